What follows belongs to an exercise in optimizing a design on an open flow for small area, a short achievable clock period and few clock cycles per item; a production flow would make more cautious choices.
RTL that was checked went through simulation tests only; none was proved equivalent to the original.
The runs stand in the order in which they began. Some may have run side by side, so a run need not build on the results above it, and the first need not be the original design.
The series may have gaps, and a smaller design here may also do less where the tests do not look.
Function not checked in runs 2, 4 and 5: the RTL went through the layout flow alone.
Power figures rest on the tool's default switching activity, not on a simulated workload.

==> flow/run.sh <==
#!/bin/bash
# synth_recipe.tcl (not shown) runs the flow's synth.tcl, then flattens the netlist and writes it again
# the make line also repeats each setting of config.mk as NAME=value (left out here)
make -C /OpenROAD-flow-scripts/flow DESIGN_CONFIG=/design/flow/config.mk WORK_HOME=/design/flow/orfs CLKGATE_MAP_FILE= SYNTH_SCRIPT=/design/flow/synth_recipe.tcl finish
==> flow/config.mk <==
export PLATFORM = sky130hd
export DESIGN_NAME = mac_array_top
export DESIGN_NICKNAME = mac_array_top
export VERILOG_FILES = /design/flow/design.v
export SDC_FILE = /design/flow/constraint.sdc
export NUM_CORES = 4
export LEC_CHECK = 0
export CAP_MARGIN = 20
export CORE_MARGIN = 2
export CORE_UTILIZATION = 40
export SLEW_MARGIN = 20
==> flow/constraint.sdc <==
create_clock -name core_clock -period 5.5 [get_ports {clk}]
set_input_delay 1.1000 -clock core_clock [delete_from_list [all_inputs] [get_ports {clk}]]
set_output_delay 1.1000 -clock core_clock [all_outputs]
set_load 0.01 [all_outputs]
==> flow/design.v <==
package mac_array_pkg;
    localparam int STATE_W     = 2;
    localparam int SAT_LIMIT_W = 64;
    typedef enum logic [STATE_W-1:0] {
        ST_IDLE  = 2'd0,
        ST_ACCUM = 2'd1,
        ST_DRAIN = 2'd2,
        ST_HOLD  = 2'd3
    } state_e;
    function automatic logic [SAT_LIMIT_W-1:0] sat_limit(input int unsigned acc_width,
                                                          input logic        negative);
        logic [SAT_LIMIT_W-1:0] lim;
        if (negative) begin
            lim = {SAT_LIMIT_W{1'b1}} << (acc_width - 32'd1);
        end else begin
            lim = ({{(SAT_LIMIT_W-1){1'b0}}, 1'b1} << (acc_width - 32'd1)) - 64'd1;
        end
        sat_limit = lim;
    endfunction
endpackage
module mac_array_lane
#(
    parameter int DATA_WIDTH   = 16,
    parameter int WEIGHT_WIDTH = 8,
    parameter int ACCUM_WIDTH  = 32
) (
    input  logic                    clk,
    input  logic                    rst,
    input  logic                    in_fire,
    input  logic                    in_first,
    input  logic [DATA_WIDTH-1:0]   in_data,
    input  logic [WEIGHT_WIDTH-1:0] in_weight,
    output logic [ACCUM_WIDTH-1:0]  acc,
    output logic                    sat
);
    localparam int PROD_WIDTH = DATA_WIDTH + WEIGHT_WIDTH;
    logic signed [PROD_WIDTH-1:0]  prod_d, prod_q;
    logic                          s1_valid_d, s1_valid_q;
    logic                          s1_first_d, s1_first_q;
    logic signed [ACCUM_WIDTH-1:0] prod_ext_s;
    logic signed [ACCUM_WIDTH-1:0] acc_d, acc_q;
    always_comb begin
        s1_valid_d = in_fire;
        if (in_fire) begin
            prod_d     = PROD_WIDTH'($signed(in_data)) * PROD_WIDTH'($signed(in_weight));
            s1_first_d = in_first;
        end else begin
            prod_d     = prod_q;
            s1_first_d = s1_first_q;
        end
    end
    localparam logic [mac_array_pkg::SAT_LIMIT_W-1:0] SAT_MAX_W = mac_array_pkg::sat_limit(ACCUM_WIDTH, 1'b0);
    localparam logic [mac_array_pkg::SAT_LIMIT_W-1:0] SAT_MIN_W = mac_array_pkg::sat_limit(ACCUM_WIDTH, 1'b1);
    localparam logic [ACCUM_WIDTH-1:0] SAT_MAX   = SAT_MAX_W[ACCUM_WIDTH-1:0];
    localparam logic [ACCUM_WIDTH-1:0] SAT_MIN   = SAT_MIN_W[ACCUM_WIDTH-1:0];
    logic [ACCUM_WIDTH:0] sum_g_s;
    logic                 sat_d, sat_q;
    always_comb begin
        prod_ext_s = ACCUM_WIDTH'(prod_q);
        sum_g_s    = {acc_q[ACCUM_WIDTH-1], acc_q} + {prod_ext_s[ACCUM_WIDTH-1], prod_ext_s};
        if (!s1_valid_q) begin
            acc_d = acc_q;
            sat_d = sat_q;
        end else if (s1_first_q) begin
            acc_d = prod_ext_s;
            sat_d = 1'b0;
        end else if (sum_g_s[ACCUM_WIDTH] != sum_g_s[ACCUM_WIDTH-1]) begin
            acc_d = sum_g_s[ACCUM_WIDTH] ? SAT_MIN : SAT_MAX;
            sat_d = 1'b1;
        end else begin
            acc_d = sum_g_s[ACCUM_WIDTH-1:0];
            sat_d = sat_q;
        end
    end
    always_ff @(posedge clk) begin
        if (rst) begin
            sat_q <= 1'b0;
        end else begin
            sat_q <= sat_d;
        end
    end
    assign sat = sat_q;
    always_ff @(posedge clk) begin
        if (rst) begin
            prod_q     <= {PROD_WIDTH{1'b0}};
            s1_valid_q <= 1'b0;
            s1_first_q <= 1'b0;
            acc_q      <= {ACCUM_WIDTH{1'b0}};
        end else begin
            prod_q     <= prod_d;
            s1_valid_q <= s1_valid_d;
            s1_first_q <= s1_first_d;
            acc_q      <= acc_d;
        end
    end
    assign acc = acc_q;
endmodule
module mac_array
#(
    parameter int DATA_WIDTH   = 16,
    parameter int WEIGHT_WIDTH = 8,
    parameter int ACCUM_WIDTH  = 32,
    parameter int LANES        = 4,
    parameter int LEN_WIDTH    = 8
) (
    input  logic                          clk,
    input  logic                          rst,
    input  logic [LEN_WIDTH-1:0]          cfg_len_m1,
    input  logic                          in_valid,
    output logic                          in_ready,
    input  logic [LANES*DATA_WIDTH-1:0]   in_data,
    input  logic [LANES*WEIGHT_WIDTH-1:0] in_weight,
    output logic                          out_valid,
    input  logic                          out_ready,
    output logic [LANES*ACCUM_WIDTH-1:0]  out_accum,
    output logic [LANES-1:0]              out_sat
);
    mac_array_pkg::state_e               state_d, state_q;
    logic [LEN_WIDTH-1:0] len_d, len_q;
    logic [LEN_WIDTH-1:0] cnt_d, cnt_q;
    logic                 s1_last_d, s1_last_q;
    logic                 in_ready_d, in_ready_q;
    logic                 out_valid_d, out_valid_q;
    logic                 in_fire_s;
    logic                 first_s;
    always_ff @(posedge clk) begin
        if (rst) begin
            state_q <= mac_array_pkg::ST_IDLE;
        end else begin
            state_q <= state_d;
        end
    end
    always_comb begin
        in_fire_s = in_valid && in_ready_q;
        first_s   = (state_q == mac_array_pkg::ST_IDLE);
        state_d   = state_q;
        len_d     = len_q;
        cnt_d     = cnt_q;
        s1_last_d = 1'b0;
        case (state_q)
            mac_array_pkg::ST_IDLE: begin
                if (in_fire_s) begin
                    len_d     = cfg_len_m1;
                    cnt_d     = LEN_WIDTH'(1);
                    s1_last_d = (cfg_len_m1 == {LEN_WIDTH{1'b0}});
                    state_d   = s1_last_d ? mac_array_pkg::ST_DRAIN : mac_array_pkg::ST_ACCUM;
                end else begin
                    state_d = mac_array_pkg::ST_IDLE;
                end
            end
            mac_array_pkg::ST_ACCUM: begin
                if (in_fire_s) begin
                    cnt_d = cnt_q + LEN_WIDTH'(1);
                    if (cnt_q == len_q) begin
                        s1_last_d = 1'b1;
                        state_d   = mac_array_pkg::ST_DRAIN;
                    end else begin
                        state_d = mac_array_pkg::ST_ACCUM;
                    end
                end else begin
                    state_d = mac_array_pkg::ST_ACCUM;
                end
            end
            mac_array_pkg::ST_DRAIN: begin
                if (s1_last_q) begin
                    state_d = mac_array_pkg::ST_HOLD;
                end else begin
                    state_d = mac_array_pkg::ST_DRAIN;
                end
            end
            mac_array_pkg::ST_HOLD: begin
                if (out_valid_q && out_ready) begin
                    state_d = mac_array_pkg::ST_IDLE;
                end else begin
                    state_d = mac_array_pkg::ST_HOLD;
                end
            end
            default: begin
                state_d = mac_array_pkg::ST_IDLE;
            end
        endcase
    end
    always_comb begin
        in_ready_d  = (state_d == mac_array_pkg::ST_IDLE) || (state_d == mac_array_pkg::ST_ACCUM);
        out_valid_d = (state_d == mac_array_pkg::ST_HOLD);
    end
    always_ff @(posedge clk) begin
        if (rst) begin
            len_q       <= {LEN_WIDTH{1'b0}};
            cnt_q       <= {LEN_WIDTH{1'b0}};
            s1_last_q   <= 1'b0;
            in_ready_q  <= 1'b0;
            out_valid_q <= 1'b0;
        end else begin
            len_q       <= len_d;
            cnt_q       <= cnt_d;
            s1_last_q   <= s1_last_d;
            in_ready_q  <= in_ready_d;
            out_valid_q <= out_valid_d;
        end
    end
    assign in_ready  = in_ready_q;
    assign out_valid = out_valid_q;
    for (genvar g = 0; g < LANES; g++) begin : g_lane
        mac_array_lane #(
            .DATA_WIDTH  (DATA_WIDTH),
            .WEIGHT_WIDTH(WEIGHT_WIDTH),
            .ACCUM_WIDTH (ACCUM_WIDTH)
        ) u_lane (
            .clk      (clk),
            .rst      (rst),
            .in_fire  (in_fire_s),
            .in_first (first_s),
            .in_data  (in_data[g*DATA_WIDTH +: DATA_WIDTH]),
            .in_weight(in_weight[g*WEIGHT_WIDTH +: WEIGHT_WIDTH]),
            .acc      (out_accum[g*ACCUM_WIDTH +: ACCUM_WIDTH]),
            .sat      (out_sat[g])
        );
    end
endmodule
module mac_array_top (
    input  logic         clk,
    input  logic         rst,
    input  logic [7:0]   cfg_len_m1,
    input  logic         in_valid,
    output logic         in_ready,
    input  logic [127:0] in_data,
    input  logic [63:0]  in_weight,
    output logic         out_valid,
    input  logic         out_ready,
    output logic [191:0] out_accum,
    output logic [7:0]   out_sat
);
    mac_array #(
        .DATA_WIDTH  (16),
        .WEIGHT_WIDTH(8),
        .ACCUM_WIDTH (24),
        .LANES       (8),
        .LEN_WIDTH   (8)
    ) u_mac_array (
        .clk       (clk),
        .rst       (rst),
        .cfg_len_m1(cfg_len_m1),
        .in_valid  (in_valid),
        .in_ready  (in_ready),
        .in_data   (in_data),
        .in_weight (in_weight),
        .out_valid (out_valid),
        .out_ready (out_ready),
        .out_accum (out_accum),
        .out_sat   (out_sat)
    );
endmodule
==> results of run 1 <==
## cells by family (layout without fill, tap and decap cells)
logic type                 Yosys count  after routing  share of synthesized area (%)
buffers and inverters             1421           2344                          8.881
other                                0              1                              0
DFF                                415            415                          13.62
AOI/OAI and AO/OA                 1499           1499                          15.44
xor gates and xnor gates           316            316                          4.538
muxes                               12             12                         0.2195
adders and majority gates         1387           1387                          38.69
and+or+nand+nor                   2271           2271                          18.62
## power breakdown
part	switching, W	internal [W]	total [W]
clock network	0.00154	0.00236	0.00390
logic	0.0108	0.0107	0.0214
registers	0.000572	0.00357	0.00414
## sequential cells by signal, indices dropped and copies added (netlist names)
| name | flops |
|---|---|
| u_mac_array.len_q | 8 |
| u_mac_array.g_lane.u_lane.prod_q | 192 |
| u_mac_array.s1_last_q | 1 |
| u_mac_array.g_lane.u_lane.s1_first_q | 1 |
| u_mac_array.g_lane.u_lane.s1_valid_q | 1 |
| u_mac_array.out_valid_q | 1 |
| u_mac_array.g_lane.u_lane.sat_q | 8 |
| u_mac_array.g_lane.u_lane.acc_q | 192 |
| u_mac_array.in_ready_q | 1 |
| u_mac_array.state_q | 2 |
| u_mac_array.cnt_q | 8 |
## routing by layer
metal	wire (microns)	global-route usage, %	share of wire [%]	vias up
li1	-	-	-	25540
met1	76420	28.92	44	26132
met2	83840	38.42	48	1002
met3	10480	4.587	6.0	213
met4	4471	5.657	2.6	0
met5	0	0	0	-
## through the flow
step                      TNS [ps]  hold WS, ps
final                            0        459.0
after global routing        -221.9        479.2
after CTS                 -0.08038        463.2
after detailed placement    -44200        444.4
after global placement      -39260        436.7
after floorplan             -62.76        426.3
## cell type report
cell class	instances	area share (%)
multi-input combinational	5485	64.18
timing repair buffer	1084	12.72
sequential	415	11.19
inverter	1161	5.878
tap	2030	3.418
clock buffer	74	2.095
clock inverter	25	0.5237
antenna	1	0.003368
## cell usage in the layout (no fill, tap or decap), types with 233 or more instances in the layout
master	instances
inv_1	1152
fa_1	829
nand2_1	746
and2_1	713
buf_4	665
ha_1	549
a21oi_1	440
dfxtp_1	413
nor2_1	333
clkdlybuf4s50_1	304
o21ai_0	303
xnor2_1	233
## cell usage after synthesis, drive strengths merged, types with 141 or more instances
cell type  count  area share [%]
nand2        749             4.6
ha           553              11
inv         1159             7.1
nor2         347             2.1
a21oi        476             4.0
o21ai        366             3.0
fa           832              27
xnor2        234             3.4
dfxtp        415              14
and2         717             7.4
clkbuf       210             1.3
a21o         141             1.7
## repair_timing
item	4_1_cts	5_1_grt
setup buffers	0	7
setup endpoints to repair	9	55
resized for setup	27	181
hold buffers	0	0
pin swaps	2	48
## worst max-delay path, delay by kind of cell
| family | cells | cell delay (ps) |
|---|---|---|
| fa+ha+maj | 5 | 2140 |
| buf+inv | 7 | 1150 |
| compound gates | 4 | 870 |
| simple gates | 3 | 530 |
| xor+xnor | 1 | 180 |
## worst min-delay path by stage
stage	startpoint	to	slack [ps]	depth (start not counted)
6_report	u_mac_array.g_lane[1].u_lane.sat_q$_SDFFE_PP0P_	u_mac_array.g_lane[1].u_lane.sat_q$_SDFFE_PP0P_	460	1
2_1_floorplan	u_mac_array.g_lane[2].u_lane.sat_q$_SDFFE_PP0P_	u_mac_array.g_lane[2].u_lane.sat_q$_SDFFE_PP0P_	430	2
5_1_grt	u_mac_array.g_lane[1].u_lane.sat_q$_SDFFE_PP0P_	u_mac_array.g_lane[1].u_lane.sat_q$_SDFFE_PP0P_	480	1
3_5_place_dp	u_mac_array.g_lane[1].u_lane.sat_q$_SDFFE_PP0P_	u_mac_array.g_lane[1].u_lane.sat_q$_SDFFE_PP0P_	440	1
3_3_place_gp	u_mac_array.g_lane[1].u_lane.sat_q$_SDFFE_PP0P_	u_mac_array.g_lane[1].u_lane.sat_q$_SDFFE_PP0P_	440	1
4_1_cts	u_mac_array.g_lane[1].u_lane.sat_q$_SDFFE_PP0P_	u_mac_array.g_lane[1].u_lane.sat_q$_SDFFE_PP0P_	460	1
==> flow_metrics.py, run 1 <==
metrics = {
    "worst_setup_path": {
        "r2r_start": "u_mac_array.g_lane[1].u_lane.acc_q[0]$_SDFFE_PP0P_",
        "max_stage_delay_ps": 500,
        "startpoint": "in_weight[39]",
        "critPathKind": "in2reg",
        "crit_chain": "clkdlybuf4s50_1 -> inv_1 -> buf_4 -> buf_4 -> buf_4 -> nor2_1 -> fa_1 -> fa_1 -> fa_1 -> inv_1 -> fa_1 -> inv_1 -> ha_1 -> or2_2 -> a21oi_1 -> a211oi_4 -> o31ai_2 -> xnor2_1 -> nand2_1 -> a21oi_1",
        "r2r.worst_path.cells": 13,
        "timing.rr.end": "u_mac_array.g_lane[1].u_lane.acc_q[2]$_SDFFE_PP0P_",
        "crit_path_max_fanout": 8,
        "regToRegSetupSlack_ps": 1260,
        "endpoint_kind": "flop",
        "worstPathArrival_ps": 5970,
        "crit_path_start_kind": "input port",
        "cp_slowest_cell": "clkdlybuf4s50_1",
        "endpoint": "u_mac_array.g_lane[4].u_lane.prod_q[22]$_SDFFE_PP0P_",
        "crit_top_cell": "fa_1",
        "critPathRequiredTime_ps": 6080,
    },
    "flow_run": {
        "cap_violations": 0,
    },
    "synth": {
        "synth-seq-cells": 415,
        "synthFlopType": "dfxtp_1",
        "ys_types": 98,
        "syn-num-nets": 8910,
        "netlist_area_sq_um": 60990,
        "synth_edf_count": 0,
        "async_flop_share_pct": 0,
        "syn_inst": 7321,
        "synth_warnings": 2,
        "post_synth.cell_area_avg_sq_um": 8.331,
        "yosysSeqAreaShare_pct": 13.62,
    },
    "cells_and_area": {
        "finalCoreUtilization_pct": 48.98,
        "multi_input_area_sq_um": 47690,
        "design_area_sq_um": 74310,
        "drive_gt1_share_pct": 11.39,
        "stdcell_count": 10275,
        "nNetsFinal": 9790,
        "synthToLayoutAreaGrowth_pct": 21.84,
        "nFillCells": 14745,
        "seq_area_sq_um": 8313,
    },
    "timing": {
        "finalClockSkew_ps": 40.61,
        "tightest_slew_ps": 1107,
        "post-route-period-util_pct": 97.85,
        "final.min_clock_period_ps": 5382,
        "setup_viol_count_final": 0,
        "finalMaxSlewViolations": 0,
        "max_slew_margin_pct": 25.85,
        "clock.fmax_mhz": 185.8,
        "hold_viol": 0,
        "layout_setup_ws_ps": 118.1,
    },
    "floorplan": {
        "die_width_microns": 394.5,
        "core_region_area_sq_um": 151700,
        "die-area_sq_um": 155600,
        "start_util_pct": 40.20,
        "io-pin-count": 406,
        "rows": 143,
        "die_y_microns": 394.5,
    },
    "global_route": {
        "antenna_found_initial": 5,
        "grt_max_degree": 114,
        "grt_pass1_wl_microns": 285200,
        "grt_overflow": 0,
        "track_usage_pct": 22.48,
        "grt_pass1_vias": 54460,
    },
    "clock_network": {
        "htree_levels": 2,
        "cts.root.buffer_cell": "clkbuf_16",
        "clk_pin_slew_ps": 60,
        "clk_latency_ps": 680,
        "tritoncts": "done",
        "cts_max_path_buffers": 3,
        "cts_buffers": 54,
        "clkSinkCount": 415,
    },
    "drt": {
        "drcViolationCount": 0,
        "ant_nets": 0,
        "via_per_inst": 5.147,
        "drt_iter0_markers": 2637,
        "vias": 52887,
        "wl_per_cell_microns": 17.05,
        "routed_wl_microns": 175200,
        "first_pass_iters": 6,
    },
    "placement": {
        "gp_congestion": 0.8980,
        "placed_cells": 10167,
        "dpl.hpwl_microns": 142700,
        "port_buffers": 405,
        "place_area_sq_um": 71810,
        "dp_slack_ps": -905.0,
    },
    "worst_hold_path": {
        "hold_class": "reg2reg",
    },
    "power_and_ir_drop": {
        "leakage_nw": 35.86,
        "p_per_area_nw_per_um2": 396.8,
        "power_w": 0.02948,
        "vdd.ir_drop.worst_uv": 339.6,
    },
    "run_status": {
        "status": "no timing/DRC/antenna violations",
    },
}
Testbench counts, summed over its fixed seeds: cycles 33,763, items 3,200.
==> run 2, diff against run 1 <==
==> flow/design.v (replaced) <==
package mac_array_pkg;
    localparam int LEN_W = 8;
endpackage
module mac_array_lane (
    input  logic        clk,
    input  logic        fire,
    input  logic [15:0] in_data,
    input  logic [7:0]  in_weight,
    input  logic        clr,
    input  logic        o_load,
    output logic [23:0] out_acc,
    output logic        out_sat
);
    logic [24:0] s_c, c_c;
    logic [24:0] s2, c2;
    logic [23:0] acc;
    logic        sat;
    logic [24:0] t;
    logic        ovf;
    logic [23:0] res;
    logic        sat_new;
    mac_array_tree u_tree (
        .x (in_data),
        .w (in_weight),
        .en(fire),
        .s (s_c),
        .c (c_c)
    );
    always_ff @(posedge clk) begin
        s2 <= s_c;
        c2 <= c_c;
    end
    always_comb begin
        t       = {acc[23], acc} + s2 + c2;
        ovf     = t[24] ^ t[23];
        res     = {t[24], ovf ? {23{~t[24]}} : t[22:0]};
        sat_new = sat | ovf;
    end
    always_ff @(posedge clk) begin
        acc <= clr ? 24'd0 : res;
        sat <= clr ? 1'b0 : sat_new;
        if (o_load) begin
            out_acc <= res;
            out_sat <= sat_new;
        end
    end
endmodule
module mac_array_tree (
    input  logic [15:0] x,
    input  logic [7:0]  w,
    input  logic        en,
    output logic [24:0] s,
    output logic [24:0] c
);
    wire one0 = (w[0] ^ 1'b0) & en;
    wire two0 = ((w[1] & ~w[0] & ~1'b0) | (~w[1] & w[0] & 1'b0)) & en;
    wire neg0 = w[1] & en;
    wire one1 = (w[2] ^ w[1]) & en;
    wire two1 = ((w[3] & ~w[2] & ~w[1]) | (~w[3] & w[2] & w[1])) & en;
    wire neg1 = w[3] & en;
    wire one2 = (w[4] ^ w[3]) & en;
    wire two2 = ((w[5] & ~w[4] & ~w[3]) | (~w[5] & w[4] & w[3])) & en;
    wire neg2 = w[5] & en;
    wire one3 = (w[6] ^ w[5]) & en;
    wire two3 = ((w[7] & ~w[6] & ~w[5]) | (~w[7] & w[6] & w[5])) & en;
    wire neg3 = w[7] & en;
    wire r0_0 = (one0 & x[0]) ^ neg0;
    wire r0_1 = ((one0 & x[1]) | (two0 & x[0])) ^ neg0;
    wire r0_2 = ((one0 & x[2]) | (two0 & x[1])) ^ neg0;
    wire r0_3 = ((one0 & x[3]) | (two0 & x[2])) ^ neg0;
    wire r0_4 = ((one0 & x[4]) | (two0 & x[3])) ^ neg0;
    wire r0_5 = ((one0 & x[5]) | (two0 & x[4])) ^ neg0;
    wire r0_6 = ((one0 & x[6]) | (two0 & x[5])) ^ neg0;
    wire r0_7 = ((one0 & x[7]) | (two0 & x[6])) ^ neg0;
    wire r0_8 = ((one0 & x[8]) | (two0 & x[7])) ^ neg0;
    wire r0_9 = ((one0 & x[9]) | (two0 & x[8])) ^ neg0;
    wire r0_10 = ((one0 & x[10]) | (two0 & x[9])) ^ neg0;
    wire r0_11 = ((one0 & x[11]) | (two0 & x[10])) ^ neg0;
    wire r0_12 = ((one0 & x[12]) | (two0 & x[11])) ^ neg0;
    wire r0_13 = ((one0 & x[13]) | (two0 & x[12])) ^ neg0;
    wire r0_14 = ((one0 & x[14]) | (two0 & x[13])) ^ neg0;
    wire r0_15 = ((one0 & x[15]) | (two0 & x[14])) ^ neg0;
    wire r0_16 = ((one0 & x[15]) | (two0 & x[15])) ^ neg0;
    wire r1_0 = (one1 & x[0]) ^ neg1;
    wire r1_1 = ((one1 & x[1]) | (two1 & x[0])) ^ neg1;
    wire r1_2 = ((one1 & x[2]) | (two1 & x[1])) ^ neg1;
    wire r1_3 = ((one1 & x[3]) | (two1 & x[2])) ^ neg1;
    wire r1_4 = ((one1 & x[4]) | (two1 & x[3])) ^ neg1;
    wire r1_5 = ((one1 & x[5]) | (two1 & x[4])) ^ neg1;
    wire r1_6 = ((one1 & x[6]) | (two1 & x[5])) ^ neg1;
    wire r1_7 = ((one1 & x[7]) | (two1 & x[6])) ^ neg1;
    wire r1_8 = ((one1 & x[8]) | (two1 & x[7])) ^ neg1;
    wire r1_9 = ((one1 & x[9]) | (two1 & x[8])) ^ neg1;
    wire r1_10 = ((one1 & x[10]) | (two1 & x[9])) ^ neg1;
    wire r1_11 = ((one1 & x[11]) | (two1 & x[10])) ^ neg1;
    wire r1_12 = ((one1 & x[12]) | (two1 & x[11])) ^ neg1;
    wire r1_13 = ((one1 & x[13]) | (two1 & x[12])) ^ neg1;
    wire r1_14 = ((one1 & x[14]) | (two1 & x[13])) ^ neg1;
    wire r1_15 = ((one1 & x[15]) | (two1 & x[14])) ^ neg1;
    wire r1_16 = ((one1 & x[15]) | (two1 & x[15])) ^ neg1;
    wire r2_0 = (one2 & x[0]) ^ neg2;
    wire r2_1 = ((one2 & x[1]) | (two2 & x[0])) ^ neg2;
    wire r2_2 = ((one2 & x[2]) | (two2 & x[1])) ^ neg2;
    wire r2_3 = ((one2 & x[3]) | (two2 & x[2])) ^ neg2;
    wire r2_4 = ((one2 & x[4]) | (two2 & x[3])) ^ neg2;
    wire r2_5 = ((one2 & x[5]) | (two2 & x[4])) ^ neg2;
    wire r2_6 = ((one2 & x[6]) | (two2 & x[5])) ^ neg2;
    wire r2_7 = ((one2 & x[7]) | (two2 & x[6])) ^ neg2;
    wire r2_8 = ((one2 & x[8]) | (two2 & x[7])) ^ neg2;
    wire r2_9 = ((one2 & x[9]) | (two2 & x[8])) ^ neg2;
    wire r2_10 = ((one2 & x[10]) | (two2 & x[9])) ^ neg2;
    wire r2_11 = ((one2 & x[11]) | (two2 & x[10])) ^ neg2;
    wire r2_12 = ((one2 & x[12]) | (two2 & x[11])) ^ neg2;
    wire r2_13 = ((one2 & x[13]) | (two2 & x[12])) ^ neg2;
    wire r2_14 = ((one2 & x[14]) | (two2 & x[13])) ^ neg2;
    wire r2_15 = ((one2 & x[15]) | (two2 & x[14])) ^ neg2;
    wire r2_16 = ((one2 & x[15]) | (two2 & x[15])) ^ neg2;
    wire r3_0 = (one3 & x[0]) ^ neg3;
    wire r3_1 = ((one3 & x[1]) | (two3 & x[0])) ^ neg3;
    wire r3_2 = ((one3 & x[2]) | (two3 & x[1])) ^ neg3;
    wire r3_3 = ((one3 & x[3]) | (two3 & x[2])) ^ neg3;
    wire r3_4 = ((one3 & x[4]) | (two3 & x[3])) ^ neg3;
    wire r3_5 = ((one3 & x[5]) | (two3 & x[4])) ^ neg3;
    wire r3_6 = ((one3 & x[6]) | (two3 & x[5])) ^ neg3;
    wire r3_7 = ((one3 & x[7]) | (two3 & x[6])) ^ neg3;
    wire r3_8 = ((one3 & x[8]) | (two3 & x[7])) ^ neg3;
    wire r3_9 = ((one3 & x[9]) | (two3 & x[8])) ^ neg3;
    wire r3_10 = ((one3 & x[10]) | (two3 & x[9])) ^ neg3;
    wire r3_11 = ((one3 & x[11]) | (two3 & x[10])) ^ neg3;
    wire r3_12 = ((one3 & x[12]) | (two3 & x[11])) ^ neg3;
    wire r3_13 = ((one3 & x[13]) | (two3 & x[12])) ^ neg3;
    wire r3_14 = ((one3 & x[14]) | (two3 & x[13])) ^ neg3;
    wire r3_15 = ((one3 & x[15]) | (two3 & x[14])) ^ neg3;
    wire r3_16 = ((one3 & x[15]) | (two3 & x[15])) ^ neg3;
    wire t0 = r0_6 ^ r1_4;
    wire t1 = r0_6 & r1_4;
    wire t2 = r0_7 ^ r1_5;
    wire t3 = r0_7 & r1_5;
    wire t4 = r0_8 ^ r1_6;
    wire t5 = r0_8 & r1_6;
    wire t6 = r0_9 ^ r1_7;
    wire t7 = r0_9 & r1_7;
    wire t8 = r0_10 ^ r1_8;
    wire t9 = r0_10 & r1_8;
    wire t10 = r0_11 ^ r1_9;
    wire t11 = r0_11 & r1_9;
    wire t12 = r0_12 ^ r1_10;
    wire t13 = r0_12 & r1_10;
    wire t14 = r0_13 ^ r1_11;
    wire t15 = r0_13 & r1_11;
    wire t16 = r0_14 ^ r1_12;
    wire t17 = r0_14 & r1_12;
    wire t18 = r0_15 ^ r1_13;
    wire t19 = r0_15 & r1_13;
    wire t20 = r0_16 ^ r1_14;
    wire t21 = r0_16 & r1_14;
    wire t22 = r0_16 ^ r1_15;
    wire t23 = r0_16 & r1_15;
    wire t24 = ~r0_16 ^ ~r1_16;
    wire t25 = ~r0_16 & ~r1_16;
    wire t26 = r0_4 ^ r1_2;
    wire t27 = r0_4 & r1_2;
    wire t28 = r0_5 ^ r1_3;
    wire t29 = r0_5 & r1_3;
    wire t30 = r2_2 ^ r3_0 ^ neg3;
    wire t31 = (r2_2 & r3_0) | (r2_2 & neg3) | (r3_0 & neg3);
    wire t32 = r2_3 ^ r3_1 ^ t1;
    wire t33 = (r2_3 & r3_1) | (r2_3 & t1) | (r3_1 & t1);
    wire t34 = r2_4 ^ r3_2 ^ t3;
    wire t35 = (r2_4 & r3_2) | (r2_4 & t3) | (r3_2 & t3);
    wire t36 = r2_5 ^ r3_3 ^ t5;
    wire t37 = (r2_5 & r3_3) | (r2_5 & t5) | (r3_3 & t5);
    wire t38 = r2_6 ^ r3_4 ^ t7;
    wire t39 = (r2_6 & r3_4) | (r2_6 & t7) | (r3_4 & t7);
    wire t40 = r2_7 ^ r3_5 ^ t9;
    wire t41 = (r2_7 & r3_5) | (r2_7 & t9) | (r3_5 & t9);
    wire t42 = r2_8 ^ r3_6 ^ t11;
    wire t43 = (r2_8 & r3_6) | (r2_8 & t11) | (r3_6 & t11);
    wire t44 = r2_9 ^ r3_7 ^ t13;
    wire t45 = (r2_9 & r3_7) | (r2_9 & t13) | (r3_7 & t13);
    wire t46 = r2_10 ^ r3_8 ^ t15;
    wire t47 = (r2_10 & r3_8) | (r2_10 & t15) | (r3_8 & t15);
    wire t48 = r2_11 ^ r3_9 ^ t17;
    wire t49 = (r2_11 & r3_9) | (r2_11 & t17) | (r3_9 & t17);
    wire t50 = r2_12 ^ r3_10 ^ t19;
    wire t51 = (r2_12 & r3_10) | (r2_12 & t19) | (r3_10 & t19);
    wire t52 = r2_13 ^ r3_11 ^ t21;
    wire t53 = (r2_13 & r3_11) | (r2_13 & t21) | (r3_11 & t21);
    wire t54 = r2_14 ^ r3_12 ^ t23;
    wire t55 = (r2_14 & r3_12) | (r2_14 & t23) | (r3_12 & t23);
    wire t56 = 1'b1 ^ r2_15 ^ r3_13;
    wire t57 = (1'b1 & r2_15) | (1'b1 & r3_13) | (r2_15 & r3_13);
    wire t58 = r0_2 ^ r1_0;
    wire t59 = r0_2 & r1_0;
    wire t60 = r0_3 ^ r1_1;
    wire t61 = r0_3 & r1_1;
    wire t62 = r2_0 ^ neg2 ^ t26;
    wire t63 = (r2_0 & neg2) | (r2_0 & t26) | (neg2 & t26);
    wire t64 = r2_1 ^ t27 ^ t28;
    wire t65 = (r2_1 & t27) | (r2_1 & t28) | (t27 & t28);
    wire t66 = t0 ^ t29 ^ t30;
    wire t67 = (t0 & t29) | (t0 & t30) | (t29 & t30);
    wire t68 = t2 ^ t31 ^ t32;
    wire t69 = (t2 & t31) | (t2 & t32) | (t31 & t32);
    wire t70 = t4 ^ t33 ^ t34;
    wire t71 = (t4 & t33) | (t4 & t34) | (t33 & t34);
    wire t72 = t6 ^ t35 ^ t36;
    wire t73 = (t6 & t35) | (t6 & t36) | (t35 & t36);
    wire t74 = t8 ^ t37 ^ t38;
    wire t75 = (t8 & t37) | (t8 & t38) | (t37 & t38);
    wire t76 = t10 ^ t39 ^ t40;
    wire t77 = (t10 & t39) | (t10 & t40) | (t39 & t40);
    wire t78 = t12 ^ t41 ^ t42;
    wire t79 = (t12 & t41) | (t12 & t42) | (t41 & t42);
    wire t80 = t14 ^ t43 ^ t44;
    wire t81 = (t14 & t43) | (t14 & t44) | (t43 & t44);
    wire t82 = t16 ^ t45 ^ t46;
    wire t83 = (t16 & t45) | (t16 & t46) | (t45 & t46);
    wire t84 = t18 ^ t47 ^ t48;
    wire t85 = (t18 & t47) | (t18 & t48) | (t47 & t48);
    wire t86 = t20 ^ t49 ^ t50;
    wire t87 = (t20 & t49) | (t20 & t50) | (t49 & t50);
    wire t88 = t22 ^ t51 ^ t52;
    wire t89 = (t22 & t51) | (t22 & t52) | (t51 & t52);
    wire t90 = t24 ^ t53 ^ t54;
    wire t91 = (t24 & t53) | (t24 & t54) | (t53 & t54);
    wire t92 = t25 ^ t55 ^ t56;
    wire t93 = (t25 & t55) | (t25 & t56) | (t55 & t56);
    wire t94 = ~r2_16 ^ r3_14 ^ t57;
    wire t95 = (~r2_16 & r3_14) | (~r2_16 & t57) | (r3_14 & t57);
    wire t96 = 1'b1 ^ r3_15;
    wire t97 = 1'b1 & r3_15;
    assign s = {1'b1, 1'b1, ~r3_16, t95, t93, t91, t89, t87, t85, t83, t81, t79, t77, t75, t73, t71, t69, t67, t65, t63, t61, t59, neg1, r0_1, r0_0};
    assign c = {1'b0, 1'b0, t97, t96, t94, t92, t90, t88, t86, t84, t82, t80, t78, t76, t74, t72, t70, t68, t66, t64, t62, t60, t58, 1'b0, neg0};
endmodule
module mac_array
#(
    parameter int DATA_WIDTH   = 16,
    parameter int WEIGHT_WIDTH = 8,
    parameter int ACCUM_WIDTH  = 24,
    parameter int LANES        = 8,
    parameter int LEN_WIDTH    = 8
) (
    input  logic                          clk,
    input  logic                          rst,
    input  logic [LEN_WIDTH-1:0]          cfg_len_m1,
    input  logic                          in_valid,
    output logic                          in_ready,
    input  logic [LANES*DATA_WIDTH-1:0]   in_data,
    input  logic [LANES*WEIGHT_WIDTH-1:0] in_weight,
    output logic                          out_valid,
    input  logic                          out_ready,
    output logic [LANES*ACCUM_WIDTH-1:0]  out_accum,
    output logic [LANES-1:0]              out_sat
);
    logic                 in_ready_q;
    logic                 inprog_q;       
    logic [LEN_WIDTH-1:0] rem_q;          
    logic                 v2_q, l2_q;     
    logic                 afin_q;         
    logic                 ovalid_q;
    logic                 fire, first, last, clr;
    logic                 inprog_d;
    logic [LEN_WIDTH-1:0] rem_d;
    logic                 ofree, fin, o_load, afin_d, ovalid_d;
    logic                 fin1, a1, in_ready_d;
    always_comb begin
        fire  = in_valid && in_ready_q && !rst;
        first = !inprog_q;
        last  = first ? (cfg_len_m1 == '0) : (rem_q == LEN_WIDTH'(1));
        clr   = fire && first;
        if (fire) begin
            inprog_d = !last;
            rem_d    = first ? cfg_len_m1 : rem_q - LEN_WIDTH'(1);
        end else begin
            inprog_d = inprog_q;
            rem_d    = rem_q;
        end
        ofree    = !ovalid_q || out_ready;
        fin      = v2_q && l2_q;
        o_load   = ofree && (fin || (!v2_q && afin_q));
        afin_d   = fin ? !ofree : (afin_q && !(!v2_q && ofree));
        ovalid_d = o_load || (ovalid_q && !out_ready);
        fin1 = fire && last;
        a1   = fin1 ? (ovalid_d || afin_d) : (afin_d && !(!fire && !ovalid_d));
        in_ready_d = !(!inprog_d && a1);
    end
    always_ff @(posedge clk) begin
        if (rst) begin
            in_ready_q <= 1'b1;
            inprog_q   <= 1'b0;
            rem_q      <= '0;
            v2_q       <= 1'b0;
            l2_q       <= 1'b0;
            afin_q     <= 1'b0;
            ovalid_q   <= 1'b0;
        end else begin
            in_ready_q <= in_ready_d;
            inprog_q   <= inprog_d;
            rem_q      <= rem_d;
            v2_q       <= fire;
            l2_q       <= fire && last;
            afin_q     <= afin_d;
            ovalid_q   <= ovalid_d;
        end
    end
    assign in_ready  = in_ready_q;
    assign out_valid = ovalid_q;
    for (genvar g = 0; g < LANES; g++) begin : g_lane
        mac_array_lane u_lane (
            .clk      (clk),
            .fire     (fire),
            .in_data  (in_data[g*DATA_WIDTH +: DATA_WIDTH]),
            .in_weight(in_weight[g*WEIGHT_WIDTH +: WEIGHT_WIDTH]),
            .clr      (clr),
            .o_load   (o_load),
            .out_acc  (out_accum[g*ACCUM_WIDTH +: ACCUM_WIDTH]),
            .out_sat  (out_sat[g])
        );
    end
endmodule
module mac_array_top (
    input  logic         clk,
    input  logic         rst,
    input  logic [7:0]   cfg_len_m1,
    input  logic         in_valid,
    output logic         in_ready,
    input  logic [127:0] in_data,
    input  logic [63:0]  in_weight,
    output logic         out_valid,
    input  logic         out_ready,
    output logic [191:0] out_accum,
    output logic [7:0]   out_sat
);
    mac_array #(
        .DATA_WIDTH  (16),
        .WEIGHT_WIDTH(8),
        .ACCUM_WIDTH (24),
        .LANES       (8),
        .LEN_WIDTH   (8)
    ) u_mac_array (
        .clk       (clk),
        .rst       (rst),
        .cfg_len_m1(cfg_len_m1),
        .in_valid  (in_valid),
        .in_ready  (in_ready),
        .in_data   (in_data),
        .in_weight (in_weight),
        .out_valid (out_valid),
        .out_ready (out_ready),
        .out_accum (out_accum),
        .out_sat   (out_sat)
    );
endmodule
--- a/flow/config.mk
+++ b/flow/config.mk
@@ -8,4 +8,5 @@
 export CAP_MARGIN = 20
 export CORE_MARGIN = 2
 export CORE_UTILIZATION = 40
+export SETUP_SLACK_MARGIN = 2.3
 export SLEW_MARGIN = 20
==> run 2 against run 1 <==
Effect of this change:
- combinational power is 42% higher
- final cell count is 1.7% higher
- clock power is 63% higher
- via count is 13% higher
- sequential power is 110% higher
- die area is 6.8% higher
- register-to-register slack better by 720 ps
- critical path type is now reg2reg
- still clean on timing, DRC and antenna
- wire length is 25% higher
- largest cell class unchanged
- synthesized cell count is 8.5% higher
- worst hold slack better by 15 ps
- critical path depth is 4 lower
==> flow_metrics.py, run 2 <==
metrics = {
    "power_and_ir_drop": {
        "power_frac_seq_pct": 18.9,
        "power_w": 0.04519,
        "p_per_area_nw_per_um2": 552.8,
        "power.share.clock_pct": 14.1,
        "p_int_w": 0.02570,
        "leakage_nw": 32.63,
        "p_comb_share_pct": 67.1,
        "p_switching_w": 0.01949,
        "vdd.ir_drop.worst_uv": 518.9,
        "p_sw_share_pct": 43.13,
    },
    "floorplan": {
        "rows": 148,
        "die_y_microns": 407.7,
        "core_region_area_sq_um": 162200,
        "start_util_pct": 40.19,
        "die-area_sq_um": 166200,
        "die_width_microns": 407.7,
        "io-pin-count": 406,
    },
    "synth": {
        "syn_inst": 7942,
        "synthFlopType": "dfxtp_1",
        "yosysMostFrequentCell": "nand2_1",
        "synth_top_area_share_pct": 17.63,
        "synth-seq-cells": 774,
        "yosys.area.top_type": "dfxtp_1",
        "yosys-top-cells-area": "dfxtp_1 18%, fa_1 13%, edfxtp_1 9.2%, ha_1 6.5%, nand2_1 6.4%",
        "async_flop_share_pct": 0,
        "ys_top_cells_by_count": "1105 x nand2_1, 734 x o21ai_0, 587 x inv_1",
        "yosysSeqAreaShare_pct": 26.84,
        "ys_types": 89,
        "syn-num-nets": 8892,
        "synth_edf_count": 200,
        "synth_warnings": 2,
        "post_synth.cell_area_avg_sq_um": 8.208,
        "netlist_area_sq_um": 65190,
    },
    "worst_setup_path": {
        "r2r.worst_path.cells": 16,
        "critPathKind": "reg2reg",
        "crit_top_cell": "inv_2",
        "endpoint": "u_mac_array.g_lane[7].u_lane.out_acc[16]$_DFFE_PP_",
        "r2r_start": "u_mac_array.g_lane[7].u_lane.c2[0]$_DFF_P_",
        "regToRegSetupSlack_ps": 1980,
        "cp_slowest_cell": "or3_4",
        "endpoint_kind": "flop",
        "crit_chain": "inv_2 -> fa_2 -> inv_2 -> ha_4 -> inv_2 -> fa_2 -> nor2b_4 -> o21bai_4 -> a31oi_4 -> o21ai_4 -> o31a_1 -> or3_4 -> a21oi_4 -> buf_6 -> nand2b_4 -> nand2_1",
        "worstPathArrival_ps": 3970,
        "critPathRequiredTime_ps": 5950,
        "crit_path_start_kind": "flop",
        "crit_path_max_fanout": 5,
        "max_stage_delay_ps": 400,
        "startpoint": "u_mac_array.g_lane[7].u_lane.c2[0]$_DFF_P_",
        "timing.rr.end": "u_mac_array.g_lane[7].u_lane.out_acc[16]$_DFFE_PP_",
    },
    "placement": {
        "gp_congestion": 0.9189,
        "port_buffers": 405,
        "placed_cells": 9940,
        "dpl.hpwl_microns": 145000,
    },
    "flow_run": {
        "cap_violations": 0,
    },
    "clock_network": {
        "cts_hold_buf": 0,
        "cts_buffers": 91,
        "clk_pin_slew_ps": 60,
        "htree_levels": 3,
        "tritoncts": "done",
        "clkSinkCount": 774,
        "cts.root.buffer_cell": "clkbuf_16",
        "clk_latency_ps": 730,
        "cts_max_path_buffers": 3,
    },
    "cells_and_area": {
        "stdcell_count": 10448,
        "layout_commonest_cell": "nand2_1",
        "mostFrequentLayoutCells": "1088 x nand2_1, 610 x o21ai_0, 537 x inv_1",
        "reg_top3": "u_mac_array.g_lane.u_lane.acc (192), u_mac_array.g_lane.u_lane.out_acc (192), u_mac_array.g_lane.u_lane.s2 (184)",
        "nNetsFinal": 9126,
        "drive_gt1_share_pct": 20.49,
        "synthToLayoutAreaGrowth_pct": 25.41,
    },
    "drt": {
        "drt_iter0_markers": 5502,
        "vias": 59903,
        "first_pass_iters": 8,
        "wl_per_cell_microns": 20.91,
        "drcViolationCount": 0,
        "ant_nets": 0,
        "via_per_inst": 5.733,
        "routed_wl_microns": 218500,
    },
    "global_route": {
        "grt_max_degree": 101,
        "grt_overflow": 0,
        "track_usage_pct": 24.66,
        "grt_pass1_wl_microns": 329300,
        "grt_pass1_vias": 57177,
        "antenna_found_initial": 58,
    },
    "timing": {
        "rsz0062_at_grt": "yes",
        "finalClockSkew_ps": 43.91,
        "fin_setup_tns_ps": 0,
        "hold_viol": 0,
        "setup_viol_count_final": 0,
        "final.min_clock_period_ps": 3516,
        "post-route-period-util_pct": 63.92,
        "tightest_slew_ps": 1054,
        "finalMaxSlewViolations": 0,
        "max_slew_margin_pct": 29.71,
        "clock.fmax_mhz": 284.4,
    },
    "run_status": {
        "status": "no timing/DRC/antenna violations",
    },
    "worst_hold_path": {
        "hold_class": "reg2reg",
    },
}
-- run 2: logic make-up (layout without fill, tap and decap cells) --
logic type | count (synthesis) | in the layout | synth area share (%)
other | 0 | 24 | 0
muxes | 45 | 45 | 0.6929
AOI/OAI and AO/OA | 2197 | 2198 | 20.98
and+or+nand+nor | 2173 | 2183 | 14.69
buffers and inverters | 1315 | 1611 | 7.741
xor gates and xnor gates | 321 | 321 | 4.324
DFF | 774 | 774 | 26.84
adders and majority gates | 1117 | 1117 | 24.73
-- run 2: worst max-delay path: cells and delay by family (launching register included) --
| family | cells | cell delay (ps) |
|---|---|---|
| flops | 1 | 360 |
| simple gates | 4 | 780 |
| fa+ha+maj | 3 | 820 |
| compound gates | 5 | 960 |
| buf+inv | 4 | 320 |
-- run 2: worst min-delay path by stage --
stage                                                           start                                     endpoint  slack [ps]  depth (start not counted)
after floorplan           u_mac_array.g_lane[6].u_lane.sat$_SDFF_PP0_  u_mac_array.g_lane[6].u_lane.sat$_SDFF_PP0_         450                          1
after global placement    u_mac_array.g_lane[4].u_lane.sat$_SDFF_PP0_  u_mac_array.g_lane[4].u_lane.sat$_SDFF_PP0_         460                          1
after detailed placement  u_mac_array.g_lane[6].u_lane.sat$_SDFF_PP0_  u_mac_array.g_lane[6].u_lane.sat$_SDFF_PP0_         460                          1
after CTS                 u_mac_array.g_lane[6].u_lane.sat$_SDFF_PP0_  u_mac_array.g_lane[6].u_lane.sat$_SDFF_PP0_         470                          1
after global routing      u_mac_array.g_lane[6].u_lane.sat$_SDFF_PP0_  u_mac_array.g_lane[6].u_lane.sat$_SDFF_PP0_         500                          1
final                     u_mac_array.g_lane[6].u_lane.sat$_SDFF_PP0_  u_mac_array.g_lane[6].u_lane.sat$_SDFF_PP0_         470                          1
-- run 2: power by group through the flow --
stage               clock network [W]  registers, W  logic, W
floorplan                           0       0.00842    0.0135
global placement                    0       0.00861    0.0181
detailed placement                  0       0.00862    0.0183
CTS                           0.00651       0.00853    0.0253
global route                  0.00670       0.00862    0.0324
finish                        0.00636       0.00853    0.0303
-- run 2: area by class of cell --
type	instances	area, sq um
clock inverter	43	550.5
multi-input combinational	5864	47710
timing repair inverter	2	17.52
inverter	603	2318
clock buffer	123	2520
fill	14863	80460
antenna	24	60.06
timing repair buffer	840	8298
tap	2175	2721
sequential	774	17560
-- run 2: metrics by stage --
step | instance area (sq um) | util [%] | hold WS [ps] | setup WS [ps]
final | 81750 | 50.40 | 474.4 | 1984
after global routing | 81730 | 50.38 | 501.0 | 1886
after CTS | 78620 | 48.47 | 474.8 | 2020
after detailed placement | 70740 | 43.61 | 463.6 | 1086
after global placement | 70730 | 43.60 | 456.3 | 1147
after floorplan | 66480 | - | 445.9 | 870.8
-- run 2: layer usage --
metal	global-route usage (%)	vias up	share of wire (%)	wire, microns
li1	-	28039	-	-
met1	33.00	29078	43	93800
met2	39.58	2266	46	101200
met3	4.744	474	7.2	15640
met4	8.851	46	3.4	7506
met5	0	-	0.13	285
-- run 2: timing repair --
action	4_1_cts	5_1_grt
setup buffers	192	89
setup endpoints to repair	615	579
gates cloned	26	11
resized for setup	874	762
pin swaps	242	273
==> run 3, diff against run 2 <==
--- a/flow/design.v
+++ b/flow/design.v
@@ -11,6 +11,8 @@
     output logic [23:0] out_acc,
     output logic        out_sat
 );
+    logic [15:0] x1;
+    logic [7:0]  w1;
     logic [24:0] s_c, c_c;
     logic [24:0] s2, c2;
     logic [23:0] acc;
@@ -19,10 +21,13 @@
     logic        ovf;
     logic [23:0] res;
     logic        sat_new;
+    always_ff @(posedge clk) begin
+        x1 <= in_data;
+        w1 <= fire ? in_weight : 8'd0;
+    end
     mac_array_tree u_tree (
-        .x (in_data),
-        .w (in_weight),
-        .en(fire),
+        .x (x1),
+        .w (w1),
         .s (s_c),
         .c (c_c)
     );
@@ -48,22 +53,21 @@
 module mac_array_tree (
     input  logic [15:0] x,
     input  logic [7:0]  w,
-    input  logic        en,
     output logic [24:0] s,
     output logic [24:0] c
 );
-    wire one0 = (w[0] ^ 1'b0) & en;
-    wire two0 = ((w[1] & ~w[0] & ~1'b0) | (~w[1] & w[0] & 1'b0)) & en;
-    wire neg0 = w[1] & en;
-    wire one1 = (w[2] ^ w[1]) & en;
-    wire two1 = ((w[3] & ~w[2] & ~w[1]) | (~w[3] & w[2] & w[1])) & en;
-    wire neg1 = w[3] & en;
-    wire one2 = (w[4] ^ w[3]) & en;
-    wire two2 = ((w[5] & ~w[4] & ~w[3]) | (~w[5] & w[4] & w[3])) & en;
-    wire neg2 = w[5] & en;
-    wire one3 = (w[6] ^ w[5]) & en;
-    wire two3 = ((w[7] & ~w[6] & ~w[5]) | (~w[7] & w[6] & w[5])) & en;
-    wire neg3 = w[7] & en;
+    wire one0 = (w[0] ^ 1'b0);
+    wire two0 = ((w[1] & ~w[0] & ~1'b0) | (~w[1] & w[0] & 1'b0));
+    wire neg0 = w[1];
+    wire one1 = (w[2] ^ w[1]);
+    wire two1 = ((w[3] & ~w[2] & ~w[1]) | (~w[3] & w[2] & w[1]));
+    wire neg1 = w[3];
+    wire one2 = (w[4] ^ w[3]);
+    wire two2 = ((w[5] & ~w[4] & ~w[3]) | (~w[5] & w[4] & w[3]));
+    wire neg2 = w[5];
+    wire one3 = (w[6] ^ w[5]);
+    wire two3 = ((w[7] & ~w[6] & ~w[5]) | (~w[7] & w[6] & w[5]));
+    wire neg3 = w[7];
     wire r0_0 = (one0 & x[0]) ^ neg0;
     wire r0_1 = ((one0 & x[1]) | (two0 & x[0])) ^ neg0;
     wire r0_2 = ((one0 & x[2]) | (two0 & x[1])) ^ neg0;
@@ -256,19 +260,20 @@
     logic                 in_ready_q;
     logic                 inprog_q;       
     logic [LEN_WIDTH-1:0] rem_q;          
-    logic                 v2_q, l2_q;     
+    logic                 v1_q, f1_q, l1_q;  
+    logic                 v2_q, l2_q;        
     logic                 afin_q;         
     logic                 ovalid_q;
     logic                 fire, first, last, clr;
     logic                 inprog_d;
     logic [LEN_WIDTH-1:0] rem_d;
     logic                 ofree, fin, o_load, afin_d, ovalid_d;
-    logic                 fin1, a1, in_ready_d;
+    logic                 fin1, a1, o1, fin2, a2, in_ready_d;
     always_comb begin
         fire  = in_valid && in_ready_q && !rst;
         first = !inprog_q;
         last  = first ? (cfg_len_m1 == '0) : (rem_q == LEN_WIDTH'(1));
-        clr   = fire && first;
+        clr   = f1_q;
         if (fire) begin
             inprog_d = !last;
             rem_d    = first ? cfg_len_m1 : rem_q - LEN_WIDTH'(1);
@@ -281,15 +286,21 @@
         o_load   = ofree && (fin || (!v2_q && afin_q));
         afin_d   = fin ? !ofree : (afin_q && !(!v2_q && ofree));
         ovalid_d = o_load || (ovalid_q && !out_ready);
-        fin1 = fire && last;
-        a1   = fin1 ? (ovalid_d || afin_d) : (afin_d && !(!fire && !ovalid_d));
-        in_ready_d = !(!inprog_d && a1);
+        fin1 = v1_q && l1_q;
+        a1   = fin1 ? (ovalid_d || afin_d) : (afin_d && !(!v1_q && !ovalid_d));
+        o1   = ovalid_d || fin1 || (!v1_q && afin_d);
+        fin2 = fire && last;
+        a2   = fin2 ? (o1 || a1) : (a1 && !(!fire && !o1));
+        in_ready_d = !(!inprog_d && a2);
     end
     always_ff @(posedge clk) begin
         if (rst) begin
             in_ready_q <= 1'b1;
             inprog_q   <= 1'b0;
             rem_q      <= '0;
+            v1_q       <= 1'b0;
+            f1_q       <= 1'b0;
+            l1_q       <= 1'b0;
             v2_q       <= 1'b0;
             l2_q       <= 1'b0;
             afin_q     <= 1'b0;
@@ -298,8 +309,11 @@
             in_ready_q <= in_ready_d;
             inprog_q   <= inprog_d;
             rem_q      <= rem_d;
-            v2_q       <= fire;
-            l2_q       <= fire && last;
+            v1_q       <= fire;
+            f1_q       <= fire && first;
+            l1_q       <= fire && last;
+            v2_q       <= v1_q;
+            l2_q       <= l1_q;
             afin_q     <= afin_d;
             ovalid_q   <= ovalid_d;
         end
--- a/flow/config.mk
+++ b/flow/config.mk
@@ -8,5 +8,5 @@
 export CAP_MARGIN = 20
 export CORE_MARGIN = 2
 export CORE_UTILIZATION = 40
-export SETUP_SLACK_MARGIN = 2.3
+export SETUP_SLACK_MARGIN = 2.6
 export SLEW_MARGIN = 20
==> run 3 against run 2 <==
Effect of this change:
- still clean on timing, DRC and antenna
- worst hold slack lost 18 ps
- count of clock-buffer cells in the layout grew 26
- critical path depth shrank 1
- final cell count grew 1.0%
- utilization grew 0.52 points
- via count shrank 1.5%
- die area grew 2.9%
- critical endpoint is now u_mac_array.g_lane[7].u_lane.sat$_SDFF_PP0_
- highest routed layer unchanged
==> flow_metrics.py, run 3 <==
metrics = {
    "run_status": {
        "status": "no timing/DRC/antenna violations",
    },
    "synth": {
        "synth_adder_area_share_pct": 21.56,
        "synth_edf_count": 200,
        "synth-xor-area-share_pct": 4.190,
        "synth_comb_area_leader": "compound AO/OA/AOI/OAI gates",
        "ys_top_cells_by_count": "1016 x a21oi_1, 769 x dfxtp_1, 708 x nor2_1",
        "yosysSeqAreaShare_pct": 31.91,
        "yosys.area.top_type": "dfxtp_1",
        "synth_warnings": 2,
        "yosys-top-cells-area": "dfxtp_1 23%, fa_1 12%, edfxtp_1 9.0%, a21oi_1 7.6%, ha_1 6.3%",
        "synth-compound-area-share_pct": 22.33,
        "synthSimpleGateAreaFrac_pct": 12.24,
        "yosysMostFrequentCell": "a21oi_1",
        "synth-seq-cells": 969,
        "syn_inst": 7886,
        "synthFlopType": "dfxtp_1",
        "netlist_area_sq_um": 67070,
        "synth_top_area_share_pct": 22.95,
        "async_flop_share_pct": 0,
        "post_synth.cell_area_avg_sq_um": 8.505,
        "synth.area.mux_share_pct": 0.5746,
        "ys_types": 87,
        "syn-num-nets": 8836,
    },
    "clock_network": {
        "htree_levels": 3,
        "cts_hold_buf": 0,
        "tritoncts": "done",
        "cts_buffers": 111,
        "clk_latency_ps": 770,
        "cts.root.buffer_cell": "clkbuf_16",
        "clk_pin_slew_ps": 60,
        "cts_max_path_buffers": 3,
        "clkSinkCount": 969,
    },
    "floorplan": {
        "die-area_sq_um": 171000,
        "io-pin-count": 406,
        "core_region_area_sq_um": 166800,
        "die_width_microns": 413.5,
        "die_y_microns": 413.5,
        "start_util_pct": 40.20,
        "rows": 150,
    },
    "worst_setup_path": {
        "cp.buffers_inverters": 4,
        "cp_slowest_cell": "fa_1",
        "critPathRequiredTime_ps": 6120,
        "crit_path_start_kind": "flop",
        "endpoint_kind": "flop",
        "crit_family": "compound AO/OA/AOI/OAI gates",
        "critPathKind": "reg2reg",
        "crit_chain": "inv_2 -> fa_1 -> inv_2 -> ha_4 -> a21oi_4 -> o211ai_1 -> o21ai_2 -> o31a_1 -> o41ai_2 -> o21a_2 -> buf_6 -> buf_6 -> nor2_4 -> or3_4 -> nor2b_1",
        "crit_path_max_fanout": 4,
        "max_stage_delay_ps": 590,
        "worstPathArrival_ps": 4170,
    },
    "drt": {
        "wl_per_cell_microns": 19.63,
        "vias": 59004,
        "via_per_inst": 5.591,
        "first_pass_iters": 7,
        "ant_nets": 0,
        "routed_wl_microns": 207100,
        "drcViolationCount": 0,
        "drt_iter0_markers": 4987,
    },
    "global_route": {
        "grt_overflow": 0,
        "grt_max_degree": 95,
        "grt_pass1_vias": 55840,
        "antenna_found_initial": 11,
        "grt_pass1_wl_microns": 316200,
        "track_usage_pct": 23.08,
    },
    "timing": {
        "clock.fmax_mhz": 281.4,
        "rsz0062_at_grt": "yes",
        "max_slew_margin_pct": 41.76,
        "fin_setup_tns_ps": 0,
        "tightest_slew_ps": 873.6,
        "finalMaxSlewViolations": 0,
        "final.min_clock_period_ps": 3553,
        "finalClockSkew_ps": 43.15,
        "hold_viol": 0,
        "setup_viol_count_final": 0,
        "post-route-period-util_pct": 64.60,
    },
    "flow_run": {
        "cap_violations": 0,
    },
    "placement": {
        "gp_congestion": 0.8845,
        "placed_cells": 9907,
        "dpl.hpwl_microns": 139200,
        "port_buffers": 405,
    },
    "cells_and_area": {
        "mostFrequentLayoutCells": "910 x a21oi_1, 707 x dfxtp_1, 580 x nand2_1",
        "nNetsFinal": 9198,
        "reg_top3": "u_mac_array.g_lane.u_lane.acc (192), u_mac_array.g_lane.u_lane.out_acc (192), u_mac_array.g_lane.u_lane.s2 (184)",
        "layout_commonest_cell": "a21oi_1",
        "drive_gt1_share_pct": 18.22,
        "finalCoreUtilization_pct": 50.92,
        "stdcell_count": 10553,
        "synthToLayoutAreaGrowth_pct": 26.67,
    },
    "worst_hold_path": {
        "hold_class": "reg2reg",
    },
}
## run 3: cell count changes in the layout (fill, tap and decap cells not counted), sizes merged, moves of 79 or more
cell    delta
dfxtp    +195
nor2     +248
a221oi    -83
o22ai     +99
a21oi    +457
nand2    -503
o311a     +79
maj3     -165
o311ai   -193
o21ai    -226
nand3b    -80
## run 3: worst reg2reg max path, stage by stage (launching register included)
cell,delay (ps)
dfxtp_2,320
inv_2,30
fa_1,590
inv_2,70
ha_4,280
a21oi_4,50
o211ai_1,300
o21ai_2,120
o31a_1,350
o41ai_2,370
o21a_2,220
buf_6,110
buf_6,100
nor2_4,50
or3_4,330
nor2b_1,130
## run 3: stage by stage
step / hold slack, ps / cell area (sq um) / setup slack [ps]
after floorplan: 329.0 / 68110 / 664.6
after global placement: 442.0 / 72770 / 1264
after detailed placement: 444.5 / 72770 / 1132
after CTS: 457.6 / 82280 / 1940
after global routing: 488.4 / 84950 / 1880
final: 456.8 / 84960 / 1947
## run 3: what timing repair did
action | 4_1_cts | 5_1_grt
pin swaps | 262 | 220
setup endpoints to repair | 705 | 542
resized for setup | 866 | 421
cloned | 32 | 7
setup buffers | 283 | 110
## run 3: cell families (layout without fill, tap and decap cells)
group | count (synthesis) | after routing
compound gates | 2476 | 2479
simple gates | 1867 | 1890
buf+inv | 1265 | 1699
flops | 969 | 969
fa+ha+maj | 952 | 952
xor+xnor | 320 | 320
mux | 37 | 37
other cells | 0 | 3
## run 3: final timing paths
kind	depth (start not counted)	start	slack, ps	end
setup / recovery	15	u_mac_array.g_lane[7].u_lane.s2[2]$_DFF_P_	1950	u_mac_array.g_lane[7].u_lane.sat$_SDFF_PP0_
hold / removal	2	u_mac_array.g_lane[5].u_lane.sat$_SDFF_PP0_	460	u_mac_array.g_lane[5].u_lane.sat$_SDFF_PP0_
setup reg to reg	15	u_mac_array.g_lane[7].u_lane.s2[2]$_DFF_P_	1950	u_mac_array.g_lane[7].u_lane.sat$_SDFF_PP0_
hold reg to reg	2	u_mac_array.g_lane[5].u_lane.sat$_SDFF_PP0_	460	u_mac_array.g_lane[5].u_lane.sat$_SDFF_PP0_
## run 3: final cells by class
type / count / area (sq um)
Inverter: 598 / 2341
Timing Repair Buffer: 884 / 9094
Fill cell: 15140 / 81890
Timing Repair inverter: 6 / 45.04
Multi-Input combinational cell: 5678 / 45190
Tap cell: 2204 / 2758
Clock inverter: 62 / 709.4
Clock buffer: 149 / 3283
Antenna cell: 3 / 7.507
Sequential cell: 969 / 21530
## run 3: metal layers
metal	share of wire [%]	wire (microns)	GRT usage, %	vias up
met3	6.6	13760	4.200	365
met2	46	95730	37.06	1951
met1	44	91240	31.45	28565
met4	3.1	6326	7.078	8
li1	-	-	-	28115
met5	0.028	58	0	-
Testbench counts for the RTL of run 3, summed over its fixed seeds: cycles 27,915, items 3,200.
Power of run 3 is not shown: the default activity estimate is doubtful for this run.
==> run 4, diff against run 3 <==
==> flow/design.v: back to that of run 2 <==
--- a/flow/config.mk
+++ b/flow/config.mk
@@ -5,6 +5,7 @@
 export SDC_FILE = /design/flow/constraint.sdc
 export NUM_CORES = 4
 export LEC_CHECK = 0
+export ABC_AREA = 1
 export CAP_MARGIN = 20
 export CORE_MARGIN = 2
 export CORE_UTILIZATION = 40
==> run 4 against run 3 <==
Effect of this change:
- still clean
- flip-flop and latch count fell by 195
- synthesized cell count fell by 15%
- global-route usage rose by 1.0 points
- critical endpoint is now u_mac_array.g_lane[5].u_lane.c2[13]$_DFF_P_
- setup slack improved by 340 ps
- largest cell class unchanged
- clock skew fell by 15 ps
- die area fell by 16%
- sequential share of layout area fell by 2.3 points
==> flow_metrics.py, run 4 <==
metrics = {
    "run_status": {
        "status": "no timing/DRC/antenna violations",
    },
    "global_route": {
        "grt_pass1_vias": 47250,
        "antenna_found_initial": 16,
        "grt_max_degree": 80,
        "grt_pass1_wl_microns": 270300,
        "track_usage_pct": 24.11,
        "grt_overflow": 0,
    },
    "synth": {
        "yosysSeqAreaShare_pct": 31.11,
        "synth_top_area_share_pct": 20.43,
        "syn_inst": 6697,
        "post_synth.cell_area_avg_sq_um": 8.398,
        "yosysMostFrequentCell": "nand2_1",
        "synthFlopType": "dfxtp_1",
        "yosys.area.top_type": "dfxtp_1",
        "synth_edf_count": 200,
        "yosys-top-cells-area": "dfxtp_1 20%, fa_1 15%, edfxtp_1 11%, nand2_1 9.8%, xor2_1 8.7%",
        "syn-num-nets": 7647,
        "synth-seq-cells": 774,
        "async_flop_share_pct": 0,
        "synth_warnings": 2,
        "netlist_area_sq_um": 56240,
        "ys_top_cells_by_count": "1467 x nand2_1, 1153 x inv_1, 574 x dfxtp_1",
        "ys_types": 52,
    },
    "floorplan": {
        "io-pin-count": 406,
        "rows": 137,
        "start_util_pct": 40.31,
        "die-area_sq_um": 143600,
        "core_region_area_sq_um": 139500,
        "die_y_microns": 379.0,
        "die_width_microns": 379.0,
    },
    "timing": {
        "finalClockSkew_ps": 27.67,
        "max_slew_margin_pct": 50.63,
        "fin_setup_tns_ps": 0,
        "tightest_slew_ps": 738.8,
        "hold_viol": 0,
        "whs_ps": 485.0,
        "rsz0062_at_grt": "yes",
        "setup_viol_count_final": 0,
        "clock.fmax_mhz": 311.0,
        "finalMaxSlewViolations": 0,
        "post-route-period-util_pct": 58.47,
        "final.min_clock_period_ps": 3216,
    },
    "cells_and_area": {
        "stdcell_count": 9388,
        "mostFrequentLayoutCells": "1268 x nand2_1, 1067 x inv_1, 560 x dfxtp_1",
        "design_area_sq_um": 75900,
        "drive_gt1_share_pct": 23.55,
        "reg_top3": "u_mac_array.g_lane.u_lane.acc (192), u_mac_array.g_lane.u_lane.out_acc (192), u_mac_array.g_lane.u_lane.s2 (184)",
        "layout_commonest_cell": "nand2_1",
        "synthToLayoutAreaGrowth_pct": 34.95,
        "nNetsFinal": 8379,
    },
    "clock_network": {
        "cts_max_path_buffers": 3,
        "clk_pin_slew_ps": 60,
        "cts.root.buffer_cell": "clkbuf_16",
        "clk_latency_ps": 710,
        "tritoncts": "done",
        "htree_levels": 3,
        "cts_hold_buf": 0,
        "clkSinkCount": 774,
        "cts_buffers": 92,
    },
    "placement": {
        "placed_cells": 8819,
        "dpl.hpwl_microns": 125200,
        "gp_congestion": 0.9135,
        "place_area_sq_um": 62660,
        "port_buffers": 405,
    },
    "worst_setup_path": {
        "critPathKind": "in2reg",
        "endpoint_kind": "flop",
        "worstPathArrival_ps": 3790,
        "crit_path_max_fanout": 5,
        "crit_path_start_kind": "input port",
        "cp_slowest_cell": "fa_1",
        "cp.buffers_inverters": 9,
        "max_stage_delay_ps": 470,
        "critPathRequiredTime_ps": 6080,
        "crit_chain": "buf_8 -> nand2_8 -> nor2_8 -> buf_12 -> buf_12 -> inv_16 -> nor3_4 -> buf_6 -> clkinvlp_4 -> buf_4 -> o22ai_2 -> xor2_1 -> ha_2 -> inv_1 -> fa_1 -> inv_1 -> fa_1",
        "crit_family": "adder cells",
    },
    "worst_hold_path": {
        "hold_class": "reg2reg",
    },
    "drt": {
        "ant_nets": 0,
        "routed_wl_microns": 184500,
        "drt_iter0_markers": 3552,
        "first_pass_iters": 6,
        "vias": 48351,
        "drcViolationCount": 0,
        "via_per_inst": 5.150,
        "wl_per_cell_microns": 19.66,
    },
    "flow_run": {
        "cap_violations": 0,
    },
}
run 4: cell count changes after synthesis, moves of 432 or more:
cell / delta
nand2_1: +867
xor2_1: +462
a21oi_1: -656
o21ai_0: -432
clkbuf_1: -477
inv_1: +556
run 4: final timing paths:
| check | end | startpoint | cells past startpoint | slack, ps |
|---|---|---|---|---|
| max | u_mac_array.g_lane[5].u_lane.c2[13]$_DFF_P_ | in_valid | 17 | 2280 |
| min | u_mac_array.rem_q[5]$_SDFFE_PP0N_ | u_mac_array.rem_q[5]$_SDFFE_PP0N_ | 2 | 480 |
| max reg2reg | u_mac_array.g_lane[5].u_lane.c2[13]$_DFF_P_ | u_mac_array.in_ready_q$_SDFF_PP1_ | 16 | 2360 |
| min reg2reg | u_mac_array.rem_q[5]$_SDFFE_PP0N_ | u_mac_array.rem_q[5]$_SDFFE_PP0N_ | 2 | 480 |
run 4: area by class of cell:
class / count / area, sq um
repair buffers: 762 / 7868
well taps: 1876 / 2347
fillers: 12479 / 63630
multi-input cells: 4597 / 40180
flip-flops and latches: 774 / 17510
diodes: 5 / 12.51
clock inverters: 46 / 432.9
inverters: 1188 / 4686
repair inverters: 14 / 176.4
clock buffers: 126 / 2679
run 4: worst register-to-register path, cell delays in order, from the launching register on:
cell and delay (ps):
dfxtp_2 390, nand2_8 70, nor2_8 120, buf_12 170
buf_12 140, inv_16 70, nor3_4 150, buf_6 140
clkinvlp_4 120, buf_4 160, o22ai_2 140, xor2_1 170
ha_2 180, inv_1 40, fa_1 470, inv_1 50
fa_1 430
run 4: repair_timing:
item / CTS / global route
setup buffers: 172 / 153
resized for setup: 574 / 885
setup endpoints to repair: 697 / 604
cloned: 46 / 21
pin swaps: 114 / 240
run 4: metrics by stage:
stage	worst slack, ps	util [%]
floorplan	1008	-
global placement	662.5	44.91
detailed placement	586.9	44.91
CTS	2413	50.17
global route	2202	54.39
finish	2284	54.40
run 4: metal layers:
| layer | part of all wire, % | vias up | wire [microns] | GRT usage, % |
|---|---|---|---|---|
| met5 | 0.046 | - | 84 | 0 |
| met4 | 4.3 | 12 | 7876 | 9.389 |
| met3 | 6.0 | 460 | 11090 | 3.869 |
| met2 | 47 | 1688 | 86440 | 39.82 |
| met1 | 43 | 23200 | 79060 | 31.53 |
| li1 | - | 22991 | - | - |
run 4: cell families after synthesis:
family	Yosys count	share of synthesized area, %
AOI/OAI and AO/OA	993	10.41
buffers and inverters	1370	10.13
xor gates and xnor gates	620	9.655
and+or+nand+nor	2194	16.65
DFF	774	31.11
adders and majority gates	746	22.04
Power of run 4 is not shown: the default activity estimate is doubtful for this run.
==> run 5, diff against run 4 <==
--- a/flow/design.v
+++ b/flow/design.v
@@ -20,15 +20,14 @@
     logic [23:0] res;
     logic        sat_new;
     mac_array_tree u_tree (
-        .x (in_data),
-        .w (in_weight),
-        .en(fire),
-        .s (s_c),
-        .c (c_c)
+        .x(in_data),
+        .w(in_weight),
+        .s(s_c),
+        .c(c_c)
     );
     always_ff @(posedge clk) begin
-        s2 <= s_c;
-        c2 <= c_c;
+        s2 <= fire ? s_c : 25'd0;
+        c2 <= fire ? c_c : 25'd0;
     end
     always_comb begin
         t       = {acc[23], acc} + s2 + c2;
@@ -48,22 +47,21 @@
 module mac_array_tree (
     input  logic [15:0] x,
     input  logic [7:0]  w,
-    input  logic        en,
     output logic [24:0] s,
     output logic [24:0] c
 );
-    wire one0 = (w[0] ^ 1'b0) & en;
-    wire two0 = ((w[1] & ~w[0] & ~1'b0) | (~w[1] & w[0] & 1'b0)) & en;
-    wire neg0 = w[1] & en;
-    wire one1 = (w[2] ^ w[1]) & en;
-    wire two1 = ((w[3] & ~w[2] & ~w[1]) | (~w[3] & w[2] & w[1])) & en;
-    wire neg1 = w[3] & en;
-    wire one2 = (w[4] ^ w[3]) & en;
-    wire two2 = ((w[5] & ~w[4] & ~w[3]) | (~w[5] & w[4] & w[3])) & en;
-    wire neg2 = w[5] & en;
-    wire one3 = (w[6] ^ w[5]) & en;
-    wire two3 = ((w[7] & ~w[6] & ~w[5]) | (~w[7] & w[6] & w[5])) & en;
-    wire neg3 = w[7] & en;
+    wire one0 = (w[0] ^ 1'b0);
+    wire two0 = ((w[1] & ~w[0] & ~1'b0) | (~w[1] & w[0] & 1'b0));
+    wire neg0 = w[1];
+    wire one1 = (w[2] ^ w[1]);
+    wire two1 = ((w[3] & ~w[2] & ~w[1]) | (~w[3] & w[2] & w[1]));
+    wire neg1 = w[3];
+    wire one2 = (w[4] ^ w[3]);
+    wire two2 = ((w[5] & ~w[4] & ~w[3]) | (~w[5] & w[4] & w[3]));
+    wire neg2 = w[5];
+    wire one3 = (w[6] ^ w[5]);
+    wire two3 = ((w[7] & ~w[6] & ~w[5]) | (~w[7] & w[6] & w[5]));
+    wire neg3 = w[7];
     wire r0_0 = (one0 & x[0]) ^ neg0;
     wire r0_1 = ((one0 & x[1]) | (two0 & x[0])) ^ neg0;
     wire r0_2 = ((one0 & x[2]) | (two0 & x[1])) ^ neg0;
--- a/flow/config.mk
+++ b/flow/config.mk
@@ -8,6 +8,6 @@
 export ABC_AREA = 1
 export CAP_MARGIN = 20
 export CORE_MARGIN = 2
-export CORE_UTILIZATION = 40
+export CORE_UTILIZATION = 65
 export SETUP_SLACK_MARGIN = 2.6
 export SLEW_MARGIN = 20
==> run 5 against run 4 <==
Effect of this change:
- critical path depth shrank 6
- final cell count is 2.0% lower
- cell area down 0.44%
- maximum frequency barely moved
- synthesized area increased by 3.3%
- via count is 14% higher
- die area shrank 36%
- critical endpoint is now u_mac_array.g_lane[2].u_lane.c2[7]$_SDFF_PN0_
==> flow_metrics.py, run 5 <==
metrics = {
    "worst_setup_path": {
        "crit_path_max_fanout": 8,
        "r2r_start": "u_mac_array.g_lane[2].u_lane.s2[8]$_SDFF_PN0_",
        "worstPathArrival_ps": 3790,
        "critPathRequiredTime_ps": 6070,
        "crit_path_start_kind": "input port",
        "endpoint_kind": "flop",
        "critPathKind": "in2reg",
        "startpoint": "in_data[38]",
    },
    "drt": {
        "ant_nets": 0,
        "drt_iter0_markers": 5799,
        "routed_wl_microns": 197100,
        "via_per_inst": 6.004,
        "first_pass_iters": 7,
        "drcViolationCount": 0,
        "vias": 55233,
        "wl_per_cell_microns": 21.43,
    },
    "synth": {
        "ys_types": 47,
        "yosysSeqAreaShare_pct": 30.14,
        "yosys-top-cells-area": "dfxtp_1 20%, fa_1 14%, edfxtp_1 10%, nand2_1 9.3%, inv_1 9.0%",
        "async_flop_share_pct": 0,
        "syn_inst": 7325,
        "ys_top_cells_by_count": "1444 x nand2_1, 1393 x inv_1, 670 x nor2_1",
        "synth-xor-area-share_pct": 8.800,
        "yosys.area.top_type": "dfxtp_1",
        "synthSimpleGateAreaFrac_pct": 17.61,
        "synth_edf_count": 200,
        "post_synth.cell_area_avg_sq_um": 7.935,
        "syn-num-nets": 8283,
        "synthFlopType": "dfxtp_1",
        "yosysMostFrequentCell": "nand2_1",
        "netlist_area_sq_um": 58120,
        "synth_comb_area_leader": "adder cells",
        "synth_top_area_share_pct": 19.80,
        "synth.area.mux_share_pct": 0,
        "synth-seq-cells": 775,
        "synth_warnings": 2,
        "synth-compound-area-share_pct": 10.58,
        "synth_adder_area_share_pct": 21.50,
    },
    "timing": {
        "max_slew_margin_pct": 51.71,
        "hold_viol": 0,
        "finalMaxSlewViolations": 0,
        "tightest_slew_ps": 722.6,
        "setup_viol_count_final": 0,
        "final.min_clock_period_ps": 3218,
        "rsz0062_at_grt": "yes",
        "finalClockSkew_ps": 30.70,
        "clock.fmax_mhz": 310.7,
        "whs_ps": 479.3,
        "fin_setup_tns_ps": 0,
        "post-route-period-util_pct": 58.51,
    },
    "floorplan": {
        "die_width_microns": 303.0,
        "start_util_pct": 65.67,
        "rows": 109,
        "die-area_sq_um": 91830,
        "core_region_area_sq_um": 88510,
        "io-pin-count": 406,
        "die_y_microns": 303.0,
    },
    "flow_run": {
        "cap_violations": 0,
    },
    "power_and_ir_drop": {
        "power.share.clock_pct": 15.8,
        "power_frac_seq_pct": 21.1,
        "vdd.ir_drop.worst_uv": 497.2,
        "p_sw_share_pct": 47.37,
        "p_switching_w": 0.01876,
        "p_comb_share_pct": 63.0,
        "leakage_nw": 36.68,
        "p_int_w": 0.02084,
        "p_per_area_nw_per_um2": 524.1,
    },
    "global_route": {
        "grt_overflow": 0,
        "grt_max_degree": 127,
        "track_usage_pct": 37.58,
        "grt_pass1_vias": 51433,
        "met1_usage_pct": 47.88,
        "grt_use_met3_pct": 6.581,
        "antenna_found_initial": 15,
        "busiest_layer": "met2",
        "met2_usage_pct": 61.74,
        "grt_pass1_wl_microns": 273000,
    },
    "cells_and_area": {
        "reg_top3": "u_mac_array.g_lane.u_lane.acc (192), u_mac_array.g_lane.u_lane.out_acc (192), u_mac_array.g_lane.u_lane.s2 (185)",
        "design_area_sq_um": 75570,
        "nFillCells": 4859,
        "nNetsFinal": 8913,
        "mostFrequentLayoutCells": "1246 x inv_1, 1222 x nand2_1, 572 x nor2_1",
        "stdcell_count": 9199,
        "drive_gt1_share_pct": 21.01,
        "layout_commonest_cell": "inv_1",
        "synthToLayoutAreaGrowth_pct": 30.01,
    },
    "placement": {
        "port_buffers": 405,
        "place_area_sq_um": 63690,
        "dpl.hpwl_microns": 123500,
        "gp_congestion": 0.9882,
        "placed_cells": 8690,
    },
    "clock_network": {
        "cts_max_path_buffers": 3,
        "htree_levels": 3,
        "cts.root.buffer_cell": "clkbuf_16",
        "cts_buffers": 85,
        "clkSinkCount": 775,
        "clk_latency_ps": 680,
        "cts_hold_buf": 0,
        "tritoncts": "done",
        "clk_pin_slew_ps": 60,
    },
    "worst_hold_path": {
        "holdCritStartpoint": "u_mac_array.rem_q[7]$_SDFFE_PP0P_",
        "hold_class": "reg2reg",
    },
    "run_status": {
        "status": "no timing/DRC/antenna violations",
    },
}
## run 5: cell types whose count changed in the layout (fill, tap and decap cells not counted), moves of 46 or more
| cell | before | now |
|---|---|---|
| nor2_1 | 292 | 572 |
| inv_1 | 1067 | 1246 |
| clkdlybuf4s50_1 | 361 | 262 |
| fa_1 | 305 | 396 |
| fa_2 | 103 | 12 |
| o22ai_4 | 74 | 14 |
| dlymetal6s2s_1 | 7 | 65 |
| ha_2 | 102 | 46 |
| nand2_1 | 1268 | 1222 |
## run 5: final cells by class
cell class	instances	area (sq um)	share of cell area (%)
timing repair inverter	3	18.77	0.02484
clock buffer	105	2338	3.095
timing repair buffer	744	7440	9.845
antenna	6	15.01	0.01987
tap	1165	1458	1.929
inverter	1426	5727	7.579
sequential	775	17530	23.20
multi-input combinational	4920	40340	53.39
clock inverter	55	695.7	0.9206
## run 5: worst max-delay path, cell delays in order
cell             delay, ps
clkdlybuf4s50_1        480
inv_2                  100
o22ai_1                240
xor2_1                 190
ha_1                   180
inv_1                   60
fa_1                   500
inv_1                   50
fa_1                   470
inv_1                  120
nor2_1                 290
## run 5: power by group through the flow
stage	clock network [W]	logic [W]	registers (W)
final	0.00627	0.0250	0.00838
after detailed placement	0	0.0178	0.00845
after global routing	0.00652	0.0269	0.00845
after floorplan	0	0.0136	0.00826
after global placement	0	0.0174	0.00840
after CTS	0.00627	0.0201	0.00834
## run 5: cells by family after synthesis
kind of cell,after synthesis
fa+ha+maj,754
flops,775
buf+inv,1667
xor+xnor,584
simple gates,2500
compound gates,1045
## run 5: what timing repair did
action	in CTS	in global routing
endpoints found under the setup margin	681	590
cloned	31	16
setup buffers	130	166
gates resized for setup	602	1052
pin swaps	86	223
## run 5: through the flow
step	setup slack, ps	total power (W)	util (%)
6_report	2282	0.03960	85.37
5_1_grt	2112	0.04191	85.36
4_1_cts	2532	0.03474	79.15
3_5_place_dp	947.6	0.02628	71.96
3_3_place_gp	1041	0.02577	71.96
2_1_floorplan	1008	0.02185	-
## run 5: worst paths after layout
path / depth (start not counted) / slack (ps) / endpoint
setup / recovery: 11 / 2280 / u_mac_array.g_lane[2].u_lane.c2[7]$_SDFF_PN0_
hold / removal: 2 / 480 / u_mac_array.rem_q[7]$_SDFFE_PP0P_
setup reg to reg: 14 / 2480 / u_mac_array.g_lane[2].u_lane.out_acc[17]$_DFFE_PP_
hold reg to reg: 2 / 480 / u_mac_array.rem_q[7]$_SDFFE_PP0P_
## run 5: metal layers
layer  up-vias  wire (microns)
li1      24455               -
met1     26147           72440
met2      3604           91990
met3      1009           19430
met4        18           13140
met5         -             110
==> run 6, diff against run 5 <==
==> flow/design.v: back to that of run 3 <==
==> run 6 against run 5 <==
Effect of this change:
- maximum frequency up 12%
- critical endpoint is now u_mac_array.g_lane[0].u_lane.acc[20]$_SDFF_PP0_
- critical path depth up 5
- first-iteration DRC count shrank 18%
- final cell count fell by 4.5%
- critical path type is now reg2reg
- still clean
- synthesized area up 2.8%
- wire length down 13%
==> flow_metrics.py, run 6 <==
metrics = {
    "worst_setup_path": {
        "crit_path_start_kind": "flop",
        "timing.rr.end": "u_mac_array.g_lane[0].u_lane.acc[20]$_SDFF_PP0_",
        "cp_slowest_cell": "fa_1",
        "max_stage_delay_ps": 410,
        "worstPathArrival_ps": 3490,
        "endpoint_kind": "flop",
        "crit_path_max_fanout": 5,
        "r2r.worst_path.cells": 16,
        "critPathRequiredTime_ps": 6110,
        "regToRegSetupSlack_ps": 2620,
        "crit_family": "simple AND/OR/NAND/NOR gates",
        "cp.buffers_inverters": 5,
        "crit_chain": "inv_1 -> fa_1 -> inv_1 -> ha_2 -> inv_2 -> fa_2 -> inv_2 -> nand2_1 -> nand3_4 -> nand2_2 -> nand4_1 -> nand2_1 -> nor2_4 -> a21oi_4 -> buf_4 -> nor2_1",
        "critPathKind": "reg2reg",
        "r2r_start": "u_mac_array.g_lane[0].u_lane.s2[0]$_DFF_P_",
    },
    "synth": {
        "netlist_area_sq_um": 59750,
        "ys_top_cells_by_count": "1484 x nand2_1, 1204 x inv_1, 769 x dfxtp_1",
        "yosys.area.top_type": "dfxtp_1",
        "yosysMostFrequentCell": "nand2_1",
        "synth_edf_count": 200,
        "async_flop_share_pct": 0,
        "synth-seq-cells": 969,
        "syn-num-nets": 7936,
        "ys_types": 48,
        "synth_top_area_share_pct": 25.76,
        "yosysSeqAreaShare_pct": 35.81,
        "synthFlopType": "dfxtp_1",
        "post_synth.cell_area_avg_sq_um": 8.554,
        "synth_warnings": 2,
        "syn_inst": 6986,
        "yosys-top-cells-area": "dfxtp_1 26%, fa_1 14%, edfxtp_1 10%, nand2_1 9.3%, xor2_1 8.0%",
    },
    "timing": {
        "finalMaxSlewViolations": 0,
        "final.min_clock_period_ps": 2876,
        "layout_setup_ws_ps": 2624,
        "setup_viol_count_final": 0,
        "max_slew_margin_pct": 34.70,
        "post-route-period-util_pct": 52.29,
        "hold_viol": 0,
        "tightest_slew_ps": 978.4,
        "clock.fmax_mhz": 347.7,
        "fin_setup_tns_ps": 0,
        "finalClockSkew_ps": 28.01,
        "rsz0062_at_grt": "yes",
    },
    "floorplan": {
        "die_width_microns": 307.2,
        "io-pin-count": 406,
        "die_y_microns": 307.2,
        "start_util_pct": 65.39,
        "rows": 111,
        "core_region_area_sq_um": 91390,
        "die-area_sq_um": 94370,
    },
    "drt": {
        "drt_iter0_markers": 4737,
        "ant_nets": 0,
        "routed_wl_microns": 171400,
        "drcViolationCount": 0,
        "via_per_inst": 5.730,
        "vias": 50364,
        "first_pass_iters": 7,
        "wl_per_cell_microns": 19.51,
    },
    "placement": {
        "gp_congestion": 0.9777,
        "port_buffers": 405,
        "dpl.hpwl_microns": 118400,
        "dp_slack_ps": 1616,
        "placed_cells": 8404,
    },
    "cells_and_area": {
        "drive_gt1_share_pct": 13.72,
        "nFillCells": 5892,
        "mostFrequentLayoutCells": "1304 x nand2_1, 1165 x inv_1, 750 x dfxtp_1",
        "reg_top3": "u_mac_array.g_lane.u_lane.acc (192), u_mac_array.g_lane.u_lane.out_acc (192), u_mac_array.g_lane.u_lane.s2 (184)",
        "finalCoreUtilization_pct": 80.65,
        "multi_input_area_sq_um": 36720,
        "stdcell_count": 8789,
        "synthToLayoutAreaGrowth_pct": 23.34,
        "layout_commonest_cell": "nand2_1",
        "nNetsFinal": 8463,
        "seq_area_sq_um": 21440,
    },
    "worst_hold_path": {
        "hold_path_depth": 1,
        "holdPathEnd": "u_mac_array.rem_q[0]$_SDFFE_PP0P_",
        "hold_class": "reg2reg",
        "holdCritStartpoint": "u_mac_array.rem_q[0]$_SDFFE_PP0P_",
    },
    "global_route": {
        "grt_overflow": 0,
        "grt_pass1_vias": 48535,
        "grt_pass1_wl_microns": 255800,
        "grt_max_degree": 67,
        "track_usage_pct": 34.10,
        "antenna_found_initial": 3,
    },
    "flow_run": {
        "cap_violations": 0,
    },
    "clock_network": {
        "cts_buffers": 101,
        "clk_latency_ps": 700,
        "cts_max_path_buffers": 3,
        "clkSinkCount": 969,
        "cts.root.buffer_cell": "clkbuf_16",
        "tritoncts": "done",
        "htree_levels": 3,
        "cts_hold_buf": 0,
        "clk_pin_slew_ps": 60,
    },
    "run_status": {
        "status": "no timing/DRC/antenna violations",
    },
}
## run 6: cell types whose count changed in the layout (fill, tap and decap cells not counted), moves of 52 or more
cell and delta:
o22ai_1 +160, o22ai_2 -150, nand2_4 -58, nand2_1 +82, dlymetal6s2s_1 -65, nand3_4 +52, nor2_1 -204, inv_1 -81
buf_4 -128, clkdlybuf4s50_1 +143, dfxtp_1 +185
## run 6: worst max path at each step
| stage | startpoint | slack, ps | cells past startpoint | to |
|---|---|---|---|---|
| floorplan | out_ready | 1010 | 2 | u_mac_array.g_lane[0].u_lane.out_acc[0]$_DFFE_PP_ |
| global placement | u_mac_array.g_lane[4].u_lane.w1[1]$_SDFF_PN0_ | 1790 | 9 | u_mac_array.g_lane[4].u_lane.c2[18]$_DFF_P_ |
| detailed placement | u_mac_array.g_lane[5].u_lane.w1[3]$_SDFF_PN0_ | 1620 | 7 | u_mac_array.g_lane[5].u_lane.c2[17]$_DFF_P_ |
| CTS | u_mac_array.g_lane[4].u_lane.s2[2]$_DFF_P_ | 2560 | 17 | u_mac_array.g_lane[4].u_lane.sat$_SDFF_PP0_ |
| global route | u_mac_array.g_lane[0].u_lane.s2[0]$_DFF_P_ | 2470 | 16 | u_mac_array.g_lane[0].u_lane.acc[20]$_SDFF_PP0_ |
| finish | u_mac_array.g_lane[0].u_lane.s2[0]$_DFF_P_ | 2620 | 16 | u_mac_array.g_lane[0].u_lane.acc[20]$_SDFF_PP0_ |
## run 6: layout make-up
class                   count  share of cell area [%]
multi-input cells        4615                   49.82
flip-flops and latches    969                   29.09
repair buffers            595                   8.060
inverters                1231                   6.320
clock buffers             143                   3.889
well taps                1186                   2.013
clock inverters            48                  0.8013
diodes                      2                0.006790
## run 6: kinds of logic after synthesis
logic type,share of synthesized area [%]
flip-flops,35.81
AO/OA/AOI/OAI,9.774
adder cells (fa/ha/maj),20.75
AND/OR/NAND/NOR,15.43
XOR/XNOR,8.838
buffers and inverters,9.395
## run 6: timing repair
item | in CTS | in global routing
gates cloned | 25 | 6
pin swaps | 52 | 145
endpoints found under the setup margin | 616 | 553
resized for setup | 252 | 552
hold endpoints to repair | 0 | 0
setup buffers | 71 | 89
## run 6: stage by stage
stage          hold slack, ps  cell area [sq um]
2_1_floorplan           325.8              59770
3_3_place_gp            445.9              64550
3_5_place_dp            454.1              64570
4_1_cts                 463.4              70170
5_1_grt                 498.4              73700
6_report                460.4              73700
## run 6: metal layers
layer	global-route usage [%]	part of all wire (%)	wire (microns)
met5	0	0.016	27
met4	16.11	5.2	8945
met3	5.430	8.1	13840
met2	56.58	47	81170
met1	43.82	39	67450
Testbench counts for the RTL of run 6, summed over its fixed seeds: cycles 27,915, items 3,200.
Power of run 6 is not shown: the default activity estimate is doubtful for this run.
==> run 7, diff against run 6 <==
--- a/flow/design.v
+++ b/flow/design.v
@@ -12,31 +12,137 @@
     output logic        out_sat
 );
     logic [15:0] x1;
-    logic [7:0]  w1;
+    logic [3:0]  one_d, two_d, neg_d, one1, two1, neg1;
     logic [24:0] s_c, c_c;
-    logic [24:0] s2, c2;
+    logic [24:0] h2, g2;
     logic [23:0] acc;
     logic        sat;
-    logic [24:0] t;
+    logic [24:0] a, x, y, t;
     logic        ovf;
     logic [23:0] res;
     logic        sat_new;
+    always_comb begin
+        for (int i = 0; i < 4; i++) begin
+            logic b2, b1, b0;
+            b2 = in_weight[2*i+1];
+            b1 = in_weight[2*i];
+            b0 = (i == 0) ? 1'b0 : in_weight[2*i-1];
+            one_d[i] = fire && (b1 ^ b0);
+            two_d[i] = fire && ((b2 && !b1 && !b0) || (!b2 && b1 && b0));
+            neg_d[i] = fire && b2;
+        end
+    end
     always_ff @(posedge clk) begin
-        x1 <= in_data;
-        w1 <= fire ? in_weight : 8'd0;
+        x1   <= in_data;
+        one1 <= one_d;
+        two1 <= two_d;
+        neg1 <= neg_d;
     end
     mac_array_tree u_tree (
-        .x (x1),
-        .w (w1),
-        .s (s_c),
-        .c (c_c)
+        .x  (x1),
+        .one(one1),
+        .two(two1),
+        .neg(neg1),
+        .s  (s_c),
+        .c  (c_c)
     );
     always_ff @(posedge clk) begin
-        s2 <= s_c;
-        c2 <= c_c;
+        h2 <= s_c ^ c_c;
+        g2 <= s_c & c_c;
     end
+    assign a = {acc[23], acc};
+    assign x = a ^ h2;
+    assign y = {(a[23:0] | g2[23:0]) & (h2[23:0] | g2[23:0]), 1'b0};
+    logic [24:0] ad_p, ad_g, ad_o;
+    assign ad_p = x ^ y;
+    assign ad_g = x & y;
+    assign ad_o = x | y;
+    wire ad_n0 = ad_g[1] | ((ad_o[1] & x[0]) & y[0]);
+    wire ad_n1 = ad_g[3] | ((ad_o[3] & x[2]) & y[2]);
+    wire ad_n2 = ad_p[3] & ad_p[2];
+    wire ad_n3 = ad_g[5] | ((ad_o[5] & x[4]) & y[4]);
+    wire ad_n4 = ad_p[5] & ad_p[4];
+    wire ad_n5 = ad_g[7] | ((ad_o[7] & x[6]) & y[6]);
+    wire ad_n6 = ad_p[7] & ad_p[6];
+    wire ad_n7 = ad_g[9] | ((ad_o[9] & x[8]) & y[8]);
+    wire ad_n8 = ad_p[9] & ad_p[8];
+    wire ad_n9 = ad_g[11] | ((ad_o[11] & x[10]) & y[10]);
+    wire ad_n10 = ad_p[11] & ad_p[10];
+    wire ad_n11 = ad_g[13] | ((ad_o[13] & x[12]) & y[12]);
+    wire ad_n12 = ad_p[13] & ad_p[12];
+    wire ad_n13 = ad_g[15] | ((ad_o[15] & x[14]) & y[14]);
+    wire ad_n14 = ad_p[15] & ad_p[14];
+    wire ad_n15 = ad_g[17] | ((ad_o[17] & x[16]) & y[16]);
+    wire ad_n16 = ad_p[17] & ad_p[16];
+    wire ad_n17 = ad_g[19] | ((ad_o[19] & x[18]) & y[18]);
+    wire ad_n18 = ad_p[19] & ad_p[18];
+    wire ad_n19 = ad_g[21] | ((ad_o[21] & x[20]) & y[20]);
+    wire ad_n20 = ad_p[21] & ad_p[20];
+    wire ad_n21 = ad_g[23] | ((ad_o[23] & x[22]) & y[22]);
+    wire ad_n22 = ad_p[23] & ad_p[22];
+    wire ad_n23 = ad_g[2] | (ad_p[2] & ad_n0);
+    wire ad_n24 = ad_n1 | (ad_n2 & ad_n0);
+    wire ad_n25 = ad_g[6] | (ad_p[6] & ad_n3);
+    wire ad_n26 = ad_p[6] & ad_n4;
+    wire ad_n27 = ad_n5 | (ad_n6 & ad_n3);
+    wire ad_n28 = ad_n6 & ad_n4;
+    wire ad_n29 = ad_g[10] | (ad_p[10] & ad_n7);
+    wire ad_n30 = ad_p[10] & ad_n8;
+    wire ad_n31 = ad_n9 | (ad_n10 & ad_n7);
+    wire ad_n32 = ad_n10 & ad_n8;
+    wire ad_n33 = ad_g[14] | (ad_p[14] & ad_n11);
+    wire ad_n34 = ad_p[14] & ad_n12;
+    wire ad_n35 = ad_n13 | (ad_n14 & ad_n11);
+    wire ad_n36 = ad_n14 & ad_n12;
+    wire ad_n37 = ad_g[18] | (ad_p[18] & ad_n15);
+    wire ad_n38 = ad_p[18] & ad_n16;
+    wire ad_n39 = ad_n17 | (ad_n18 & ad_n15);
+    wire ad_n40 = ad_n18 & ad_n16;
+    wire ad_n41 = ad_g[22] | (ad_p[22] & ad_n19);
+    wire ad_n42 = ad_p[22] & ad_n20;
+    wire ad_n43 = ad_n21 | (ad_n22 & ad_n19);
+    wire ad_n44 = ad_n22 & ad_n20;
+    wire ad_n45 = ad_g[4] | (ad_p[4] & ad_n24);
+    wire ad_n46 = ad_n3 | (ad_n4 & ad_n24);
+    wire ad_n47 = ad_n25 | (ad_n26 & ad_n24);
+    wire ad_n48 = ad_n27 | (ad_n28 & ad_n24);
+    wire ad_n49 = ad_g[12] | (ad_p[12] & ad_n31);
+    wire ad_n50 = ad_p[12] & ad_n32;
+    wire ad_n51 = ad_n11 | (ad_n12 & ad_n31);
+    wire ad_n52 = ad_n12 & ad_n32;
+    wire ad_n53 = ad_n33 | (ad_n34 & ad_n31);
+    wire ad_n54 = ad_n34 & ad_n32;
+    wire ad_n55 = ad_n35 | (ad_n36 & ad_n31);
+    wire ad_n56 = ad_n36 & ad_n32;
+    wire ad_n57 = ad_g[20] | (ad_p[20] & ad_n39);
+    wire ad_n58 = ad_p[20] & ad_n40;
+    wire ad_n59 = ad_n19 | (ad_n20 & ad_n39);
+    wire ad_n60 = ad_n20 & ad_n40;
+    wire ad_n61 = ad_n41 | (ad_n42 & ad_n39);
+    wire ad_n62 = ad_n42 & ad_n40;
+    wire ad_n63 = ad_n43 | (ad_n44 & ad_n39);
+    wire ad_n64 = ad_n44 & ad_n40;
+    wire ad_n65 = ad_g[8] | (ad_p[8] & ad_n48);
+    wire ad_n66 = ad_n7 | (ad_n8 & ad_n48);
+    wire ad_n67 = ad_n29 | (ad_n30 & ad_n48);
+    wire ad_n68 = ad_n31 | (ad_n32 & ad_n48);
+    wire ad_n69 = ad_n49 | (ad_n50 & ad_n48);
+    wire ad_n70 = ad_n51 | (ad_n52 & ad_n48);
+    wire ad_n71 = ad_n53 | (ad_n54 & ad_n48);
+    wire ad_n72 = ad_n55 | (ad_n56 & ad_n48);
+    wire ad_n73 = ad_g[24] | (ad_p[24] & ad_n63);
+    wire ad_n74 = ad_p[24] & ad_n64;
+    wire ad_n75 = ad_g[16] | (ad_p[16] & ad_n72);
+    wire ad_n76 = ad_n15 | (ad_n16 & ad_n72);
+    wire ad_n77 = ad_n37 | (ad_n38 & ad_n72);
+    wire ad_n78 = ad_n39 | (ad_n40 & ad_n72);
+    wire ad_n79 = ad_n57 | (ad_n58 & ad_n72);
+    wire ad_n80 = ad_n59 | (ad_n60 & ad_n72);
+    wire ad_n81 = ad_n61 | (ad_n62 & ad_n72);
+    wire ad_n82 = ad_n63 | (ad_n64 & ad_n72);
+    wire ad_n83 = ad_n73 | (ad_n74 & ad_n72);
+    assign t = ad_p ^ {ad_n82, ad_n81, ad_n80, ad_n79, ad_n78, ad_n77, ad_n76, ad_n75, ad_n72, ad_n71, ad_n70, ad_n69, ad_n68, ad_n67, ad_n66, ad_n65, ad_n48, ad_n47, ad_n46, ad_n45, ad_n24, ad_n23, ad_n0, ad_g[0], 1'b0};
     always_comb begin
-        t       = {acc[23], acc} + s2 + c2;
         ovf     = t[24] ^ t[23];
         res     = {t[24], ovf ? {23{~t[24]}} : t[22:0]};
         sat_new = sat | ovf;
@@ -52,90 +158,80 @@
 endmodule
 module mac_array_tree (
     input  logic [15:0] x,
-    input  logic [7:0]  w,
+    input  logic [3:0]  one,
+    input  logic [3:0]  two,
+    input  logic [3:0]  neg,
     output logic [24:0] s,
     output logic [24:0] c
 );
-    wire one0 = (w[0] ^ 1'b0);
-    wire two0 = ((w[1] & ~w[0] & ~1'b0) | (~w[1] & w[0] & 1'b0));
-    wire neg0 = w[1];
-    wire one1 = (w[2] ^ w[1]);
-    wire two1 = ((w[3] & ~w[2] & ~w[1]) | (~w[3] & w[2] & w[1]));
-    wire neg1 = w[3];
-    wire one2 = (w[4] ^ w[3]);
-    wire two2 = ((w[5] & ~w[4] & ~w[3]) | (~w[5] & w[4] & w[3]));
-    wire neg2 = w[5];
-    wire one3 = (w[6] ^ w[5]);
-    wire two3 = ((w[7] & ~w[6] & ~w[5]) | (~w[7] & w[6] & w[5]));
-    wire neg3 = w[7];
-    wire r0_0 = (one0 & x[0]) ^ neg0;
-    wire r0_1 = ((one0 & x[1]) | (two0 & x[0])) ^ neg0;
-    wire r0_2 = ((one0 & x[2]) | (two0 & x[1])) ^ neg0;
-    wire r0_3 = ((one0 & x[3]) | (two0 & x[2])) ^ neg0;
-    wire r0_4 = ((one0 & x[4]) | (two0 & x[3])) ^ neg0;
-    wire r0_5 = ((one0 & x[5]) | (two0 & x[4])) ^ neg0;
-    wire r0_6 = ((one0 & x[6]) | (two0 & x[5])) ^ neg0;
-    wire r0_7 = ((one0 & x[7]) | (two0 & x[6])) ^ neg0;
-    wire r0_8 = ((one0 & x[8]) | (two0 & x[7])) ^ neg0;
-    wire r0_9 = ((one0 & x[9]) | (two0 & x[8])) ^ neg0;
-    wire r0_10 = ((one0 & x[10]) | (two0 & x[9])) ^ neg0;
-    wire r0_11 = ((one0 & x[11]) | (two0 & x[10])) ^ neg0;
-    wire r0_12 = ((one0 & x[12]) | (two0 & x[11])) ^ neg0;
-    wire r0_13 = ((one0 & x[13]) | (two0 & x[12])) ^ neg0;
-    wire r0_14 = ((one0 & x[14]) | (two0 & x[13])) ^ neg0;
-    wire r0_15 = ((one0 & x[15]) | (two0 & x[14])) ^ neg0;
-    wire r0_16 = ((one0 & x[15]) | (two0 & x[15])) ^ neg0;
-    wire r1_0 = (one1 & x[0]) ^ neg1;
-    wire r1_1 = ((one1 & x[1]) | (two1 & x[0])) ^ neg1;
-    wire r1_2 = ((one1 & x[2]) | (two1 & x[1])) ^ neg1;
-    wire r1_3 = ((one1 & x[3]) | (two1 & x[2])) ^ neg1;
-    wire r1_4 = ((one1 & x[4]) | (two1 & x[3])) ^ neg1;
-    wire r1_5 = ((one1 & x[5]) | (two1 & x[4])) ^ neg1;
-    wire r1_6 = ((one1 & x[6]) | (two1 & x[5])) ^ neg1;
-    wire r1_7 = ((one1 & x[7]) | (two1 & x[6])) ^ neg1;
-    wire r1_8 = ((one1 & x[8]) | (two1 & x[7])) ^ neg1;
-    wire r1_9 = ((one1 & x[9]) | (two1 & x[8])) ^ neg1;
-    wire r1_10 = ((one1 & x[10]) | (two1 & x[9])) ^ neg1;
-    wire r1_11 = ((one1 & x[11]) | (two1 & x[10])) ^ neg1;
-    wire r1_12 = ((one1 & x[12]) | (two1 & x[11])) ^ neg1;
-    wire r1_13 = ((one1 & x[13]) | (two1 & x[12])) ^ neg1;
-    wire r1_14 = ((one1 & x[14]) | (two1 & x[13])) ^ neg1;
-    wire r1_15 = ((one1 & x[15]) | (two1 & x[14])) ^ neg1;
-    wire r1_16 = ((one1 & x[15]) | (two1 & x[15])) ^ neg1;
-    wire r2_0 = (one2 & x[0]) ^ neg2;
-    wire r2_1 = ((one2 & x[1]) | (two2 & x[0])) ^ neg2;
-    wire r2_2 = ((one2 & x[2]) | (two2 & x[1])) ^ neg2;
-    wire r2_3 = ((one2 & x[3]) | (two2 & x[2])) ^ neg2;
-    wire r2_4 = ((one2 & x[4]) | (two2 & x[3])) ^ neg2;
-    wire r2_5 = ((one2 & x[5]) | (two2 & x[4])) ^ neg2;
-    wire r2_6 = ((one2 & x[6]) | (two2 & x[5])) ^ neg2;
-    wire r2_7 = ((one2 & x[7]) | (two2 & x[6])) ^ neg2;
-    wire r2_8 = ((one2 & x[8]) | (two2 & x[7])) ^ neg2;
-    wire r2_9 = ((one2 & x[9]) | (two2 & x[8])) ^ neg2;
-    wire r2_10 = ((one2 & x[10]) | (two2 & x[9])) ^ neg2;
-    wire r2_11 = ((one2 & x[11]) | (two2 & x[10])) ^ neg2;
-    wire r2_12 = ((one2 & x[12]) | (two2 & x[11])) ^ neg2;
-    wire r2_13 = ((one2 & x[13]) | (two2 & x[12])) ^ neg2;
-    wire r2_14 = ((one2 & x[14]) | (two2 & x[13])) ^ neg2;
-    wire r2_15 = ((one2 & x[15]) | (two2 & x[14])) ^ neg2;
-    wire r2_16 = ((one2 & x[15]) | (two2 & x[15])) ^ neg2;
-    wire r3_0 = (one3 & x[0]) ^ neg3;
-    wire r3_1 = ((one3 & x[1]) | (two3 & x[0])) ^ neg3;
-    wire r3_2 = ((one3 & x[2]) | (two3 & x[1])) ^ neg3;
-    wire r3_3 = ((one3 & x[3]) | (two3 & x[2])) ^ neg3;
-    wire r3_4 = ((one3 & x[4]) | (two3 & x[3])) ^ neg3;
-    wire r3_5 = ((one3 & x[5]) | (two3 & x[4])) ^ neg3;
-    wire r3_6 = ((one3 & x[6]) | (two3 & x[5])) ^ neg3;
-    wire r3_7 = ((one3 & x[7]) | (two3 & x[6])) ^ neg3;
-    wire r3_8 = ((one3 & x[8]) | (two3 & x[7])) ^ neg3;
-    wire r3_9 = ((one3 & x[9]) | (two3 & x[8])) ^ neg3;
-    wire r3_10 = ((one3 & x[10]) | (two3 & x[9])) ^ neg3;
-    wire r3_11 = ((one3 & x[11]) | (two3 & x[10])) ^ neg3;
-    wire r3_12 = ((one3 & x[12]) | (two3 & x[11])) ^ neg3;
-    wire r3_13 = ((one3 & x[13]) | (two3 & x[12])) ^ neg3;
-    wire r3_14 = ((one3 & x[14]) | (two3 & x[13])) ^ neg3;
-    wire r3_15 = ((one3 & x[15]) | (two3 & x[14])) ^ neg3;
-    wire r3_16 = ((one3 & x[15]) | (two3 & x[15])) ^ neg3;
+    wire r0_0 = (one[0] & x[0]) ^ neg[0];
+    wire r0_1 = ((one[0] & x[1]) | (two[0] & x[0])) ^ neg[0];
+    wire r0_2 = ((one[0] & x[2]) | (two[0] & x[1])) ^ neg[0];
+    wire r0_3 = ((one[0] & x[3]) | (two[0] & x[2])) ^ neg[0];
+    wire r0_4 = ((one[0] & x[4]) | (two[0] & x[3])) ^ neg[0];
+    wire r0_5 = ((one[0] & x[5]) | (two[0] & x[4])) ^ neg[0];
+    wire r0_6 = ((one[0] & x[6]) | (two[0] & x[5])) ^ neg[0];
+    wire r0_7 = ((one[0] & x[7]) | (two[0] & x[6])) ^ neg[0];
+    wire r0_8 = ((one[0] & x[8]) | (two[0] & x[7])) ^ neg[0];
+    wire r0_9 = ((one[0] & x[9]) | (two[0] & x[8])) ^ neg[0];
+    wire r0_10 = ((one[0] & x[10]) | (two[0] & x[9])) ^ neg[0];
+    wire r0_11 = ((one[0] & x[11]) | (two[0] & x[10])) ^ neg[0];
+    wire r0_12 = ((one[0] & x[12]) | (two[0] & x[11])) ^ neg[0];
+    wire r0_13 = ((one[0] & x[13]) | (two[0] & x[12])) ^ neg[0];
+    wire r0_14 = ((one[0] & x[14]) | (two[0] & x[13])) ^ neg[0];
+    wire r0_15 = ((one[0] & x[15]) | (two[0] & x[14])) ^ neg[0];
+    wire r0_16 = ((one[0] & x[15]) | (two[0] & x[15])) ^ neg[0];
+    wire r1_0 = (one[1] & x[0]) ^ neg[1];
+    wire r1_1 = ((one[1] & x[1]) | (two[1] & x[0])) ^ neg[1];
+    wire r1_2 = ((one[1] & x[2]) | (two[1] & x[1])) ^ neg[1];
+    wire r1_3 = ((one[1] & x[3]) | (two[1] & x[2])) ^ neg[1];
+    wire r1_4 = ((one[1] & x[4]) | (two[1] & x[3])) ^ neg[1];
+    wire r1_5 = ((one[1] & x[5]) | (two[1] & x[4])) ^ neg[1];
+    wire r1_6 = ((one[1] & x[6]) | (two[1] & x[5])) ^ neg[1];
+    wire r1_7 = ((one[1] & x[7]) | (two[1] & x[6])) ^ neg[1];
+    wire r1_8 = ((one[1] & x[8]) | (two[1] & x[7])) ^ neg[1];
+    wire r1_9 = ((one[1] & x[9]) | (two[1] & x[8])) ^ neg[1];
+    wire r1_10 = ((one[1] & x[10]) | (two[1] & x[9])) ^ neg[1];
+    wire r1_11 = ((one[1] & x[11]) | (two[1] & x[10])) ^ neg[1];
+    wire r1_12 = ((one[1] & x[12]) | (two[1] & x[11])) ^ neg[1];
+    wire r1_13 = ((one[1] & x[13]) | (two[1] & x[12])) ^ neg[1];
+    wire r1_14 = ((one[1] & x[14]) | (two[1] & x[13])) ^ neg[1];
+    wire r1_15 = ((one[1] & x[15]) | (two[1] & x[14])) ^ neg[1];
+    wire r1_16 = ((one[1] & x[15]) | (two[1] & x[15])) ^ neg[1];
+    wire r2_0 = (one[2] & x[0]) ^ neg[2];
+    wire r2_1 = ((one[2] & x[1]) | (two[2] & x[0])) ^ neg[2];
+    wire r2_2 = ((one[2] & x[2]) | (two[2] & x[1])) ^ neg[2];
+    wire r2_3 = ((one[2] & x[3]) | (two[2] & x[2])) ^ neg[2];
+    wire r2_4 = ((one[2] & x[4]) | (two[2] & x[3])) ^ neg[2];
+    wire r2_5 = ((one[2] & x[5]) | (two[2] & x[4])) ^ neg[2];
+    wire r2_6 = ((one[2] & x[6]) | (two[2] & x[5])) ^ neg[2];
+    wire r2_7 = ((one[2] & x[7]) | (two[2] & x[6])) ^ neg[2];
+    wire r2_8 = ((one[2] & x[8]) | (two[2] & x[7])) ^ neg[2];
+    wire r2_9 = ((one[2] & x[9]) | (two[2] & x[8])) ^ neg[2];
+    wire r2_10 = ((one[2] & x[10]) | (two[2] & x[9])) ^ neg[2];
+    wire r2_11 = ((one[2] & x[11]) | (two[2] & x[10])) ^ neg[2];
+    wire r2_12 = ((one[2] & x[12]) | (two[2] & x[11])) ^ neg[2];
+    wire r2_13 = ((one[2] & x[13]) | (two[2] & x[12])) ^ neg[2];
+    wire r2_14 = ((one[2] & x[14]) | (two[2] & x[13])) ^ neg[2];
+    wire r2_15 = ((one[2] & x[15]) | (two[2] & x[14])) ^ neg[2];
+    wire r2_16 = ((one[2] & x[15]) | (two[2] & x[15])) ^ neg[2];
+    wire r3_0 = (one[3] & x[0]) ^ neg[3];
+    wire r3_1 = ((one[3] & x[1]) | (two[3] & x[0])) ^ neg[3];
+    wire r3_2 = ((one[3] & x[2]) | (two[3] & x[1])) ^ neg[3];
+    wire r3_3 = ((one[3] & x[3]) | (two[3] & x[2])) ^ neg[3];
+    wire r3_4 = ((one[3] & x[4]) | (two[3] & x[3])) ^ neg[3];
+    wire r3_5 = ((one[3] & x[5]) | (two[3] & x[4])) ^ neg[3];
+    wire r3_6 = ((one[3] & x[6]) | (two[3] & x[5])) ^ neg[3];
+    wire r3_7 = ((one[3] & x[7]) | (two[3] & x[6])) ^ neg[3];
+    wire r3_8 = ((one[3] & x[8]) | (two[3] & x[7])) ^ neg[3];
+    wire r3_9 = ((one[3] & x[9]) | (two[3] & x[8])) ^ neg[3];
+    wire r3_10 = ((one[3] & x[10]) | (two[3] & x[9])) ^ neg[3];
+    wire r3_11 = ((one[3] & x[11]) | (two[3] & x[10])) ^ neg[3];
+    wire r3_12 = ((one[3] & x[12]) | (two[3] & x[11])) ^ neg[3];
+    wire r3_13 = ((one[3] & x[13]) | (two[3] & x[12])) ^ neg[3];
+    wire r3_14 = ((one[3] & x[14]) | (two[3] & x[13])) ^ neg[3];
+    wire r3_15 = ((one[3] & x[15]) | (two[3] & x[14])) ^ neg[3];
+    wire r3_16 = ((one[3] & x[15]) | (two[3] & x[15])) ^ neg[3];
     wire t0 = r0_6 ^ r1_4;
     wire t1 = r0_6 & r1_4;
     wire t2 = r0_7 ^ r1_5;
@@ -166,8 +262,8 @@
     wire t27 = r0_4 & r1_2;
     wire t28 = r0_5 ^ r1_3;
     wire t29 = r0_5 & r1_3;
-    wire t30 = r2_2 ^ r3_0 ^ neg3;
-    wire t31 = (r2_2 & r3_0) | (r2_2 & neg3) | (r3_0 & neg3);
+    wire t30 = r2_2 ^ r3_0 ^ neg[3];
+    wire t31 = (r2_2 & r3_0) | (r2_2 & neg[3]) | (r3_0 & neg[3]);
     wire t32 = r2_3 ^ r3_1 ^ t1;
     wire t33 = (r2_3 & r3_1) | (r2_3 & t1) | (r3_1 & t1);
     wire t34 = r2_4 ^ r3_2 ^ t3;
@@ -198,8 +294,8 @@
     wire t59 = r0_2 & r1_0;
     wire t60 = r0_3 ^ r1_1;
     wire t61 = r0_3 & r1_1;
-    wire t62 = r2_0 ^ neg2 ^ t26;
-    wire t63 = (r2_0 & neg2) | (r2_0 & t26) | (neg2 & t26);
+    wire t62 = r2_0 ^ neg[2] ^ t26;
+    wire t63 = (r2_0 & neg[2]) | (r2_0 & t26) | (neg[2] & t26);
     wire t64 = r2_1 ^ t27 ^ t28;
     wire t65 = (r2_1 & t27) | (r2_1 & t28) | (t27 & t28);
     wire t66 = t0 ^ t29 ^ t30;
@@ -234,8 +330,8 @@
     wire t95 = (~r2_16 & r3_14) | (~r2_16 & t57) | (r3_14 & t57);
     wire t96 = 1'b1 ^ r3_15;
     wire t97 = 1'b1 & r3_15;
-    assign s = {1'b1, 1'b1, ~r3_16, t95, t93, t91, t89, t87, t85, t83, t81, t79, t77, t75, t73, t71, t69, t67, t65, t63, t61, t59, neg1, r0_1, r0_0};
-    assign c = {1'b0, 1'b0, t97, t96, t94, t92, t90, t88, t86, t84, t82, t80, t78, t76, t74, t72, t70, t68, t66, t64, t62, t60, t58, 1'b0, neg0};
+    assign s = {1'b1, 1'b1, ~r3_16, t95, t93, t91, t89, t87, t85, t83, t81, t79, t77, t75, t73, t71, t69, t67, t65, t63, t61, t59, neg[1], r0_1, r0_0};
+    assign c = {1'b0, 1'b0, t97, t96, t94, t92, t90, t88, t86, t84, t82, t80, t78, t76, t74, t72, t70, t68, t66, t64, t62, t60, t58, 1'b0, neg[0]};
 endmodule
 module mac_array
 #(
@@ -270,7 +366,7 @@
     logic                 ofree, fin, o_load, afin_d, ovalid_d;
     logic                 fin1, a1, o1, fin2, a2, in_ready_d;
     always_comb begin
-        fire  = in_valid && in_ready_q && !rst;
+        fire  = in_valid && in_ready_q;
         first = !inprog_q;
         last  = first ? (cfg_len_m1 == '0) : (rem_q == LEN_WIDTH'(1));
         clr   = f1_q;
--- a/flow/config.mk
+++ b/flow/config.mk
@@ -9,5 +9,5 @@
 export CAP_MARGIN = 20
 export CORE_MARGIN = 2
 export CORE_UTILIZATION = 65
-export SETUP_SLACK_MARGIN = 2.6
+export SETUP_SLACK_MARGIN = 2.9
 export SLEW_MARGIN = 20
==> run 7 against run 6 <==
Effect of this change:
- worst hold slack better by 9.1 ps
- maximum frequency hardly changed
- final cell count rose by 3.3%
- via count is 6.7% higher
- global-route usage down 0.59 points
- wire length increased by 17%
- count of clock-buffer cells in the layout rose by 5
- register-to-register slack hardly changed
==> flow_metrics.py, run 7 <==
metrics = {
    "run_status": {
        "status": "no timing/DRC/antenna violations",
    },
    "drt": {
        "wl_per_cell_microns": 22.17,
        "ant_nets": 0,
        "drt_iter0_markers": 6038,
        "via_per_inst": 5.919,
        "first_pass_iters": 9,
        "routed_wl_microns": 201300,
        "vias": 53735,
        "drcViolationCount": 0,
    },
    "clock_network": {
        "htree_levels": 3,
        "clkSinkCount": 1001,
        "clk_latency_ps": 700,
        "cts_max_path_buffers": 3,
        "tritoncts": "done",
        "cts_buffers": 106,
        "cts_hold_buf": 0,
        "cts.root.buffer_cell": "clkbuf_16",
        "clk_pin_slew_ps": 70,
    },
    "floorplan": {
        "rows": 112,
        "die_width_microns": 311.8,
        "die_y_microns": 311.8,
        "io-pin-count": 406,
        "start_util_pct": 65.80,
        "core_region_area_sq_um": 93610,
        "die-area_sq_um": 97240,
    },
    "cells_and_area": {
        "reg_top3": "u_mac_array.g_lane.u_lane.acc (192), u_mac_array.g_lane.u_lane.out_acc (192), u_mac_array.g_lane.u_lane.h2 (184)",
        "synthToLayoutAreaGrowth_pct": 34.64,
        "drive_gt1_share_pct": 28.81,
        "nFillCells": 4286,
        "finalCoreUtilization_pct": 88.59,
        "nNetsFinal": 8788,
        "mostFrequentLayoutCells": "1298 x inv_1, 635 x nand2_1, 620 x xor2_1",
        "layout_commonest_cell": "inv_1",
    },
    "synth": {
        "synth_top_area_share_pct": 26.03,
        "synthFlopType": "dfxtp_1",
        "async_flop_share_pct": 0,
        "synth-seq-cells": 1001,
        "yosys.area.top_type": "dfxtp_1",
        "ys_types": 47,
        "netlist_area_sq_um": 61600,
        "synth.area.mux_share_pct": 0.03656,
        "synth-xor-area-share_pct": 11.22,
        "synth-compound-area-share_pct": 11.00,
        "yosysSeqAreaShare_pct": 35.78,
        "synth_edf_count": 200,
        "synth_comb_area_leader": "adder cells",
        "ys_top_cells_by_count": "1446 x inv_1, 878 x nand2_1, 801 x dfxtp_1",
        "yosysMostFrequentCell": "inv_1",
        "yosys-top-cells-area": "dfxtp_1 26%, ha_1 12%, xor2_1 10%, edfxtp_1 9.8%, inv_1 8.8%",
        "syn_inst": 6918,
        "synth_warnings": 2,
        "synth_adder_area_share_pct": 20.45,
        "synthSimpleGateAreaFrac_pct": 10.89,
        "post_synth.cell_area_avg_sq_um": 8.904,
        "syn-num-nets": 7975,
    },
    "global_route": {
        "grt_pass1_wl_microns": 262600,
        "grt_use_met3_pct": 4.931,
        "met1_usage_pct": 41.48,
        "grt_overflow": 0,
        "antenna_found_initial": 3,
        "busiest_layer": "met2",
        "grt_pass1_vias": 49950,
        "track_usage_pct": 33.50,
        "met2_usage_pct": 57.83,
        "grt_max_degree": 113,
    },
    "timing": {
        "hold_viol": 0,
        "max_slew_margin_pct": 31.59,
        "tightest_slew_ps": 1026,
        "finalClockSkew_ps": 24.54,
        "post-route-period-util_pct": 52.30,
        "setup_viol_count_final": 0,
        "clock.fmax_mhz": 347.6,
        "final.min_clock_period_ps": 2877,
        "rsz0062_at_grt": "yes",
        "finalMaxSlewViolations": 0,
        "fin_setup_tns_ps": 0,
    },
    "worst_hold_path": {
        "hold_class": "reg2reg",
    },
    "placement": {
        "gp_congestion": 0.9152,
        "dpl.hpwl_microns": 102500,
        "port_buffers": 405,
    },
    "flow_run": {
        "cap_violations": 0,
    },
    "worst_setup_path": {
        "crit_path_start_kind": "flop",
        "critPathKind": "reg2reg",
        "crit_path_max_fanout": 5,
        "worstPathArrival_ps": 3460,
        "critPathRequiredTime_ps": 6080,
        "endpoint_kind": "flop",
    },
}
run 7: cell count changes in the layout (fill, tap and decap cells not counted), sizes merged, moves of 160 or more:
cell / before / now
ha: 338 / 597
nor2: 435 / 250
buf: 189 / 433
clkdlybuf4s50: 405 / 203
inv: 1222 / 1382
xor2: 546 / 709
nand2: 1487 / 966
dlygate4sd2: 0 / 183
run 7: cell families (layout without fill, tap and decap cells):
group                    count (synthesis)  count (layout)
XOR/XNOR                               789             789
multiplexers                             2               2
adder cells (fa/ha/maj)                853             853
flip-flops                            1001            1001
buffers and inverters                 1666            2509
AO/OA/AOI/OAI                         1139            1139
other                                    0               2
AND/OR/NAND/NOR                       1468            1530
run 7: per-stage QoR:
step	std cells	hold slack (ps)	setup slack, ps	area, sq um
2_1_floorplan	6918	419.2	1013	61630
3_3_place_gp	8364	437.0	2179	66210
3_5_place_dp	8364	437.2	2098	66210
4_1_cts	8867	466.6	2847	75270
5_1_grt	9078	492.3	2557	82930
6_report	9079	469.5	2623	82930
run 7: final cells by class:
cell class	count	area, sq um	area share (%)
antenna	2	5.005	0.006035
clock buffer	148	3183	3.838
clock inverter	52	661.9	0.7981
inverter	1446	5687	6.857
multi-input combinational	4313	40960	49.39
sequential	1001	22450	27.07
tap	1254	1569	1.892
timing repair buffer	838	8237	9.932
timing repair inverter	25	180.2	0.2173
run 7: worst paths after layout:
path                                                   startpoint                                     endpoint  slack, ps  depth (start not counted)
hold / removal                        u_mac_array.l1_q$_SDFF_PP0_                  u_mac_array.l2_q$_SDFF_PP0_        470                          2
setup reg to reg  u_mac_array.g_lane[0].u_lane.acc[15]$_SDFF_PP0_  u_mac_array.g_lane[0].u_lane.sat$_SDFF_PP0_       2620                         17
setup / recovery  u_mac_array.g_lane[0].u_lane.acc[15]$_SDFF_PP0_  u_mac_array.g_lane[0].u_lane.sat$_SDFF_PP0_       2620                         17
hold reg to reg                       u_mac_array.l1_q$_SDFF_PP0_                  u_mac_array.l2_q$_SDFF_PP0_        470                          2
run 7: timing repair:
item                                    4_1_cts  5_1_grt
endpoints found under the setup margin      809      583
setup buffers                               239      177
resized for setup                           857     1268
pin swaps                                   185      387
cloned                                       64       33
run 7: layer usage:
layer	wire length, microns	share of wire, %
met1	73300	36
met2	97590	48
met3	16950	8.4
met4	13480	6.7
met5	0	0
run 7: critical path: stages, from the launching register on:
cell	delay, ps
dfxtp_2	380
xor2_2	220
inv_2	80
ha_4	300
nand2_4	60
buf_6	110
nor4_4	350
nand2_4	110
nand3_4	170
nand2_4	100
nand2_4	120
nand2_4	80
buf_12	160
nand3_4	100
buf_4	170
nand3b_4	90
nand2_1	60
inv_1	80
Testbench counts for the RTL of run 7, summed over its fixed seeds: cycles 27,915, items 3,200.
Power of run 7 is left out: the tool's default activity adds up to more than one toggle a clock period on the data nets, which glitch-free logic cannot reach.
==> run 8, diff against run 7 <==
--- a/flow/config.mk
+++ b/flow/config.mk
@@ -8,6 +8,6 @@
 export ABC_AREA = 1
 export CAP_MARGIN = 20
 export CORE_MARGIN = 2
-export CORE_UTILIZATION = 65
-export SETUP_SLACK_MARGIN = 2.9
+export CORE_UTILIZATION = 70
+export SETUP_SLACK_MARGIN = 2.8
 export SLEW_MARGIN = 20
==> run 8 against run 7 <==
Effect of this change:
- still clean on timing, DRC and antenna
- sequential share of layout area increased by 1.8 points
- first-iteration DRC count decreased by 19%
- critical path depth fell by 6
- maximum frequency is 1.7% lower
- register-to-register slack lost 50 ps
- global-route usage increased by 1.5 points
- setup slack worse by 48 ps
- synthesized cell count stayed put
- synthesized area did not move
- die area down 7.1%
==> flow_metrics.py, run 8 <==
metrics = {
    "run_status": {
        "status": "no timing/DRC/antenna violations",
    },
    "timing": {
        "max_slew_margin_pct": 36.75,
        "finalMaxSlewViolations": 0,
        "finalClockSkew_ps": 56.70,
        "tightest_slew_ps": 948.8,
        "clock.fmax_mhz": 341.9,
        "hold_viol": 0,
        "post-route-period-util_pct": 53.18,
        "fin_setup_tns_ps": 0,
        "final.min_clock_period_ps": 2925,
        "rsz0062_at_grt": "yes",
        "setup_viol_count_final": 0,
    },
    "placement": {
        "placed_cells": 8267,
        "dpl.hpwl_microns": 102900,
        "port_buffers": 405,
        "place_area_sq_um": 66090,
        "gp_congestion": 0.9402,
    },
    "worst_setup_path": {
        "endpoint_kind": "flop",
        "worstPathArrival_ps": 3540,
        "r2r.worst_path.cells": 11,
        "timing.rr.end": "u_mac_array.g_lane[3].u_lane.acc[5]$_SDFF_PP0_",
        "critPathKind": "reg2reg",
        "crit_path_max_fanout": 10,
        "regToRegSetupSlack_ps": 2570,
        "critPathRequiredTime_ps": 6120,
        "crit_path_start_kind": "flop",
        "r2r_start": "u_mac_array.g_lane[3].u_lane.acc[15]$_SDFF_PP0_",
    },
    "clock_network": {
        "cts.root.buffer_cell": "clkbuf_16",
        "cts_buffers": 102,
        "clk_pin_slew_ps": 60,
        "htree_levels": 3,
        "cts_max_path_buffers": 3,
        "clkSinkCount": 1001,
        "tritoncts": "done",
        "cts_hold_buf": 0,
        "clk_latency_ps": 730,
    },
    "synth": {
        "synth_warnings": 2,
        "synth-seq-cells": 1001,
        "synth_top_area_share_pct": 26.03,
        "async_flop_share_pct": 0,
        "yosysSeqAreaShare_pct": 35.78,
        "ys_top_cells_by_count": "1446 x inv_1, 878 x nand2_1, 801 x dfxtp_1",
        "yosys.area.top_type": "dfxtp_1",
        "yosys-top-cells-area": "dfxtp_1 26%, ha_1 12%, xor2_1 10%, edfxtp_1 9.8%, inv_1 8.8%",
        "netlist_area_sq_um": 61600,
        "synthFlopType": "dfxtp_1",
        "syn_inst": 6918,
        "synth_edf_count": 200,
        "syn-num-nets": 7975,
        "post_synth.cell_area_avg_sq_um": 8.904,
        "ys_types": 47,
        "yosysMostFrequentCell": "inv_1",
    },
    "cells_and_area": {
        "drive_gt1_share_pct": 19.80,
        "mostFrequentLayoutCells": "1358 x inv_1, 731 x nand2_1, 653 x xor2_1",
        "reg_top3": "u_mac_array.g_lane.u_lane.acc (192), u_mac_array.g_lane.u_lane.out_acc (192), u_mac_array.g_lane.u_lane.h2 (184)",
        "seq_area_sq_um": 22300,
        "nFillCells": 4040,
        "layout_commonest_cell": "inv_1",
        "design_area_sq_um": 77320,
        "nNetsFinal": 8643,
        "multi_input_area_sq_um": 37470,
        "stdcell_count": 8831,
        "synthToLayoutAreaGrowth_pct": 25.53,
    },
    "floorplan": {
        "die_width_microns": 300.6,
        "die_y_microns": 300.6,
        "start_util_pct": 70.78,
        "core_region_area_sq_um": 87020,
        "rows": 108,
        "io-pin-count": 406,
        "die-area_sq_um": 90380,
    },
    "drt": {
        "first_pass_iters": 8,
        "drcViolationCount": 0,
        "via_per_inst": 5.978,
        "routed_wl_microns": 187900,
        "drt_iter0_markers": 4877,
        "wl_per_cell_microns": 21.27,
        "vias": 52796,
        "ant_nets": 0,
    },
    "global_route": {
        "grt_max_degree": 113,
        "track_usage_pct": 34.99,
        "antenna_found_initial": 8,
        "grt_pass1_vias": 49125,
        "grt_pass1_wl_microns": 253000,
        "grt_overflow": 0,
    },
    "flow_run": {
        "cap_violations": 0,
    },
    "worst_hold_path": {
        "hold_path_depth": 2,
        "hold_class": "reg2reg",
        "holdPathEnd": "u_mac_array.l2_q$_SDFF_PP0_",
        "holdCritStartpoint": "u_mac_array.l1_q$_SDFF_PP0_",
    },
}
==> run 8: changes by cell type in the layout (fill, tap and decap cells not counted), moves of 54 or more <==
cell and change:
ha_2 -77, a21oi_2 -72, dfxtp_2 -55, a21oi_1 +85
nand2_4 -54, o22ai_1 +80, inv_1 +60, ha_1 +128
dfxtp_1 +76, o22ai_4 -54, nand2_1 +96, dlygate4sd2_1 -69
clkdlybuf4s50_1 +66
==> run 8: stage by stage <==
step	util, %	setup WS, ps	hold slack [ps]
after floorplan	-	1013	419.2
after global placement	75.95	2167	441.6
after detailed placement	75.95	2148	455.1
after CTS	83.25	2773	467.1
after global routing	88.85	2451	514.0
final	88.85	2575	470.9
==> run 8: per-layer routing <==
layer	share of wire, %	GRT usage, %
met1	36	42.61
met2	48	59.21
met3	9.3	6.450
met4	7.4	18.42
met5	0.019	0
==> run 8: worst max-delay path by stage <==
stage,to,slack [ps],depth (start not counted),start
final,u_mac_array.g_lane[3].u_lane.acc[5]$_SDFF_PP0_,2570,11,u_mac_array.g_lane[3].u_lane.acc[15]$_SDFF_PP0_
after detailed placement,u_mac_array.g_lane[6].u_lane.out_acc[0]$_DFFE_PP_,2150,4,out_ready
after global placement,u_mac_array.g_lane[6].u_lane.out_acc[0]$_DFFE_PP_,2170,4,out_ready
after floorplan,u_mac_array.g_lane[0].u_lane.out_acc[0]$_DFFE_PP_,1010,2,out_ready
after CTS,u_mac_array.g_lane[2].u_lane.out_acc[15]$_DFFE_PP_,2770,17,u_mac_array.g_lane[2].u_lane.h2[3]$_DFF_P_
after global routing,u_mac_array.g_lane[6].u_lane.out_acc[20]$_DFFE_PP_,2450,17,u_mac_array.g_lane[6].u_lane.h2[7]$_DFF_P_
==> run 8: cell type report <==
class | instances | area share (%)
Tap cell | 1155 | 1.869
Sequential cell | 1001 | 28.84
Clock buffer | 150 | 4.041
Timing Repair Buffer | 717 | 8.939
Multi-Input combinational cell | 4304 | 48.46
Inverter | 1446 | 7.282
Timing Repair inverter | 14 | 0.1165
Clock inverter | 43 | 0.4547
Antenna cell | 1 | 0.003236
==> run 8: worst max-delay path, stage by stage, from the launching register on <==
cell	delay [ps]
dfxtp_1	390
xor2_1	280
inv_1	90
ha_1	380
nand2_2	120
nor4_4	360
nand2_4	90
nand3_4	120
nand2_1	110
nand3_2	220
nand3_2	370
a21oi_1	290
==> run 8: cell families (layout without fill, tap and decap cells) <==
logic type	count (synthesis)	count (layout)	synth area share (%)
buf+inv	1666	2370	10.63
simple gates	1468	1521	10.89
compound gates	1139	1139	11.00
flops	1001	1001	35.78
fa+ha+maj	853	853	20.45
xor+xnor	789	789	11.22
mux	2	2	0.03656
other cells	0	1	0
==> run 8: timing repair <==
item,CTS,global route
endpoints found under the setup margin,710,573
pin swaps,95,222
setup buffers,136,165
gates cloned,54,15
resized for setup,391,767
Power of run 8 is not shown: the default activity estimate is doubtful for this run.
==> run 9, diff against run 8 <==
--- a/flow/config.mk
+++ b/flow/config.mk
@@ -8,6 +8,6 @@
 export ABC_AREA = 1
 export CAP_MARGIN = 20
 export CORE_MARGIN = 2
-export CORE_UTILIZATION = 70
-export SETUP_SLACK_MARGIN = 2.8
+export CORE_UTILIZATION = 65
+export SETUP_SLACK_MARGIN = 2.6
 export SLEW_MARGIN = 20
==> run 9 against run 8 <==
Effect of this change:
- still clean on timing, DRC and antenna
- register-to-register slack improved by 40 ps
- count of clock-buffer cells in the layout grew 8
- final cell count shrank 0.89%
- non-clock buffer count down 170
- synthesized area unchanged
- cell area down 5.7%
- clock skew fell by 38 ps
- sequential share of layout area is 1.5 points higher
- global-route usage is 4.9 points lower
- flip-flop and latch count stayed put
- synthesized cell count unchanged
- critical endpoint is now u_mac_array.g_lane[7].u_lane.h2[13]$_DFF_P_
==> flow_metrics.py, run 9 <==
metrics = {
    "run_status": {
        "status": "no timing/DRC/antenna violations",
    },
    "worst_setup_path": {
        "crit_chain": "clkinvlp_4 -> buf_4 -> o22ai_1 -> xor2_1 -> ha_1 -> fa_1 -> inv_1 -> fa_1 -> inv_1 -> ha_1",
        "critPathKind": "reg2reg",
        "endpoint_kind": "flop",
        "crit_path_start_kind": "flop",
        "worstPathArrival_ps": 3450,
        "critPathRequiredTime_ps": 6070,
        "cp_slowest_cell": "fa_1",
        "max_stage_delay_ps": 480,
        "crit_path_max_fanout": 12,
    },
    "global_route": {
        "grt_overflow": 0,
        "track_usage_pct": 30.07,
        "grt_pass1_wl_microns": 237400,
        "grt_max_degree": 128,
        "grt_pass1_vias": 46235,
        "antenna_found_initial": 1,
    },
    "synth": {
        "netlist_area_sq_um": 61600,
        "synth_adder_area_share_pct": 20.45,
        "synth.area.mux_share_pct": 0.03656,
        "synth_warnings": 2,
        "yosys.area.top_type": "dfxtp_1",
        "synthSimpleGateAreaFrac_pct": 10.89,
        "synth_edf_count": 200,
        "post_synth.cell_area_avg_sq_um": 8.904,
        "ys_top_cells_by_count": "1446 x inv_1, 878 x nand2_1, 801 x dfxtp_1",
        "yosysSeqAreaShare_pct": 35.78,
        "yosysMostFrequentCell": "inv_1",
        "synth-compound-area-share_pct": 11.00,
        "async_flop_share_pct": 0,
        "syn-num-nets": 7975,
        "synth_comb_area_leader": "adder cells",
        "synthFlopType": "dfxtp_1",
        "synth_top_area_share_pct": 26.03,
        "ys_types": 47,
        "yosys-top-cells-area": "dfxtp_1 26%, ha_1 12%, xor2_1 10%, edfxtp_1 9.8%, inv_1 8.8%",
        "syn_inst": 6918,
        "synth-xor-area-share_pct": 11.22,
        "synth-seq-cells": 1001,
    },
    "timing": {
        "tightest_slew_ps": 928.5,
        "rsz0062_at_grt": "yes",
        "setup_viol_count_final": 0,
        "finalMaxSlewViolations": 0,
        "hold_viol": 0,
        "final.min_clock_period_ps": 2881,
        "post-route-period-util_pct": 52.37,
        "clock.fmax_mhz": 347.2,
        "max_slew_margin_pct": 38.01,
        "fin_setup_tns_ps": 0,
        "finalClockSkew_ps": 18.73,
    },
    "placement": {
        "placed_cells": 8364,
        "dpl.hpwl_microns": 102900,
        "gp_congestion": 0.9210,
        "port_buffers": 405,
    },
    "floorplan": {
        "die_width_microns": 311.8,
        "die_y_microns": 311.8,
        "rows": 112,
        "die-area_sq_um": 97240,
        "io-pin-count": 406,
        "core_region_area_sq_um": 93610,
        "start_util_pct": 65.80,
    },
    "clock_network": {
        "htree_levels": 3,
        "cts_buffers": 106,
        "clk_latency_ps": 690,
        "clkSinkCount": 1001,
        "clk_pin_slew_ps": 60,
        "tritoncts": "done",
        "cts_max_path_buffers": 3,
        "cts.root.buffer_cell": "clkbuf_16",
    },
    "cells_and_area": {
        "synthToLayoutAreaGrowth_pct": 18.33,
        "drive_gt1_share_pct": 10.11,
        "mostFrequentLayoutCells": "1425 x inv_1, 822 x nand2_1, 761 x dfxtp_1",
        "nNetsFinal": 8460,
        "reg_top3": "u_mac_array.g_lane.u_lane.acc (192), u_mac_array.g_lane.u_lane.out_acc (192), u_mac_array.g_lane.u_lane.h2 (184)",
        "layout_commonest_cell": "inv_1",
        "stdcell_count": 8752,
    },
    "drt": {
        "wl_per_cell_microns": 17.72,
        "drcViolationCount": 0,
        "drt_iter0_markers": 3651,
        "routed_wl_microns": 155000,
        "via_per_inst": 5.463,
        "vias": 47816,
        "ant_nets": 0,
        "first_pass_iters": 6,
    },
    "worst_hold_path": {
        "hold_class": "reg2reg",
    },
    "flow_run": {
        "cap_violations": 0,
    },
}
## run 9: cell counts after synthesis
Identical to the previous run, type by type.
## run 9: routing by layer
metal / GRT usage (%) / wire (microns) / vias to the layer above
li1: - / - / 23077
met1: 38.30 / 64040 / 22674
met4: 12.07 / 7238 / 0
met5: 0 / 0 / -
met3: 4.991 / 10080 / 401
met2: 50.91 / 73690 / 1664
## run 9: stage by stage
step           worst slack [ps]  utilization [%]  hold WS [ps]  instance area [sq um]
2_1_floorplan              1013                -         419.2                  61610
3_3_place_gp               1977            70.73         429.4                  66210
3_5_place_dp               1916            70.73         432.5                  66210
4_1_cts                    2550            75.64         441.2                  70800
5_1_grt                    2481            77.87         506.1                  72890
6_report                   2619            77.87         462.9                  72890
## run 9: cells by family after synthesis
kind of cell | count (synthesis)
buf+inv | 1666
simple gates | 1468
compound gates | 1139
flops | 1001
fa+ha+maj | 853
xor+xnor | 789
mux | 2
## run 9: area by class of cell
cell class                      count  area (sq um)
Multi-Input combinational cell   4300         34730
Sequential cell                  1001         22110
Fill cell                        6527         20720
Inverter                         1446          5500
Timing Repair Buffer              547          5325
Clock buffer                      158          3199
Tap cell                         1254          1569
Clock inverter                     44         449.2
Timing Repair inverter              1         5.005
Antenna cell                        1         2.502
## run 9: timing repair
action,in CTS,in global routing
setup buffers,19,115
pin swaps,17,74
resized for setup,87,218
cloned,33,18
endpoints found under the setup margin,367,493
hold buffers,0,0
## run 9: path summary, 6_finish.rpt
kind	start	end	slack, ps	cells after the start
min	u_mac_array.l1_q$_SDFF_PP0_	u_mac_array.l2_q$_SDFF_PP0_	460	2
min reg2reg	u_mac_array.l1_q$_SDFF_PP0_	u_mac_array.l2_q$_SDFF_PP0_	460	2
max	u_mac_array.g_lane[7].u_lane.one1[1]$_DFF_P_	u_mac_array.g_lane[7].u_lane.h2[13]$_DFF_P_	2620	10
max reg2reg	u_mac_array.g_lane[7].u_lane.one1[1]$_DFF_P_	u_mac_array.g_lane[7].u_lane.h2[13]$_DFF_P_	2620	10
## run 9: critical path: cells and delay by family (launching register included)
family | cells | cell delay, ps
AO/OA/AOI/OAI | 1 | 220
XOR/XNOR | 1 | 120
adder cells (fa/ha/maj) | 4 | 1440
buffers and inverters | 4 | 580
flip-flops | 1 | 420
Power of run 9 is not shown: the default activity estimate is doubtful for this run.
==> run 10, diff against run 9 <==
--- a/flow/config.mk
+++ b/flow/config.mk
@@ -9,5 +9,5 @@
 export CAP_MARGIN = 20
 export CORE_MARGIN = 2
 export CORE_UTILIZATION = 65
-export SETUP_SLACK_MARGIN = 2.6
+export SETUP_SLACK_MARGIN = 2.5
 export SLEW_MARGIN = 20
==> run 10 against run 9 <==
Effect of this change:
- still clean
- worst hold slack lost 23 ps
- first-iteration DRC count decreased by 0.41%
- register-to-register slack worse by 70 ps
- clock skew up 5.2 ps
- setup slack worse by 71 ps
- global-route usage down 1.6 points
- flip-flop and latch count stayed put
- synthesized cell count unchanged
==> flow_metrics.py, run 10 <==
metrics = {
    "clock_network": {
        "tritoncts": "done",
        "cts.root.buffer_cell": "clkbuf_16",
        "clk_pin_slew_ps": 60,
        "cts_max_path_buffers": 3,
        "clkSinkCount": 1001,
        "htree_levels": 3,
        "clk_latency_ps": 690,
        "cts_buffers": 106,
        "cts_hold_buf": 0,
    },
    "worst_setup_path": {
        "endpoint_kind": "flop",
        "crit_path_max_fanout": 6,
        "crit_path_start_kind": "flop",
        "worstPathArrival_ps": 3390,
        "startpoint": "u_mac_array.g_lane[7].u_lane.acc[3]$_SDFF_PP0_",
        "critPathRequiredTime_ps": 5940,
        "r2r_start": "u_mac_array.g_lane[7].u_lane.acc[3]$_SDFF_PP0_",
        "regToRegSetupSlack_ps": 2550,
        "r2r.worst_path.cells": 16,
        "critPathKind": "reg2reg",
    },
    "floorplan": {
        "rows": 112,
        "die-area_sq_um": 97240,
        "die_width_microns": 311.8,
        "io-pin-count": 406,
        "die_y_microns": 311.8,
        "start_util_pct": 65.80,
        "core_region_area_sq_um": 93610,
    },
    "timing": {
        "finalClockSkew_ps": 23.94,
        "max_slew_margin_pct": 27.09,
        "tightest_slew_ps": 1092,
        "hold_viol": 0,
        "finalMaxSlewViolations": 0,
        "fin_setup_tns_ps": 0,
        "post-route-period-util_pct": 53.67,
        "clock.fmax_mhz": 338.8,
        "final.min_clock_period_ps": 2952,
        "setup_viol_count_final": 0,
        "rsz0062_at_grt": "yes",
    },
    "synth": {
        "yosys-top-cells-area": "dfxtp_1 26%, ha_1 12%, xor2_1 10%, edfxtp_1 9.8%, inv_1 8.8%",
        "post_synth.cell_area_avg_sq_um": 8.904,
        "ys_types": 47,
        "synth-seq-cells": 1001,
        "async_flop_share_pct": 0,
        "syn_inst": 6918,
        "yosysSeqAreaShare_pct": 35.78,
        "synthFlopType": "dfxtp_1",
        "ys_top_cells_by_count": "1446 x inv_1, 878 x nand2_1, 801 x dfxtp_1",
        "synth_edf_count": 200,
        "yosys.area.top_type": "dfxtp_1",
        "synth_top_area_share_pct": 26.03,
        "syn-num-nets": 7975,
        "netlist_area_sq_um": 61600,
        "synth_warnings": 2,
        "yosysMostFrequentCell": "inv_1",
    },
    "worst_hold_path": {
        "hold_class": "reg2reg",
        "hold_path_depth": 2,
        "holdCritStartpoint": "u_mac_array.g_lane[2].u_lane.one1[0]$_DFF_P_",
    },
    "global_route": {
        "grt_overflow": 0,
        "grt_pass1_vias": 45163,
        "antenna_found_initial": 1,
        "grt_max_degree": 128,
        "grt_pass1_wl_microns": 227000,
        "track_usage_pct": 28.49,
    },
    "cells_and_area": {
        "nNetsFinal": 8369,
        "mostFrequentLayoutCells": "1442 x inv_1, 845 x nand2_1, 776 x dfxtp_1",
        "drive_gt1_share_pct": 8.007,
        "synthToLayoutAreaGrowth_pct": 16.36,
        "reg_top3": "u_mac_array.g_lane.u_lane.acc (192), u_mac_array.g_lane.u_lane.out_acc (192), u_mac_array.g_lane.u_lane.h2 (184)",
        "layout_commonest_cell": "inv_1",
    },
    "placement": {
        "gp_congestion": 0.9210,
        "port_buffers": 405,
        "dpl.hpwl_microns": 102900,
    },
    "drt": {
        "wl_per_cell_microns": 17.36,
        "first_pass_iters": 7,
        "via_per_inst": 5.403,
        "drcViolationCount": 0,
        "ant_nets": 0,
        "vias": 46795,
        "drt_iter0_markers": 3636,
        "routed_wl_microns": 150400,
    },
    "run_status": {
        "status": "no timing/DRC/antenna violations",
    },
    "flow_run": {
        "cap_violations": 0,
    },
}
==> run 10: final timing paths <==
check	to
worst max-delay path	u_mac_array.g_lane[7].u_lane.out_acc[15]$_DFFE_PP_
worst min-delay path	u_mac_array.g_lane[2].u_lane.h2[0]$_DFF_P_
worst max register to register	u_mac_array.g_lane[7].u_lane.out_acc[15]$_DFFE_PP_
worst min register to register	u_mac_array.g_lane[2].u_lane.h2[0]$_DFF_P_
==> run 10: kinds of logic after synthesis <==
group                      synth area share (%)
buffers and inverters                     10.63
muxes                                   0.03656
xor gates and xnor gates                  11.22
DFF                                       35.78
AOI/OAI and AO/OA                         11.00
adders and majority gates                 20.45
and+or+nand+nor                           10.89
==> run 10: stage by stage <==
stage               utilization, %  area, sq um  worst slack, ps  hold WS, ps  std cells
CTS                          74.80        70020             2407        441.2       8573
floorplan                        -        61610             1013        419.2       6918
global route                 76.57        71670             2423        467.8       8661
finish                       76.57        71670             2548        440.1       8661
detailed placement           70.73        66210             1916        432.5       8364
global placement             70.73        66210             1977        429.4       8364
==> run 10: final cells by class <==
cell class | instances | area [sq um]
Antenna cell | 1 | 2.502
Inverter | 1446 | 5440
Tap cell | 1254 | 1569
Timing Repair Buffer | 466 | 4682
Clock inverter | 44 | 449.2
Multi-Input combinational cell | 4291 | 34250
Sequential cell | 1001 | 22080
Clock buffer | 158 | 3199
Fill cell | 6735 | 21940
==> run 10: repair_timing <==
item | CTS | global route
gates cloned | 5 | 35
setup buffers | 2 | 52
endpoints found under the setup margin | 235 | 410
pin swaps | 2 | 46
resized for setup | 18 | 167
==> run 10: per-layer routing <==
metal	track usage, %	wire length [microns]	vias to the layer above
li1	-	-	22849
met4	10.14	5999	0
met5	0	0	-
met1	36.73	63510	22074
met2	48.25	71700	1547
met3	4.812	9173	325
==> run 10: worst max-delay path, stage by stage, from the launching register on <==
cell and delay, ps:
dfxtp_2 360, xor2_2 160, inv_1 60, ha_1 310, nand3_1 90, nand2_1 50, inv_1 40, nand2_1 130
nand2_2 110, nand3_4 130, nand2_2 100, nand3_4 150, a21oi_4 340, buf_4 190, nand3_4 190, a21oi_4 220
inv_1 60
Power of run 10 is not shown: the default activity estimate is doubtful for this run.
==> run 11, diff against run 10 <==
--- a/flow/config.mk
+++ b/flow/config.mk
@@ -9,5 +9,5 @@
 export CAP_MARGIN = 20
 export CORE_MARGIN = 2
 export CORE_UTILIZATION = 65
-export SETUP_SLACK_MARGIN = 2.5
+export SETUP_SLACK_MARGIN = 2.7
 export SLEW_MARGIN = 20
==> run 11 against run 10 <==
Effect of this change:
- maximum frequency up 5.1%
- via count grew 2.6%
- global-route usage grew 2.6 points
- cell area is 3.4% higher
- worst hold slack better by 30 ps
- clock skew rose by 8.8 ps
- setup slack better by 140 ps
- utilization increased by 2.6 points
- die area did not move
- register-to-register slack gained 170 ps
- count of clock-buffer cells in the layout shrank 21
- flip-flop and latch count unchanged
- largest cell class unchanged
- highest routed layer is now met5
==> flow_metrics.py, run 11 <==
metrics = {
    "clock_network": {
        "clk_latency_ps": 700,
        "cts_hold_buf": 0,
        "cts.root.buffer_cell": "clkbuf_16",
        "cts_max_path_buffers": 3,
        "htree_levels": 3,
        "tritoncts": "done",
        "cts_buffers": 106,
        "clkSinkCount": 1001,
        "clk_pin_slew_ps": 60,
    },
    "synth": {
        "synth_top_area_share_pct": 26.03,
        "post_synth.cell_area_avg_sq_um": 8.904,
        "synth_edf_count": 200,
        "ys_top_cells_by_count": "1446 x inv_1, 878 x nand2_1, 801 x dfxtp_1",
        "synth_warnings": 2,
        "syn_inst": 6918,
        "yosysMostFrequentCell": "inv_1",
        "yosysSeqAreaShare_pct": 35.78,
        "synth-seq-cells": 1001,
        "yosys.area.top_type": "dfxtp_1",
        "ys_types": 47,
        "synthFlopType": "dfxtp_1",
        "netlist_area_sq_um": 61600,
        "syn-num-nets": 7975,
        "async_flop_share_pct": 0,
        "yosys-top-cells-area": "dfxtp_1 26%, ha_1 12%, xor2_1 10%, edfxtp_1 9.8%, inv_1 8.8%",
    },
    "worst_setup_path": {
        "endpoint_kind": "output pin",
        "critPathKind": "reg2out",
        "critPathRequiredTime_ps": 4400,
        "cp.buffers_inverters": 1,
        "crit_path_start_kind": "flop",
        "max_stage_delay_ps": 580,
        "crit_family": "buffers and inverters",
        "worstPathArrival_ps": 1710,
        "cp_slowest_cell": "clkdlybuf4s50_1",
        "crit_path_max_fanout": 2,
        "crit_chain": "clkdlybuf4s50_1",
    },
    "flow_run": {
        "cap_violations": 0,
    },
    "global_route": {
        "grt_max_degree": 149,
        "antenna_found_initial": 8,
        "grt_pass1_vias": 46953,
        "track_usage_pct": 31.08,
        "grt_overflow": 0,
        "grt_pass1_wl_microns": 244800,
    },
    "floorplan": {
        "die-area_sq_um": 97240,
        "io-pin-count": 406,
        "start_util_pct": 65.80,
        "die_y_microns": 311.8,
        "die_width_microns": 311.8,
        "core_region_area_sq_um": 93610,
        "rows": 112,
    },
    "drt": {
        "drt_iter0_markers": 3987,
        "vias": 48002,
        "ant_nets": 0,
        "routed_wl_microns": 158200,
        "via_per_inst": 5.472,
        "wl_per_cell_microns": 18.04,
        "first_pass_iters": 8,
        "drcViolationCount": 0,
    },
    "timing": {
        "whs_ps": 469.6,
        "final.min_clock_period_ps": 2809,
        "max_slew_margin_pct": 25.36,
        "clock.fmax_mhz": 356.0,
        "post-route-period-util_pct": 51.07,
        "tightest_slew_ps": 1120,
        "rsz0062_at_grt": "yes",
        "setup_viol_count_final": 0,
        "fin_setup_tns_ps": 0,
        "finalMaxSlewViolations": 0,
        "hold_viol": 0,
        "finalClockSkew_ps": 32.69,
    },
    "cells_and_area": {
        "nNetsFinal": 8480,
        "synthToLayoutAreaGrowth_pct": 20.27,
        "nFillCells": 6330,
        "layout_commonest_cell": "inv_1",
        "design_area_sq_um": 74080,
        "finalCoreUtilization_pct": 79.14,
        "reg_top3": "u_mac_array.g_lane.u_lane.acc (192), u_mac_array.g_lane.u_lane.out_acc (192), u_mac_array.g_lane.u_lane.h2 (184)",
        "mostFrequentLayoutCells": "1398 x inv_1, 800 x nand2_1, 737 x dfxtp_1",
        "drive_gt1_share_pct": 12.30,
    },
    "run_status": {
        "status": "no timing/DRC/antenna violations",
    },
    "placement": {
        "port_buffers": 405,
        "gp_congestion": 0.8951,
        "dpl.hpwl_microns": 103000,
        "place_area_sq_um": 66230,
    },
    "worst_hold_path": {
        "hold_class": "reg2reg",
    },
}
run 11: cell counts after synthesis:
Identical to the previous run, type by type.
run 11: per-layer routing:
| layer | wire (microns) | vias up | GRT usage, % |
|---|---|---|---|
| met4 | 6623 | 4 | 12.57 |
| li1 | - | 23069 | - |
| met2 | 76290 | 1825 | 52.78 |
| met3 | 11590 | 413 | 5.291 |
| met5 | 29 | - | 0 |
| met1 | 63710 | 22691 | 39.32 |
run 11: final cells by class:
cell class                      instances  area (sq um)  share of cell area (%)
Clock buffer                          137          3113                   4.202
Clock inverter                         63         678.2                  0.9154
Multi-Input combinational cell       4295         35350                   47.71
Timing Repair inverter                  6         42.54                 0.05742
Timing Repair Buffer                  567          5613                   7.576
Inverter                             1446          5573                   7.522
Antenna cell                            3         7.507                 0.01013
Sequential cell                      1001         22140                   29.89
Tap cell                             1254          1569                   2.118
run 11: logic make-up after synthesis:
group | share of synthesized area (%)
and+or+nand+nor | 10.89
buffers and inverters | 10.63
adders and majority gates | 20.45
muxes | 0.03656
DFF | 35.78
AOI/OAI and AO/OA | 11.00
xor gates and xnor gates | 11.22
run 11: through the flow:
| stage | instances | worst slack [ps] |
|---|---|---|
| after floorplan | 6918 | 1013 |
| final | 8772 | 2691 |
| after global placement | 8366 | 2035 |
| after global routing | 8771 | 2602 |
| after detailed placement | 8366 | 1888 |
| after CTS | 8674 | 2682 |
run 11: final timing paths:
path | slack (ps) | cells after the start | endpoint | startpoint
hold / removal | 470 | 2 | u_mac_array.l2_q$_SDFF_PP0_ | u_mac_array.l1_q$_SDFF_PP0_
hold reg to reg | 470 | 2 | u_mac_array.l2_q$_SDFF_PP0_ | u_mac_array.l1_q$_SDFF_PP0_
setup reg to reg | 2720 | 17 | u_mac_array.g_lane[5].u_lane.out_acc[15]$_DFFE_PP_ | u_mac_array.g_lane[5].u_lane.h2[3]$_DFF_P_
setup / recovery | 2690 | 1 | in_ready | u_mac_array.in_ready_q$_SDFF_PP1_
run 11: repair_timing:
action,in CTS,in global routing
pin swaps,44,98
gates cloned,39,12
setup endpoints to repair,557,520
setup buffers,69,83
resized for setup,218,295
Power of run 11 is not shown: the default activity estimate is doubtful for this run.
==> run 12, diff against run 11 <==
--- a/flow/design.v
+++ b/flow/design.v
@@ -53,76 +53,75 @@
     assign a = {acc[23], acc};
     assign x = a ^ h2;
     assign y = {(a[23:0] | g2[23:0]) & (h2[23:0] | g2[23:0]), 1'b0};
-    logic [24:0] ad_p, ad_g, ad_o;
-    assign ad_p = x ^ y;
+    logic [24:0] ad_g, ad_o;
     assign ad_g = x & y;
     assign ad_o = x | y;
     wire ad_n0 = ad_g[1] | ((ad_o[1] & x[0]) & y[0]);
     wire ad_n1 = ad_g[3] | ((ad_o[3] & x[2]) & y[2]);
-    wire ad_n2 = ad_p[3] & ad_p[2];
+    wire ad_n2 = ad_o[3] & ad_o[2];
     wire ad_n3 = ad_g[5] | ((ad_o[5] & x[4]) & y[4]);
-    wire ad_n4 = ad_p[5] & ad_p[4];
+    wire ad_n4 = ad_o[5] & ad_o[4];
     wire ad_n5 = ad_g[7] | ((ad_o[7] & x[6]) & y[6]);
-    wire ad_n6 = ad_p[7] & ad_p[6];
+    wire ad_n6 = ad_o[7] & ad_o[6];
     wire ad_n7 = ad_g[9] | ((ad_o[9] & x[8]) & y[8]);
-    wire ad_n8 = ad_p[9] & ad_p[8];
+    wire ad_n8 = ad_o[9] & ad_o[8];
     wire ad_n9 = ad_g[11] | ((ad_o[11] & x[10]) & y[10]);
-    wire ad_n10 = ad_p[11] & ad_p[10];
+    wire ad_n10 = ad_o[11] & ad_o[10];
     wire ad_n11 = ad_g[13] | ((ad_o[13] & x[12]) & y[12]);
-    wire ad_n12 = ad_p[13] & ad_p[12];
+    wire ad_n12 = ad_o[13] & ad_o[12];
     wire ad_n13 = ad_g[15] | ((ad_o[15] & x[14]) & y[14]);
-    wire ad_n14 = ad_p[15] & ad_p[14];
+    wire ad_n14 = ad_o[15] & ad_o[14];
     wire ad_n15 = ad_g[17] | ((ad_o[17] & x[16]) & y[16]);
-    wire ad_n16 = ad_p[17] & ad_p[16];
+    wire ad_n16 = ad_o[17] & ad_o[16];
     wire ad_n17 = ad_g[19] | ((ad_o[19] & x[18]) & y[18]);
-    wire ad_n18 = ad_p[19] & ad_p[18];
+    wire ad_n18 = ad_o[19] & ad_o[18];
     wire ad_n19 = ad_g[21] | ((ad_o[21] & x[20]) & y[20]);
-    wire ad_n20 = ad_p[21] & ad_p[20];
+    wire ad_n20 = ad_o[21] & ad_o[20];
     wire ad_n21 = ad_g[23] | ((ad_o[23] & x[22]) & y[22]);
-    wire ad_n22 = ad_p[23] & ad_p[22];
-    wire ad_n23 = ad_g[2] | (ad_p[2] & ad_n0);
+    wire ad_n22 = ad_o[23] & ad_o[22];
+    wire ad_n23 = ad_g[2] | (ad_o[2] & ad_n0);
     wire ad_n24 = ad_n1 | (ad_n2 & ad_n0);
-    wire ad_n25 = ad_g[6] | (ad_p[6] & ad_n3);
-    wire ad_n26 = ad_p[6] & ad_n4;
+    wire ad_n25 = ad_g[6] | (ad_o[6] & ad_n3);
+    wire ad_n26 = ad_o[6] & ad_n4;
     wire ad_n27 = ad_n5 | (ad_n6 & ad_n3);
     wire ad_n28 = ad_n6 & ad_n4;
-    wire ad_n29 = ad_g[10] | (ad_p[10] & ad_n7);
-    wire ad_n30 = ad_p[10] & ad_n8;
+    wire ad_n29 = ad_g[10] | (ad_o[10] & ad_n7);
+    wire ad_n30 = ad_o[10] & ad_n8;
     wire ad_n31 = ad_n9 | (ad_n10 & ad_n7);
     wire ad_n32 = ad_n10 & ad_n8;
-    wire ad_n33 = ad_g[14] | (ad_p[14] & ad_n11);
-    wire ad_n34 = ad_p[14] & ad_n12;
+    wire ad_n33 = ad_g[14] | (ad_o[14] & ad_n11);
+    wire ad_n34 = ad_o[14] & ad_n12;
     wire ad_n35 = ad_n13 | (ad_n14 & ad_n11);
     wire ad_n36 = ad_n14 & ad_n12;
-    wire ad_n37 = ad_g[18] | (ad_p[18] & ad_n15);
-    wire ad_n38 = ad_p[18] & ad_n16;
+    wire ad_n37 = ad_g[18] | (ad_o[18] & ad_n15);
+    wire ad_n38 = ad_o[18] & ad_n16;
     wire ad_n39 = ad_n17 | (ad_n18 & ad_n15);
     wire ad_n40 = ad_n18 & ad_n16;
-    wire ad_n41 = ad_g[22] | (ad_p[22] & ad_n19);
-    wire ad_n42 = ad_p[22] & ad_n20;
+    wire ad_n41 = ad_g[22] | (ad_o[22] & ad_n19);
+    wire ad_n42 = ad_o[22] & ad_n20;
     wire ad_n43 = ad_n21 | (ad_n22 & ad_n19);
     wire ad_n44 = ad_n22 & ad_n20;
-    wire ad_n45 = ad_g[4] | (ad_p[4] & ad_n24);
+    wire ad_n45 = ad_g[4] | (ad_o[4] & ad_n24);
     wire ad_n46 = ad_n3 | (ad_n4 & ad_n24);
     wire ad_n47 = ad_n25 | (ad_n26 & ad_n24);
     wire ad_n48 = ad_n27 | (ad_n28 & ad_n24);
-    wire ad_n49 = ad_g[12] | (ad_p[12] & ad_n31);
-    wire ad_n50 = ad_p[12] & ad_n32;
+    wire ad_n49 = ad_g[12] | (ad_o[12] & ad_n31);
+    wire ad_n50 = ad_o[12] & ad_n32;
     wire ad_n51 = ad_n11 | (ad_n12 & ad_n31);
     wire ad_n52 = ad_n12 & ad_n32;
     wire ad_n53 = ad_n33 | (ad_n34 & ad_n31);
     wire ad_n54 = ad_n34 & ad_n32;
     wire ad_n55 = ad_n35 | (ad_n36 & ad_n31);
     wire ad_n56 = ad_n36 & ad_n32;
-    wire ad_n57 = ad_g[20] | (ad_p[20] & ad_n39);
-    wire ad_n58 = ad_p[20] & ad_n40;
+    wire ad_n57 = ad_g[20] | (ad_o[20] & ad_n39);
+    wire ad_n58 = ad_o[20] & ad_n40;
     wire ad_n59 = ad_n19 | (ad_n20 & ad_n39);
     wire ad_n60 = ad_n20 & ad_n40;
     wire ad_n61 = ad_n41 | (ad_n42 & ad_n39);
     wire ad_n62 = ad_n42 & ad_n40;
     wire ad_n63 = ad_n43 | (ad_n44 & ad_n39);
     wire ad_n64 = ad_n44 & ad_n40;
-    wire ad_n65 = ad_g[8] | (ad_p[8] & ad_n48);
+    wire ad_n65 = ad_g[8] | (ad_o[8] & ad_n48);
     wire ad_n66 = ad_n7 | (ad_n8 & ad_n48);
     wire ad_n67 = ad_n29 | (ad_n30 & ad_n48);
     wire ad_n68 = ad_n31 | (ad_n32 & ad_n48);
@@ -130,9 +129,9 @@
     wire ad_n70 = ad_n51 | (ad_n52 & ad_n48);
     wire ad_n71 = ad_n53 | (ad_n54 & ad_n48);
     wire ad_n72 = ad_n55 | (ad_n56 & ad_n48);
-    wire ad_n73 = ad_g[24] | (ad_p[24] & ad_n63);
-    wire ad_n74 = ad_p[24] & ad_n64;
-    wire ad_n75 = ad_g[16] | (ad_p[16] & ad_n72);
+    wire ad_n73 = ad_g[24] | (ad_o[24] & ad_n63);
+    wire ad_n74 = ad_o[24] & ad_n64;
+    wire ad_n75 = ad_g[16] | (ad_o[16] & ad_n72);
     wire ad_n76 = ad_n15 | (ad_n16 & ad_n72);
     wire ad_n77 = ad_n37 | (ad_n38 & ad_n72);
     wire ad_n78 = ad_n39 | (ad_n40 & ad_n72);
@@ -141,7 +140,31 @@
     wire ad_n81 = ad_n61 | (ad_n62 & ad_n72);
     wire ad_n82 = ad_n63 | (ad_n64 & ad_n72);
     wire ad_n83 = ad_n73 | (ad_n74 & ad_n72);
-    assign t = ad_p ^ {ad_n82, ad_n81, ad_n80, ad_n79, ad_n78, ad_n77, ad_n76, ad_n75, ad_n72, ad_n71, ad_n70, ad_n69, ad_n68, ad_n67, ad_n66, ad_n65, ad_n48, ad_n47, ad_n46, ad_n45, ad_n24, ad_n23, ad_n0, ad_g[0], 1'b0};
+    assign t[0] = (x[0] ^ 1'b0) ^ y[0];
+    assign t[1] = (x[1] ^ ad_g[0]) ^ y[1];
+    assign t[2] = (x[2] ^ ad_n0) ^ y[2];
+    assign t[3] = (x[3] ^ ad_n23) ^ y[3];
+    assign t[4] = (x[4] ^ ad_n24) ^ y[4];
+    assign t[5] = (x[5] ^ ad_n45) ^ y[5];
+    assign t[6] = (x[6] ^ ad_n46) ^ y[6];
+    assign t[7] = (x[7] ^ ad_n47) ^ y[7];
+    assign t[8] = (x[8] ^ ad_n48) ^ y[8];
+    assign t[9] = (x[9] ^ ad_n65) ^ y[9];
+    assign t[10] = (x[10] ^ ad_n66) ^ y[10];
+    assign t[11] = (x[11] ^ ad_n67) ^ y[11];
+    assign t[12] = (x[12] ^ ad_n68) ^ y[12];
+    assign t[13] = (x[13] ^ ad_n69) ^ y[13];
+    assign t[14] = (x[14] ^ ad_n70) ^ y[14];
+    assign t[15] = (x[15] ^ ad_n71) ^ y[15];
+    assign t[16] = (x[16] ^ ad_n72) ^ y[16];
+    assign t[17] = (x[17] ^ ad_n75) ^ y[17];
+    assign t[18] = (x[18] ^ ad_n76) ^ y[18];
+    assign t[19] = (x[19] ^ ad_n77) ^ y[19];
+    assign t[20] = (x[20] ^ ad_n78) ^ y[20];
+    assign t[21] = (x[21] ^ ad_n79) ^ y[21];
+    assign t[22] = (x[22] ^ ad_n80) ^ y[22];
+    assign t[23] = (x[23] ^ ad_n81) ^ y[23];
+    assign t[24] = (x[24] ^ ad_n82) ^ y[24];
     always_comb begin
         ovf     = t[24] ^ t[23];
         res     = {t[24], ovf ? {23{~t[24]}} : t[22:0]};
--- a/flow/config.mk
+++ b/flow/config.mk
@@ -9,5 +9,5 @@
 export CAP_MARGIN = 20
 export CORE_MARGIN = 2
 export CORE_UTILIZATION = 65
-export SETUP_SLACK_MARGIN = 2.7
+export SETUP_SLACK_MARGIN = 2.6
 export SLEW_MARGIN = 20
==> run 12 against run 11 <==
Effect of this change:
- critical path type is now reg2reg
- highest routed layer unchanged
- wire length shrank 11%
- die area down 3.6%
- register-to-register slack worse by 80 ps
- synthesized cell count is 2.0% higher
- worst hold slack got worse by 12 ps
- still clean
- maximum frequency fell by 1.8%
- flip-flop and latch count unchanged
- final cell count down 0.95%
- critical endpoint is now u_mac_array.g_lane[5].u_lane.h2[15]$_DFF_P_
- via count is 3.4% lower
- non-clock buffer count fell by 106
- first-iteration DRC count decreased by 17%
==> flow_metrics.py, run 12 <==
metrics = {
    "run_status": {
        "status": "no timing/DRC/antenna violations",
    },
    "synth": {
        "ys_top_cells_by_count": "1344 x nand2_1, 1312 x inv_1, 801 x dfxtp_1",
        "ys_types": 53,
        "yosysSeqAreaShare_pct": 37.15,
        "synth-seq-cells": 1001,
        "yosys-top-cells-area": "dfxtp_1 27%, edfxtp_1 10%, xor2_1 9.1%, fa_1 8.6%, nand2_1 8.5%",
        "yosysMostFrequentCell": "nand2_1",
        "yosys.area.top_type": "dfxtp_1",
        "syn-num-nets": 7850,
        "async_flop_share_pct": 0,
        "post_synth.cell_area_avg_sq_um": 8.407,
        "synthFlopType": "dfxtp_1",
        "synth_warnings": 2,
        "syn_inst": 7057,
        "synth_edf_count": 200,
        "synth_top_area_share_pct": 27.03,
        "netlist_area_sq_um": 59330,
    },
    "placement": {
        "dpl.hpwl_microns": 102100,
        "port_buffers": 405,
        "placed_cells": 8416,
        "gp_congestion": 0.9150,
    },
    "worst_setup_path": {
        "cp_slowest_cell": "fa_1",
        "crit_path_max_fanout": 15,
        "worstPathArrival_ps": 3430,
        "crit_family": "adder cells",
        "cp_num_cells": 9,
        "crit_chain": "inv_1 -> o22ai_1 -> xor2_1 -> ha_1 -> fa_1 -> inv_1 -> fa_1 -> inv_1 -> ha_1",
        "crit_path_start_kind": "flop",
        "r2r_start": "u_mac_array.g_lane[5].u_lane.two1[1]$_DFF_P_",
        "endpoint_kind": "flop",
        "crit_top_cell": "inv_1",
        "timing.rr.end": "u_mac_array.g_lane[5].u_lane.h2[15]$_DFF_P_",
        "max_stage_delay_ps": 510,
        "cp.buffers_inverters": 3,
        "critPathRequiredTime_ps": 6070,
        "regToRegSetupSlack_ps": 2640,
        "critPathKind": "reg2reg",
        "r2r.worst_path.cells": 9,
    },
    "floorplan": {
        "die_width_microns": 306.1,
        "die-area_sq_um": 93700,
        "start_util_pct": 65.71,
        "core_region_area_sq_um": 90290,
        "io-pin-count": 406,
        "rows": 110,
        "die_y_microns": 306.1,
    },
    "timing": {
        "fin_setup_tns_ps": 0,
        "finalMaxSlewViolations": 0,
        "setup_viol_count_final": 0,
        "tightest_slew_ps": 1170,
        "rsz0062_at_grt": "yes",
        "max_slew_margin_pct": 21.90,
        "clock.fmax_mhz": 349.5,
        "final.min_clock_period_ps": 2862,
        "finalClockSkew_ps": 19.82,
        "post-route-period-util_pct": 52.03,
        "hold_viol": 0,
    },
    "drt": {
        "vias": 46371,
        "via_per_inst": 5.337,
        "first_pass_iters": 6,
        "routed_wl_microns": 141400,
        "wl_per_cell_microns": 16.27,
        "ant_nets": 0,
        "drt_iter0_markers": 3299,
        "drcViolationCount": 0,
    },
    "clock_network": {
        "tritoncts": "done",
        "clk_latency_ps": 690,
        "clkSinkCount": 1001,
        "cts_max_path_buffers": 3,
        "cts_hold_buf": 0,
        "clk_pin_slew_ps": 60,
        "cts_buffers": 105,
        "cts.root.buffer_cell": "clkbuf_16",
        "htree_levels": 3,
    },
    "cells_and_area": {
        "drive_gt1_share_pct": 7.278,
        "stdcell_count": 8689,
        "reg_top3": "u_mac_array.g_lane.u_lane.acc (192), u_mac_array.g_lane.u_lane.out_acc (192), u_mac_array.g_lane.u_lane.h2 (184)",
        "nNetsFinal": 8205,
        "mostFrequentLayoutCells": "1342 x nand2_1, 1293 x inv_1, 779 x dfxtp_1",
        "nFillCells": 6767,
        "layout_commonest_cell": "nand2_1",
        "synthToLayoutAreaGrowth_pct": 15.24,
    },
    "global_route": {
        "grt_max_degree": 120,
        "grt_pass1_wl_microns": 223000,
        "track_usage_pct": 29.16,
        "antenna_found_initial": 14,
        "grt_pass1_vias": 45075,
        "grt_overflow": 0,
    },
    "worst_hold_path": {
        "holdPathEnd": "u_mac_array.l2_q$_SDFF_PP0_",
        "hold_class": "reg2reg",
        "hold_path_depth": 2,
        "holdCritStartpoint": "u_mac_array.l1_q$_SDFF_PP0_",
    },
    "flow_run": {
        "cap_violations": 0,
    },
}
[run 12: metrics by stage]
stage	hold slack (ps)	utilization [%]	instance area (sq um)	setup WS, ps
finish	457.6	75.72	68370	2638
floorplan	403.1	-	59340	1013
global route	446.4	75.71	68360	2488
CTS	447.2	74.87	67600	2536
detailed placement	419.0	70.70	63840	2230
global placement	409.6	70.70	63830	2178
[run 12: logic make-up after synthesis]
family / after synthesis / synth area share [%]
XOR/XNOR: 721 / 10.64
adder cells (fa/ha/maj): 589 / 15.66
buffers and inverters: 1549 / 10.26
AO/OA/AOI/OAI: 1116 / 11.44
flip-flops: 1001 / 37.15
AND/OR/NAND/NOR: 2077 / 14.76
multiplexers: 4 / 0.07592
[run 12: what timing repair did]
item                       4_1_cts  5_1_grt
pin swaps                        0        7
setup buffers                    0       50
setup endpoints to repair      328      164
gates cloned                     0       15
gates resized for setup         29       39
[run 12: how the worst max path moves through the flow]
stage,startpoint,end,slack (ps)
after floorplan,out_ready,u_mac_array.g_lane[0].u_lane.out_acc[0]$_DFFE_PP_,1010
after global placement,in_valid,u_mac_array.in_ready_q$_SDFF_PP1_,2180
after detailed placement,u_mac_array.g_lane[6].u_lane.h2[1]$_DFF_P_,u_mac_array.g_lane[6].u_lane.out_sat$_DFFE_PP_,2230
after CTS,u_mac_array.g_lane[6].u_lane.h2[1]$_DFF_P_,u_mac_array.g_lane[6].u_lane.out_sat$_DFFE_PP_,2540
after global routing,u_mac_array.g_lane[6].u_lane.h2[1]$_DFF_P_,u_mac_array.g_lane[6].u_lane.out_sat$_DFFE_PP_,2490
final,u_mac_array.g_lane[5].u_lane.two1[1]$_DFF_P_,u_mac_array.g_lane[5].u_lane.h2[15]$_DFF_P_,2640
[run 12: final cells by class]
type,instances,area (sq um),share of cell area (%)
multi-input cells,4517,31520,46.11
flip-flops and latches,1001,22070,32.28
inverters,1321,5029,7.355
repair buffers,461,4602,6.731
clock buffers,150,3117,4.559
well taps,1176,1471,2.152
clock inverters,47,499.2,0.7302
diodes,11,27.53,0.04026
repair inverters,5,25.02,0.03660
[run 12: per-layer routing]
metal  GRT usage (%)  part of all wire, %  vias to the layer above
li1                -                    -                    23045
met1           36.91                   42                    21545
met2           49.28                   48                     1433
met3           4.521                  5.8                      346
met4           13.30                  4.4                        2
met5               0               0.0092                        -
[run 12: worst reg2reg max path, stage by stage, from the launching register on]
cell     delay, ps
dfxtp_1        320
inv_1          440
o22ai_1        210
xor2_1         180
ha_1           220
fa_1           490
inv_1           50
fa_1           510
inv_1           50
ha_1           270
Testbench counts for the RTL of run 12, summed over its fixed seeds: cycles 27,915, items 3,200.
Power of run 12 is not shown: the default activity estimate is doubtful for this run.
==> run 13, diff against run 12 <==
--- a/flow/config.mk
+++ b/flow/config.mk
@@ -9,5 +9,5 @@
 export CAP_MARGIN = 20
 export CORE_MARGIN = 2
 export CORE_UTILIZATION = 65
-export SETUP_SLACK_MARGIN = 2.6
+export SETUP_SLACK_MARGIN = 2.7
 export SLEW_MARGIN = 20
==> run 13 against run 12 <==
Effect of this change:
- utilization grew 0.76 points
- register-to-register slack gained 110 ps
- setup slack better by 100 ps
- first-iteration DRC count rose by 11%
- synthesized cell count unchanged
- largest cell class unchanged
- highest routed layer is now met4
==> flow_metrics.py, run 13 <==
metrics = {
    "worst_setup_path": {
        "cp_slowest_cell": "clkdlybuf4s50_1",
        "endpoint_kind": "output pin",
        "critPathKind": "reg2out",
        "crit_chain": "clkdlybuf4s50_1",
        "crit_path_start_kind": "flop",
        "cp.buffers_inverters": 1,
        "critPathRequiredTime_ps": 4400,
        "crit_family": "buffers and inverters",
        "crit_path_max_fanout": 1,
        "max_stage_delay_ps": 660,
        "worstPathArrival_ps": 1660,
    },
    "synth": {
        "synth-seq-cells": 1001,
        "yosys-top-cells-area": "dfxtp_1 27%, edfxtp_1 10%, xor2_1 9.1%, fa_1 8.6%, nand2_1 8.5%",
        "synth_edf_count": 200,
        "async_flop_share_pct": 0,
        "syn-num-nets": 7850,
        "synthFlopType": "dfxtp_1",
        "ys_top_cells_by_count": "1344 x nand2_1, 1312 x inv_1, 801 x dfxtp_1",
        "syn_inst": 7057,
        "yosys.area.top_type": "dfxtp_1",
        "synth_top_area_share_pct": 27.03,
        "ys_types": 53,
        "netlist_area_sq_um": 59330,
        "synth_warnings": 2,
        "post_synth.cell_area_avg_sq_um": 8.407,
        "yosysSeqAreaShare_pct": 37.15,
        "yosysMostFrequentCell": "nand2_1",
    },
    "drt": {
        "routed_wl_microns": 142600,
        "drcViolationCount": 0,
        "first_pass_iters": 6,
        "drt_iter0_markers": 3672,
        "wl_per_cell_microns": 16.35,
        "via_per_inst": 5.356,
        "ant_nets": 0,
        "vias": 46731,
    },
    "global_route": {
        "grt_overflow": 0,
        "track_usage_pct": 29.05,
        "grt_pass1_wl_microns": 222000,
        "grt_use_met3_pct": 4.203,
        "met1_usage_pct": 37.49,
        "met2_usage_pct": 49.08,
        "antenna_found_initial": 9,
        "grt_max_degree": 119,
        "busiest_layer": "met2",
        "grt_pass1_vias": 44655,
    },
    "clock_network": {
        "tritoncts": "done",
        "clkSinkCount": 1001,
        "cts_hold_buf": 0,
        "clk_latency_ps": 690,
        "cts_buffers": 104,
        "clk_pin_slew_ps": 60,
        "htree_levels": 3,
        "cts.root.buffer_cell": "clkbuf_16",
        "cts_max_path_buffers": 3,
    },
    "cells_and_area": {
        "synthToLayoutAreaGrowth_pct": 16.40,
        "design_area_sq_um": 69060,
        "layout_commonest_cell": "nand2_1",
        "reg_top3": "u_mac_array.g_lane.u_lane.acc (192), u_mac_array.g_lane.u_lane.out_acc (192), u_mac_array.g_lane.u_lane.h2 (184)",
        "mostFrequentLayoutCells": "1339 x nand2_1, 1278 x inv_1, 774 x dfxtp_1",
        "nNetsFinal": 8246,
        "drive_gt1_share_pct": 8.244,
        "nFillCells": 6710,
    },
    "floorplan": {
        "core_region_area_sq_um": 90290,
        "die_width_microns": 306.1,
        "rows": 110,
        "io-pin-count": 406,
        "die_y_microns": 306.1,
        "start_util_pct": 65.71,
        "die-area_sq_um": 93700,
    },
    "flow_run": {
        "cap_violations": 0,
    },
    "run_status": {
        "status": "no timing/DRC/antenna violations",
    },
    "timing": {
        "tightest_slew_ps": 935.8,
        "setup_viol_count_final": 0,
        "clock.fmax_mhz": 362.4,
        "final.min_clock_period_ps": 2759,
        "post-route-period-util_pct": 50.17,
        "rsz0062_at_grt": "yes",
        "fin_setup_tns_ps": 0,
        "finalClockSkew_ps": 13.76,
        "max_slew_margin_pct": 37.53,
        "finalMaxSlewViolations": 0,
        "hold_viol": 0,
    },
    "placement": {
        "place_area_sq_um": 63870,
        "gp_congestion": 0.9260,
        "dpl.hpwl_microns": 101400,
        "port_buffers": 405,
    },
    "worst_hold_path": {
        "hold_class": "reg2reg",
    },
}
==> run 13: through the flow <==
step / std cells / hold WS [ps] / util (%) / setup WS [ps]
final: 8725 / 434.3 / 76.48 / 2741
after global routing: 8725 / 461.3 / 76.48 / 2630
after CTS: 8642 / 434.0 / 75.38 / 2625
after detailed placement: 8421 / 424.8 / 70.74 / 2048
after global placement: 8421 / 420.0 / 70.74 / 2072
after floorplan: 7057 / 403.1 / - / 1013
==> run 13: timing repair <==
action / 4_1_cts / 5_1_grt
setup buffers: 21 / 57
pin swaps: 1 / 6
endpoints found under the setup margin: 531 / 253
resized for setup: 77 / 75
gates cloned: 2 / 22
==> run 13: per-layer routing <==
metal	wire length (microns)	up-vias
met5	0	-
met2	67000	1638
met4	6196	0
li1	-	23158
met3	9055	330
met1	60390	21605
==> run 13: logic make-up after synthesis <==
logic type	share of synthesized area, %
AND/OR/NAND/NOR	14.76
buffers and inverters	10.26
AO/OA/AOI/OAI	11.44
flip-flops	37.15
XOR/XNOR	10.64
adder cells (fa/ha/maj)	15.66
multiplexers	0.07592
==> run 13: worst paths after layout <==
| check | startpoint | endpoint | slack (ps) | cells after the start |
|---|---|---|---|---|
| worst max-delay path | u_mac_array.g_lane[4].u_lane.out_acc[3]$_DFFE_PP_ | out_accum[99] | 2740 | 1 |
| worst min-delay path | u_mac_array.l1_q$_SDFF_PP0_ | u_mac_array.l2_q$_SDFF_PP0_ | 430 | 2 |
| worst min register to register | u_mac_array.l1_q$_SDFF_PP0_ | u_mac_array.l2_q$_SDFF_PP0_ | 430 | 2 |
| worst max register to register | u_mac_array.g_lane[4].u_lane.one1[0]$_DFF_P_ | u_mac_array.g_lane[4].u_lane.h2[9]$_DFF_P_ | 2750 | 10 |
==> run 13: area by class of cell <==
class	instances	area, sq um	share of cell area, %
timing repair buffer	494	4838	7.007
timing repair inverter	7	40.04	0.05798
multi-input combinational	4524	31710	45.92
sequential	1001	22090	31.99
inverter	1321	5084	7.362
clock inverter	51	654.4	0.9476
antenna	4	10.01	0.01450
clock buffer	147	3157	4.571
tap	1176	1471	2.131
Power of run 13 is not shown: the default activity estimate is doubtful for this run.
==> run 14, diff against run 13 <==
--- a/flow/config.mk
+++ b/flow/config.mk
@@ -9,5 +9,5 @@
 export CAP_MARGIN = 20
 export CORE_MARGIN = 2
 export CORE_UTILIZATION = 65
-export SETUP_SLACK_MARGIN = 2.7
+export SETUP_SLACK_MARGIN = 2.8
 export SLEW_MARGIN = 20
==> run 14 against run 13 <==
Effect of this change:
- non-clock buffer count increased by 85
- via count increased by 2.0%
- critical path depth increased by 9
- utilization increased by 2.0 points
- critical path type is now reg2reg
- final cell count increased by 1.1%
- count of clock-buffer cells in the layout decreased by 8
- cell area increased by 2.7%
- sequential share of layout area decreased by 0.72 points
- first-iteration DRC count increased by 7.6%
- die area unchanged
==> flow_metrics.py, run 14 <==
metrics = {
    "run_status": {
        "status": "no timing/DRC/antenna violations",
    },
    "synth": {
        "yosysSeqAreaShare_pct": 37.15,
        "yosys.area.top_type": "dfxtp_1",
        "yosysMostFrequentCell": "nand2_1",
        "synthFlopType": "dfxtp_1",
        "synth-seq-cells": 1001,
        "yosys-top-cells-area": "dfxtp_1 27%, edfxtp_1 10%, xor2_1 9.1%, fa_1 8.6%, nand2_1 8.5%",
        "synth_top_area_share_pct": 27.03,
        "async_flop_share_pct": 0,
        "syn_inst": 7057,
        "ys_top_cells_by_count": "1344 x nand2_1, 1312 x inv_1, 801 x dfxtp_1",
        "syn-num-nets": 7850,
        "netlist_area_sq_um": 59330,
        "synth_edf_count": 200,
        "post_synth.cell_area_avg_sq_um": 8.407,
        "synth_warnings": 2,
        "ys_types": 53,
    },
    "timing": {
        "hold_viol": 0,
        "final.min_clock_period_ps": 2756,
        "clock.fmax_mhz": 362.8,
        "finalMaxSlewViolations": 0,
        "finalClockSkew_ps": 27.81,
        "post-route-period-util_pct": 50.11,
        "rsz0062_at_grt": "yes",
        "tightest_slew_ps": 1154,
        "setup_viol_count_final": 0,
        "fin_setup_tns_ps": 0,
        "max_slew_margin_pct": 22.99,
    },
    "worst_setup_path": {
        "critPathKind": "reg2reg",
        "regToRegSetupSlack_ps": 2740,
        "endpoint": "u_mac_array.g_lane[3].u_lane.h2[8]$_DFF_P_",
        "startpoint": "u_mac_array.g_lane[3].u_lane.one1[0]$_DFF_P_",
        "crit_path_max_fanout": 6,
        "cp_slowest_cell": "fa_1",
        "crit_chain": "clkinvlp_4 -> buf_8 -> o22ai_2 -> xor2_1 -> ha_1 -> fa_1 -> inv_1 -> fa_1 -> inv_1 -> ha_1",
        "r2r.worst_path.cells": 10,
        "r2r_start": "u_mac_array.g_lane[3].u_lane.one1[0]$_DFF_P_",
        "worstPathArrival_ps": 3330,
        "timing.rr.end": "u_mac_array.g_lane[3].u_lane.h2[8]$_DFF_P_",
        "crit_path_start_kind": "flop",
        "endpoint_kind": "flop",
        "max_stage_delay_ps": 490,
        "critPathRequiredTime_ps": 6080,
    },
    "cells_and_area": {
        "finalCoreUtilization_pct": 78.52,
        "mostFrequentLayoutCells": "1330 x nand2_1, 1251 x inv_1, 738 x dfxtp_1",
        "reg_top3": "u_mac_array.g_lane.u_lane.acc (192), u_mac_array.g_lane.u_lane.out_acc (192), u_mac_array.g_lane.u_lane.h2 (184)",
        "drive_gt1_share_pct": 12.09,
        "synthToLayoutAreaGrowth_pct": 19.50,
        "nNetsFinal": 8345,
        "layout_commonest_cell": "nand2_1",
        "stdcell_count": 8823,
    },
    "floorplan": {
        "core_region_area_sq_um": 90290,
        "die_y_microns": 306.1,
        "io-pin-count": 406,
        "die-area_sq_um": 93700,
        "die_width_microns": 306.1,
        "rows": 110,
        "start_util_pct": 65.71,
    },
    "clock_network": {
        "cts_buffers": 102,
        "cts_max_path_buffers": 3,
        "cts_hold_buf": 0,
        "clk_pin_slew_ps": 60,
        "cts.root.buffer_cell": "clkbuf_16",
        "clkSinkCount": 1001,
        "clk_latency_ps": 700,
        "tritoncts": "done",
        "htree_levels": 3,
    },
    "drt": {
        "drcViolationCount": 0,
        "ant_nets": 0,
        "via_per_inst": 5.403,
        "routed_wl_microns": 149800,
        "wl_per_cell_microns": 16.98,
        "first_pass_iters": 6,
        "vias": 47668,
        "drt_iter0_markers": 3952,
    },
    "worst_hold_path": {
        "hold_class": "reg2reg",
    },
    "placement": {
        "port_buffers": 405,
        "gp_congestion": 0.8977,
        "dpl.hpwl_microns": 101200,
        "placed_cells": 8419,
    },
    "global_route": {
        "grt_pass1_wl_microns": 228400,
        "track_usage_pct": 29.88,
        "grt_overflow": 0,
        "grt_pass1_vias": 45239,
        "grt_max_degree": 126,
        "antenna_found_initial": 13,
    },
    "flow_run": {
        "cap_violations": 0,
    },
}
[run 14: cell counts after synthesis]
No cell type changed its count.
[run 14: final cells by class]
cell class | count | area (sq um)
clock buffers | 139 | 3064
clock inverters | 55 | 550.5
flip-flops and latches | 1001 | 22170
well taps | 1176 | 1471
fillers | 6387 | 19390
repair inverters | 17 | 125.1
multi-input cells | 4530 | 32700
diodes | 5 | 12.51
repair buffers | 579 | 5638
inverters | 1321 | 5169
[run 14: critical path, delay by kind of cell (launching register included)]
kind	cells	cell delay, ps
DFF	1	360
adders and majority gates	4	1460
buffers and inverters	4	520
AOI/OAI and AO/OA	1	200
xor gates and xnor gates	1	130
[run 14: through the flow]
step / setup WS, ps / hold WS [ps] / area (sq um)
after detailed placement: 2210 / 430.4 / 63830
after floorplan: 1013 / 403.1 / 59360
after global routing: 2632 / 464.2 / 70890
final: 2744 / 436.7 / 70900
after global placement: 2291 / 426.8 / 63830
after CTS: 2709 / 439.8 / 68440
[run 14: layer usage]
metal  vias to the layer above  routed length [microns]  track usage [%]
met4                        12                     5940            10.97
met1                     22059                    61910            38.72
met3                       396                    10580            4.908
met2                      1864                    71270            50.49
met5                         -                       74                0
li1                      23337                        -                -
[run 14: logic make-up (layout without fill, tap and decap cells)]
family                   count (synthesis)  count (layout)  synth area share [%]
adder cells (fa/ha/maj)                589             589                 15.66
flip-flops                            1001            1001                 37.15
other                                    0               5                     0
AO/OA/AOI/OAI                         1116            1116                 11.44
multiplexers                             4               4               0.07592
buffers and inverters                 1549            2111                 10.26
XOR/XNOR                               721             721                 10.64
AND/OR/NAND/NOR                       2077            2100                 14.76
[run 14: worst min-delay path by stage]
stage                           startpoint                     endpoint  slack [ps]  cells past startpoint
2_1_floorplan  u_mac_array.l1_q$_SDFF_PP0_  u_mac_array.l2_q$_SDFF_PP0_         400                      2
3_3_place_gp   u_mac_array.l1_q$_SDFF_PP0_  u_mac_array.l2_q$_SDFF_PP0_         430                      2
3_5_place_dp   u_mac_array.l1_q$_SDFF_PP0_  u_mac_array.l2_q$_SDFF_PP0_         430                      2
4_1_cts        u_mac_array.l1_q$_SDFF_PP0_  u_mac_array.l2_q$_SDFF_PP0_         440                      2
5_1_grt        u_mac_array.v1_q$_SDFF_PP0_  u_mac_array.v2_q$_SDFF_PP0_         460                      2
6_report       u_mac_array.v1_q$_SDFF_PP0_  u_mac_array.v2_q$_SDFF_PP0_         440                      2
[run 14: repair_timing]
item	4_1_cts	5_1_grt
hold endpoints to repair	0	0
gates cloned	18	25
gates resized for setup	208	318
pin swaps	3	42
setup endpoints to repair	706	473
setup buffers	59	103
Power of run 14 is not shown: the default activity estimate is doubtful for this run.
==> run 15, diff against run 14 <==
--- a/flow/config.mk
+++ b/flow/config.mk
@@ -8,6 +8,6 @@
 export ABC_AREA = 1
 export CAP_MARGIN = 20
 export CORE_MARGIN = 2
-export CORE_UTILIZATION = 65
-export SETUP_SLACK_MARGIN = 2.8
+export CORE_UTILIZATION = 60
+export SETUP_SLACK_MARGIN = 2.7
 export SLEW_MARGIN = 20
==> run 15 against run 14 <==
Effect of this change:
- count of clock-buffer cells in the layout grew 18
- first-iteration DRC count down 25%
- synthesized cell count unchanged
- via count decreased by 3.3%
- utilization down 7.7 points
- sequential share of layout area grew 0.52 points
- highest routed layer unchanged
- cell area is 1.9% lower
==> flow_metrics.py, run 15 <==
metrics = {
    "clock_network": {
        "clk_pin_slew_ps": 70,
        "htree_levels": 3,
        "clkSinkCount": 1001,
        "cts_hold_buf": 0,
        "cts_buffers": 105,
        "clk_latency_ps": 690,
        "tritoncts": "done",
        "cts.root.buffer_cell": "clkbuf_16",
        "cts_max_path_buffers": 3,
    },
    "synth": {
        "syn-num-nets": 7850,
        "yosys-top-cells-area": "dfxtp_1 27%, edfxtp_1 10%, xor2_1 9.1%, fa_1 8.6%, nand2_1 8.5%",
        "synth_edf_count": 200,
        "synth-seq-cells": 1001,
        "ys_types": 53,
        "synth_warnings": 2,
        "yosysMostFrequentCell": "nand2_1",
        "ys_top_cells_by_count": "1344 x nand2_1, 1312 x inv_1, 801 x dfxtp_1",
        "yosysSeqAreaShare_pct": 37.15,
        "async_flop_share_pct": 0,
        "yosys.area.top_type": "dfxtp_1",
        "post_synth.cell_area_avg_sq_um": 8.407,
        "synth_top_area_share_pct": 27.03,
        "synthFlopType": "dfxtp_1",
        "netlist_area_sq_um": 59330,
        "syn_inst": 7057,
    },
    "worst_hold_path": {
        "hold_path_depth": 2,
        "holdCritStartpoint": "u_mac_array.l1_q$_SDFF_PP0_",
        "holdPathEnd": "u_mac_array.l2_q$_SDFF_PP0_",
        "hold_class": "reg2reg",
    },
    "global_route": {
        "grt_pass1_wl_microns": 222800,
        "grt_pass1_vias": 43469,
        "antenna_found_initial": 7,
        "grt_overflow": 0,
        "grt_max_degree": 145,
        "track_usage_pct": 26.93,
    },
    "timing": {
        "fin_setup_tns_ps": 0,
        "finalClockSkew_ps": 23.18,
        "max_slew_margin_pct": 18.80,
        "layout_setup_ws_ps": 2697,
        "tightest_slew_ps": 1214,
        "rsz0062_at_grt": "yes",
        "post-route-period-util_pct": 50.97,
        "setup_viol_count_final": 0,
        "final.min_clock_period_ps": 2803,
        "finalMaxSlewViolations": 0,
        "clock.fmax_mhz": 356.7,
        "hold_viol": 0,
    },
    "floorplan": {
        "rows": 115,
        "die_width_microns": 318.5,
        "io-pin-count": 406,
        "core_region_area_sq_um": 98130,
        "start_util_pct": 60.46,
        "die-area_sq_um": 101400,
        "die_y_microns": 318.5,
    },
    "drt": {
        "ant_nets": 0,
        "drcViolationCount": 0,
        "routed_wl_microns": 145000,
        "via_per_inst": 5.197,
        "drt_iter0_markers": 2948,
        "vias": 46085,
        "wl_per_cell_microns": 16.35,
        "first_pass_iters": 5,
    },
    "worst_setup_path": {
        "critPathRequiredTime_ps": 6080,
        "crit_family": "adder cells",
        "r2r_start": "u_mac_array.g_lane[3].u_lane.two1[1]$_DFF_P_",
        "r2r.worst_path.cells": 9,
        "crit_chain": "clkinvlp_4 -> o22ai_1 -> xor2_1 -> ha_1 -> fa_1 -> inv_1 -> fa_1 -> inv_1 -> ha_1",
        "worstPathArrival_ps": 3390,
        "crit_path_max_fanout": 8,
        "crit_path_start_kind": "flop",
        "max_stage_delay_ps": 520,
        "endpoint_kind": "flop",
        "cp_slowest_cell": "dfxtp_1",
        "critPathKind": "reg2reg",
        "timing.rr.end": "u_mac_array.g_lane[3].u_lane.h2[11]$_DFF_P_",
        "cp.buffers_inverters": 3,
        "regToRegSetupSlack_ps": 2700,
    },
    "cells_and_area": {
        "synthToLayoutAreaGrowth_pct": 17.21,
        "reg_top3": "u_mac_array.g_lane.u_lane.acc (192), u_mac_array.g_lane.u_lane.out_acc (192), u_mac_array.g_lane.u_lane.h2 (184)",
        "mostFrequentLayoutCells": "1336 x nand2_1, 1272 x inv_1, 768 x dfxtp_1",
        "nNetsFinal": 8282,
        "design_area_sq_um": 69530,
        "layout_commonest_cell": "nand2_1",
        "drive_gt1_share_pct": 8.826,
    },
    "run_status": {
        "status": "no timing/DRC/antenna violations",
    },
    "placement": {
        "port_buffers": 405,
        "dp_slack_ps": 2148,
        "dpl.hpwl_microns": 102300,
        "gp_congestion": 0.9196,
        "place_area_sq_um": 63970,
    },
    "flow_run": {
        "cap_violations": 0,
    },
}
[run 15: cell counts after synthesis]
Identical to the previous run, type by type.
[run 15: worst reg2reg max path: cells and delay by family (launching register included)]
kind                       cells  cell delay [ps]
buffers and inverters          3              380
DFF                            1              520
adders and majority gates      4             1450
xor gates and xnor gates       1              100
AOI/OAI and AO/OA              1              250
[run 15: layer usage]
| layer | global-route usage [%] | share of wire [%] |
|---|---|---|
| met5 | 0 | 0.0090 |
| met4 | 8.594 | 3.4 |
| met3 | 4.980 | 6.1 |
| met1 | 35.75 | 44 |
| met2 | 44.55 | 46 |
[run 15: kinds of logic (layout without fill, tap and decap cells)]
| logic type | after synthesis | count (layout) | share of synthesized area, % |
|---|---|---|---|
| buffers and inverters | 1549 | 2049 | 10.26 |
| AOI/OAI and AO/OA | 1116 | 1116 | 11.44 |
| xor gates and xnor gates | 721 | 721 | 10.64 |
| other | 0 | 1 | 0 |
| adders and majority gates | 589 | 589 | 15.66 |
| DFF | 1001 | 1001 | 37.15 |
| muxes | 4 | 4 | 0.07592 |
| and+or+nand+nor | 2077 | 2100 | 14.76 |
[run 15: timing repair]
item | in CTS | in global routing
pin swaps | 0 | 12
endpoints found under the setup margin | 544 | 290
gates resized for setup | 93 | 120
cloned | 0 | 35
setup buffers | 16 | 91
[run 15: cell type report]
cell class              instances  area [sq um]
multi-input cells            4530         31910
clock inverters                41         486.7
diodes                          1         2.502
inverters                    1321          5106
repair buffers                518          4990
clock buffers                 157          3242
repair inverters               12         82.58
well taps                    1287          1610
fillers                      7885         28600
flip-flops and latches       1001         22100
[run 15: metrics by stage]
step / util, % / std cells / hold WS (ps)
final: 70.86 / 8868 / 418.2
after detailed placement: 65.19 / 8527 / 410.2
after global routing: 70.86 / 8867 / 466.0
after CTS: 69.27 / 8741 / 419.6
after global placement: 65.19 / 8527 / 413.7
after floorplan: - / 7057 / 403.1
[run 15: how the worst max path moves through the flow]
stage                     cells after the start                                                 to                                    startpoint
after floorplan                               2  u_mac_array.g_lane[0].u_lane.out_acc[0]$_DFFE_PP_                                     out_ready
after global placement                       14     u_mac_array.g_lane[3].u_lane.out_sat$_DFFE_PP_    u_mac_array.g_lane[3].u_lane.h2[1]$_DFF_P_
after detailed placement                     14     u_mac_array.g_lane[3].u_lane.out_sat$_DFFE_PP_    u_mac_array.g_lane[3].u_lane.h2[1]$_DFF_P_
after CTS                                    14     u_mac_array.g_lane[3].u_lane.out_sat$_DFFE_PP_    u_mac_array.g_lane[3].u_lane.h2[1]$_DFF_P_
after global routing                          9         u_mac_array.g_lane[3].u_lane.h2[9]$_DFF_P_  u_mac_array.g_lane[3].u_lane.two1[1]$_DFF_P_
final                                         9        u_mac_array.g_lane[3].u_lane.h2[11]$_DFF_P_  u_mac_array.g_lane[3].u_lane.two1[1]$_DFF_P_
Power of run 15 is not shown: the default activity estimate is doubtful for this run.
==> run 16, diff against run 15 <==
--- a/flow/config.mk
+++ b/flow/config.mk
@@ -8,6 +8,6 @@
 export ABC_AREA = 1
 export CAP_MARGIN = 20
 export CORE_MARGIN = 2
-export CORE_UTILIZATION = 60
+export CORE_UTILIZATION = 68
 export SETUP_SLACK_MARGIN = 2.7
 export SLEW_MARGIN = 20
==> run 16 against run 15 <==
Effect of this change:
- count of clock-buffer cells in the layout decreased by 11
- first-iteration DRC count rose by 32%
- wire length up 1.1%
- register-to-register slack better by 20 ps
- clock skew increased by 1.1 ps
- critical path depth increased by 5
==> flow_metrics.py, run 16 <==
metrics = {
    "cells_and_area": {
        "nNetsFinal": 8267,
        "multi_input_area_sq_um": 31800,
        "seq_area_sq_um": 22110,
        "mostFrequentLayoutCells": "1339 x nand2_1, 1278 x inv_1, 766 x dfxtp_1",
        "synthToLayoutAreaGrowth_pct": 16.58,
        "stdcell_count": 8723,
        "finalCoreUtilization_pct": 79.85,
        "drive_gt1_share_pct": 8.608,
        "layout_commonest_cell": "nand2_1",
        "nFillCells": 5880,
        "reg_top3": "u_mac_array.g_lane.u_lane.acc (192), u_mac_array.g_lane.u_lane.out_acc (192), u_mac_array.g_lane.u_lane.h2 (184)",
    },
    "synth": {
        "ys_types": 53,
        "post_synth.cell_area_avg_sq_um": 8.407,
        "netlist_area_sq_um": 59330,
        "synth_warnings": 2,
        "yosys-top-cells-area": "dfxtp_1 27%, edfxtp_1 10%, xor2_1 9.1%, fa_1 8.6%, nand2_1 8.5%",
        "synthFlopType": "dfxtp_1",
        "syn-num-nets": 7850,
        "yosysSeqAreaShare_pct": 37.15,
        "yosysMostFrequentCell": "nand2_1",
        "synth-seq-cells": 1001,
        "syn_inst": 7057,
        "yosys.area.top_type": "dfxtp_1",
        "ys_top_cells_by_count": "1344 x nand2_1, 1312 x inv_1, 801 x dfxtp_1",
        "synth_top_area_share_pct": 27.03,
        "synth_edf_count": 200,
        "async_flop_share_pct": 0,
    },
    "worst_hold_path": {
        "hold_class": "reg2reg",
        "holdCritStartpoint": "u_mac_array.l1_q$_SDFF_PP0_",
        "hold_path_depth": 2,
    },
    "placement": {
        "placed_cells": 8396,
        "gp_congestion": 0.9398,
        "port_buffers": 405,
        "dpl.hpwl_microns": 101600,
    },
    "global_route": {
        "grt_overflow": 0,
        "antenna_found_initial": 14,
        "grt_pass1_wl_microns": 223100,
        "grt_pass1_vias": 44763,
        "grt_max_degree": 125,
        "track_usage_pct": 30.52,
    },
    "floorplan": {
        "io-pin-count": 406,
        "die-area_sq_um": 89630,
        "die_width_microns": 299.4,
        "rows": 108,
        "start_util_pct": 68.49,
        "core_region_area_sq_um": 86620,
        "die_y_microns": 299.4,
    },
    "worst_setup_path": {
        "r2r.worst_path.cells": 14,
        "r2r_start": "u_mac_array.g_lane[2].u_lane.h2[1]$_DFF_P_",
        "regToRegSetupSlack_ps": 2720,
        "crit_chain": "ha_1 -> ha_1 -> or2_2 -> nand3_1 -> nand2_1 -> nand2_2 -> nand3_4 -> nand2_2 -> nand2_4 -> nand2_4 -> nand2_4 -> nand2_8 -> buf_4 -> nand2_1",
        "worstPathArrival_ps": 3210,
        "endpoint_kind": "flop",
        "crit_path_start_kind": "flop",
        "critPathKind": "reg2reg",
        "max_stage_delay_ps": 310,
        "crit_top_cell": "nand2_4",
        "startpoint": "u_mac_array.g_lane[2].u_lane.h2[1]$_DFF_P_",
        "critPathRequiredTime_ps": 5930,
        "crit_path_max_fanout": 10,
        "cp_slowest_cell": "dfxtp_1",
    },
    "clock_network": {
        "cts_max_path_buffers": 3,
        "clkSinkCount": 1001,
        "cts_hold_buf": 0,
        "cts.root.buffer_cell": "clkbuf_16",
        "clk_latency_ps": 680,
        "clk_pin_slew_ps": 60,
        "tritoncts": "done",
        "cts_buffers": 105,
        "htree_levels": 3,
    },
    "timing": {
        "finalMaxSlewViolations": 0,
        "whs_ps": 424.1,
        "post-route-period-util_pct": 50.57,
        "rsz0062_at_grt": "yes",
        "fin_setup_tns_ps": 0,
        "max_slew_margin_pct": 25.91,
        "hold_viol": 0,
        "finalClockSkew_ps": 24.28,
        "setup_viol_count_final": 0,
        "clock.fmax_mhz": 359.6,
        "tightest_slew_ps": 1110,
        "final.min_clock_period_ps": 2781,
    },
    "flow_run": {
        "cap_violations": 0,
    },
    "drt": {
        "routed_wl_microns": 146600,
        "ant_nets": 0,
        "via_per_inst": 5.437,
        "drcViolationCount": 0,
        "wl_per_cell_microns": 16.80,
        "drt_iter0_markers": 3888,
        "vias": 47431,
        "first_pass_iters": 6,
    },
    "run_status": {
        "status": "no timing/DRC/antenna violations",
    },
}
run 16: cell type report:
cell class              instances  area share [%]
clock buffers                 146           4.534
inverters                    1321           7.348
repair inverters                7         0.05789
flip-flops and latches       1001           31.96
repair buffers                511           7.164
clock inverters                50          0.8430
diodes                          5         0.01809
multi-input cells            4527           45.98
well taps                    1155           2.089
run 16: cells by family (layout without fill, tap and decap cells):
group           count (synthesis)  count (layout)  synth area share (%)
buf+inv                      1549            2035                 10.26
xor+xnor                      721             721                 10.64
simple gates                 2077            2097                 14.76
mux                             4               4               0.07592
flops                        1001            1001                 37.15
fa+ha+maj                     589             589                 15.66
compound gates               1116            1116                 11.44
other cells                     0               5                     0
run 16: per-stage QoR:
step / cell area, sq um / setup WS (ps)
3_5_place_dp: 63800 / 2214
4_1_cts: 67920 / 2651
6_report: 69160 / 2719
3_3_place_gp: 63800 / 2268
2_1_floorplan: 59360 / 1013
5_1_grt: 69150 / 2608
run 16: critical path, delay by kind of cell (launching register included):
kind / cells / cell delay (ps)
fa+ha+maj: 2 / 550
buf+inv: 1 / 210
flops: 1 / 310
simple gates: 11 / 1470
run 16: worst paths after layout:
| path | endpoint |
|---|---|
| worst max-delay path | u_mac_array.g_lane[2].u_lane.out_acc[6]$_DFFE_PP_ |
| worst min-delay path | u_mac_array.l2_q$_SDFF_PP0_ |
| worst max register to register | u_mac_array.g_lane[2].u_lane.out_acc[6]$_DFFE_PP_ |
| worst min register to register | u_mac_array.l2_q$_SDFF_PP0_ |
run 16: what timing repair did:
| action | in CTS | in global routing |
|---|---|---|
| setup endpoints to repair | 523 | 286 |
| hold endpoints to repair | 0 | 0 |
| gates cloned | 1 | 26 |
| setup buffers | 25 | 74 |
| pin swaps | 1 | 7 |
| resized for setup | 74 | 97 |
run 16: per-layer routing:
layer  GRT usage, %  vias up  share of wire [%]
li1               -    23189                  -
met1          39.56    21930                 41
met2          50.90     1923                 47
met3          5.472      381                7.8
met4          11.87        8                4.1
met5              0        -              0.031
Power of run 16 is not shown: the default activity estimate is doubtful for this run.

-- what the ideal ports hide --
In the flow no input, the clock included, has a driving cell. The finished layouts below were timed again as built, in two steps. Step 1, drivers: a clkbuf_16 drives clk and a buf_2 each remaining input, both assumed. Step 2 moves the port delays by t, midway between the first and last clock arrival at a register: inputs arrive t later, outputs are due t later. That takes back most of the time a late clock gives input paths. Slacks: ideal ports / drivers / drivers and shift; pairs: ideal ports / drivers.
| run | t (ns) | setup slack, ns | clock arrival spread, ns |
|---|---|---|---|
| run 1 | 0.726 | 0.118 / 0.165 / -0.561 | 0.045 / 0.045 |
| run 2 | 0.780 | 1.984 / 1.984 / 1.431 | 0.045 / 0.045 |
| run 3 | 0.829 | 1.947 / 1.947 / 1.947 | 0.045 / 0.044 |
| run 4 | 0.770 | 2.284 / 2.309 / 1.539 | 0.038 / 0.038 |
| run 5 | 0.743 | 2.282 / 2.318 / 1.575 | 0.034 / 0.034 |
| run 6 | 0.761 | 2.624 / 2.574 / 2.051 | 0.030 / 0.030 |
| run 7 | 0.772 | 2.623 / 2.623 / 2.153 | 0.029 / 0.029 |
| run 8 | 0.780 | 2.575 / 2.575 / 2.286 | 0.057 / 0.057 |
| run 9 | 0.752 | 2.619 / 2.574 / 2.004 | 0.024 / 0.023 |
| run 10 | 0.756 | 2.548 / 2.537 / 1.912 | 0.024 / 0.025 |
| run 11 | 0.757 | 2.691 / 2.614 / 2.146 | 0.038 / 0.038 |
| run 12 | 0.755 | 2.638 / 2.577 / 2.368 | 0.020 / 0.020 |
| run 13 | 0.755 | 2.741 / 2.671 / 2.081 | 0.018 / 0.018 |
| run 14 | 0.754 | 2.744 / 2.744 / 2.250 | 0.028 / 0.028 |
| run 15 | 0.753 | 2.697 / 2.677 / 2.364 | 0.024 / 0.024 |
| run 16 | 0.740 | 2.719 / 2.652 / 2.229 | 0.027 / 0.028 |
Met with ideal ports but missed after step 2: setup timing in run 1. The setup slack of run 4, which loses most, moves by +0.025 ns with the drivers and by -0.745 ns with both steps.
